This is an optimization exercise on Yosys and OpenROAD, whose aim is small area, a short achievable clock period and few clock cycles per item, not a production implementation. RTL that was checked went through simulation tests only; none was proved equivalent to the original. Runs are listed by start time; runs that overlapped did not see each other's results, and the first one shown may already differ from the original design. Some runs may be left out. An edit can pass the tests and still lose a function that they never use. For runs 3 and 4, only the layout was checked, not whether the RTL still works.

==> flow/design.v <==
package ppt_pkg;
	localparam int N_CPUS_DEF     = 16;
	localparam int DEPTH_BITS_DEF = 8;
	localparam int ACT_W  = 3;
	localparam int CPU_W  = 4;
	localparam int TICK_W = 64;
	localparam int STAT_W = 2;
	localparam int CFG_W  = 5;
	localparam logic [ACT_W-1:0] ACT_DISABLE = 3'd0;
	localparam logic [ACT_W-1:0] ACT_ENABLE  = 3'd1;
	localparam logic [ACT_W-1:0] ACT_TICK    = 3'd2;
	localparam logic [ACT_W-1:0] ACT_SLEEP   = 3'd3;
	localparam logic [ACT_W-1:0] ACT_WAKE    = 3'd4;
	localparam logic [ACT_W-1:0] ACT_QUERY   = 3'd5;
	localparam logic [STAT_W-1:0] ST_OK           = 2'd0;
	localparam logic [STAT_W-1:0] ST_RANGE        = 2'd1;
	localparam logic [STAT_W-1:0] ST_NOT_DISABLED = 2'd2;
	localparam logic [STAT_W-1:0] ST_SCHED_FAIL   = 2'd3;
	typedef struct packed {
		logic [ACT_W-1:0]  action;
		logic [CPU_W-1:0]  cpu_index;
		logic [TICK_W-1:0] sleep_ticks;
		logic [TICK_W-1:0] wake_time;
		logic              schedule_ok;
	} ppt_in_t;
	typedef struct packed {
		logic [STAT_W-1:0] status;
		logic              schedule_request;
		logic              is_preemptible;
		logic [TICK_W-1:0] tick_count;
		logic [TICK_W-1:0] switch_count;
	} ppt_out_t;
	typedef struct packed {
		logic in_ready;
		logic rd_en;
		logic rd_sel_cpu;
		logic wk_clr;
		logic wk_step;
		logic wake_chk;
		logic exec;
		logic load_out;
	} ppt_cmd_t;
	typedef struct packed {
		logic in_valid;
		logic is_wake;
		logic wk_last;
		logic out_free;
	} ppt_sts_t;
endpackage
module ppt_ctrl (
	input  logic              clk,
	input  logic              arst_n,
	input  ppt_pkg::ppt_sts_t sts,
	output ppt_pkg::ppt_cmd_t cmd
);
	localparam logic [2:0] S_IDLE = 3'd0;
	localparam logic [2:0] S_DEC  = 3'd1;
	localparam logic [2:0] S_WAKE = 3'd2;
	localparam logic [2:0] S_WEND = 3'd3;
	localparam logic [2:0] S_RD   = 3'd4;
	localparam logic [2:0] S_EX   = 3'd5;
	localparam logic [2:0] S_OUT  = 3'd6;
	logic [2:0] state_q;
	logic [2:0] state_d;
	logic       chk_q;
	always_comb begin
		state_d = state_q;
		cmd     = '0;
		unique case (state_q)
			S_IDLE: begin
				cmd.in_ready = 1'b1;
				cmd.wk_clr   = 1'b1;
				if (sts.in_valid) begin
					state_d = S_DEC;
				end
			end
			S_DEC: begin
				state_d = sts.is_wake ? S_WAKE : S_RD;
			end
			S_WAKE: begin
				cmd.rd_en    = 1'b1;
				cmd.wk_step  = 1'b1;
				cmd.wake_chk = chk_q;
				if (sts.wk_last) begin
					state_d = S_WEND;
				end
			end
			S_WEND: begin
				cmd.wake_chk = chk_q;
				state_d      = S_RD;
			end
			S_RD: begin
				cmd.rd_en      = 1'b1;
				cmd.rd_sel_cpu = 1'b1;
				state_d        = S_EX;
			end
			S_EX: begin
				cmd.exec = 1'b1;
				state_d  = S_OUT;
			end
			S_OUT: begin
				if (sts.out_free) begin
					cmd.load_out = 1'b1;
					state_d      = S_IDLE;
				end
			end
			default: begin
				state_d = S_IDLE;
			end
		endcase
	end
	always_ff @(posedge clk or negedge arst_n) begin
		if (!arst_n) begin
			state_q <= S_IDLE;
			chk_q   <= 1'b0;
		end else begin
			state_q <= state_d;
			chk_q   <= (state_q == S_WAKE);
		end
	end
endmodule
module ppt_dp #(
	parameter int N_CPUS     = ppt_pkg::N_CPUS_DEF,
	parameter int DEPTH_BITS = ppt_pkg::DEPTH_BITS_DEF
) (
	input  logic                     clk,
	input  logic                     arst_n,
	input  logic                     cfg_wr_en,
	input  logic [ppt_pkg::CFG_W-1:0] cfg_wr_data,
	input  logic                     items_valid,
	output logic                     items_ready,
	input  ppt_pkg::ppt_in_t         items_data,
	output logic                     results_valid,
	input  logic                     results_ready,
	output ppt_pkg::ppt_out_t        results_data,
	input  ppt_pkg::ppt_cmd_t        cmd,
	output ppt_pkg::ppt_sts_t        sts
);
	localparam int TW  = ppt_pkg::TICK_W;
	localparam int AW  = (N_CPUS > 1) ? $clog2(N_CPUS) : 1;
	localparam int IW  = ((AW > ppt_pkg::CFG_W) ? AW : ppt_pkg::CFG_W) + 1;
	localparam int RW  = DEPTH_BITS + 3 * TW;
	localparam int DL0 = 0;
	localparam int SW0 = TW;
	localparam int TK0 = 2 * TW;
	localparam int DP0 = 3 * TW;
	logic [ppt_pkg::ACT_W-1:0] act_q;
	logic [ppt_pkg::CPU_W-1:0] cpu_q;
	logic [TW-1:0]             slp_q;
	logic [TW-1:0]             now_q;
	logic                      sok_q;
	logic [ppt_pkg::CFG_W-1:0] cpus_q;
	logic [AW-1:0]             idx_q;
	logic [N_CPUS-1:0]         vld_q;
	logic [RW-1:0]             mem_q [N_CPUS];
	logic [RW-1:0]             rd_row_s1;
	logic [AW-1:0]             rd_addr_s1;
	logic                      rd_vld_s1;
	ppt_pkg::ppt_out_t         res_q;
	ppt_pkg::ppt_out_t         out_q;
	logic                      out_vld_q;
	logic                  accept;
	logic                  cfg_ok;
	logic                  cpu_ok;
	logic [AW-1:0]         cpu_addr;
	logic [AW-1:0]         rd_addr;
	logic [RW-1:0]         row;
	logic [DEPTH_BITS-1:0] dp;
	logic [TW-1:0]         tk;
	logic [TW-1:0]         sw;
	logic [TW-1:0]         dl;
	logic [DEPTH_BITS-1:0] n_dp;
	logic [TW-1:0]         n_tk;
	logic [TW-1:0]         n_sw;
	logic [TW-1:0]         n_dl;
	logic [ppt_pkg::STAT_W-1:0] stat;
	logic                  req;
	logic                  ex_wr;
	logic                  expired;
	logic                  wr_en;
	logic [AW-1:0]         wr_addr;
	logic [RW-1:0]         wr_row;
	ppt_pkg::ppt_out_t     res_d;
	assign accept   = items_valid && items_ready;
	assign items_ready = cmd.in_ready;
	assign cfg_ok   = cfg_wr_en && (cfg_wr_data != '0)
		&& (IW'(cfg_wr_data) <= IW'(N_CPUS));
	assign cpu_ok   = (IW'(cpu_q) < IW'(cpus_q)) && (IW'(cpu_q) < IW'(N_CPUS));
	assign cpu_addr = AW'(cpu_q);
	assign rd_addr  = cmd.rd_sel_cpu ? cpu_addr : idx_q;
	assign sts.in_valid = items_valid;
	assign sts.is_wake  = (act_q == ppt_pkg::ACT_WAKE);
	assign sts.wk_last  = (IW'(idx_q) + IW'(1)) == IW'(cpus_q);
	assign sts.out_free = !out_vld_q || results_ready;
	always_ff @(posedge clk) begin
		if (accept) begin
			act_q <= items_data.action;
			cpu_q <= items_data.cpu_index;
			slp_q <= items_data.sleep_ticks;
			now_q <= items_data.wake_time;
			sok_q <= items_data.schedule_ok;
		end
	end
	always_ff @(posedge clk or negedge arst_n) begin
		if (!arst_n) begin
			cpus_q <= ppt_pkg::CFG_W'(1);
		end else if (cfg_ok) begin
			cpus_q <= cfg_wr_data;
		end
	end
	always_ff @(posedge clk or negedge arst_n) begin
		if (!arst_n) begin
			idx_q <= '0;
		end else if (cmd.wk_clr) begin
			idx_q <= '0;
		end else if (cmd.wk_step) begin
			idx_q <= idx_q + AW'(1);
		end
	end
	always_ff @(posedge clk) begin
		if (cmd.rd_en) begin
			rd_row_s1  <= mem_q[rd_addr];
			rd_addr_s1 <= rd_addr;
			rd_vld_s1  <= vld_q[rd_addr];
		end
	end
	always_ff @(posedge clk) begin
		if (wr_en) begin
			mem_q[wr_addr] <= wr_row;
		end
	end
	always_ff @(posedge clk or negedge arst_n) begin
		if (!arst_n) begin
			vld_q <= '0;
		end else if (cfg_ok) begin
			vld_q <= '0;
		end else if (wr_en) begin
			vld_q[wr_addr] <= 1'b1;
		end
	end
	always_comb begin
		row  = rd_vld_s1 ? rd_row_s1 : '0;
		dp   = row[DP0 +: DEPTH_BITS];
		tk   = row[TK0 +: TW];
		sw   = row[SW0 +: TW];
		dl   = row[DL0 +: TW];
		n_dp = dp;
		n_tk = tk;
		n_sw = sw;
		n_dl = dl;
		stat = ppt_pkg::ST_OK;
		req  = 1'b0;
		ex_wr = 1'b0;
		case (act_q)
			ppt_pkg::ACT_DISABLE: begin
				if (cpu_ok && (dp != '1)) begin
					n_dp  = dp + DEPTH_BITS'(1);
					ex_wr = 1'b1;
				end
			end
			ppt_pkg::ACT_ENABLE: begin
				if (!cpu_ok) begin
					stat = ppt_pkg::ST_RANGE;
				end else if (dp == '0) begin
					stat = ppt_pkg::ST_NOT_DISABLED;
				end else begin
					n_dp  = dp - DEPTH_BITS'(1);
					ex_wr = 1'b1;
				end
			end
			ppt_pkg::ACT_TICK: begin
				if (!cpu_ok) begin
					stat = ppt_pkg::ST_RANGE;
				end else begin
					n_tk  = tk + TW'(1);
					ex_wr = 1'b1;
					if ((dp == '0) && (dl == '0)) begin
						req = 1'b1;
						if (sok_q) begin
							n_sw = sw + TW'(1);
						end else begin
							stat = ppt_pkg::ST_SCHED_FAIL;
						end
					end
				end
			end
			ppt_pkg::ACT_SLEEP: begin
				if (!cpu_ok) begin
					stat = ppt_pkg::ST_RANGE;
				end else begin
					n_dl  = tk + slp_q;
					ex_wr = 1'b1;
				end
			end
			default: begin
			end
		endcase
	end
	assign expired = (dl != '0) && (dl <= now_q);
	always_comb begin
		wr_en   = (cmd.exec && ex_wr) || (cmd.wake_chk && expired);
		wr_addr = cmd.wake_chk ? rd_addr_s1 : cpu_addr;
		if (cmd.wake_chk) begin
			wr_row = {dp, tk, sw, TW'(0)};
		end else begin
			wr_row = {n_dp, n_tk, n_sw, n_dl};
		end
	end
	always_comb begin
		res_d.status           = stat;
		res_d.schedule_request = req;
		res_d.is_preemptible   = cpu_ok && (n_dp == '0) && (n_dl == '0);
		res_d.tick_count       = cpu_ok ? n_tk : '0;
		res_d.switch_count     = cpu_ok ? n_sw : '0;
	end
	always_ff @(posedge clk) begin
		if (cmd.exec) begin
			res_q <= res_d;
		end
		if (cmd.load_out) begin
			out_q <= res_q;
		end
	end
	always_ff @(posedge clk or negedge arst_n) begin
		if (!arst_n) begin
			out_vld_q <= 1'b0;
		end else if (cmd.load_out) begin
			out_vld_q <= 1'b1;
		end else if (results_ready) begin
			out_vld_q <= 1'b0;
		end
	end
	assign results_valid = out_vld_q;
	assign results_data  = out_q;
endmodule
module per_cpu_preemption_tracker #(
	parameter int N_CPUS     = ppt_pkg::N_CPUS_DEF,
	parameter int DEPTH_BITS = ppt_pkg::DEPTH_BITS_DEF
) (
	input  logic                      clk,
	input  logic                      arst_n,
	input  logic                      cfg_wr_en,
	input  logic [ppt_pkg::CFG_W-1:0] cfg_wr_data,
	input  logic                      in_valid,
	output logic                      in_ready,
	input  logic [ppt_pkg::ACT_W-1:0] in_action,
	input  logic [ppt_pkg::CPU_W-1:0] in_cpu,
	input  logic [ppt_pkg::TICK_W-1:0] in_sleep_ticks,
	input  logic [ppt_pkg::TICK_W-1:0] in_wake_time,
	input  logic                      in_schedule_ok,
	output logic                      out_valid,
	input  logic                      out_ready,
	output logic [ppt_pkg::STAT_W-1:0] out_status,
	output logic                      out_sched_req,
	output logic                      out_preemptible,
	output logic [ppt_pkg::TICK_W-1:0] out_tick_count,
	output logic [ppt_pkg::TICK_W-1:0] out_switch_count
);
	ppt_pkg::ppt_in_t  items_data;
	ppt_pkg::ppt_out_t results_data;
	assign items_data.action      = in_action;
	assign items_data.cpu_index   = in_cpu;
	assign items_data.sleep_ticks = in_sleep_ticks;
	assign items_data.wake_time   = in_wake_time;
	assign items_data.schedule_ok = in_schedule_ok;
	assign out_status       = results_data.status;
	assign out_sched_req    = results_data.schedule_request;
	assign out_preemptible  = results_data.is_preemptible;
	assign out_tick_count   = results_data.tick_count;
	assign out_switch_count = results_data.switch_count;
	ppt_pkg::ppt_cmd_t cmd;
	ppt_pkg::ppt_sts_t sts;
	ppt_ctrl u_ctrl (
		.clk    (clk),
		.arst_n (arst_n),
		.sts    (sts),
		.cmd    (cmd)
	);
	ppt_dp #(
		.N_CPUS     (N_CPUS),
		.DEPTH_BITS (DEPTH_BITS)
	) u_dp (
		.clk         (clk),
		.arst_n      (arst_n),
		.cfg_wr_en   (cfg_wr_en),
		.cfg_wr_data (cfg_wr_data),
		.items_valid   (in_valid),
		.items_ready   (in_ready),
		.items_data    (items_data),
		.results_valid (out_valid),
		.results_ready (out_ready),
		.results_data  (results_data),
		.cmd         (cmd),
		.sts         (sts)
	);
endmodule
==> flow/run.sh <==
#!/bin/bash
# synth_recipe.tcl (not shown) runs the flow's synth.tcl, then flattens the netlist and writes it again
# the make line also repeats each setting of config.mk as NAME=value (left out here)
make -C /OpenROAD-flow-scripts/flow DESIGN_CONFIG=/design/flow/config.mk WORK_HOME=/design/flow/orfs CLKGATE_MAP_FILE= SYNTH_SCRIPT=/design/flow/synth_recipe.tcl finish
==> flow/config.mk <==
export PLATFORM = sky130hd
export DESIGN_NAME = per_cpu_preemption_tracker
export DESIGN_NICKNAME = per_cpu_preemption_tracker
export VERILOG_FILES = /design/flow/design.v
export SDC_FILE = /design/flow/constraint.sdc
export NUM_CORES = 4
export LEC_CHECK = 0
export CAP_MARGIN = 20
export CORE_MARGIN = 2
export CORE_UTILIZATION = 40
export SLEW_MARGIN = 20
==> flow/constraint.sdc <==
create_clock -name core_clock -period 8.0 [get_ports {clk}]
set_input_delay 1.6000 -clock core_clock [delete_from_list [all_inputs] [get_ports {clk}]]
set_output_delay 1.6000 -clock core_clock [all_outputs]
set_load 0.01 [all_outputs]
==> results of run 1 <==
## cell families after synthesis
group,Yosys count,synth area share [%]
xor+xnor,374,2.02
simple gates,6546,17.9
fa+ha+maj,102,0.772
buf+inv,1021,2.45
flops,3835,71.0
mux,16,0.100
compound gates,1294,5.80
## stage by stage
step,hold slack (ns),std cells
3_3_place_gp,0.402,18300
5_1_grt,0.417,19000
4_1_cts,0.411,19000
3_5_place_dp,0.405,18300
6_report,0.418,19000
2_1_floorplan,0.400,13200
## worst paths after layout
kind | endpoint | slack, ns
setup / recovery | u_dp.mem_q[1][39]$_DFFE_PP_ | 1.77
hold / removal | u_dp.out_q[44]$_DFFE_PP_ | 0.42
setup reg to reg | u_dp.mem_q[1][39]$_DFFE_PP_ | 1.77
hold reg to reg | u_dp.out_q[44]$_DFFE_PP_ | 0.42
max in group asynchronous | u_dp.cpus_q[0]$_DFFE_PN1P_ | 6.62
min in group asynchronous | u_dp.out_vld_q$_DFFE_PN0P_ | 1.03
## layer usage
layer  track usage [%]  vias up  share of wire (%)
met2              39.1     4990                 47
met1              32.8    54600                 40
li1                  -    48500                  -
met3              2.95      880                7.4
met5                 0        -                  0
met4              12.1        0                5.6
## cells in the mapped netlist, drive strengths merged, types with 109 or more instances
library cell  instances  share of area (%)
nand3              1748                5.4
edfxtp             3805                 71
inv                 110               0.25
a311oi              407                2.2
and3                251               0.97
nand2              3629                8.4
xnor2               208                1.1
a31oi               247               0.96
nor2                407               0.94
xor2                166               0.90
and2                109               0.42
clkbuf              804                1.9
o21ai               171               0.53
a21oi               155               0.48
## state kept, by name (all words and copies together), names as in the netlist, 5 cells and up
signal and flops:
u_dp.out_q 132, u_dp.mem_q 3200, u_dp.now_q 64, u_dp.rd_row_s1 200, u_dp.cpus_q 5, u_dp.slp_q 64
u_dp.vld_q 16, u_dp.res_q 132
## area by class of cell
cell class	count	area [sq um]	share of cell area, %
sequential	3835	115000	62.3
multi-input combinational	8332	43700	23.7
clock buffer	489	10300	5.58
tap	5405	6760	3.66
timing repair buffer	574	6100	3.30
clock inverter	230	2230	1.21
inverter	111	444	0.241
antenna	11	27.5	0.0149
==> flow_summary_export.csv, run 1 <==
group,metric,value,unit
setup_path,cp.arrival,6.83,ns
min_path,worstHoldStart,"u_dp.res_q[44]$_SDFFCE_PN0P_",
sta,finalMaxSlewViolations,0,
placed_design,post-place-ws,1.93,ns
sta,min_period,6.23,ns
outcome,outcome,"no timing/DRC/antenna violations",
setup_path,path_max_fanout,123,
yosys,synth_edf_count,3805,
floorplan,die_w,640,microns
yosys,syn-num-nets,13400,
sta,tightest_slew,1.21,ns
setup_path,crit_type,"flop to flop",
floorplan,num_io_pins,280,
flow_run,cap_violations,0,
clock_tree,cts_buffer_depth,4,
sta,rsz0062_at_grt,"no",
setup_path,path_delay_family,"simple AND/OR/NAND/NOR gates",
cells_and_area,post-route-util,45.8,%
setup_path,r2r-start,"u_dp.rd_vld_s1$_DFFE_PP_",
yosys,ys_seq_area_share,71.0,%
setup_path,crit_start,"u_dp.rd_vld_s1$_DFFE_PP_",
floorplan,die_height,640,microns
global_route,antenna_found_initial,15,
clock_tree,clkTransAtPathRegs,0.06,ns
detailed_routing,viasPerCell,5.74,
cells_and_area,nFillCells,36000,
global_route,track_usage,24.3,%
setup_path,startpoint_type,"flop",
placed_design,dpl-instance-area,172000,sq um
setup_path,cp.depth,14,
clock_tree,cts_tree,"done",
yosys,synth-seq-cells,3835,
setup_path,r2r_cells,14,
sta,setup_viol,0,
yosys,synth_flop_cell,"edfxtp_1",
detailed_routing,drt_pass1_iterations,6,
clock_tree,cts_resized,0,
sta,setup_slack,1.77,ns
detailed_routing,num_vias,109000,
detailed_routing,drc,0,
min_path,hold_class,"flop to flop",
clock_tree,holdBufCountCts,0,
sta,slew_headroom,18.9,%
floorplan,fp-row-count,233,
setup_path,crit_slowest_cell,"nor2_4",
setup_path,critPathCaptureType,"flop",
setup_path,cp.required,8.60,ns
placed_design,io_buffers,279,
yosys,syn_inst,13200,
cells_and_area,layout_common_cells,"edfxtp_1 (3805), nand2_1 (3624), nand3_1 (1747)",
clock_tree,numCtsBuffers,395,
yosys,synthArstFlopShare,0.782,%
cells_and_area,design_area,185000,sq um
global_route,grt_max_degree,159,
yosys,synth_area_per_cell,12.3,sq um
cells_and_area,final_common_cell,"edfxtp_1",
global_route,grt_overflow,0,
sta,hold_viol,0,
detailed_routing,ant_nets,0,
clock_tree,postCtsSetupBuffers,0,
detailed_routing,wirelength,514000,microns
yosys,ys.warnings.count,2,
global_route,grt_pass1_vias,102000,
setup_path,slowest_delay,0.96,ns
yosys,syn-cell-area,162000,sq um
floorplan,start_util,40.2,%
sta,finalClockSkew,0.0640,ns
sta,fin_setup_tns,0,ns
setup_path,path_buf_inv,3,
floorplan,dieArea,410000,sq um
detailed_routing,wl_per_cell,27.1,microns
setup_path,cp_cell_sequence,"buf_12, buf_12, and2_1, ha_1, a21o_1, a21oi_1, nor2_1, a211oi_1, nor3_1, a2111oi_0, a21o_1, nand2_1, nor2_4, buf_4",
clock_tree,root_buffer,"clkbuf_16",
floorplan,core_area,403000,sq um
clock_tree,insertion_delay,1.00,ns
cells_and_area,syn2layout_area_growth,13.9,%
sta,fmax,160,MHz
min_path,min_path_cells,0,
cells_and_area,drive_above_1_share,7.35,%
cells_and_area,fin_nets,13500,
placed_design,place_congestion,0.918,
placed_design,dp_hpwl,304000,microns
global_route,grt_pass1_wl,735000,microns
clock_tree,h-tree-depth,5,
detailed_routing,dr.first_iter.drc_count,12700,
clock_tree,cts.sinks,3835,
yosys,ys_types,108,
sta,post-route-period-util,77.9,%
Testbench counts, summed over its fixed seeds: cycles 152,579, items 24,027.
Power of run 1 is not shown: the default activity estimate is doubtful for this run.
==> run 2, diff against run 1 <==
==> flow/design.v (replaced) <==
package ppt_pkg;
	localparam int N_CPUS_DEF     = 16;
	localparam int DEPTH_BITS_DEF = 8;
	localparam int ACT_W  = 3;
	localparam int CPU_W  = 4;
	localparam int TICK_W = 64;
	localparam int STAT_W = 2;
	localparam int CFG_W  = 5;
	localparam logic [ACT_W-1:0] ACT_DISABLE = 3'd0;
	localparam logic [ACT_W-1:0] ACT_ENABLE  = 3'd1;
	localparam logic [ACT_W-1:0] ACT_TICK    = 3'd2;
	localparam logic [ACT_W-1:0] ACT_SLEEP   = 3'd3;
	localparam logic [ACT_W-1:0] ACT_WAKE    = 3'd4;
	localparam logic [ACT_W-1:0] ACT_QUERY   = 3'd5;
	localparam logic [STAT_W-1:0] ST_OK           = 2'd0;
	localparam logic [STAT_W-1:0] ST_RANGE        = 2'd1;
	localparam logic [STAT_W-1:0] ST_NOT_DISABLED = 2'd2;
	localparam logic [STAT_W-1:0] ST_SCHED_FAIL   = 2'd3;
	typedef struct packed {
		logic [STAT_W-1:0] status;
		logic              schedule_request;
		logic              is_preemptible;
		logic [TICK_W-1:0] tick_count;
		logic [TICK_W-1:0] switch_count;
	} ppt_out_t;
	typedef struct packed {
		logic a_load;    
		logic b_load;    
		logic exec;      
		logic skid_ld;   
		logic out_ld;    
		logic out_sel;   
	} ppt_cmd_t;
endpackage
module ppt_ctrl (
	input  logic              clk,
	input  logic              arst_n,
	input  logic              in_valid,
	output logic              in_ready,
	output logic              out_valid,
	input  logic              out_ready,
	output ppt_pkg::ppt_cmd_t cmd
);
	logic a_v_q;
	logic b_v_q;
	logic skid_v_q;
	logic out_v_q;
	logic rdy_q;
	logic a_v_d;
	logic b_v_d;
	logic skid_v_d;
	logic out_v_d;
	logic exec;
	logic b_load;
	logic out_ld;
	assign exec   = b_v_q && !skid_v_q;
	assign b_load = !b_v_q || !skid_v_q;
	assign out_ld = !out_v_q || out_ready;
	assign a_v_d    = rdy_q ? in_valid : a_v_q;
	assign b_v_d    = b_load ? a_v_q : b_v_q;
	assign out_v_d  = out_ld ? (skid_v_q || exec) : out_v_q;
	assign skid_v_d = out_ld ? 1'b0 : (skid_v_q || exec);
	always_ff @(posedge clk or negedge arst_n) begin
		if (!arst_n) begin
			a_v_q    <= 1'b0;
			b_v_q    <= 1'b0;
			skid_v_q <= 1'b0;
			out_v_q  <= 1'b0;
			rdy_q    <= 1'b1;
		end else begin
			a_v_q    <= a_v_d;
			b_v_q    <= b_v_d;
			skid_v_q <= skid_v_d;
			out_v_q  <= out_v_d;
			rdy_q    <= !a_v_d || !b_v_d || !skid_v_d;
		end
	end
	assign in_ready  = rdy_q;
	assign out_valid = out_v_q;
	assign cmd.a_load  = rdy_q;
	assign cmd.b_load  = b_load;
	assign cmd.exec    = exec;
	assign cmd.skid_ld = exec;
	assign cmd.out_ld  = out_ld;
	assign cmd.out_sel = skid_v_q;
endmodule
module ppt_dp #(
	parameter int N_CPUS     = ppt_pkg::N_CPUS_DEF,
	parameter int DEPTH_BITS = ppt_pkg::DEPTH_BITS_DEF
) (
	input  logic                       clk,
	input  logic                       arst_n,
	input  logic                       cfg_wr_en,
	input  logic [ppt_pkg::CFG_W-1:0]  cfg_wr_data,
	input  logic [ppt_pkg::ACT_W-1:0]  in_action,
	input  logic [ppt_pkg::CPU_W-1:0]  in_cpu,
	input  logic [ppt_pkg::TICK_W-1:0] in_sleep_ticks,
	input  logic [ppt_pkg::TICK_W-1:0] in_wake_time,
	input  logic                       in_schedule_ok,
	output ppt_pkg::ppt_out_t          results_data,
	input  ppt_pkg::ppt_cmd_t          cmd
);
	localparam int TW = ppt_pkg::TICK_W;
	localparam int DW = DEPTH_BITS;
	localparam int AW = ppt_pkg::CPU_W;
	localparam int IW = ppt_pkg::CFG_W + 1;
	logic [ppt_pkg::ACT_W-1:0] a_act_q;
	logic [AW-1:0]             a_cpu_q;
	logic [TW-1:0]             a_slp_q;
	logic [TW-1:0]             a_now_q;
	logic                      a_sok_q;
	logic [ppt_pkg::ACT_W-1:0] b_act_q;
	logic [AW-1:0]             b_cpu_q;
	logic [TW-1:0]             b_op_q;
	logic                      b_sok_q;
	logic                      b_ok_q;
	logic                      b_byp_q;
	logic [TW-1:0]             r_tk_q;
	logic [TW-1:0]             r_sw_q;
	logic [TW-1:0]             w_tk_q;
	logic [TW-1:0]             w_sw_q;
	logic [ppt_pkg::CFG_W-1:0] cpus_q;
	logic [N_CPUS-1:0]         vld_q;
	logic [N_CPUS-1:0]         slp_q;
	logic [DW-1:0]             dp_q [N_CPUS];
	logic [TW-1:0]             tk_q [N_CPUS];
	logic [TW-1:0]             sw_q [N_CPUS];
	logic [TW-1:0]             dl_q [N_CPUS];
	ppt_pkg::ppt_out_t         skid_q;
	ppt_pkg::ppt_out_t         out_q;
	logic                      cfg_ok;
	logic [AW-1:0]             rd_cpu;
	logic [TW-1:0]             rd_tk;
	logic [TW-1:0]             rd_sw;
	logic [DW-1:0]             dp;
	logic                      sl;
	logic [TW-1:0]             tk;
	logic [TW-1:0]             sw;
	logic [N_CPUS-1:0]         le;
	logic [N_CPUS-1:0]         wsel;
	logic [DW-1:0]             n_dp;
	logic [TW-1:0]             n_tk;
	logic [TW-1:0]             n_sw;
	logic                      n_sl;
	logic [TW-1:0]             sum;
	logic                      sum_z;
	logic [ppt_pkg::STAT_W-1:0] stat;
	logic                      req;
	logic                      is_wake;
	logic                      is_sleep;
	logic                      upd;
	ppt_pkg::ppt_out_t         res;
	assign cfg_ok = cfg_wr_en && (cfg_wr_data != '0)
		&& (IW'(cfg_wr_data) <= IW'(N_CPUS));
	always_ff @(posedge clk) begin
		if (cmd.a_load) begin
			a_act_q <= in_action;
			a_cpu_q <= in_cpu;
			a_slp_q <= in_sleep_ticks;
			a_now_q <= in_wake_time;
			a_sok_q <= in_schedule_ok;
		end
	end
	assign rd_cpu = cmd.b_load ? a_cpu_q : b_cpu_q;
	always_comb begin
		rd_tk = '0;
		rd_sw = '0;
		for (int c = 0; c < N_CPUS; c++) begin
			if (vld_q[c] && (rd_cpu == AW'(c))) begin
				rd_tk = rd_tk | tk_q[c];
				rd_sw = rd_sw | sw_q[c];
			end
		end
	end
	always_ff @(posedge clk) begin
		if (cmd.b_load) begin
			b_act_q <= a_act_q;
			b_cpu_q <= a_cpu_q;
			b_op_q  <= (a_act_q == ppt_pkg::ACT_WAKE) ? a_now_q : a_slp_q;
			b_sok_q <= a_sok_q;
			b_ok_q  <= (IW'(a_cpu_q) < IW'(cpus_q));
		end
		r_tk_q  <= rd_tk;
		r_sw_q  <= rd_sw;
		b_byp_q <= cmd.exec && cmd.b_load && (a_cpu_q == b_cpu_q);
	end
	assign is_wake  = (b_act_q == ppt_pkg::ACT_WAKE);
	assign is_sleep = (b_act_q == ppt_pkg::ACT_SLEEP);
	always_comb begin
		dp = '0;
		sl = 1'b0;
		for (int c = 0; c < N_CPUS; c++) begin
			if (vld_q[c] && (b_cpu_q == AW'(c))) begin
				dp = dp | dp_q[c];
			end
			if (b_cpu_q == AW'(c)) begin
				sl = sl | slp_q[c];
			end
		end
	end
	assign tk = b_byp_q ? w_tk_q : r_tk_q;
	assign sw = b_byp_q ? w_sw_q : r_sw_q;
	always_comb begin
		for (int c = 0; c < N_CPUS; c++) begin
			le[c] = (dl_q[c] <= b_op_q);
		end
	end
	assign sum = tk + b_op_q;
	always_comb begin
		sum_z = !(tk[0] ^ b_op_q[0]);
		for (int i = 1; i < TW; i++) begin
			sum_z = sum_z && ((tk[i] ^ b_op_q[i]) == (tk[i-1] | b_op_q[i-1]));
		end
	end
	always_comb begin
		n_dp = dp;
		n_tk = tk;
		n_sw = sw;
		n_sl = sl;
		stat = ppt_pkg::ST_OK;
		req  = 1'b0;
		case (b_act_q)
			ppt_pkg::ACT_DISABLE: begin
				if (b_ok_q && (dp != '1)) begin
					n_dp = dp + DW'(1);
				end
			end
			ppt_pkg::ACT_ENABLE: begin
				if (!b_ok_q) begin
					stat = ppt_pkg::ST_RANGE;
				end else if (dp == '0) begin
					stat = ppt_pkg::ST_NOT_DISABLED;
				end else begin
					n_dp = dp - DW'(1);
				end
			end
			ppt_pkg::ACT_TICK: begin
				if (!b_ok_q) begin
					stat = ppt_pkg::ST_RANGE;
				end else begin
					n_tk = tk + TW'(1);
					if ((dp == '0) && !sl) begin
						req = 1'b1;
						if (b_sok_q) begin
							n_sw = sw + TW'(1);
						end else begin
							stat = ppt_pkg::ST_SCHED_FAIL;
						end
					end
				end
			end
			ppt_pkg::ACT_SLEEP: begin
				if (!b_ok_q) begin
					stat = ppt_pkg::ST_RANGE;
				end else begin
					n_sl = !sum_z;
				end
			end
			ppt_pkg::ACT_WAKE: begin
				n_sl = sl && !le[b_cpu_q];
			end
			default: begin
			end
		endcase
	end
	always_comb begin
		res.status           = stat;
		res.schedule_request = req;
		res.is_preemptible   = b_ok_q && (n_dp == '0) && !n_sl;
		res.tick_count       = b_ok_q ? n_tk : '0;
		res.switch_count     = b_ok_q ? n_sw : '0;
	end
	assign upd = cmd.exec && b_ok_q && !b_act_q[2];
	always_comb begin
		for (int c = 0; c < N_CPUS; c++) begin
			wsel[c] = upd && (b_cpu_q == AW'(c));
		end
	end
	always_ff @(posedge clk) begin
		if (cmd.exec) begin
			w_tk_q <= n_tk;
			w_sw_q <= n_sw;
		end
		for (int c = 0; c < N_CPUS; c++) begin
			if (wsel[c]) begin
				dp_q[c] <= n_dp;
				tk_q[c] <= n_tk;
				sw_q[c] <= n_sw;
			end
			if (wsel[c] && is_sleep) begin
				dl_q[c] <= sum;
			end
		end
	end
	always_ff @(posedge clk or negedge arst_n) begin
		if (!arst_n) begin
			cpus_q <= ppt_pkg::CFG_W'(1);
			vld_q  <= '0;
			slp_q  <= '0;
		end else if (cfg_ok) begin
			cpus_q <= cfg_wr_data;
			vld_q  <= '0;
			slp_q  <= '0;
		end else begin
			for (int c = 0; c < N_CPUS; c++) begin
				if (wsel[c]) begin
					vld_q[c] <= 1'b1;
				end
				if (cmd.exec && is_wake) begin
					slp_q[c] <= slp_q[c] && !le[c];
				end else if (wsel[c] && is_sleep) begin
					slp_q[c] <= !sum_z;
				end
			end
		end
	end
	always_ff @(posedge clk) begin
		if (cmd.skid_ld) begin
			skid_q <= res;
		end
		if (cmd.out_ld) begin
			out_q <= cmd.out_sel ? skid_q : res;
		end
	end
	assign results_data = out_q;
endmodule
module per_cpu_preemption_tracker #(
	parameter int N_CPUS     = ppt_pkg::N_CPUS_DEF,
	parameter int DEPTH_BITS = ppt_pkg::DEPTH_BITS_DEF
) (
	input  logic                      clk,
	input  logic                      arst_n,
	input  logic                      cfg_wr_en,
	input  logic [ppt_pkg::CFG_W-1:0] cfg_wr_data,
	input  logic                      in_valid,
	output logic                      in_ready,
	input  logic [ppt_pkg::ACT_W-1:0] in_action,
	input  logic [ppt_pkg::CPU_W-1:0] in_cpu,
	input  logic [ppt_pkg::TICK_W-1:0] in_sleep_ticks,
	input  logic [ppt_pkg::TICK_W-1:0] in_wake_time,
	input  logic                      in_schedule_ok,
	output logic                      out_valid,
	input  logic                      out_ready,
	output logic [ppt_pkg::STAT_W-1:0] out_status,
	output logic                      out_sched_req,
	output logic                      out_preemptible,
	output logic [ppt_pkg::TICK_W-1:0] out_tick_count,
	output logic [ppt_pkg::TICK_W-1:0] out_switch_count
);
	ppt_pkg::ppt_out_t results_data;
	ppt_pkg::ppt_cmd_t cmd;
	assign out_status       = results_data.status;
	assign out_sched_req    = results_data.schedule_request;
	assign out_preemptible  = results_data.is_preemptible;
	assign out_tick_count   = results_data.tick_count;
	assign out_switch_count = results_data.switch_count;
	ppt_ctrl u_ctrl (
		.clk       (clk),
		.arst_n    (arst_n),
		.in_valid  (in_valid),
		.in_ready  (in_ready),
		.out_valid (out_valid),
		.out_ready (out_ready),
		.cmd       (cmd)
	);
	ppt_dp #(
		.N_CPUS     (N_CPUS),
		.DEPTH_BITS (DEPTH_BITS)
	) u_dp (
		.clk            (clk),
		.arst_n         (arst_n),
		.cfg_wr_en      (cfg_wr_en),
		.cfg_wr_data    (cfg_wr_data),
		.in_action      (in_action),
		.in_cpu         (in_cpu),
		.in_sleep_ticks (in_sleep_ticks),
		.in_wake_time   (in_wake_time),
		.in_schedule_ok (in_schedule_ok),
		.results_data   (results_data),
		.cmd            (cmd)
	);
endmodule
==> run 2 against run 1 <==
Against the previous run:
- still clean on timing, DRC and antenna
- synthesized area rose by 2.9%
- non-clock buffer count rose by 47
- core utilization rose by 0.58 points
- fmax fell by 3.6%
- synthesized cell count fell by 22%
- design area rose by 4.5%
- critical path depth rose by 3
- register-to-register slack got worse by 0.23 ns
- sequential share of layout area fell by 1.3 points
- count of clock-buffer cells in the layout rose by 98
- die area rose by 2.9%
- wire length rose by 5.2%
- critical path type unchanged
- highest routed layer is now met5
==> flow_summary_export.csv, run 2 <==
group,metric,value,unit
outcome,outcome,"no timing/DRC/antenna violations",
yosys,synth_common_cells,"edfxtp_1 (3797), ha_1 (1158), a221oi_1 (527), a22o_1 (514), a21o_1 (391)",
setup_path,crit_start,"u_dp.b_byp_q$_DFF_P_",
yosys,synth-seq-cells,3972,
cells_and_area,drive_above_1_share,12.2,%
placed_design,io_buffers,279,
sta,fmax,155,MHz
global_route,grtUsageMet1,33.4,%
min_path,worstHoldStart,"u_dp.a_sok_q$_DFFE_PP_",
placed_design,dp_hpwl,322000,microns
min_path,hold_class,"flop to flop",
cells_and_area,nFillCells,35600,
yosys,syn_inst,10300,
yosys,synth_top_area_share,68.4,%
global_route,grt_overflow,0,
sta,rsz0062_at_grt,"no",
cells_and_area,syn2layout_area_growth,15.7,%
floorplan,start_util,40.1,%
yosys,synth_most_common_cell,"edfxtp_1",
floorplan,core_area,416000,sq um
flow_run,cap_violations,0,
sta,finalClockSkew,0.127,ns
yosys,synth_area_per_cell,16.2,sq um
yosys,synthArstFlopShare,1.06,%
detailed_routing,wl_per_cell,32.1,microns
detailed_routing,num_vias,102000,
cells_and_area,layout_common_cells,"edfxtp_1 (3797), ha_1 (1158), a221oi_1 (527)",
sta,setup_viol,0,
detailed_routing,wirelength,540000,microns
global_route,busiest_layer,"met2",
cells_and_area,fin_nets,12300,
yosys,syn-num-nets,11600,
placed_design,place_congestion,0.898,
global_route,grt_pass1_wl,755000,microns
detailed_routing,dr.first_iter.drc_count,11900,
global_route,track_usage,24.8,%
global_route,use_met3,3.76,%
detailed_routing,drt_pass1_iterations,5,
clock_tree,cts_resized,0,
setup_path,cp.required,8.57,ns
clock_tree,holdBufCountCts,0,
detailed_routing,drc,0,
floorplan,num_io_pins,280,
detailed_routing,ant_nets,0,
yosys,syn-cell-area,167000,sq um
global_route,grt_max_degree,124,
sta,min_period,6.46,ns
clock_tree,insertion_delay,1.02,ns
cells_and_area,top_regs,"u_dp.dl_q x1024, u_dp.sw_q x1024, u_dp.tk_q x1024",
setup_path,path_buf_inv,2,
clock_tree,cts_buffer_depth,4,
setup_path,r2r-start,"u_dp.b_byp_q$_DFF_P_",
clock_tree,h-tree-depth,5,
sta,fin_setup_tns,0,ns
yosys,ys.warnings.count,6,
floorplan,die_w,650,microns
clock_tree,root_buffer,"clkbuf_16",
placed_design,post-place-ws,1.70,ns
clock_tree,clkTransAtPathRegs,0.06,ns
sta,slew_headroom,19.1,%
cells_and_area,final_common_cell,"edfxtp_1",
yosys,ys_seq_area_share,70.6,%
global_route,antenna_found_initial,31,
clock_tree,cts_tree,"done",
sta,tightest_slew,1.21,ns
yosys,synth_area_leaders,"edfxtp_1 (68%), ha_1 (8.7%), a221oi_1 (2.8%)",
setup_path,path_max_fanout,54,
clock_tree,cts.sinks,3972,
setup_path,path_delay_family,"compound AO/OA/AOI/OAI gates",
setup_path,crit_type,"flop to flop",
clock_tree,numCtsBuffers,415,
global_route,grt_pass1_vias,101000,
floorplan,die_height,650,microns
yosys,synth_edf_count,3797,
floorplan,fp-row-count,237,
setup_path,startpoint_type,"flop",
yosys,ys_types,89,
global_route,met2_usage,40.2,%
sta,hold_viol,0,
sta,setup_slack,1.54,ns
yosys,synth_flop_cell,"edfxtp_1",
setup_path,cp.arrival,7.03,ns
floorplan,dieArea,422000,sq um
detailed_routing,viasPerCell,6.03,
setup_path,cp_cell_sequence,"mux2i_1, inv_1, ha_1, inv_1, fa_1, nand2b_1, a21oi_1, o2111ai_1, nand4b_1, a41o_1, o41ai_2, o22a_1, a31o_2, a31oi_1, a21oi_1, o41ai_1, xnor2_2",
yosys,yosys.area.top_type,"edfxtp_1",
sta,post-route-period-util,80.8,%
clock_tree,postCtsSetupBuffers,0,
setup_path,critPathCaptureType,"flop",
setup_path,slowest_delay,0.88,ns
setup_path,crit_slowest_cell,"xnor2_2",
sta,finalMaxSlewViolations,0,
-- run 2: cell type report --
class / count / area [sq um] / area share [%]
flip-flops and latches: 3972 / 118000 / 61.1
multi-input cells: 5726 / 47900 / 24.8
diodes: 31 / 77.6 / 0.0402
clock buffers: 587 / 11500 / 5.96
well taps: 5497 / 6880 / 3.57
repair buffers: 621 / 5820 / 3.02
clock inverters: 196 / 2130 / 1.11
inverters: 216 / 846 / 0.439
-- run 2: routing by layer --
metal | share of wire (%) | routed length (microns)
met1 | 40 | 218000
met2 | 47 | 252000
met3 | 8.5 | 45700
met4 | 4.5 | 24600
met5 | 0.0050 | 27
-- run 2: stage by stage --
| stage | std cells | util (%) | cell area (sq um) | hold WS, ns |
|---|---|---|---|---|
| 4_1_cts | 16800 | 46.3 | 193000 | 0.457 |
| 3_5_place_dp | 16000 | 43.0 | 179000 | 0.434 |
| 3_3_place_gp | 16000 | 43.0 | 179000 | 0.451 |
| 2_1_floorplan | 10300 | - | 167000 | 0.400 |
| 5_1_grt | 16800 | 46.4 | 193000 | 0.462 |
| 6_report | 16800 | 46.4 | 193000 | 0.455 |
-- run 2: worst register-to-register path: cells and delay by family (launching register included) --
kind	cells	cell delay, ns
AO/OA/AOI/OAI	9	2.57
XOR/XNOR	1	0.88
flip-flops	1	0.84
multiplexers	1	0.57
adder cells (fa/ha/maj)	2	0.49
AND/OR/NAND/NOR	2	0.47
buffers and inverters	2	0.25
-- run 2: worst paths after layout --
check,cells after the start,endpoint,slack [ns]
worst min register to register,0,u_dp.b_sok_q$_DFFE_PN_,0.45
worst max register to register,17,u_dp.dl_q[1][58]$_DFFE_PP_,1.54
worst max-delay path,17,u_dp.dl_q[1][58]$_DFFE_PP_,1.54
worst min-delay path,0,u_dp.b_sok_q$_DFFE_PN_,0.45
min in group asynchronous,2,u_ctrl.b_v_q$_DFF_PN0_,0.71
max in group asynchronous,2,u_dp.slp_q[15]$_DFFE_PN0P_,6.76
-- run 2: logic make-up (layout without fill, tap and decap cells) --
kind of cell,Yosys count,after routing,synth area share (%)
DFF,3972,3972,70.6
muxes,272,272,1.77
buffers and inverters,595,1620,1.39
AOI/OAI and AO/OA,2316,2316,10.5
and+or+nand+nor,1743,1743,5.76
adders and majority gates,1159,1159,8.71
xor gates and xnor gates,236,236,1.24
other,0,31,0
Testbench counts for the RTL of run 2, summed over its fixed seeds: cycles 24,051, items 24,027.
Power of run 2 is not shown: the default activity estimate is doubtful for this run.
==> run 3, diff against run 2 <==
--- a/flow/design.v
+++ b/flow/design.v
@@ -27,9 +27,8 @@
 		logic a_load;    
 		logic b_load;    
 		logic exec;      
-		logic skid_ld;   
+		logic skid_v;    
 		logic out_ld;    
-		logic out_sel;   
 	} ppt_cmd_t;
 endpackage
 module ppt_ctrl (
@@ -43,46 +42,50 @@
 );
 	logic a_v_q;
 	logic b_v_q;
+	logic r_ok_q;
 	logic skid_v_q;
 	logic out_v_q;
 	logic rdy_q;
 	logic a_v_d;
 	logic b_v_d;
+	logic r_ok_d;
 	logic skid_v_d;
 	logic out_v_d;
 	logic exec;
 	logic b_load;
 	logic out_ld;
-	assign exec   = b_v_q && !skid_v_q;
-	assign b_load = !b_v_q || !skid_v_q;
+	assign exec   = b_v_q && r_ok_q && !skid_v_q;
+	assign b_load = !skid_v_q && (!b_v_q || r_ok_q);
 	assign out_ld = !out_v_q || out_ready;
 	assign a_v_d    = rdy_q ? in_valid : a_v_q;
 	assign b_v_d    = b_load ? a_v_q : b_v_q;
+	assign r_ok_d   = !skid_v_q;
 	assign out_v_d  = out_ld ? (skid_v_q || exec) : out_v_q;
-	assign skid_v_d = out_ld ? 1'b0 : (skid_v_q || exec);
+	assign skid_v_d = !out_ld && (skid_v_q || exec);
 	always_ff @(posedge clk or negedge arst_n) begin
 		if (!arst_n) begin
 			a_v_q    <= 1'b0;
 			b_v_q    <= 1'b0;
+			r_ok_q   <= 1'b0;
 			skid_v_q <= 1'b0;
 			out_v_q  <= 1'b0;
 			rdy_q    <= 1'b1;
 		end else begin
 			a_v_q    <= a_v_d;
 			b_v_q    <= b_v_d;
+			r_ok_q   <= r_ok_d;
 			skid_v_q <= skid_v_d;
 			out_v_q  <= out_v_d;
-			rdy_q    <= !a_v_d || !b_v_d || !skid_v_d;
+			rdy_q    <= !a_v_d || (!skid_v_d && (!b_v_d || r_ok_d));
 		end
 	end
 	assign in_ready  = rdy_q;
 	assign out_valid = out_v_q;
-	assign cmd.a_load  = rdy_q;
-	assign cmd.b_load  = b_load;
-	assign cmd.exec    = exec;
-	assign cmd.skid_ld = exec;
-	assign cmd.out_ld  = out_ld;
-	assign cmd.out_sel = skid_v_q;
+	assign cmd.a_load = rdy_q;
+	assign cmd.b_load = b_load;
+	assign cmd.exec   = exec;
+	assign cmd.skid_v = skid_v_q;
+	assign cmd.out_ld = out_ld && (exec || skid_v_q);
 endmodule
 module ppt_dp #(
 	parameter int N_CPUS     = ppt_pkg::N_CPUS_DEF,
@@ -117,8 +120,10 @@
 	logic                      b_byp_q;
 	logic [TW-1:0]             r_tk_q;
 	logic [TW-1:0]             r_sw_q;
-	logic [TW-1:0]             w_tk_q;
-	logic [TW-1:0]             w_sw_q;
+	logic [AW-1:0]             x_cpu_q;
+	logic [ppt_pkg::STAT_W-1:0] x_stat_q;
+	logic                      x_req_q;
+	logic                      x_pe_q;
 	logic [ppt_pkg::CFG_W-1:0] cpus_q;
 	logic [N_CPUS-1:0]         vld_q;
 	logic [N_CPUS-1:0]         slp_q;
@@ -126,7 +131,6 @@
 	logic [TW-1:0]             tk_q [N_CPUS];
 	logic [TW-1:0]             sw_q [N_CPUS];
 	logic [TW-1:0]             dl_q [N_CPUS];
-	ppt_pkg::ppt_out_t         skid_q;
 	ppt_pkg::ppt_out_t         out_q;
 	logic                      cfg_ok;
 	logic [AW-1:0]             rd_cpu;
@@ -161,7 +165,15 @@
 			a_sok_q <= in_schedule_ok;
 		end
 	end
-	assign rd_cpu = cmd.b_load ? a_cpu_q : b_cpu_q;
+	always_comb begin
+		if (cmd.skid_v) begin
+			rd_cpu = x_cpu_q;
+		end else if (cmd.b_load) begin
+			rd_cpu = a_cpu_q;
+		end else begin
+			rd_cpu = b_cpu_q;
+		end
+	end
 	always_comb begin
 		rd_tk = '0;
 		rd_sw = '0;
@@ -182,7 +194,7 @@
 		end
 		r_tk_q  <= rd_tk;
 		r_sw_q  <= rd_sw;
-		b_byp_q <= cmd.exec && cmd.b_load && (a_cpu_q == b_cpu_q);
+		b_byp_q <= cmd.exec && (a_cpu_q == b_cpu_q);
 	end
 	assign is_wake  = (b_act_q == ppt_pkg::ACT_WAKE);
 	assign is_sleep = (b_act_q == ppt_pkg::ACT_SLEEP);
@@ -198,11 +210,21 @@
 			end
 		end
 	end
-	assign tk = b_byp_q ? w_tk_q : r_tk_q;
-	assign sw = b_byp_q ? w_sw_q : r_sw_q;
+	assign tk = b_byp_q ? out_q.tick_count : r_tk_q;
+	assign sw = b_byp_q ? out_q.switch_count : r_sw_q;
 	always_comb begin
+		logic [TW-1:0] g;
+		logic [TW-1:0] p;
 		for (int c = 0; c < N_CPUS; c++) begin
-			le[c] = (dl_q[c] <= b_op_q);
+			g = b_op_q & ~dl_q[c];
+			p = b_op_q | ~dl_q[c];
+			for (int w = 1; w < TW; w = w * 2) begin
+				for (int i = 0; i + w < TW; i = i + 2 * w) begin
+					g[i] = g[i+w] | (p[i+w] & g[i]);
+					p[i] = p[i+w] & p[i];
+				end
+			end
+			le[c] = g[0] | p[0];
 		end
 	end
 	assign sum = tk + b_op_q;
@@ -267,8 +289,8 @@
 		res.status           = stat;
 		res.schedule_request = req;
 		res.is_preemptible   = b_ok_q && (n_dp == '0) && !n_sl;
-		res.tick_count       = b_ok_q ? n_tk : '0;
-		res.switch_count     = b_ok_q ? n_sw : '0;
+		res.tick_count       = n_tk;
+		res.switch_count     = n_sw;
 	end
 	assign upd = cmd.exec && b_ok_q && !b_act_q[2];
 	always_comb begin
@@ -278,8 +300,10 @@
 	end
 	always_ff @(posedge clk) begin
 		if (cmd.exec) begin
-			w_tk_q <= n_tk;
-			w_sw_q <= n_sw;
+			x_cpu_q  <= b_cpu_q;
+			x_stat_q <= res.status;
+			x_req_q  <= res.schedule_request;
+			x_pe_q   <= res.is_preemptible;
 		end
 		for (int c = 0; c < N_CPUS; c++) begin
 			if (wsel[c]) begin
@@ -315,11 +339,16 @@
 		end
 	end
 	always_ff @(posedge clk) begin
-		if (cmd.skid_ld) begin
-			skid_q <= res;
-		end
 		if (cmd.out_ld) begin
-			out_q <= cmd.out_sel ? skid_q : res;
+			if (cmd.skid_v) begin
+				out_q.status           <= x_stat_q;
+				out_q.schedule_request <= x_req_q;
+				out_q.is_preemptible   <= x_pe_q;
+				out_q.tick_count       <= rd_tk;
+				out_q.switch_count     <= rd_sw;
+			end else begin
+				out_q <= res;
+			end
 		end
 	end
 	assign results_data = out_q;
--- a/flow/config.mk
+++ b/flow/config.mk
@@ -8,4 +8,5 @@
 export CAP_MARGIN = 20
 export CORE_MARGIN = 2
 export CORE_UTILIZATION = 40
+export SETUP_SLACK_MARGIN = 4
 export SLEW_MARGIN = 20
==> run 3 against run 2 <==
Against the previous run:
- critical path depth increased by 2
- count of clock-buffer cells in the layout decreased by 84
- fmax increased by 46%
- hold slack improved by 0.020 ns
- synthesized cell count increased by 0.99%
- non-clock buffer count increased by 605
- first-iteration DRC count increased by 30%
- critical path type unchanged
==> flow_summary_export.csv, run 3 <==
group,metric,value,unit
cells_and_area,top_regs,"u_dp.dl_q x1024, u_dp.sw_q x1024, u_dp.tk_q x1024",
sta,finalClockSkew,0.0697,ns
yosys,synth_common_cells,"edfxtp_1 (3545), a22oi_1 (1115), nand2_1 (881), clkbuf_1 (436), nor2_1 (334)",
detailed_routing,met3WireLength,58800,microns
setup_path,crit_type,"flop to flop",
global_route,antenna_found_initial,17,
cells_and_area,fin_nets,11800,
placed_design,place_congestion,0.929,
outcome,outcome,"no timing/DRC/antenna violations",
setup_path,crit_path_frequent_cell,"buf_12",
detailed_routing,ant_nets,0,
placed_design,dp_hpwl,311000,microns
sta,setup_viol,0,
detailed_routing,drc,0,
floorplan,die_w,623,microns
cells_and_area,final_cells,16900,
yosys,synth-seq-cells,3721,
yosys,synthArstFlopShare,1.16,%
detailed_routing,highest_layer,"met5",
sta,post-route-period-util,55.3,%
global_route,grt_overflow,0,
yosys,ys.warnings.count,6,
detailed_routing,wl_met1,219000,microns
sta,slew_headroom,21.1,%
setup_path,critPathCaptureType,"flop",
yosys,synth_edf_count,3545,
detailed_routing,wirelength,572000,microns
clock_tree,numCtsBuffers,388,
sta,hold_viol,0,
global_route,grt_pass1_wl,776000,microns
setup_path,slowest_delay,0.41,ns
global_route,grt_pass1_vias,101000,
yosys,synth_area_leaders,"edfxtp_1 (70%), a22oi_1 (5.5%), nand2_1 (2.2%)",
yosys,synth_top_area_share,69.5,%
setup_path,path_max_fanout,8,
floorplan,die_height,623,microns
floorplan,dieArea,388000,sq um
yosys,synth_most_common_cell,"edfxtp_1",
setup_path,startpoint_type,"flop",
sta,tightest_slew,1.18,ns
min_path,hold_class,"flop to flop",
detailed_routing,wl_per_cell,33.9,microns
clock_tree,h-tree-depth,5,
setup_path,ff2ff_setup_slack,3.57,ns
floorplan,num_io_pins,280,
cells_and_area,final_common_cell,"edfxtp_1",
yosys,syn-num-nets,10700,
detailed_routing,num_vias,105000,
setup_path,cp_cell_sequence,"buf_12, buf_6, buf_12, mux2i_4, ha_4, buf_6, a211o_1, o311ai_4, buf_4, o211ai_1, buf_4, a21oi_4, o21ai_4, a21oi_4, o21ai_4, a31o_2, a221o_1, xor2_4, buf_12",
clock_tree,clkTransAtPathRegs,0.06,ns
setup_path,r2r-start,"u_dp.b_byp_q$_DFF_P_",
floorplan,fp-row-count,227,
clock_tree,cts_buffer_depth,4,
yosys,ys_types,94,
detailed_routing,viasPerCell,6.25,
yosys,ys_seq_area_share,72.0,%
detailed_routing,dr_wl_met2,262000,microns
yosys,syn_inst,10400,
yosys,yosys.area.top_type,"edfxtp_1",
sta,min_period,4.43,ns
setup_path,crit_end,"u_dp.dl_q[14][62]$_DFFE_PP_",
sta,fin_setup_tns,0,ns
setup_path,crit_start,"u_dp.b_byp_q$_DFF_P_",
setup_path,cp.arrival,5.15,ns
clock_tree,insertion_delay,1.02,ns
setup_path,cp.required,8.73,ns
setup_path,r2r-end,"u_dp.dl_q[14][62]$_DFFE_PP_",
sta,finalMaxSlewViolations,0,
cells_and_area,drive_above_1_share,21.5,%
global_route,track_usage,28.1,%
sta,fmax,226,MHz
cells_and_area,layout_common_cells,"edfxtp_1 (3545), a22oi_1 (1107), nand2_1 (852)",
cells_and_area,post-route-util,50.0,%
clock_tree,cts.sinks,3721,
yosys,syn-cell-area,153000,sq um
cells_and_area,syn2layout_area_growth,24.7,%
floorplan,core_area,382000,sq um
detailed_routing,dr.first_iter.drc_count,15500,
yosys,synth_flop_cell,"edfxtp_1",
setup_path,r2r_cells,19,
placed_design,placed_cells,15500,
sta,whs,0.474,ns
flow_run,cap_violations,0,
floorplan,start_util,40.1,%
yosys,synth_area_per_cell,14.7,sq um
detailed_routing,drt_pass1_iterations,9,
clock_tree,cts_tree,"done",
clock_tree,root_buffer,"clkbuf_16",
sta,rsz0062_at_grt,"yes",
global_route,grt_max_degree,99,
placed_design,io_buffers,279,
setup_path,crit_slowest_cell,"a221o_1",
-- run 3: changes by cell type after synthesis, moves of 148 or more --
cell      change
maj3_1      +179
a22oi_1    +1098
o22ai_1     +161
edfxtp_1    -252
nand2_1     +643
a21o_1      -333
a21oi_1     -148
ha_1       -1024
nor2b_1     +158
a221oi_1    -462
a22o_1      -483
nand4_1     -318
nand2b_1    +200
-- run 3: layout make-up --
class | instances | area (sq um)
Sequential cell | 3721 | 110000
Antenna cell | 15 | 37.5
Inverter | 303 | 1240
Clock buffer | 503 | 10400
Tap cell | 5038 | 6300
Multi-Input combinational cell | 5862 | 46900
Timing Repair inverter | 2 | 16.3
Timing Repair Buffer | 1226 | 13400
Fill cell | 31500 | 191000
Clock inverter | 211 | 2380
-- run 3: routing by layer --
| metal | global-route usage, % | up-vias |
|---|---|---|
| met2 | 44.6 | 6707 |
| li1 | - | 43500 |
| met5 | 0 | - |
| met3 | 4.63 | 1182 |
| met4 | 13.9 | 12 |
| met1 | 37.6 | 54100 |
-- run 3: how the worst min path moves through the flow --
stage | depth (start not counted) | from | endpoint | slack (ns)
floorplan | 0 | u_dp.a_sok_q$_DFFE_PP_ | u_dp.b_sok_q$_DFFE_PP_ | 0.40
global placement | 2 | u_dp.cpus_q[0]$_DFFE_PN1P_ | u_dp.cpus_q[0]$_DFFE_PN1P_ | 0.46
detailed placement | 0 | u_dp.a_sok_q$_DFFE_PP_ | u_dp.b_sok_q$_DFFE_PP_ | 0.48
CTS | 0 | u_dp.a_sok_q$_DFFE_PP_ | u_dp.b_sok_q$_DFFE_PP_ | 0.47
global route | 0 | u_dp.a_sok_q$_DFFE_PP_ | u_dp.b_sok_q$_DFFE_PP_ | 0.48
finish | 0 | u_dp.a_sok_q$_DFFE_PP_ | u_dp.b_sok_q$_DFFE_PP_ | 0.47
-- run 3: critical path: cells and delay by family (launching register included) --
kind	cells	cell delay, ns
buffers and inverters	7	1.00
DFF	1	0.36
adders and majority gates	1	0.28
muxes	1	0.35
xor gates and xnor gates	1	0.21
AOI/OAI and AO/OA	9	1.96
-- run 3: timing repair --
action | CTS | global route
gates resized for setup | 938 | 416
pin swaps | 173 | 179
setup endpoints to repair | 4634 | 2466
hold buffers | 0 | 0
gates cloned | 54 | 18
hold endpoints to repair | 0 | 0
setup buffers | 385 | 195
-- run 3: logic make-up (layout without fill, tap and decap cells) --
| family | Yosys count | count (layout) | share of synthesized area [%] |
|---|---|---|---|
| flops | 3721 | 3721 | 72.0 |
| compound gates | 2527 | 2527 | 12.1 |
| simple gates | 2496 | 2513 | 8.28 |
| buf+inv | 830 | 2245 | 2.07 |
| fa+ha+maj | 314 | 314 | 2.28 |
| mux | 284 | 284 | 2.02 |
| xor+xnor | 223 | 224 | 1.28 |
| other cells | 0 | 15 | 0 |
-- run 3: through the flow --
stage          setup WS [ns]  cell area, sq um
2_1_floorplan           3.01            154000
3_3_place_gp          -0.718            164000
3_5_place_dp           0.735            164000
4_1_cts                 3.58            187000
5_1_grt                 3.44            191000
6_report                3.57            191000
Power of run 3 is not shown: the default activity estimate is doubtful for this run.
==> run 4, diff against run 3 <==
--- a/flow/design.v
+++ b/flow/design.v
@@ -24,7 +24,6 @@
 		logic [TICK_W-1:0] switch_count;
 	} ppt_out_t;
 	typedef struct packed {
-		logic a_load;    
 		logic b_load;    
 		logic exec;      
 		logic skid_v;    
@@ -40,13 +39,11 @@
 	input  logic              out_ready,
 	output ppt_pkg::ppt_cmd_t cmd
 );
-	logic a_v_q;
 	logic b_v_q;
 	logic r_ok_q;
 	logic skid_v_q;
 	logic out_v_q;
 	logic rdy_q;
-	logic a_v_d;
 	logic b_v_d;
 	logic r_ok_d;
 	logic skid_v_d;
@@ -57,32 +54,28 @@
 	assign exec   = b_v_q && r_ok_q && !skid_v_q;
 	assign b_load = !skid_v_q && (!b_v_q || r_ok_q);
 	assign out_ld = !out_v_q || out_ready;
-	assign a_v_d    = rdy_q ? in_valid : a_v_q;
-	assign b_v_d    = b_load ? a_v_q : b_v_q;
+	assign b_v_d    = b_load ? in_valid : b_v_q;
 	assign r_ok_d   = !skid_v_q;
 	assign out_v_d  = out_ld ? (skid_v_q || exec) : out_v_q;
 	assign skid_v_d = !out_ld && (skid_v_q || exec);
 	always_ff @(posedge clk or negedge arst_n) begin
 		if (!arst_n) begin
-			a_v_q    <= 1'b0;
 			b_v_q    <= 1'b0;
 			r_ok_q   <= 1'b0;
 			skid_v_q <= 1'b0;
 			out_v_q  <= 1'b0;
 			rdy_q    <= 1'b1;
 		end else begin
-			a_v_q    <= a_v_d;
 			b_v_q    <= b_v_d;
 			r_ok_q   <= r_ok_d;
 			skid_v_q <= skid_v_d;
 			out_v_q  <= out_v_d;
-			rdy_q    <= !a_v_d || (!skid_v_d && (!b_v_d || r_ok_d));
+			rdy_q    <= !skid_v_d && (!b_v_d || r_ok_d);
 		end
 	end
 	assign in_ready  = rdy_q;
 	assign out_valid = out_v_q;
-	assign cmd.a_load = rdy_q;
-	assign cmd.b_load = b_load;
+	assign cmd.b_load = rdy_q;
 	assign cmd.exec   = exec;
 	assign cmd.skid_v = skid_v_q;
 	assign cmd.out_ld = out_ld && (exec || skid_v_q);
@@ -107,19 +100,18 @@
 	localparam int DW = DEPTH_BITS;
 	localparam int AW = ppt_pkg::CPU_W;
 	localparam int IW = ppt_pkg::CFG_W + 1;
-	logic [ppt_pkg::ACT_W-1:0] a_act_q;
-	logic [AW-1:0]             a_cpu_q;
-	logic [TW-1:0]             a_slp_q;
-	logic [TW-1:0]             a_now_q;
-	logic                      a_sok_q;
 	logic [ppt_pkg::ACT_W-1:0] b_act_q;
 	logic [AW-1:0]             b_cpu_q;
 	logic [TW-1:0]             b_op_q;
 	logic                      b_sok_q;
 	logic                      b_ok_q;
-	logic                      b_byp_q;
+	logic [DW-1:0]             r_dp_q;
 	logic [TW-1:0]             r_tk_q;
 	logic [TW-1:0]             r_sw_q;
+	logic                      pd_wr_q;
+	logic                      pd_v_q;
+	logic [AW-1:0]             pd_cpu_q;
+	logic [TW-1:0]             pd_dl_q;
 	logic [AW-1:0]             x_cpu_q;
 	logic [ppt_pkg::STAT_W-1:0] x_stat_q;
 	logic                      x_req_q;
@@ -134,12 +126,16 @@
 	ppt_pkg::ppt_out_t         out_q;
 	logic                      cfg_ok;
 	logic [AW-1:0]             rd_cpu;
+	logic                      byp;
+	logic [DW-1:0]             rd_dp;
 	logic [TW-1:0]             rd_tk;
 	logic [TW-1:0]             rd_sw;
 	logic [DW-1:0]             dp;
 	logic                      sl;
 	logic [TW-1:0]             tk;
 	logic [TW-1:0]             sw;
+	logic [N_CPUS-1:0]         le_d;
+	logic [N_CPUS-1:0]         le_q;
 	logic [N_CPUS-1:0]         le;
 	logic [N_CPUS-1:0]         wsel;
 	logic [DW-1:0]             n_dp;
@@ -156,75 +152,83 @@
 	ppt_pkg::ppt_out_t         res;
 	assign cfg_ok = cfg_wr_en && (cfg_wr_data != '0)
 		&& (IW'(cfg_wr_data) <= IW'(N_CPUS));
-	always_ff @(posedge clk) begin
-		if (cmd.a_load) begin
-			a_act_q <= in_action;
-			a_cpu_q <= in_cpu;
-			a_slp_q <= in_sleep_ticks;
-			a_now_q <= in_wake_time;
-			a_sok_q <= in_schedule_ok;
-		end
-	end
 	always_comb begin
 		if (cmd.skid_v) begin
 			rd_cpu = x_cpu_q;
 		end else if (cmd.b_load) begin
-			rd_cpu = a_cpu_q;
+			rd_cpu = in_cpu;
 		end else begin
 			rd_cpu = b_cpu_q;
 		end
 	end
 	always_comb begin
+		rd_dp = '0;
 		rd_tk = '0;
 		rd_sw = '0;
 		for (int c = 0; c < N_CPUS; c++) begin
 			if (vld_q[c] && (rd_cpu == AW'(c))) begin
+				rd_dp = rd_dp | dp_q[c];
 				rd_tk = rd_tk | tk_q[c];
 				rd_sw = rd_sw | sw_q[c];
 			end
 		end
 	end
+	assign byp = cmd.exec && (in_cpu == b_cpu_q);
 	always_ff @(posedge clk) begin
 		if (cmd.b_load) begin
-			b_act_q <= a_act_q;
-			b_cpu_q <= a_cpu_q;
-			b_op_q  <= (a_act_q == ppt_pkg::ACT_WAKE) ? a_now_q : a_slp_q;
-			b_sok_q <= a_sok_q;
-			b_ok_q  <= (IW'(a_cpu_q) < IW'(cpus_q));
-		end
-		r_tk_q  <= rd_tk;
-		r_sw_q  <= rd_sw;
-		b_byp_q <= cmd.exec && (a_cpu_q == b_cpu_q);
+			b_act_q <= in_action;
+			b_cpu_q <= in_cpu;
+			b_op_q  <= (in_action == ppt_pkg::ACT_WAKE) ? in_wake_time : in_sleep_ticks;
+			b_sok_q <= in_schedule_ok;
+			b_ok_q  <= (IW'(in_cpu) < IW'(cpus_q));
+		end
+		r_dp_q <= byp ? n_dp : rd_dp;
+		r_tk_q <= byp ? n_tk : rd_tk;
+		r_sw_q <= byp ? n_sw : rd_sw;
 	end
 	assign is_wake  = (b_act_q == ppt_pkg::ACT_WAKE);
 	assign is_sleep = (b_act_q == ppt_pkg::ACT_SLEEP);
 	always_comb begin
-		dp = '0;
 		sl = 1'b0;
 		for (int c = 0; c < N_CPUS; c++) begin
-			if (vld_q[c] && (b_cpu_q == AW'(c))) begin
-				dp = dp | dp_q[c];
-			end
 			if (b_cpu_q == AW'(c)) begin
 				sl = sl | slp_q[c];
 			end
 		end
 	end
-	assign tk = b_byp_q ? out_q.tick_count : r_tk_q;
-	assign sw = b_byp_q ? out_q.switch_count : r_sw_q;
-	always_comb begin
+	assign dp = r_dp_q;
+	assign tk = r_tk_q;
+	assign sw = r_sw_q;
+	function automatic logic le_fn(input logic [TW-1:0] a, input logic [TW-1:0] b);
 		logic [TW-1:0] g;
 		logic [TW-1:0] p;
-		for (int c = 0; c < N_CPUS; c++) begin
-			g = b_op_q & ~dl_q[c];
-			p = b_op_q | ~dl_q[c];
-			for (int w = 1; w < TW; w = w * 2) begin
-				for (int i = 0; i + w < TW; i = i + 2 * w) begin
-					g[i] = g[i+w] | (p[i+w] & g[i]);
-					p[i] = p[i+w] & p[i];
-				end
+		g = b & ~a;
+		p = b | ~a;
+		for (int w = 1; w < TW; w = w * 2) begin
+			for (int i = 0; i + w < TW; i = i + 2 * w) begin
+				g[i] = g[i+w] | (p[i+w] & g[i]);
+				p[i] = p[i+w] & p[i];
 			end
-			le[c] = g[0] | p[0];
+		end
+		le_fn = g[0] | p[0];
+	endfunction
+	always_comb begin
+		for (int c = 0; c < N_CPUS; c++) begin
+			le_d[c] = le_fn(dl_q[c], in_wake_time);
+		end
+		if (pd_wr_q) begin
+			le_d[pd_cpu_q] = le_fn(pd_dl_q, in_wake_time);
+		end
+	end
+	always_ff @(posedge clk) begin
+		if (cmd.b_load) begin
+			le_q <= le_d;
+		end
+	end
+	always_comb begin
+		le = le_q;
+		if (pd_v_q) begin
+			le[pd_cpu_q] = le_fn(pd_dl_q, b_op_q);
 		end
 	end
 	assign sum = tk + b_op_q;
@@ -311,8 +315,23 @@
 				tk_q[c] <= n_tk;
 				sw_q[c] <= n_sw;
 			end
-			if (wsel[c] && is_sleep) begin
-				dl_q[c] <= sum;
+			if (pd_wr_q && (pd_cpu_q == AW'(c))) begin
+				dl_q[c] <= pd_dl_q;
+			end
+		end
+		if (upd && is_sleep) begin
+			pd_dl_q  <= sum;
+			pd_cpu_q <= b_cpu_q;
+		end
+	end
+	always_ff @(posedge clk or negedge arst_n) begin
+		if (!arst_n) begin
+			pd_wr_q <= 1'b0;
+			pd_v_q  <= 1'b0;
+		end else begin
+			pd_wr_q <= upd && is_sleep;
+			if (cmd.exec) begin
+				pd_v_q <= upd && is_sleep;
 			end
 		end
 	end
--- a/flow/config.mk
+++ b/flow/config.mk
@@ -7,6 +7,6 @@
 export LEC_CHECK = 0
 export CAP_MARGIN = 20
 export CORE_MARGIN = 2
-export CORE_UTILIZATION = 40
-export SETUP_SLACK_MARGIN = 4
+export CORE_UTILIZATION = 55
+export SETUP_SLACK_MARGIN = 4.5
 export SLEW_MARGIN = 20
==> run 4 against run 3 <==
Against the previous run:
- still clean
- synthesized area is 0.14% lower
- final cell count is 8.3% lower
- fmax is 8.4% higher
- critical path type is now input port to flop
==> flow_summary_export.csv, run 4 <==
group,metric,value,unit
sta,post-route-period-util,51.1,%
sta,min_period,4.09,ns
yosys,synth_top_area_share,68.6,%
outcome,outcome,"no timing/DRC/antenna violations",
clock_tree,cts_tree,"done",
floorplan,fp-row-count,193,
yosys,synth_compound_area_share,13.1,%
placed_design,placed_cells,14100,
yosys,synth_area_leaders,"edfxtp_1 (69%), a22oi_1 (3.2%), maj3_1 (2.9%)",
detailed_routing,ant_nets,0,
yosys,synth_xor_area_share,1.35,%
global_route,grt_pass1_wl,754000,microns
global_route,grt_overflow,0,
sta,setup_viol,0,
yosys,syn-cell-area,153000,sq um
cells_and_area,nFillCells,19000,
setup_path,crit_type,"input port to flop",
sta,finalClockSkew,0.0778,ns
detailed_routing,drc,0,
clock_tree,numCtsBuffers,374,
placed_design,post-place-ws,1.17,ns
global_route,track_usage,37.9,%
clock_tree,cts.sinks,3677,
detailed_routing,dr.first_iter.drc_count,15400,
sta,whs,0.505,ns
sta,rsz0062_at_grt,"yes",
yosys,muxShareOfSynthArea,1.64,%
yosys,synth_edf_count,3493,
clock_tree,insertion_delay,0.99,ns
sta,tightest_slew,1.15,ns
yosys,synth_flop_cell,"edfxtp_1",
yosys,synth_most_common_cell,"edfxtp_1",
cells_and_area,drive_above_1_share,22.5,%
cells_and_area,layout_common_cells,"edfxtp_1 (3493), buf_4 (669), a22oi_1 (642)",
clock_tree,cts_buffer_depth,4,
yosys,synthArstFlopShare,1.20,%
clock_tree,root_buffer,"clkbuf_16",
cells_and_area,fin_nets,11700,
yosys,synth-seq-cells,3677,
cells_and_area,final_common_cell,"edfxtp_1",
detailed_routing,wirelength,549000,microns
floorplan,die_w,531,microns
floorplan,dieArea,282000,sq um
yosys,ys.warnings.count,6,
clock_tree,clkTransAtPathRegs,0.06,ns
yosys,ys_seq_area_share,71.2,%
sta,fmax,245,MHz
yosys,synth_area_per_cell,14.8,sq um
setup_path,startpoint_type,"input port",
floorplan,core_area,276000,sq um
global_route,antenna_found_initial,34,
yosys,syn_inst,10300,
sta,hold_viol,0,
detailed_routing,num_vias,105000,
placed_design,place_congestion,0.970,
cells_and_area,syn2layout_area_growth,22.4,%
floorplan,num_io_pins,280,
floorplan,die_height,531,microns
setup_path,cp.required,8.78,ns
floorplan,start_util,55.3,%
yosys,syn-num-nets,10600,
setup_path,cp.arrival,4.87,ns
placed_design,io_buffers,279,
yosys,synth_common_cells,"edfxtp_1 (3493), a22oi_1 (651), nor2_1 (501), clkbuf_1 (450), maj3_1 (437)",
placed_design,dp_hpwl,309000,microns
sta,fin_setup_tns,0,ns
global_route,grt_pass1_vias,98600,
sta,finalMaxSlewViolations,0,
yosys,synthAdderAreaFrac,4.13,%
global_route,grt_max_degree,111,
cells_and_area,top_regs,"u_dp.dl_q x1024, u_dp.sw_q x1024, u_dp.tk_q x1024",
cells_and_area,final_cells,15500,
setup_path,path_max_fanout,10,
yosys,yosys.area.top_type,"edfxtp_1",
detailed_routing,viasPerCell,6.75,
min_path,hold_class,"flop to flop",
sta,setup_slack,3.91,ns
detailed_routing,wl_per_cell,35.5,microns
yosys,yosys.area_share.simple,6.10,%
detailed_routing,drt_pass1_iterations,7,
yosys,ys_types,91,
setup_path,critPathCaptureType,"flop",
sta,slew_headroom,23.5,%
flow_run,cap_violations,0,
yosys,synth_comb_area_leader,"compound AO/OA/AOI/OAI gates",
clock_tree,h-tree-depth,5,
-- run 4: cell count changes after synthesis, sizes merged, moves of 167 or more --
cell / before / now
a221oi: 65 / 335
a22o: 31 / 346
a22oi: 1115 / 652
maj3: 179 / 453
nand2: 882 / 320
nand3: 132 / 391
nor2: 334 / 501
-- run 4: timing repair --
item                       4_1_cts  5_1_grt
setup buffers                  427      162
gates cloned                    44       12
setup endpoints to repair     3663     1276
gates resized for setup       1349      482
hold buffers                     0        0
pin swaps                      314      305
-- run 4: final timing paths --
path | start | to | slack, ns | cells past startpoint
setup reg to reg | u_dp.pd_dl_q[56]$_DFFE_PP_ | u_dp.le_q[8]$_DFFE_PP_ | 4.21 | 13
setup / recovery | in_wake_time[11] | u_dp.le_q[4]$_DFFE_PP_ | 3.91 | 13
min in group asynchronous | arst_n | u_dp.cpus_q[2]$_DFFE_PN0P_ | 0.73 | 2
hold / removal | u_dp.slp_q[11]$_DFFE_PN0P_ | u_dp.slp_q[11]$_DFFE_PN0P_ | 0.50 | 1
hold reg to reg | u_dp.slp_q[11]$_DFFE_PN0P_ | u_dp.slp_q[11]$_DFFE_PN0P_ | 0.50 | 1
max in group asynchronous | arst_n | u_ctrl.skid_v_q$_DFF_PN0_ | 6.76 | 2
-- run 4: cell type report --
type	instances	area, sq um	area share, %
inverter	450	1900	1.02
multi-input combinational	5682	46400	24.8
sequential	3677	109000	58.2
tap	3705	4640	2.48
antenna	28	70.1	0.0374
timing repair inverter	7	46.3	0.0247
clock buffer	473	10100	5.40
timing repair buffer	1238	12700	6.81
clock inverter	214	2340	1.25
-- run 4: cells by family after synthesis --
kind of cell,count (synthesis)
compound gates,2703
xor+xnor,236
fa+ha+maj,593
simple gates,1886
buf+inv,1000
mux,241
flops,3677
-- run 4: metal layers --
metal  GRT usage [%]  vias to the layer above  share of wire, %
li1                -                    43500                 -
met1            50.7                    53000                37
met2            59.5                     6723                46
met3            6.33                     1266               9.9
met4            21.3                       10               6.8
met5               0                        -             0.012
-- run 4: critical path: stages --
cell	delay, ns
buf_12	0.09
buf_4	0.12
clkinvlp_2	0.47
a21oi_1	0.35
a211oi_1	0.10
maj3_1	0.39
maj3_1	0.38
maj3_2	0.33
o21ai_0	0.08
a21o_1	0.26
maj3_2	0.36
nand3_4	0.13
a32oi_1	0.19
-- run 4: through the flow --
| step | util (%) | instance area, sq um |
|---|---|---|
| 2_1_floorplan | - | 153000 |
| 3_3_place_gp | 58.4 | 162000 |
| 3_5_place_dp | 58.5 | 162000 |
| 4_1_cts | 66.3 | 183000 |
| 5_1_grt | 67.7 | 187000 |
| 6_report | 67.7 | 187000 |
Power of run 4 is not shown: the default activity estimate is doubtful for this run.
==> run 5, diff against run 4 <==
--- a/flow/design.v
+++ b/flow/design.v
@@ -80,6 +80,27 @@
 	assign cmd.skid_v = skid_v_q;
 	assign cmd.out_ld = out_ld && (exec || skid_v_q);
 endmodule
+module ppt_le #(
+	parameter int W = ppt_pkg::TICK_W
+) (
+	input  logic [W-1:0] a,
+	input  logic [W-1:0] b,
+	output logic         le
+);
+	always_comb begin
+		logic [W-1:0] g;
+		logic [W-1:0] p;
+		g = b & ~a;
+		p = b | ~a;
+		for (int w = 1; w < W; w = w * 2) begin
+			for (int i = 0; i + w < W; i = i + 2 * w) begin
+				g[i] = g[i+w] | (p[i+w] & g[i]);
+				p[i] = p[i+w] & p[i];
+			end
+		end
+		le = g[0] | p[0];
+	end
+endmodule
 module ppt_dp #(
 	parameter int N_CPUS     = ppt_pkg::N_CPUS_DEF,
 	parameter int DEPTH_BITS = ppt_pkg::DEPTH_BITS_DEF
@@ -199,25 +220,18 @@
 	assign dp = r_dp_q;
 	assign tk = r_tk_q;
 	assign sw = r_sw_q;
-	function automatic logic le_fn(input logic [TW-1:0] a, input logic [TW-1:0] b);
-		logic [TW-1:0] g;
-		logic [TW-1:0] p;
-		g = b & ~a;
-		p = b | ~a;
-		for (int w = 1; w < TW; w = w * 2) begin
-			for (int i = 0; i + w < TW; i = i + 2 * w) begin
-				g[i] = g[i+w] | (p[i+w] & g[i]);
-				p[i] = p[i+w] & p[i];
-			end
-		end
-		le_fn = g[0] | p[0];
-	endfunction
+	logic [N_CPUS-1:0] le_cpu;
+	logic              le_pd_in;
+	logic              le_pd_ex;
+	for (genvar c = 0; c < N_CPUS; c++) begin : g_le
+		ppt_le #(.W(TW)) u_le (.a(dl_q[c]), .b(in_wake_time), .le(le_cpu[c]));
+	end
+	ppt_le #(.W(TW)) u_le_pd_in (.a(pd_dl_q), .b(in_wake_time), .le(le_pd_in));
+	ppt_le #(.W(TW)) u_le_pd_ex (.a(pd_dl_q), .b(b_op_q), .le(le_pd_ex));
 	always_comb begin
-		for (int c = 0; c < N_CPUS; c++) begin
-			le_d[c] = le_fn(dl_q[c], in_wake_time);
-		end
+		le_d = le_cpu;
 		if (pd_wr_q) begin
-			le_d[pd_cpu_q] = le_fn(pd_dl_q, in_wake_time);
+			le_d[pd_cpu_q] = le_pd_in;
 		end
 	end
 	always_ff @(posedge clk) begin
@@ -228,7 +242,7 @@
 	always_comb begin
 		le = le_q;
 		if (pd_v_q) begin
-			le[pd_cpu_q] = le_fn(pd_dl_q, b_op_q);
+			le[pd_cpu_q] = le_pd_ex;
 		end
 	end
 	assign sum = tk + b_op_q;
--- a/flow/config.mk
+++ b/flow/config.mk
@@ -8,5 +8,6 @@
 export CAP_MARGIN = 20
 export CORE_MARGIN = 2
 export CORE_UTILIZATION = 55
-export SETUP_SLACK_MARGIN = 4.5
+export SETUP_SLACK_MARGIN = 4.4
 export SLEW_MARGIN = 20
+export SYNTH_HIERARCHICAL = 1
==> run 5 against run 4 <==
Against the previous run:
- still clean on timing, DRC and antenna
- sequential cell count unchanged
- clock skew shrank 0.0016 ns
- sequential share of layout area down 0.83 points
- register-to-register slack worse by 0.23 ns
- die area up 2.4%
- synthesized area grew 2.4%
- critical path depth up 4
- critical endpoint is now u_dp.out_q[128]$_DFFE_PP_
==> flow_summary_export.csv, run 5 <==
group,metric,value,unit
clock_tree,h-tree-depth,5,
yosys,synthArstFlopShare,1.20,%
detailed_routing,dr.first_iter.drc_count,13100,
yosys,synth_common_cells,"edfxtp_1 (3493), inv_1 (1282), nor2_1 (591), a22oi_1 (588), nand3_1 (425)",
floorplan,dieArea,289000,sq um
setup_path,path_max_fanout,8,
detailed_routing,num_vias,106000,
clock_tree,numCtsBuffers,377,
clock_tree,cts_buffer_depth,4,
sta,whs,0.494,ns
clock_tree,cts_tree,"done",
setup_path,cp.arrival,4.82,ns
floorplan,start_util,55.4,%
min_path,worstHoldStart,"u_ctrl.r_ok_q$_DFF_PN0_",
global_route,grt_overflow,0,
setup_path,crit_slowest_cell,"mux4_2",
floorplan,core_area,283000,sq um
detailed_routing,drt_pass1_iterations,9,
min_path,min_path_cells,1,
floorplan,fp-row-count,195,
floorplan,num_io_pins,280,
floorplan,die_w,538,microns
setup_path,cp_cell_sequence,"buf_4, inv_1, o2bb2ai_1, nor4_2, buf_4, o211ai_1, a21oi_2, nor3_4, o211ai_1, buf_4, and3_4, a32oi_2, mux4_2, nor2_2, a21oi_2, a2111oi_4, mux2_4",
setup_path,path_delay_family,"compound AO/OA/AOI/OAI gates",
global_route,grt_pass1_vias,102000,
setup_path,cp.required,8.80,ns
global_route,grt_pass1_wl,722000,microns
setup_path,r2r-end,"u_dp.out_q[128]$_DFFE_PP_",
setup_path,ff2ff_setup_slack,3.98,ns
setup_path,startpoint_type,"flop",
detailed_routing,ant_nets,0,
cells_and_area,drive_above_1_share,18.7,%
setup_path,crit_path_frequent_cell,"buf_4",
placed_design,post-place-ws,1.68,ns
clock_tree,insertion_delay,1.00,ns
global_route,antenna_found_initial,19,
yosys,ys.warnings.count,17,
setup_path,path_buf_inv,4,
detailed_routing,viasPerCell,6.46,
setup_path,slowest_delay,0.52,ns
yosys,synth_most_common_cell,"edfxtp_1",
clock_tree,clkTransAtPathRegs,0.06,ns
sta,setup_viol,0,
sta,fmax,249,MHz
sta,hold_viol,0,
cells_and_area,fin_nets,12600,
sta,finalMaxSlewViolations,0,
setup_path,r2r-start,"u_dp.b_op_q[12]$_DFFE_PP_",
global_route,grt_max_degree,100,
setup_path,critPathCaptureType,"flop",
min_path,hold_class,"flop to flop",
yosys,ys_types,98,
yosys,syn-num-nets,11500,
sta,finalClockSkew,0.0762,ns
min_path,min_to,"u_ctrl.rdy_q$_DFF_PN1_",
setup_path,r2r_cells,17,
sta,rsz0062_at_grt,"yes",
placed_design,io_buffers,279,
sta,slew_headroom,20.0,%
yosys,synth_area_per_cell,14.0,sq um
sta,post-route-period-util,50.2,%
cells_and_area,syn2layout_area_growth,21.2,%
placed_design,dp_hpwl,285000,microns
cells_and_area,final_common_cell,"edfxtp_1",
yosys,synth_flop_cell,"edfxtp_1",
global_route,track_usage,34.9,%
sta,tightest_slew,1.20,ns
detailed_routing,wl_per_cell,32.2,microns
flow_run,cap_violations,0,
setup_path,crit_start,"u_dp.b_op_q[12]$_DFFE_PP_",
clock_tree,holdBufCountCts,0,
yosys,synth-seq-cells,3677,
sta,min_period,4.02,ns
yosys,synth_edf_count,3493,
cells_and_area,layout_common_cells,"edfxtp_1 (3493), inv_1 (1243), a22oi_1 (584)",
yosys,yosys.area.top_type,"edfxtp_1",
cells_and_area,top_regs,"u_dp.dl_q x1024, u_dp.sw_q x1024, u_dp.tk_q x1024",
yosys,synth_area_leaders,"edfxtp_1 (67%), inv_1 (3.1%), a22oi_1 (2.8%)",
clock_tree,cts.sinks,3677,
yosys,synth_top_area_share,67.0,%
setup_path,crit_type,"flop to flop",
yosys,ys_seq_area_share,69.5,%
cells_and_area,nFillCells,19700,
sta,setup_slack,3.98,ns
detailed_routing,wirelength,528000,microns
floorplan,die_height,538,microns
outcome,outcome,"no timing/DRC/antenna violations",
yosys,syn-cell-area,157000,sq um
placed_design,place_congestion,0.915,
detailed_routing,drc,0,
sta,fin_setup_tns,0,ns
yosys,syn_inst,11200,
clock_tree,root_buffer,"clkbuf_16",
-- run 5: changes by cell type after synthesis, moves of 51 or more --
| cell | before | now |
|---|---|---|
| inv_1 | 426 | 1282 |
| clkbuf_1 | 450 | 314 |
| nor2b_1 | 117 | 250 |
| maj3_1 | 437 | 324 |
| nand2_1 | 320 | 221 |
| nand2b_1 | 215 | 305 |
| nor2_1 | 501 | 591 |
| o221ai_1 | 41 | 112 |
| nor3_1 | 50 | 120 |
| o2bb2ai_1 | 3 | 73 |
| a22oi_1 | 651 | 588 |
| maj3_2 | 16 | 72 |
| a22o_1 | 346 | 295 |
-- run 5: cell type report --
type,count,area (sq um),area share (%)
sequential,3677,109000,57.3
multi-input combinational,5886,46800,24.7
timing repair buffer,1087,12000,6.34
clock buffer,494,10400,5.50
inverter,1283,4880,2.57
tap,3743,4680,2.47
clock inverter,202,1920,1.01
timing repair inverter,16,121,0.0639
antenna,18,45.0,0.0237
-- run 5: cell families after synthesis --
kind of cell,share of synthesized area (%)
compound gates,12.6
xor+xnor,1.31
fa+ha+maj,3.70
buf+inv,3.99
flops,69.5
mux,1.69
simple gates,7.21
-- run 5: worst max-delay path by stage --
stage,to,slack (ns),cells after the start
after detailed placement,u_dp.out_q[128]$_DFFE_PP_,1.68,14
after CTS,u_dp.out_q[128]$_DFFE_PP_,3.88,15
after global placement,u_dp.le_q[3]$_DFFE_PP_,1.21,9
after floorplan,u_dp.dl_q[8][0]$_DFFE_PP_,3.63,5
final,u_dp.out_q[128]$_DFFE_PP_,3.98,17
after global routing,u_dp.out_q[128]$_DFFE_PP_,3.86,16
-- run 5: stage by stage --
step / instances / instance area (sq um) / util (%)
2_1_floorplan: 11200 / 157000 / -
3_3_place_gp: 15100 / 166000 / 58.5
3_5_place_dp: 15100 / 166000 / 58.6
4_1_cts: 16200 / 185000 / 65.5
5_1_grt: 16400 / 190000 / 67.1
6_report: 16400 / 190000 / 67.1
-- run 5: repair_timing --
action	4_1_cts	5_1_grt
pin swaps	144	201
cloned	51	45
setup endpoints to repair	3333	1593
gates resized for setup	893	578
setup buffers	318	159
-- run 5: per-layer routing --
layer	up-vias	global-route usage, %	share of wire [%]	wire, microns
met3	1219	4.89	8.6	45200
met5	-	0	0	0
li1	45400	-	-	-
met2	5789	56.5	47	249000
met1	53600	45.1	37	197000
met4	0	20.9	6.8	36100
Testbench counts for the RTL of run 5, summed over its fixed seeds: cycles 24,043, items 24,027.
Power of run 5 is not shown: the default activity estimate is doubtful for this run.
==> run 6, diff against run 5 <==
--- a/flow/design.v
+++ b/flow/design.v
@@ -101,6 +101,14 @@
 		le = g[0] | p[0];
 	end
 endmodule
+module ppt_late (
+	input  logic d0,
+	input  logic d1,
+	input  logic l,
+	output logic y
+);
+	assign y = l ? d1 : d0;
+endmodule
 module ppt_dp #(
 	parameter int N_CPUS     = ppt_pkg::N_CPUS_DEF,
 	parameter int DEPTH_BITS = ppt_pkg::DEPTH_BITS_DEF
@@ -133,7 +141,7 @@
 	logic                      pd_v_q;
 	logic [AW-1:0]             pd_cpu_q;
 	logic [TW-1:0]             pd_dl_q;
-	logic [AW-1:0]             x_cpu_q;
+	logic [N_CPUS-1:0]         x_sel_q;
 	logic [ppt_pkg::STAT_W-1:0] x_stat_q;
 	logic                      x_req_q;
 	logic                      x_pe_q;
@@ -146,7 +154,22 @@
 	logic [TW-1:0]             dl_q [N_CPUS];
 	ppt_pkg::ppt_out_t         out_q;
 	logic                      cfg_ok;
-	logic [AW-1:0]             rd_cpu;
+	logic [N_CPUS-1:0]         b_sel_q;
+	logic [N_CPUS-1:0]         in_sel;
+	logic [N_CPUS-1:0]         rd_sel;
+	logic                      r_sl_q;
+	logic [N_CPUS-1:0]         slp_d;
+	logic                      le_addr;
+	logic [N_CPUS-1:0]         pd_m;
+	logic                      r_sl_a;
+	logic                      r_sl_b;
+	logic                      r_sl_d;
+	logic                      sl_d0;
+	logic                      sl_d1;
+	logic                      pe_pre;
+	logic                      pe_gate;
+	logic                      pe;
+	logic                      pd_hit;
 	logic                      byp;
 	logic [DW-1:0]             rd_dp;
 	logic [TW-1:0]             rd_tk;
@@ -174,12 +197,15 @@
 	assign cfg_ok = cfg_wr_en && (cfg_wr_data != '0)
 		&& (IW'(cfg_wr_data) <= IW'(N_CPUS));
 	always_comb begin
+		for (int c = 0; c < N_CPUS; c++) begin
+			in_sel[c] = (in_cpu == AW'(c));
+		end
 		if (cmd.skid_v) begin
-			rd_cpu = x_cpu_q;
+			rd_sel = x_sel_q;
 		end else if (cmd.b_load) begin
-			rd_cpu = in_cpu;
+			rd_sel = in_sel;
 		end else begin
-			rd_cpu = b_cpu_q;
+			rd_sel = b_sel_q;
 		end
 	end
 	always_comb begin
@@ -187,7 +213,7 @@
 		rd_tk = '0;
 		rd_sw = '0;
 		for (int c = 0; c < N_CPUS; c++) begin
-			if (vld_q[c] && (rd_cpu == AW'(c))) begin
+			if (vld_q[c] && rd_sel[c]) begin
 				rd_dp = rd_dp | dp_q[c];
 				rd_tk = rd_tk | tk_q[c];
 				rd_sw = rd_sw | sw_q[c];
@@ -199,6 +225,7 @@
 		if (cmd.b_load) begin
 			b_act_q <= in_action;
 			b_cpu_q <= in_cpu;
+			b_sel_q <= in_sel;
 			b_op_q  <= (in_action == ppt_pkg::ACT_WAKE) ? in_wake_time : in_sleep_ticks;
 			b_sok_q <= in_schedule_ok;
 			b_ok_q  <= (IW'(in_cpu) < IW'(cpus_q));
@@ -206,17 +233,11 @@
 		r_dp_q <= byp ? n_dp : rd_dp;
 		r_tk_q <= byp ? n_tk : rd_tk;
 		r_sw_q <= byp ? n_sw : rd_sw;
+		r_sl_q <= r_sl_d;
 	end
 	assign is_wake  = (b_act_q == ppt_pkg::ACT_WAKE);
 	assign is_sleep = (b_act_q == ppt_pkg::ACT_SLEEP);
-	always_comb begin
-		sl = 1'b0;
-		for (int c = 0; c < N_CPUS; c++) begin
-			if (b_cpu_q == AW'(c)) begin
-				sl = sl | slp_q[c];
-			end
-		end
-	end
+	assign sl = r_sl_q;
 	assign dp = r_dp_q;
 	assign tk = r_tk_q;
 	assign sw = r_sw_q;
@@ -245,6 +266,18 @@
 			le[pd_cpu_q] = le_pd_ex;
 		end
 	end
+	assign le_addr = |(b_sel_q & le_q);
+	assign pd_hit  = pd_v_q && (pd_cpu_q == b_cpu_q);
+	always_comb begin
+		for (int c = 0; c < N_CPUS; c++) begin
+			pd_m[c] = cmd.exec && is_wake && pd_v_q && (pd_cpu_q == AW'(c));
+		end
+	end
+	assign r_sl_a = |(rd_sel & ~pd_m & slp_q & ~((cmd.exec && is_wake) ? le_q : '0));
+	assign r_sl_b = |(rd_sel & pd_m & slp_q);
+	assign sl_d1  = byp ? (n_sl && !(is_wake && pd_hit)) : r_sl_a;
+	assign sl_d0  = byp ? n_sl : (r_sl_a || r_sl_b);
+	ppt_late u_late_sl (.d0(sl_d0), .d1(sl_d1), .l(le_pd_ex), .y(r_sl_d));
 	assign sum = tk + b_op_q;
 	always_comb begin
 		sum_z = !(tk[0] ^ b_op_q[0]);
@@ -297,28 +330,31 @@
 				end
 			end
 			ppt_pkg::ACT_WAKE: begin
-				n_sl = sl && !le[b_cpu_q];
+				n_sl = sl && !(!pd_hit && le_addr);
 			end
 			default: begin
 			end
 		endcase
 	end
+	assign pe_pre  = b_ok_q && (n_dp == '0) && !n_sl;
+	assign pe_gate = is_wake && pd_hit && b_ok_q && (n_dp == '0);
+	ppt_late u_late_pe (.d0(pe_pre), .d1(pe_pre || pe_gate), .l(le_pd_ex), .y(pe));
 	always_comb begin
 		res.status           = stat;
 		res.schedule_request = req;
-		res.is_preemptible   = b_ok_q && (n_dp == '0) && !n_sl;
+		res.is_preemptible   = pe;
 		res.tick_count       = n_tk;
 		res.switch_count     = n_sw;
 	end
 	assign upd = cmd.exec && b_ok_q && !b_act_q[2];
 	always_comb begin
 		for (int c = 0; c < N_CPUS; c++) begin
-			wsel[c] = upd && (b_cpu_q == AW'(c));
+			wsel[c] = upd && b_sel_q[c];
 		end
 	end
 	always_ff @(posedge clk) begin
 		if (cmd.exec) begin
-			x_cpu_q  <= b_cpu_q;
+			x_sel_q  <= b_sel_q;
 			x_stat_q <= res.status;
 			x_req_q  <= res.schedule_request;
 			x_pe_q   <= res.is_preemptible;
@@ -349,6 +385,16 @@
 			end
 		end
 	end
+	always_comb begin
+		for (int c = 0; c < N_CPUS; c++) begin
+			slp_d[c] = slp_q[c];
+			if (cmd.exec && is_wake) begin
+				slp_d[c] = slp_q[c] && !le[c];
+			end else if (wsel[c] && is_sleep) begin
+				slp_d[c] = !sum_z;
+			end
+		end
+	end
 	always_ff @(posedge clk or negedge arst_n) begin
 		if (!arst_n) begin
 			cpus_q <= ppt_pkg::CFG_W'(1);
@@ -359,15 +405,11 @@
 			vld_q  <= '0;
 			slp_q  <= '0;
 		end else begin
+			slp_q <= slp_d;
 			for (int c = 0; c < N_CPUS; c++) begin
 				if (wsel[c]) begin
 					vld_q[c] <= 1'b1;
 				end
-				if (cmd.exec && is_wake) begin
-					slp_q[c] <= slp_q[c] && !le[c];
-				end else if (wsel[c] && is_sleep) begin
-					slp_q[c] <= !sum_z;
-				end
 			end
 		end
 	end
--- a/flow/config.mk
+++ b/flow/config.mk
@@ -8,6 +8,6 @@
 export CAP_MARGIN = 20
 export CORE_MARGIN = 2
 export CORE_UTILIZATION = 55
-export SETUP_SLACK_MARGIN = 4.4
+export SETUP_SLACK_MARGIN = 4.5
 export SLEW_MARGIN = 20
 export SYNTH_HIERARCHICAL = 1
==> run 6 against run 5 <==
Against the previous run:
- non-clock buffer count down 147
- via count up 2.6%
- fmax up 11%
- critical path depth down 5
- synthesized cell count up 1.4%
- register-to-register slack better by 0.41 ns
- still clean on timing, DRC and antenna
- first-iteration DRC count up 16%
- clock skew down 0.023 ns
- design area down 0.73%
- die area up 0.89%
- count of clock-buffer cells in the layout down 21
==> flow_summary_export.csv, run 6 <==
group,metric,value,unit
cells_and_area,fin_nets,12600,
yosys,synth_common_cells,"edfxtp_1 (3509), inv_1 (1263), nor2_1 (648), a22oi_1 (623), a21oi_1 (364)",
sta,finalClockSkew,0.0535,ns
outcome,outcome,"no timing/DRC/antenna violations",
detailed_routing,drc,0,
setup_path,ff2ff_setup_slack,4.39,ns
yosys,ys_types,87,
min_path,hold_class,"flop to flop",
floorplan,num_io_pins,280,
setup_path,crit_type,"flop to flop",
floorplan,core_area,285000,sq um
clock_tree,h-tree-depth,5,
yosys,synth_top_area_share,66.7,%
cells_and_area,syn2layout_area_growth,19.2,%
yosys,synth_edf_count,3509,
cells_and_area,post-route-util,66.0,%
yosys,synth_most_common_cell,"edfxtp_1",
cells_and_area,layout_common_cells,"edfxtp_1 (3509), inv_1 (1236), a22oi_1 (621)",
setup_path,path_buf_inv,3,
setup_path,r2r-start,"u_dp.pd_dl_q[50]$_DFFE_PP_",
global_route,antenna_found_initial,39,
detailed_routing,drt_pass1_iterations,7,
setup_path,path_delay_family,"compound AO/OA/AOI/OAI gates",
floorplan,die_w,540,microns
yosys,syn-cell-area,158000,sq um
setup_path,cp.depth,12,
setup_path,cp.arrival,4.29,ns
yosys,synth-seq-cells,3706,
placed_design,post-place-ws,2.05,ns
cells_and_area,top_regs,"u_dp.dl_q x1024, u_dp.sw_q x1024, u_dp.tk_q x1024",
clock_tree,cts.sinks,3706,
yosys,synthArstFlopShare,1.19,%
yosys,synth_area_per_cell,13.9,sq um
yosys,ys_seq_area_share,69.3,%
placed_design,dpl-instance-area,167000,sq um
sta,tightest_slew,1.20,ns
setup_path,critPathCaptureType,"flop",
sta,hold_viol,0,
yosys,syn_inst,11400,
sta,setup_slack,4.39,ns
sta,finalMaxSlewViolations,0,
sta,min_period,3.61,ns
flow_run,cap_violations,0,
setup_path,path_max_fanout,20,
clock_tree,cts_tree,"done",
setup_path,crit_end,"u_dp.out_q[128]$_DFFE_PP_",
sta,rsz0062_at_grt,"yes",
cells_and_area,multi_input_area,46300,sq um
yosys,synth_area_leaders,"edfxtp_1 (67%), inv_1 (3.0%), a22oi_1 (3.0%)",
detailed_routing,num_vias,109000,
placed_design,io_buffers,279,
detailed_routing,viasPerCell,6.62,
sta,setup_viol,0,
setup_path,crit_start,"u_dp.pd_dl_q[50]$_DFFE_PP_",
cells_and_area,final_common_cell,"edfxtp_1",
clock_tree,clkTransAtPathRegs,0.06,ns
detailed_routing,dr.first_iter.drc_count,15100,
clock_tree,numCtsBuffers,384,
setup_path,cp_cell_sequence,"buf_12, nor2b_1, maj3_1, maj3_1, o21ai_0, a221oi_1, a2111oi_4, o211ai_1, buf_6, buf_4, mux2_4, mux2_2",
cells_and_area,drive_above_1_share,16.9,%
placed_design,place_congestion,0.947,
global_route,grt_overflow,0,
cells_and_area,nFillCells,20400,
detailed_routing,ant_nets,0,
setup_path,slowest_delay,0.41,ns
sta,fmax,277,MHz
global_route,grt_max_degree,103,
sta,fin_setup_tns,0,ns
setup_path,cp.required,8.67,ns
yosys,ys.warnings.count,17,
setup_path,crit_slowest_cell,"a2111oi_4",
detailed_routing,wirelength,560000,microns
detailed_routing,wl_per_cell,34.1,microns
setup_path,r2r_cells,12,
clock_tree,cts_buffer_depth,4,
yosys,yosys.area.top_type,"edfxtp_1",
clock_tree,insertion_delay,0.96,ns
yosys,syn-num-nets,11600,
cells_and_area,register_area,110000,sq um
clock_tree,root_buffer,"clkbuf_16",
global_route,grt_pass1_vias,105000,
setup_path,r2r-end,"u_dp.out_q[128]$_DFFE_PP_",
floorplan,dieArea,292000,sq um
placed_design,dp_hpwl,302000,microns
sta,slew_headroom,19.6,%
sta,post-route-period-util,45.1,%
floorplan,die_height,540,microns
floorplan,start_util,55.4,%
global_route,track_usage,36.9,%
floorplan,fp-row-count,196,
setup_path,crit_path_frequent_cell,"maj3_1",
yosys,synth_flop_cell,"edfxtp_1",
global_route,grt_pass1_wl,766000,microns
cells_and_area,design_area,188000,sq um
setup_path,startpoint_type,"flop",
## run 6: cell families (layout without fill, tap and decap cells)
kind of cell | Yosys count | in the layout | synth area share, %
compound gates | 2673 | 2673 | 12.6
xor+xnor | 246 | 246 | 1.37
fa+ha+maj | 536 | 536 | 3.68
buf+inv | 1655 | 2917 | 3.96
flops | 3706 | 3706 | 69.3
mux | 231 | 231 | 1.57
other cells | 0 | 16 | 0
simple gates | 2306 | 2335 | 7.53
## run 6: area by class of cell
class,instances,share of cell area [%]
flip-flops and latches,3706,58.2
clock inverters,237,1.28
diodes,16,0.0213
repair buffers,940,5.50
clock buffers,473,5.45
well taps,3762,2.50
multi-input cells,6021,24.6
repair inverters,4,0.0159
inverters,1263,2.52
## run 6: worst min-delay path by stage
stage	start	end	slack, ns	depth (start not counted)
finish	u_dp.vld_q[7]$_DFFE_PN0P_	u_dp.vld_q[7]$_DFFE_PN0P_	0.51	2
global route	u_dp.cpus_q[4]$_DFFE_PN0P_	u_dp.cpus_q[4]$_DFFE_PN0P_	0.52	1
CTS	u_dp.slp_q[15]$_DFFE_PN0P_	u_dp.slp_q[15]$_DFFE_PN0P_	0.50	2
detailed placement	u_ctrl.r_ok_q$_DFF_PN0_	u_ctrl.rdy_q$_DFF_PN1_	0.48	1
global placement	u_ctrl.r_ok_q$_DFF_PN0_	u_ctrl.rdy_q$_DFF_PN1_	0.46	1
floorplan	u_dp.b_sel_q[15]$_DFF_P_	u_dp.x_sel_q[15]$_DFFE_PP_	0.43	0
## run 6: stage by stage
| step | hold WS, ns | instances |
|---|---|---|
| final | 0.505 | 16400 |
| after global routing | 0.516 | 16400 |
| after CTS | 0.499 | 16300 |
| after detailed placement | 0.477 | 15300 |
| after global placement | 0.462 | 15300 |
| after floorplan | 0.431 | 11400 |
## run 6: modules after synthesis, one instance, submodules excluded, excerpt
module / cells / flip-flops and latches
ppt_ctrl: 20 / 5
ppt_late: 1 / 0
## run 6: what timing repair did
| item | CTS | global route |
|---|---|---|
| setup endpoints to repair | 4500 | 1141 |
| pin swaps | 143 | 144 |
| cloned | 54 | 23 |
| resized for setup | 848 | 399 |
| setup buffers | 221 | 104 |
| hold buffers | 0 | 0 |
## run 6: worst reg2reg max path, cell delays in order (launching register included)
cell and delay, ns:
edfxtp_1 0.37, buf_12 0.20, nor2b_1 0.08, maj3_1 0.36, maj3_1 0.37, o21ai_0 0.21
a221oi_1 0.16, a2111oi_4 0.41, o211ai_1 0.24, buf_6 0.21, buf_4 0.17, mux2_4 0.30
mux2_2 0.29
## run 6: per-layer routing
| layer | global-route usage (%) | part of all wire [%] | wire, microns |
|---|---|---|---|
| met5 | 0 | 0.010 | 58 |
| met2 | 60.3 | 47 | 264000 |
| met4 | 19.4 | 6.2 | 34400 |
| met3 | 5.78 | 9.8 | 55100 |
| met1 | 47.8 | 37 | 206000 |
Testbench counts for the RTL of run 6, summed over its fixed seeds: cycles 24,043, items 24,027.
Power of run 6 is not shown: the default activity estimate is doubtful for this run.
==> run 7, diff against run 6 <==
--- a/flow/config.mk
+++ b/flow/config.mk
@@ -8,6 +8,8 @@
 export CAP_MARGIN = 20
 export CORE_MARGIN = 2
 export CORE_UTILIZATION = 55
+export CTS_CLUSTER_DIAMETER = 100
+export CTS_CLUSTER_SIZE = 24
 export SETUP_SLACK_MARGIN = 4.5
 export SLEW_MARGIN = 20
 export SYNTH_HIERARCHICAL = 1
==> run 7 against run 6 <==
Against the previous run:
- clock skew down 0.0022 ns
- synthesized area stayed put
- global-route usage fell by 0.39 points
- first-iteration DRC count shrank 1.3%
- design area fell by 3.9%
- synthesized cell count is the same
- register-to-register slack better by 0.08 ns
- final cell count down 2.4%
- fmax is 1.8% higher
- count of clock-buffer cells in the layout is 189 lower
- critical endpoint is now u_dp.le_q[4]$_DFFE_PP_
- largest cell class unchanged
==> flow_summary_export.csv, run 7 <==
group,metric,value,unit
sta,post-route-period-util,44.4,%
clock_tree,numCtsBuffers,182,
sta,min_period,3.55,ns
global_route,track_usage,36.5,%
setup_path,cp.required,8.66,ns
cells_and_area,final_cells,16000,
sta,setup_slack,4.45,ns
global_route,grt_pass1_vias,102000,
yosys,syn-num-nets,11600,
floorplan,num_io_pins,280,
yosys,synth_flop_cell,"edfxtp_1",
sta,rsz0062_at_grt,"yes",
detailed_routing,wirelength,555000,microns
yosys,synth_top_area_share,66.7,%
yosys,synth_most_common_cell,"edfxtp_1",
placed_design,post-place-ws,2.05,ns
detailed_routing,drt_pass1_iterations,9,
floorplan,die_height,540,microns
yosys,yosys.area.top_type,"edfxtp_1",
sta,fin_setup_tns,0,ns
yosys,syn-cell-area,158000,sq um
sta,hold_viol,0,
floorplan,start_util,55.4,%
outcome,outcome,"no timing/DRC/antenna violations",
floorplan,core_area,285000,sq um
cells_and_area,top_regs,"u_dp.dl_q x1024, u_dp.sw_q x1024, u_dp.tk_q x1024",
clock_tree,holdBufCountCts,0,
floorplan,die_w,540,microns
setup_path,path_max_fanout,11,
yosys,synth_edf_count,3509,
setup_path,critPathCaptureType,"flop",
clock_tree,h-tree-depth,4,
setup_path,cp.arrival,4.21,ns
clock_tree,insertion_delay,0.92,ns
yosys,syn_inst,11400,
detailed_routing,viasPerCell,6.68,
floorplan,fp-row-count,196,
clock_tree,root_buffer,"clkbuf_16",
cells_and_area,layout_common_cells,"edfxtp_1 (3509), inv_1 (1237), a22oi_1 (622)",
clock_tree,cts_buffer_depth,4,
placed_design,placed_cells,15300,
detailed_routing,dr.first_iter.drc_count,14900,
cells_and_area,drive_above_1_share,14.7,%
yosys,ys.warnings.count,17,
sta,finalMaxSlewViolations,0,
global_route,antenna_found_initial,33,
sta,fmax,282,MHz
yosys,ys_types,87,
detailed_routing,num_vias,107000,
yosys,synthArstFlopShare,1.19,%
yosys,ys_seq_area_share,69.3,%
sta,slew_headroom,19.7,%
global_route,grt_pass1_wl,757000,microns
yosys,synth_area_leaders,"edfxtp_1 (67%), inv_1 (3.0%), a22oi_1 (3.0%)",
sta,finalClockSkew,0.0512,ns
min_path,hold_class,"flop to flop",
yosys,synth_common_cells,"edfxtp_1 (3509), inv_1 (1263), nor2_1 (648), a22oi_1 (623), a21oi_1 (364)",
global_route,grt_overflow,0,
setup_path,crit_type,"input port to flop",
yosys,synth-seq-cells,3706,
cells_and_area,nFillCells,21100,
placed_design,io_buffers,279,
placed_design,place_congestion,0.947,
placed_design,dp_hpwl,302000,microns
floorplan,dieArea,292000,sq um
detailed_routing,wl_per_cell,34.6,microns
yosys,synth_area_per_cell,13.9,sq um
flow_run,cap_violations,0,
global_route,grt_max_degree,103,
cells_and_area,fin_nets,12400,
cells_and_area,final_common_cell,"edfxtp_1",
clock_tree,clkTransAtPathRegs,0.10,ns
detailed_routing,drc,0,
sta,setup_viol,0,
setup_path,startpoint_type,"input port",
clock_tree,cts_tree,"done",
cells_and_area,syn2layout_area_growth,14.6,%
detailed_routing,ant_nets,0,
clock_tree,cts.sinks,3706,
sta,tightest_slew,1.20,ns
[run 7: cell counts after synthesis]
Identical to the previous run, type by type.
[run 7: worst max-delay path: stages]
cell	delay (ns)
buf_12	0.12
buf_12	0.14
buf_4	0.14
nor2b_1	0.12
maj3_1	0.35
maj3_1	0.38
o21ai_2	0.15
a221oi_2	0.11
a2111oi_4	0.60
o211ai_1	0.20
mux2_2	0.30
[run 7: cell type report]
| class | count | area (sq um) | share of cell area, % |
|---|---|---|---|
| flip-flops and latches | 3706 | 110000 | 60.5 |
| multi-input cells | 6019 | 46300 | 25.6 |
| repair buffers | 953 | 10300 | 5.71 |
| clock buffers | 284 | 5050 | 2.79 |
| inverters | 1263 | 4750 | 2.62 |
| well taps | 3762 | 4710 | 2.60 |
| clock inverters | 20 | 226 | 0.125 |
| diodes | 23 | 57.6 | 0.0318 |
| repair inverters | 3 | 22.5 | 0.0124 |
[run 7: logic make-up (layout without fill, tap and decap cells)]
group,count (synthesis),in the layout,share of synthesized area (%)
compound gates,2673,2673,12.6
xor+xnor,246,246,1.37
fa+ha+maj,536,536,3.68
buf+inv,1655,2523,3.96
flops,3706,3706,69.3
mux,231,231,1.57
other cells,0,23,0
simple gates,2306,2333,7.53
[run 7: per-stage QoR]
step                      area, sq um  util [%]  hold slack [ns]
after floorplan                158000         -            0.431
after global placement         167000      58.5            0.462
after detailed placement       167000      58.6            0.477
after CTS                      178000      62.4            0.506
after global routing           181000      63.4            0.525
final                          181000      63.4            0.514
[run 7: timing repair]
item | CTS | global route
endpoints found under the setup margin | 4458 | 830
setup buffers | 216 | 123
gates resized for setup | 861 | 418
cloned | 52 | 21
pin swaps | 147 | 165
[run 7: per-module statistics from Yosys (local to each module, per instance), excerpt]
module / flops+latches / area [sq um] / cells inside / copies in the design
ppt_ctrl: 5 / 224 / 20 / 1
ppt_late: 0 / 15.0 / 1 / 2
[run 7: final timing paths]
kind,startpoint,end,slack [ns],cells after the start
max,in_wake_time[50],u_dp.le_q[4]$_DFFE_PP_,4.45,11
min,u_dp.cpus_q[4]$_DFFE_PN0P_,u_dp.cpus_q[4]$_DFFE_PN0P_,0.51,1
max reg2reg,u_dp.pd_cpu_q[0]$_DFFE_PP_,u_dp.le_q[8]$_DFFE_PP_,4.47,6
min reg2reg,u_dp.cpus_q[4]$_DFFE_PN0P_,u_dp.cpus_q[4]$_DFFE_PN0P_,0.51,1
max in group asynchronous,arst_n,u_ctrl.skid_v_q$_DFF_PN0_,6.70,2
min in group asynchronous,arst_n,u_dp.pd_v_q$_DFFE_PN0P_,0.79,2
[run 7: layer usage]
metal	global-route usage [%]	routed length (microns)	up-vias
met4	18.1	32700	14
met1	47.8	207000	54900
li1	-	-	44900
met5	0	91	-
met2	60.1	264000	6300
met3	5.00	51300	1081
Power of run 7 is not shown: the default activity estimate is doubtful for this run.
==> run 8, diff against run 7 <==
--- a/flow/design.v
+++ b/flow/design.v
@@ -84,21 +84,21 @@
 	parameter int W = ppt_pkg::TICK_W
 ) (
 	input  logic [W-1:0] a,
-	input  logic [W-1:0] b,
+	input  logic [W-1:0] nb,
 	output logic         le
 );
 	always_comb begin
 		logic [W-1:0] g;
 		logic [W-1:0] p;
-		g = b & ~a;
-		p = b | ~a;
+		g = a & nb;
+		p = a | nb;
 		for (int w = 1; w < W; w = w * 2) begin
 			for (int i = 0; i + w < W; i = i + 2 * w) begin
 				g[i] = g[i+w] | (p[i+w] & g[i]);
 				p[i] = p[i+w] & p[i];
 			end
 		end
-		le = g[0] | p[0];
+		le = !g[0];
 	end
 endmodule
 module ppt_late (
@@ -243,12 +243,14 @@
 	assign sw = r_sw_q;
 	logic [N_CPUS-1:0] le_cpu;
 	logic              le_pd_in;
+	logic [TW-1:0]     now_n;
+	assign now_n = ~in_wake_time;
 	logic              le_pd_ex;
 	for (genvar c = 0; c < N_CPUS; c++) begin : g_le
-		ppt_le #(.W(TW)) u_le (.a(dl_q[c]), .b(in_wake_time), .le(le_cpu[c]));
+		ppt_le #(.W(TW)) u_le (.a(dl_q[c]), .nb(now_n), .le(le_cpu[c]));
 	end
-	ppt_le #(.W(TW)) u_le_pd_in (.a(pd_dl_q), .b(in_wake_time), .le(le_pd_in));
-	ppt_le #(.W(TW)) u_le_pd_ex (.a(pd_dl_q), .b(b_op_q), .le(le_pd_ex));
+	ppt_le #(.W(TW)) u_le_pd_in (.a(pd_dl_q), .nb(now_n), .le(le_pd_in));
+	ppt_le #(.W(TW)) u_le_pd_ex (.a(pd_dl_q), .nb(~b_op_q), .le(le_pd_ex));
 	always_comb begin
 		le_d = le_cpu;
 		if (pd_wr_q) begin
==> run 8 against run 7 <==
Against the previous run:
- still clean on timing, DRC and antenna
- synthesized cell count is 6.9% lower
- critical path depth is 3 higher
- first-iteration DRC count is 5.1% higher
- sequential cell count stayed put
- design area is 2.2% lower
- core utilization is 0.53 points higher
- count of clock-buffer cells in the layout is 14 lower
- critical path type unchanged
- largest cell class unchanged
==> flow_summary_export.csv, run 8 <==
group,metric,value,unit
outcome,outcome,"no timing/DRC/antenna violations",
setup_path,crit_type,"input port to flop",
yosys,synthArstFlopShare,1.19,%
yosys,yosys.area.top_type,"edfxtp_1",
cells_and_area,layout_common_cells,"edfxtp_1 (3509), nor2_1 (866), a21oi_1 (604)",
yosys,synth_most_common_cell,"edfxtp_1",
yosys,synth_flop_cell,"edfxtp_1",
setup_path,critPathCaptureType,"flop",
min_path,min_to,"u_dp.dl_q[4][7]$_DFFE_PP_",
min_path,hold_class,"flop to flop",
yosys,syn_inst,10600,
yosys,synth-seq-cells,3706,
sta,hold_viol,0,
cells_and_area,syn2layout_area_growth,15.6,%
placed_design,place_congestion,0.934,
cells_and_area,final_common_cell,"edfxtp_1",
detailed_routing,highest_layer,"met5",
clock_tree,cts.sinks,3706,
cells_and_area,top_regs,"u_dp.dl_q x1024, u_dp.sw_q x1024, u_dp.tk_q x1024",
placed_design,io_buffers,279,
min_path,worstHoldStart,"u_dp.pd_dl_q[7]$_DFFE_PP_",
yosys,synth_area_leaders,"edfxtp_1 (69%), a22oi_1 (2.8%), nor2_1 (2.3%)",
detailed_routing,wl_per_cell,36.2,microns
global_route,track_usage,37.7,%
floorplan,dieArea,283000,sq um
cells_and_area,drive_above_1_share,16.6,%
setup_path,r2r-end,"u_dp.pd_dl_q[62]$_DFFE_PP_",
detailed_routing,wirelength,554000,microns
floorplan,start_util,55.3,%
yosys,synth_top_area_share,68.8,%
sta,fmax,276,MHz
detailed_routing,wl_met1,203000,microns
clock_tree,holdBufCountCts,0,
detailed_routing,dr_wl_met2,256000,microns
sta,rsz0062_at_grt,"yes",
global_route,antenna_found_initial,20,
detailed_routing,num_vias,107000,
yosys,synth_edf_count,3509,
cells_and_area,fin_nets,11700,
flow_run,cap_violations,0,
clock_tree,insertion_delay,0.93,ns
sta,fin_setup_tns,0,ns
yosys,syn-cell-area,153000,sq um
floorplan,die_height,532,microns
detailed_routing,met3WireLength,57600,microns
detailed_routing,drc,0,
clock_tree,h-tree-depth,4,
clock_tree,cts_tree,"done",
sta,tightest_slew,1.11,ns
sta,min_period,3.62,ns
min_path,min_path_cells,0,
yosys,syn-num-nets,10900,
setup_path,path_max_fanout,6,
setup_path,cp.arrival,4.37,ns
clock_tree,cts_buffer_depth,4,
sta,whs,0.484,ns
global_route,grt_overflow,0,
clock_tree,clkTransAtPathRegs,0.10,ns
global_route,grt_pass1_wl,760000,microns
sta,finalClockSkew,0.0520,ns
detailed_routing,drt_pass1_iterations,6,
sta,finalMaxSlewViolations,0,
clock_tree,numCtsBuffers,180,
floorplan,fp-row-count,193,
floorplan,die_w,532,microns
clock_tree,root_buffer,"clkbuf_16",
setup_path,cp.required,8.74,ns
placed_design,dp_hpwl,306000,microns
detailed_routing,ant_nets,0,
floorplan,num_io_pins,280,
sta,slew_headroom,25.7,%
sta,post-route-period-util,45.3,%
setup_path,startpoint_type,"input port",
global_route,grt_max_degree,84,
yosys,synth_common_cells,"edfxtp_1 (3509), nor2_1 (941), a21oi_1 (638), a22oi_1 (575), a22o_1 (375)",
sta,setup_viol,0,
setup_path,r2r-start,"u_dp.r_tk_q[3]$_DFF_P_",
floorplan,core_area,277000,sq um
setup_path,ff2ff_setup_slack,4.45,ns
yosys,ys.warnings.count,17,
detailed_routing,viasPerCell,6.98,
yosys,synth_area_per_cell,14.5,sq um
yosys,ys_seq_area_share,71.5,%
yosys,ys_types,94,
setup_path,r2r_cells,15,
detailed_routing,dr.first_iter.drc_count,15700,
global_route,grt_pass1_vias,99500,
==> run 8: cell families (layout without fill, tap and decap cells) <==
kind of cell	Yosys count	after routing	synth area share (%)
and+or+nand+nor	2180	2210	6.82
other	0	8	0
DFF	3706	3706	71.5
xor gates and xnor gates	252	252	1.46
adders and majority gates	212	212	1.63
buffers and inverters	707	1670	1.77
muxes	230	230	1.60
AOI/OAI and AO/OA	3282	3282	15.2
==> run 8: repair_timing <==
item | CTS | global route
endpoints found under the setup margin | 4164 | 905
gates resized for setup | 802 | 456
setup buffers | 272 | 134
gates cloned | 71 | 20
pin swaps | 117 | 116
==> run 8: cell type report <==
class	instances	area [sq um]
Sequential cell	3706	110000
Fill cell	20400	99700
Multi-Input combinational cell	6186	44700
Timing Repair Buffer	1051	11400
Clock buffer	270	4880
Tap cell	3705	4640
Inverter	314	1350
Clock inverter	18	248
Timing Repair inverter	17	120
Antenna cell	8	20.0
==> run 8: worst max-delay path by stage <==
stage / start / end / slack (ns) / cells past startpoint
floorplan: u_ctrl.skid_v_q$_DFF_PN0_ / u_dp.slp_q[4]$_DFFE_PN0P_ / 1.96 / 7
global placement: in_wake_time[49] / u_dp.le_q[3]$_DFFE_PP_ / 1.86 / 11
detailed placement: in_wake_time[49] / u_dp.le_q[3]$_DFFE_PP_ / 1.80 / 11
CTS: u_dp.b_op_q[31]$_DFFE_PP_ / u_dp.pd_dl_q[62]$_DFFE_PP_ / 4.39 / 13
global route: u_dp.b_op_q[31]$_DFFE_PP_ / u_dp.pd_dl_q[62]$_DFFE_PP_ / 4.32 / 13
finish: in_wake_time[50] / u_dp.le_q[1]$_DFFE_PP_ / 4.38 / 14
==> run 8: through the flow <==
stage / util, % / setup slack, ns / cell area, sq um / cells
floorplan: - / 1.96 / 153000 / 10600
global placement: 58.6 / 1.86 / 162000 / 14500
detailed placement: 58.7 / 1.80 / 162000 / 14500
CTS: 62.8 / 4.39 / 174000 / 15100
global route: 64.0 / 4.32 / 177000 / 15300
finish: 64.0 / 4.38 / 177000 / 15300
==> run 8: critical path, stage by stage <==
cell and delay, ns:
buf_2 0.11, clkinvlp_4 0.21, buf_4 0.21, buf_6 0.13
buf_4 0.13, o22ai_2 0.20, o32ai_2 0.12, maj3_1 0.40
a2bb2oi_4 0.30, nor4b_4 0.38, o221ai_2 0.17, a21oi_4 0.24
nand2_1 0.08, o21ai_0 0.08
==> run 8: per-layer routing <==
| layer | track usage, % | up-vias |
|---|---|---|
| met4 | 20.2 | 8 |
| met5 | 0 | - |
| met2 | 60.0 | 6992 |
| li1 | - | 44400 |
| met3 | 5.62 | 1160 |
| met1 | 50.5 | 54100 |
==> run 8: Yosys stat by module, one instance, submodules excluded, excerpt <==
module,cells,flip-flops and latches,times used
ppt_late,1,0,2
ppt_ctrl,20,5,1
Testbench counts for the RTL of run 8, summed over its fixed seeds: cycles 24,043, items 24,027.
Power of run 8 is not shown: the default activity estimate is doubtful for this run.
==> run 9, diff against run 8 <==
--- a/flow/config.mk
+++ b/flow/config.mk
@@ -13,3 +13,4 @@
 export SETUP_SLACK_MARGIN = 4.5
 export SLEW_MARGIN = 20
 export SYNTH_HIERARCHICAL = 1
+export TNS_END_PERCENT = 5
==> run 9 against run 8 <==
Against the previous run:
- still clean
- core utilization shrank 1.0 points
- hold slack got worse by 0.016 ns
- die area is the same
- register-to-register slack worse by 0.12 ns
- critical path type is now flop to output port
- largest cell class unchanged
==> flow_summary_export.csv, run 9 <==
group,metric,value,unit
yosys,synth_flop_cell,"edfxtp_1",
yosys,syn-num-nets,10900,
setup_path,slowest_delay,0.63,ns
flow_run,cap_violations,0,
yosys,ys_seq_area_share,71.5,%
detailed_routing,drt_pass1_iterations,9,
floorplan,core_area,277000,sq um
setup_path,cp_cell_sequence,"clkdlybuf4s50_1",
sta,tightest_slew,1.25,ns
sta,setup_viol,0,
placed_design,place_congestion,0.948,
yosys,ys.warnings.count,17,
yosys,synthArstFlopShare,1.19,%
yosys,synth_area_per_cell,14.5,sq um
setup_path,crit_type,"flop to output port",
global_route,grt_overflow,0,
sta,min_period,3.74,ns
detailed_routing,viasPerCell,7.01,
sta,finalClockSkew,0.0593,ns
detailed_routing,ant_nets,0,
sta,rsz0062_at_grt,"yes",
yosys,synth_common_cells,"edfxtp_1 (3509), nor2_1 (941), a21oi_1 (638), a22oi_1 (575), a22o_1 (375)",
clock_tree,cts_tree,"done",
yosys,synth_area_leaders,"edfxtp_1 (69%), a22oi_1 (2.8%), nor2_1 (2.3%)",
sta,post-route-period-util,46.8,%
cells_and_area,register_area,110000,sq um
floorplan,start_util,55.3,%
clock_tree,holdBufCountCts,0,
yosys,synth_most_common_cell,"edfxtp_1",
setup_path,startpoint_type,"flop",
floorplan,dieArea,283000,sq um
yosys,synth_edf_count,3509,
floorplan,num_io_pins,280,
cells_and_area,drive_above_1_share,13.7,%
clock_tree,numCtsBuffers,180,
cells_and_area,final_common_cell,"edfxtp_1",
floorplan,die_height,532,microns
cells_and_area,layout_common_cells,"edfxtp_1 (3509), nor2_1 (895), a21oi_1 (608)",
setup_path,path_buf_inv,1,
setup_path,path_max_fanout,1,
yosys,yosys.area.top_type,"edfxtp_1",
yosys,synth_top_area_share,68.8,%
global_route,grt_pass1_wl,746000,microns
clock_tree,root_buffer,"clkbuf_16",
floorplan,die_w,532,microns
floorplan,fp-row-count,193,
global_route,grt_max_degree,93,
clock_tree,insertion_delay,0.94,ns
global_route,antenna_found_initial,26,
placed_design,dp_hpwl,300000,microns
setup_path,cp.required,6.40,ns
yosys,synth-seq-cells,3706,
setup_path,ff2ff_setup_slack,4.33,ns
detailed_routing,wl_per_cell,36.6,microns
cells_and_area,nFillCells,20500,
cells_and_area,top_regs,"u_dp.dl_q x1024, u_dp.sw_q x1024, u_dp.tk_q x1024",
outcome,outcome,"no timing/DRC/antenna violations",
placed_design,io_buffers,279,
detailed_routing,dr.first_iter.drc_count,15300,
yosys,ys_types,94,
clock_tree,clkTransAtPathRegs,0.10,ns
detailed_routing,num_vias,106000,
yosys,syn-cell-area,153000,sq um
sta,fmax,267,MHz
setup_path,crit_slowest_cell,"clkdlybuf4s50_1",
detailed_routing,drc,0,
clock_tree,cts.sinks,3706,
cells_and_area,fin_nets,11500,
setup_path,critPathCaptureType,"output port",
detailed_routing,wirelength,551000,microns
global_route,track_usage,37.1,%
sta,finalMaxSlewViolations,0,
setup_path,cp.arrival,2.14,ns
setup_path,path_delay_family,"buffers and inverters",
global_route,grt_pass1_vias,98300,
sta,slew_headroom,16.5,%
cells_and_area,multi_input_area,43900,sq um
sta,hold_viol,0,
clock_tree,cts_buffer_depth,4,
yosys,syn_inst,10600,
cells_and_area,syn2layout_area_growth,13.8,%
clock_tree,h-tree-depth,4,
min_path,hold_class,"flop to flop",
sta,fin_setup_tns,0,ns
==> run 9: final cells by class <==
type	instances	share of cell area, %
Antenna cell	17	0.0244
Tap cell	3705	2.66
Inverter	314	0.758
Timing Repair Buffer	854	5.42
Timing Repair inverter	7	0.0302
Clock buffer	280	2.85
Clock inverter	17	0.131
Multi-Input combinational cell	6181	25.2
Sequential cell	3706	62.9
==> run 9: routing by layer <==
metal | global-route usage [%] | part of all wire, % | vias to the layer above
met2 | 59.4 | 47 | 6765
met4 | 19.3 | 6.0 | 10
met5 | 0 | 0.011 | -
met1 | 50.0 | 37 | 53900
li1 | - | - | 44000
met3 | 4.88 | 10 | 1116
==> run 9: path summary, 6_finish.rpt <==
path                                             from                           to  cells after the start
setup / recovery            u_dp.out_q[127]$_DFFE_PP_           out_tick_count[63]                      1
max in group asynchronous                      arst_n    u_ctrl.skid_v_q$_DFF_PN0_                      2
hold / removal             u_dp.pd_dl_q[53]$_DFFE_PP_  u_dp.dl_q[10][53]$_DFFE_PP_                      0
hold reg to reg            u_dp.pd_dl_q[53]$_DFFE_PP_  u_dp.dl_q[10][53]$_DFFE_PP_                      0
setup reg to reg              u_dp.r_sw_q[31]$_DFF_P_  u_dp.sw_q[10][63]$_DFFE_PP_                     10
min in group asynchronous                      arst_n    u_dp.vld_q[0]$_DFFE_PN0P_                      2
==> run 9: logic make-up after synthesis <==
group	share of synthesized area, %
fa+ha+maj	1.63
xor+xnor	1.46
simple gates	6.82
buf+inv	1.77
flops	71.5
mux	1.60
compound gates	15.2
==> run 9: per-module statistics from Yosys, one instance, submodules excluded, a selection <==
| module | flip-flops and latches | cell area, sq um |
|---|---|---|
| ppt_ctrl | 5 | 224 |
| ppt_late | 0 | 15.0 |
==> run 9: per-stage QoR <==
stage	setup WS [ns]	util, %	std cells	hold WS, ns	area [sq um]
4_1_cts	4.24	61.9	14900	0.469	171000
5_1_grt	4.19	63.0	15100	0.475	174000
6_report	4.26	63.0	15100	0.468	174000
2_1_floorplan	1.95	-	10600	0.431	153000
3_5_place_dp	2.40	58.6	14400	0.446	162000
3_3_place_gp	2.39	58.5	14400	0.432	162000
==> run 9: worst reg2reg max path, stage by stage (launching register included) <==
cell,delay (ns)
dfxtp_1,0.44
and3_1,0.23
and4_1,0.42
nand3_1,0.27
nor2_2,0.41
nand3_1,0.34
nand2b_4,0.30
nor2_4,0.21
nand4_1,0.29
xor2_2,0.32
inv_2,0.16
==> run 9: repair_timing <==
item / in CTS / in global routing
setup endpoints to repair: 3675 / 2793
setup buffers: 158 / 91
gates resized for setup: 439 / 397
gates cloned: 43 / 28
pin swaps: 69 / 68
Power of run 9 is not shown: the default activity estimate is doubtful for this run.
==> run 10, diff against run 9 <==
--- a/flow/config.mk
+++ b/flow/config.mk
@@ -7,10 +7,9 @@
 export LEC_CHECK = 0
 export CAP_MARGIN = 20
 export CORE_MARGIN = 2
-export CORE_UTILIZATION = 55
+export CORE_UTILIZATION = 60
 export CTS_CLUSTER_DIAMETER = 100
 export CTS_CLUSTER_SIZE = 24
 export SETUP_SLACK_MARGIN = 4.5
 export SLEW_MARGIN = 20
 export SYNTH_HIERARCHICAL = 1
-export TNS_END_PERCENT = 5
==> run 10 against run 9 <==
Against the previous run:
- critical endpoint is now u_dp.out_q[124]$_DFFE_PP_
- hold slack better by 0.027 ns
- global-route usage increased by 3.8 points
- synthesized area unchanged
- clock skew increased by 0.017 ns
- sequential share of layout area decreased by 0.75 points
- count of clock-buffer cells in the layout shrank 5
==> flow_summary_export.csv, run 10 <==
group,metric,value,unit
floorplan,core_area,254000,sq um
sta,min_period,3.64,ns
sta,finalMaxSlewViolations,0,
setup_path,crit_slowest_cell,"bufbuf_16",
clock_tree,root_buffer,"clkbuf_16",
min_path,hold_class,"flop to flop",
sta,post-route-period-util,45.5,%
yosys,synth_most_common_cell,"edfxtp_1",
sta,fmax,275,MHz
floorplan,dieArea,259000,sq um
yosys,synth_flop_cell,"edfxtp_1",
clock_tree,clkTransAtPathRegs,0.10,ns
setup_path,startpoint_type,"input port",
yosys,syn_inst,10600,
sta,setup_viol,0,
yosys,synth_top_area_share,68.8,%
yosys,synth_common_cells,"edfxtp_1 (3509), nor2_1 (941), a21oi_1 (638), a22oi_1 (575), a22o_1 (375)",
sta,tightest_slew,1.21,ns
yosys,syn-cell-area,153000,sq um
floorplan,num_io_pins,280,
clock_tree,cts.sinks,3706,
detailed_routing,dr.first_iter.drc_count,18000,
yosys,synth_area_leaders,"edfxtp_1 (69%), a22oi_1 (2.8%), nor2_1 (2.3%)",
clock_tree,cts_buffer_depth,3,
setup_path,crit_type,"input port to flop",
cells_and_area,final_common_cell,"edfxtp_1",
cells_and_area,syn2layout_area_growth,15.1,%
setup_path,slowest_delay,0.42,ns
yosys,synth_edf_count,3509,
outcome,outcome,"no timing/DRC/antenna violations",
placed_design,dpl-instance-area,162000,sq um
clock_tree,holdBufCountCts,0,
sta,fin_setup_tns,0,ns
detailed_routing,wirelength,552000,microns
sta,hold_viol,0,
placed_design,dp_hpwl,295000,microns
detailed_routing,drt_pass1_iterations,7,
global_route,grt_pass1_vias,100000,
placed_design,post-place-ws,2.06,ns
setup_path,cp.arrival,4.32,ns
yosys,yosys.area.top_type,"edfxtp_1",
cells_and_area,post-route-util,69.4,%
detailed_routing,num_vias,108000,
setup_path,cp_cell_sequence,"buf_4, nor2b_1, nand3_1, o21ai_1, mux2_4, and2_4, buf_4, bufbuf_16, a22oi_1, nand3_1, nor2_2, mux2i_2",
global_route,grt_max_degree,118,
detailed_routing,viasPerCell,7.27,
floorplan,die_w,509,microns
cells_and_area,top_regs,"u_dp.dl_q x1024, u_dp.sw_q x1024, u_dp.tk_q x1024",
cells_and_area,drive_above_1_share,16.1,%
sta,setup_slack,4.36,ns
min_path,worstHoldStart,"u_dp.b_sel_q[6]$_DFF_P_",
setup_path,path_max_fanout,22,
floorplan,start_util,60.3,%
sta,finalClockSkew,0.0766,ns
floorplan,die_height,509,microns
yosys,ys_types,94,
clock_tree,numCtsBuffers,174,
setup_path,critPathCaptureType,"flop",
yosys,synthArstFlopShare,1.19,%
flow_run,cap_violations,0,
global_route,grt_pass1_wl,746000,microns
placed_design,io_buffers,279,
yosys,ys.warnings.count,17,
sta,slew_headroom,19.2,%
setup_path,cp.required,8.68,ns
detailed_routing,wl_per_cell,37.1,microns
yosys,synth-seq-cells,3706,
yosys,synth_area_per_cell,14.5,sq um
detailed_routing,drc,0,
floorplan,fp-row-count,185,
cells_and_area,fin_nets,11700,
global_route,grt_overflow,0,
detailed_routing,ant_nets,0,
clock_tree,h-tree-depth,4,
global_route,antenna_found_initial,40,
cells_and_area,layout_common_cells,"edfxtp_1 (3509), nor2_1 (867), a21oi_1 (603)",
setup_path,r2r-start,"u_dp.r_dp_q[0]$_DFF_P_",
setup_path,crit_start,"in_cpu[2]",
sta,rsz0062_at_grt,"yes",
yosys,ys_seq_area_share,71.5,%
global_route,track_usage,40.9,%
yosys,syn-num-nets,10900,
clock_tree,insertion_delay,0.92,ns
placed_design,place_congestion,0.950,
clock_tree,cts_tree,"done",
cells_and_area,design_area,176000,sq um
run 10: cell counts after synthesis:
No cell type changed its count.
run 10: routing by layer:
| metal | track usage [%] | vias to the layer above | part of all wire (%) |
|---|---|---|---|
| met1 | 54.2 | 54300 | 35 |
| met3 | 7.42 | 1496 | 12 |
| met4 | 24.4 | 24 | 7.4 |
| li1 | - | 44300 | - |
| met2 | 63.8 | 8202 | 45 |
| met5 | 0 | - | 0.063 |
run 10: timing repair:
item | CTS | global route
resized for setup | 756 | 404
setup buffers | 271 | 113
gates cloned | 72 | 21
setup endpoints to repair | 4469 | 1229
pin swaps | 109 | 109
run 10: final cells by class:
| cell class | count | area [sq um] |
|---|---|---|
| Fill cell | 17100 | 77600 |
| Timing Repair inverter | 21 | 148 |
| Timing Repair Buffer | 986 | 10800 |
| Tap cell | 3366 | 4210 |
| Antenna cell | 21 | 52.6 |
| Clock buffer | 275 | 4800 |
| Sequential cell | 3706 | 110000 |
| Inverter | 314 | 1370 |
| Multi-Input combinational cell | 6187 | 44900 |
| Clock inverter | 20 | 338 |
run 10: path summary, 6_finish.rpt:
check | slack, ns | cells past startpoint | end
max | 4.36 | 12 | u_dp.out_q[124]$_DFFE_PP_
max in group asynchronous | 6.70 | 2 | u_dp.slp_q[1]$_DFFE_PN0P_
min in group asynchronous | 0.80 | 2 | u_ctrl.skid_v_q$_DFF_PN0_
max reg2reg | 4.37 | 13 | u_dp.out_q[37]$_DFFE_PP_
min | 0.50 | 0 | u_dp.x_sel_q[6]$_DFFE_PP_
min reg2reg | 0.50 | 0 | u_dp.x_sel_q[6]$_DFFE_PP_
run 10: logic make-up after synthesis:
| group | Yosys count | synth area share, % |
|---|---|---|
| multiplexers | 230 | 1.60 |
| adder cells (fa/ha/maj) | 212 | 1.63 |
| AO/OA/AOI/OAI | 3282 | 15.2 |
| XOR/XNOR | 252 | 1.46 |
| AND/OR/NAND/NOR | 2180 | 6.82 |
| buffers and inverters | 707 | 1.77 |
| flip-flops | 3706 | 71.5 |
run 10: Yosys stat by module, one instance, submodules excluded, excerpt:
| module | flip-flops and latches | area, sq um |
|---|---|---|
| ppt_ctrl | 5 | 224 |
| ppt_late | 0 | 15.0 |
run 10: stage by stage:
| step | std cells | hold slack [ns] |
|---|---|---|
| detailed placement | 14100 | 0.467 |
| global route | 14900 | 0.514 |
| floorplan | 10600 | 0.431 |
| CTS | 14700 | 0.499 |
| global placement | 14100 | 0.458 |
| finish | 14900 | 0.495 |
run 10: critical path, delay by kind of cell:
family	cells	cell delay, ns
and+or+nand+nor	5	1.02
buffers and inverters	3	0.76
muxes	2	0.63
AOI/OAI and AO/OA	2	0.26
Power of run 10 is not shown: the default activity estimate is doubtful for this run.
==> run 11, diff against run 10 <==
--- a/flow/config.mk
+++ b/flow/config.mk
@@ -7,9 +7,9 @@
 export LEC_CHECK = 0
 export CAP_MARGIN = 20
 export CORE_MARGIN = 2
-export CORE_UTILIZATION = 60
-export CTS_CLUSTER_DIAMETER = 100
-export CTS_CLUSTER_SIZE = 24
+export CORE_UTILIZATION = 55
+export CTS_CLUSTER_DIAMETER = 90
+export CTS_CLUSTER_SIZE = 28
 export SETUP_SLACK_MARGIN = 4.5
 export SLEW_MARGIN = 20
 export SYNTH_HIERARCHICAL = 1
==> run 11 against run 10 <==
Against the previous run:
- first-iteration DRC count down 14%
- core utilization shrank 5.4 points
- synthesized cell count unchanged
- sequential cell count did not move
- non-clock buffer count increased by 67
- worst setup slack improved by 0.070 ns
- synthesized area is the same
- die area grew 9.0%
- clock skew rose by 0.027 ns
- register-to-register slack gained 0.06 ns
==> flow_summary_export.csv, run 11 <==
group,metric,value,unit
min_path,min_path_cells,0,
sta,post-route-period-util,44.6,%
yosys,synth_most_common_cell,"edfxtp_1",
yosys,syn_inst,10600,
yosys,synth-seq-cells,3706,
sta,finalClockSkew,0.103,ns
placed_design,dp_hpwl,306000,microns
placed_design,place_congestion,0.934,
detailed_routing,wirelength,556000,microns
global_route,track_usage,37.9,%
global_route,grtUsageMet1,50.4,%
detailed_routing,dr.first_iter.drc_count,15400,
floorplan,die_w,532,microns
setup_path,r2r_cells,15,
setup_path,startpoint_type,"flop",
sta,tightest_slew,1.15,ns
yosys,synth_area_leaders,"edfxtp_1 (69%), a22oi_1 (2.8%), nor2_1 (2.3%)",
yosys,synth_area_per_cell,14.5,sq um
clock_tree,holdBufCountCts,0,
cells_and_area,drive_above_1_share,16.5,%
sta,fmax,280,MHz
global_route,met2_usage,60.5,%
cells_and_area,syn2layout_area_growth,15.6,%
floorplan,start_util,55.3,%
global_route,grt_pass1_wl,762000,microns
setup_path,critPathCaptureType,"flop",
flow_run,cap_violations,0,
setup_path,cp.arrival,4.22,ns
global_route,use_met3,5.72,%
global_route,grt_overflow,0,
yosys,ys_seq_area_share,71.5,%
clock_tree,root_buffer,"clkbuf_16",
sta,rsz0062_at_grt,"yes",
sta,finalMaxSlewViolations,0,
yosys,synth_flop_cell,"edfxtp_1",
floorplan,core_area,277000,sq um
cells_and_area,top_regs,"u_dp.dl_q x1024, u_dp.sw_q x1024, u_dp.tk_q x1024",
setup_path,cp.required,8.65,ns
placed_design,io_buffers,279,
yosys,ys.warnings.count,17,
clock_tree,insertion_delay,0.96,ns
sta,min_period,3.57,ns
detailed_routing,ant_nets,0,
yosys,synth_common_cells,"edfxtp_1 (3509), nor2_1 (941), a21oi_1 (638), a22oi_1 (575), a22o_1 (375)",
detailed_routing,wl_per_cell,36.4,microns
clock_tree,numCtsBuffers,163,
floorplan,dieArea,283000,sq um
min_path,worstHoldStart,"u_dp.pd_dl_q[7]$_DFFE_PP_",
setup_path,crit_type,"flop to flop",
sta,setup_viol,0,
detailed_routing,num_vias,107000,
yosys,ys_types,94,
setup_path,crit_start,"u_dp.r_tk_q[0]$_DFF_P_",
cells_and_area,final_common_cell,"edfxtp_1",
yosys,yosys.area.top_type,"edfxtp_1",
yosys,synth_edf_count,3509,
global_route,antenna_found_initial,15,
floorplan,fp-row-count,193,
cells_and_area,layout_common_cells,"edfxtp_1 (3509), nor2_1 (868), a21oi_1 (608)",
global_route,grt_pass1_vias,99400,
detailed_routing,drc,0,
setup_path,path_max_fanout,4,
setup_path,r2r-end,"u_dp.pd_dl_q[62]$_DFFE_PP_",
global_route,busiest_layer,"met2",
cells_and_area,nFillCells,20300,
yosys,syn-cell-area,153000,sq um
yosys,synth_top_area_share,68.8,%
sta,slew_headroom,23.2,%
yosys,syn-num-nets,10900,
global_route,grt_max_degree,70,
floorplan,num_io_pins,280,
clock_tree,cts_tree,"done",
clock_tree,cts_buffer_depth,4,
outcome,outcome,"no timing/DRC/antenna violations",
cells_and_area,fin_nets,11700,
floorplan,die_height,532,microns
sta,setup_slack,4.43,ns
detailed_routing,drt_pass1_iterations,8,
yosys,synthArstFlopShare,1.19,%
placed_design,post-place-ws,1.80,ns
min_path,min_to,"u_dp.dl_q[4][7]$_DFFE_PP_",
detailed_routing,viasPerCell,6.98,
min_path,hold_class,"flop to flop",
sta,fin_setup_tns,0,ns
sta,hold_viol,0,
clock_tree,clkTransAtPathRegs,0.11,ns
clock_tree,cts.sinks,3706,
setup_path,ff2ff_setup_slack,4.43,ns
clock_tree,h-tree-depth,4,
setup_path,r2r-start,"u_dp.r_tk_q[0]$_DFF_P_",
## run 11: cell counts after synthesis
No cell type changed its count.
## run 11: per-stage QoR
step	hold WS, ns	util [%]	instances	area [sq um]
6_report	0.494	64.0	15300	177000
5_1_grt	0.522	64.0	15300	177000
4_1_cts	0.500	62.9	15100	174000
3_5_place_dp	0.485	58.7	14500	162000
3_3_place_gp	0.464	58.6	14500	162000
2_1_floorplan	0.431	-	10600	153000
## run 11: cell families (layout without fill, tap and decap cells)
kind of cell,after synthesis,in the layout,share of synthesized area [%]
compound gates,3282,3282,15.2
xor+xnor,252,252,1.46
fa+ha+maj,212,212,1.63
buf+inv,707,1669,1.77
flops,3706,3706,71.5
mux,230,230,1.60
other cells,0,12,0
simple gates,2180,2207,6.82
## run 11: how the worst max path moves through the flow
stage,endpoint
after CTS,u_dp.pd_dl_q[62]$_DFFE_PP_
after global placement,u_dp.le_q[3]$_DFFE_PP_
after floorplan,u_dp.slp_q[4]$_DFFE_PN0P_
after global routing,u_dp.pd_dl_q[62]$_DFFE_PP_
after detailed placement,u_dp.le_q[3]$_DFFE_PP_
final,u_dp.pd_dl_q[62]$_DFFE_PP_
## run 11: repair_timing
| item | in CTS | in global routing |
|---|---|---|
| endpoints found under the setup margin | 4203 | 1337 |
| resized for setup | 880 | 396 |
| setup buffers | 278 | 127 |
| cloned | 78 | 16 |
| pin swaps | 127 | 115 |
## run 11: critical path, cell delays in order (launching register included)
cell and delay (ns):
dfxtp_4 0.42, buf_12 0.14, ha_4 0.13, inv_2 0.04
fa_2 0.35, nand2b_4 0.16, a21oi_4 0.17, o21ai_4 0.12
a2111oi_4 0.41, o21ai_2 0.18, a21boi_2 0.27, a21oi_2 0.09
buf_6 0.14, o41ai_4 0.33, nand4_1 0.16, and4_1 0.18
## run 11: metal layers
layer  vias to the layer above  routed length [microns]  share of wire [%]
met1                     54200                   206000                 37
met2                      6775                   256000                 46
met4                         6                    37800                6.8
met5                         -                       38             0.0068
li1                      44400                        -                  -
met3                      1187                    55300                9.9
## run 11: per-module statistics from Yosys (local to each module, per instance), a selection
module    cells  flip-flops and latches  cell area (sq um)  times used
ppt_ctrl     20                       5                224           1
ppt_late      1                       0               15.0           2
## run 11: final cells by class
| class | count | area [sq um] | share of cell area, % |
|---|---|---|---|
| Tap cell | 3705 | 4640 | 2.62 |
| Sequential cell | 3706 | 110000 | 61.9 |
| Inverter | 314 | 1350 | 0.764 |
| Antenna cell | 12 | 30.0 | 0.0170 |
| Timing Repair Buffer | 1053 | 11700 | 6.59 |
| Multi-Input combinational cell | 6183 | 44700 | 25.2 |
| Clock buffer | 254 | 4620 | 2.61 |
| Clock inverter | 28 | 314 | 0.177 |
| Timing Repair inverter | 20 | 143 | 0.0805 |
Power of run 11 is not shown: the default activity estimate is doubtful for this run.
==> run 12, diff against run 11 <==
--- a/flow/config.mk
+++ b/flow/config.mk
@@ -8,8 +8,8 @@
 export CAP_MARGIN = 20
 export CORE_MARGIN = 2
 export CORE_UTILIZATION = 55
-export CTS_CLUSTER_DIAMETER = 90
-export CTS_CLUSTER_SIZE = 28
+export CTS_CLUSTER_DIAMETER = 80
+export CTS_CLUSTER_SIZE = 32
 export SETUP_SLACK_MARGIN = 4.5
 export SLEW_MARGIN = 20
 export SYNTH_HIERARCHICAL = 1
==> run 12 against run 11 <==
Against the previous run:
- still clean
- count of clock-buffer cells in the layout down 42
- register-to-register slack got worse by 0.12 ns
- core utilization rose by 0.14 points
- hold slack improved by 0.0098 ns
- fmax is 3.2% lower
==> flow_summary_export.csv, run 12 <==
group,metric,value,unit
sta,setup_slack,4.31,ns
floorplan,fp-row-count,193,
clock_tree,cts_tree,"done",
floorplan,die_w,532,microns
setup_path,slowest_delay,0.53,ns
clock_tree,root_buffer,"clkbuf_16",
cells_and_area,layout_common_cells,"edfxtp_1 (3509), nor2_1 (869), a21oi_1 (603)",
detailed_routing,num_vias,107000,
setup_path,path_max_fanout,5,
floorplan,start_util,55.3,%
detailed_routing,dr.first_iter.drc_count,15900,
clock_tree,cts_buffer_depth,4,
setup_path,cp.required,8.65,ns
detailed_routing,viasPerCell,6.98,
sta,post-route-period-util,46.1,%
sta,hold_viol,0,
placed_design,post-place-ws,1.80,ns
yosys,syn-num-nets,10900,
sta,setup_viol,0,
sta,slew_headroom,22.2,%
flow_run,cap_violations,0,
floorplan,num_io_pins,280,
floorplan,core_area,277000,sq um
cells_and_area,nFillCells,20300,
detailed_routing,drc,0,
sta,fin_setup_tns,0,ns
placed_design,dp_hpwl,306000,microns
yosys,yosys.area.top_type,"edfxtp_1",
global_route,antenna_found_initial,20,
setup_path,crit_type,"flop to flop",
clock_tree,clkTransAtPathRegs,0.11,ns
global_route,grt_pass1_wl,759000,microns
cells_and_area,top_regs,"u_dp.dl_q x1024, u_dp.sw_q x1024, u_dp.tk_q x1024",
yosys,ys_seq_area_share,71.5,%
floorplan,die_height,532,microns
setup_path,cp_cell_sequence,"inv_1, ha_4, nand2_1, a21oi_4, o21ai_4, a2111oi_4, o21ai_2, a21boi_2, a21oi_2, buf_6, o41ai_4, nand4_1, and4_1",
yosys,synth_common_cells,"edfxtp_1 (3509), nor2_1 (941), a21oi_1 (638), a22oi_1 (575), a22o_1 (375)",
clock_tree,cts.sinks,3706,
yosys,synth_area_per_cell,14.5,sq um
placed_design,place_congestion,0.934,
yosys,ys.warnings.count,17,
clock_tree,numCtsBuffers,166,
setup_path,cp.arrival,4.34,ns
clock_tree,insertion_delay,0.95,ns
clock_tree,h-tree-depth,4,
sta,rsz0062_at_grt,"yes",
yosys,ys_types,94,
setup_path,critPathCaptureType,"flop",
cells_and_area,fin_nets,11700,
yosys,synth_top_area_share,68.8,%
outcome,outcome,"no timing/DRC/antenna violations",
cells_and_area,syn2layout_area_growth,15.9,%
yosys,synth_edf_count,3509,
placed_design,io_buffers,279,
global_route,grt_overflow,0,
global_route,track_usage,37.7,%
sta,min_period,3.69,ns
detailed_routing,drt_pass1_iterations,8,
detailed_routing,ant_nets,0,
setup_path,startpoint_type,"flop",
detailed_routing,wirelength,553000,microns
yosys,synth_most_common_cell,"edfxtp_1",
global_route,grt_max_degree,101,
setup_path,crit_slowest_cell,"dfxtp_1",
floorplan,dieArea,283000,sq um
sta,tightest_slew,1.16,ns
yosys,syn_inst,10600,
yosys,synthArstFlopShare,1.19,%
yosys,synth-seq-cells,3706,
sta,finalMaxSlewViolations,0,
sta,fmax,271,MHz
global_route,grt_pass1_vias,99600,
min_path,hold_class,"flop to flop",
yosys,synth_flop_cell,"edfxtp_1",
clock_tree,holdBufCountCts,0,
yosys,synth_area_leaders,"edfxtp_1 (69%), a22oi_1 (2.8%), nor2_1 (2.3%)",
cells_and_area,drive_above_1_share,16.8,%
sta,finalClockSkew,0.0929,ns
cells_and_area,final_common_cell,"edfxtp_1",
detailed_routing,wl_per_cell,36.2,microns
sta,whs,0.504,ns
yosys,syn-cell-area,153000,sq um
run 12: cell counts after synthesis:
No cell type changed its count.
run 12: cells by family (layout without fill, tap and decap cells):
logic type               count (synthesis)  after routing  share of synthesized area [%]
other                                    0              9                              0
AO/OA/AOI/OAI                         3282           3282                           15.2
buffers and inverters                  707           1671                           1.77
XOR/XNOR                               252            252                           1.46
adder cells (fa/ha/maj)                212            212                           1.63
multiplexers                           230            230                           1.60
AND/OR/NAND/NOR                       2180           2209                           6.82
flip-flops                            3706           3706                           71.5
run 12: worst max-delay path: cells and delay by family (launching register included):
family,cells,cell delay (ns)
AOI/OAI and AO/OA,7,1.64
DFF,1,0.53
and+or+nand+nor,3,0.51
adders and majority gates,1,0.40
buffers and inverters,2,0.32
run 12: final timing paths:
kind / start / endpoint / slack [ns] / depth (start not counted)
setup / recovery: u_dp.r_tk_q[3]$_DFF_P_ / u_dp.pd_dl_q[62]$_DFFE_PP_ / 4.31 / 13
hold / removal: u_dp.pd_dl_q[7]$_DFFE_PP_ / u_dp.dl_q[4][7]$_DFFE_PP_ / 0.50 / 0
setup reg to reg: u_dp.r_tk_q[3]$_DFF_P_ / u_dp.pd_dl_q[62]$_DFFE_PP_ / 4.31 / 13
hold reg to reg: u_dp.pd_dl_q[7]$_DFFE_PP_ / u_dp.dl_q[4][7]$_DFFE_PP_ / 0.50 / 0
max in group asynchronous: arst_n / u_dp.vld_q[12]$_DFFE_PN0P_ / 6.70 / 2
min in group asynchronous: arst_n / asynchronous set/reset pin / 0.79 / 2
run 12: per-stage QoR:
stage                     cell area (sq um)  utilization [%]  instances
after floorplan                      153000                -      10600
after global placement               162000             58.6      14500
after detailed placement             162000             58.7      14500
after CTS                            175000             63.1      15100
after global routing                 177000             64.1      15300
final                                177000             64.1      15300
run 12: per-layer routing:
metal	part of all wire (%)	up-vias	GRT usage (%)
li1	-	44400	-
met1	37	54200	50.3
met2	46	6758	60.1
met3	10	1184	5.28
met4	6.7	10	20.8
met5	0.010	-	0
run 12: modules after synthesis, one instance, submodules excluded, excerpt:
module | flip-flops and latches | cells
ppt_late | 0 | 1
ppt_ctrl | 5 | 20
run 12: what timing repair did:
item	CTS	global route
setup endpoints to repair	4192	813
resized for setup	855	386
pin swaps	122	116
setup buffers	266	124
gates cloned	73	18
run 12: area by class of cell:
type	instances	area [sq um]	area share, %
clock buffer	212	4560	2.57
antenna	9	22.5	0.0127
inverter	314	1350	0.761
multi-input combinational	6185	44700	25.2
clock inverter	92	1210	0.682
sequential	3706	110000	61.8
timing repair inverter	19	138	0.0775
timing repair buffer	1034	11300	6.34
tap	3705	4640	2.61
Power of run 12 is not shown: the default activity estimate is doubtful for this run.
==> run 13, diff against run 12 <==
--- a/flow/config.mk
+++ b/flow/config.mk
@@ -7,9 +7,9 @@
 export LEC_CHECK = 0
 export CAP_MARGIN = 20
 export CORE_MARGIN = 2
-export CORE_UTILIZATION = 55
-export CTS_CLUSTER_DIAMETER = 80
-export CTS_CLUSTER_SIZE = 32
+export CORE_UTILIZATION = 60
+export CTS_CLUSTER_DIAMETER = 90
+export CTS_CLUSTER_SIZE = 28
 export SETUP_SLACK_MARGIN = 4.5
 export SLEW_MARGIN = 20
 export SYNTH_HIERARCHICAL = 1
==> run 13 against run 12 <==
Against the previous run:
- still clean on timing, DRC and antenna
- first-iteration DRC count rose by 18%
- final cell count shrank 2.0%
- count of clock-buffer cells in the layout grew 34
- worst setup slack gained 0.022 ns
- critical path depth unchanged
- register-to-register slack gained 0.02 ns
==> flow_summary_export.csv, run 13 <==
group,metric,value,unit
detailed_routing,viasPerCell,7.30,
sta,finalMaxSlewViolations,0,
setup_path,path_max_fanout,6,
setup_path,crit_slowest_cell,"nand4_1",
detailed_routing,wl_per_cell,37.6,microns
flow_run,cap_violations,0,
min_path,hold_class,"flop to flop",
floorplan,core_area,254000,sq um
yosys,synthArstFlopShare,1.19,%
detailed_routing,wirelength,562000,microns
setup_path,cp.arrival,4.32,ns
global_route,grt_max_degree,118,
sta,setup_viol,0,
detailed_routing,dr.first_iter.drc_count,18700,
global_route,grt_pass1_wl,755000,microns
cells_and_area,fin_nets,11700,
global_route,grt_overflow,0,
cells_and_area,nFillCells,16900,
floorplan,die_height,509,microns
floorplan,dieArea,259000,sq um
sta,min_period,3.67,ns
sta,whs,0.508,ns
sta,tightest_slew,1.08,ns
yosys,yosys.area.top_type,"edfxtp_1",
clock_tree,cts_buffer_depth,3,
yosys,syn_inst,10600,
cells_and_area,top_regs,"u_dp.dl_q x1024, u_dp.sw_q x1024, u_dp.tk_q x1024",
cells_and_area,layout_common_cells,"edfxtp_1 (3509), nor2_1 (868), a21oi_1 (603)",
detailed_routing,wl_met1,194000,microns
floorplan,start_util,60.3,%
setup_path,slowest_delay,0.51,ns
yosys,ys_types,94,
yosys,synth_common_cells,"edfxtp_1 (3509), nor2_1 (941), a21oi_1 (638), a22oi_1 (575), a22o_1 (375)",
setup_path,cp_cell_sequence,"inv_4, ha_4, nor3b_4, nand2_2, or3_4, clkinv_8, nand3_1, nor2_1, nor4b_4, buf_6, nand4_1, xnor2_4, mux2_2",
clock_tree,holdBufCountCts,0,
detailed_routing,drc,0,
clock_tree,cts_tree,"done",
yosys,synth_most_common_cell,"edfxtp_1",
sta,rsz0062_at_grt,"yes",
global_route,antenna_found_initial,39,
setup_path,path_delay_family,"simple AND/OR/NAND/NOR gates",
setup_path,crit_type,"flop to flop",
detailed_routing,drt_pass1_iterations,10,
cells_and_area,syn2layout_area_growth,15.9,%
yosys,synth_top_area_share,68.8,%
floorplan,die_w,509,microns
placed_design,place_congestion,0.950,
sta,slew_headroom,27.9,%
yosys,syn-cell-area,153000,sq um
outcome,outcome,"no timing/DRC/antenna violations",
yosys,ys_seq_area_share,71.5,%
clock_tree,h-tree-depth,4,
sta,fmax,273,MHz
global_route,grt_pass1_vias,101000,
setup_path,startpoint_type,"flop",
setup_path,cp.required,8.65,ns
yosys,synth_flop_cell,"edfxtp_1",
sta,finalClockSkew,0.0550,ns
clock_tree,clkTransAtPathRegs,0.11,ns
sta,hold_viol,0,
setup_path,path_buf_inv,3,
detailed_routing,met3WireLength,70000,microns
sta,fin_setup_tns,0,ns
yosys,syn-num-nets,10900,
cells_and_area,final_common_cell,"edfxtp_1",
clock_tree,insertion_delay,0.88,ns
clock_tree,root_buffer,"clkbuf_16",
cells_and_area,post-route-util,69.9,%
clock_tree,cts.sinks,3706,
yosys,synth_area_per_cell,14.5,sq um
floorplan,num_io_pins,280,
placed_design,dp_hpwl,295000,microns
detailed_routing,highest_layer,"met5",
clock_tree,numCtsBuffers,159,
placed_design,io_buffers,279,
detailed_routing,num_vias,109000,
detailed_routing,dr_wl_met2,254000,microns
sta,post-route-period-util,45.8,%
yosys,synth_area_leaders,"edfxtp_1 (69%), a22oi_1 (2.8%), nor2_1 (2.3%)",
cells_and_area,drive_above_1_share,17.0,%
yosys,synth_edf_count,3509,
detailed_routing,ant_nets,0,
global_route,track_usage,41.5,%
yosys,ys.warnings.count,17,
yosys,synth-seq-cells,3706,
floorplan,fp-row-count,185,
setup_path,critPathCaptureType,"flop",
-- run 13: logic make-up after synthesis --
group	count (synthesis)	share of synthesized area (%)
simple gates	2180	6.82
fa+ha+maj	212	1.63
flops	3706	71.5
compound gates	3282	15.2
mux	230	1.60
xor+xnor	252	1.46
buf+inv	707	1.77
-- run 13: what timing repair did --
action                     in CTS  in global routing
pin swaps                     150                114
setup buffers                 298                143
setup endpoints to repair    4483               1426
gates cloned                   82                 29
resized for setup             814                428
-- run 13: cell type report --
cell class	count	area (sq um)	area share, %
multi-input cells	6188	45100	25.4
clock inverters	40	543	0.306
repair inverters	21	143	0.0804
diodes	26	65.1	0.0367
inverters	314	1380	0.778
repair buffers	1060	12000	6.76
flip-flops and latches	3706	110000	61.8
clock buffers	246	4380	2.47
well taps	3366	4210	2.37
-- run 13: final timing paths --
check	slack, ns	cells after the start	end	from
max in group asynchronous	6.65	2	u_ctrl.skid_v_q$_DFF_PN0_	arst_n
max reg2reg	4.33	13	u_dp.out_q[42]$_DFFE_PP_	u_dp.r_dp_q[1]$_DFF_P_
min	0.51	0	u_dp.x_sel_q[4]$_DFFE_PP_	u_dp.b_sel_q[4]$_DFF_P_
min in group asynchronous	0.80	2	u_dp.pd_v_q$_DFFE_PN0P_	arst_n
max	4.33	13	u_dp.out_q[42]$_DFFE_PP_	u_dp.r_dp_q[1]$_DFF_P_
min reg2reg	0.51	0	u_dp.x_sel_q[4]$_DFFE_PP_	u_dp.b_sel_q[4]$_DFF_P_
-- run 13: per-stage QoR --
step                setup slack, ns  std cells  area [sq um]
floorplan                      1.96      10600        153000
finish                         4.33      15000        177000
detailed placement             2.06      14100        162000
CTS                            4.33      14800        174000
global placement               2.11      14100        162000
global route                   4.29      15000        177000
-- run 13: modules after synthesis (local to each module, per instance), excerpt --
module | cells inside | cell area, sq um
ppt_ctrl | 20 | 224
ppt_late | 1 | 15.0
-- run 13: metal layers --
layer,vias to the layer above,GRT usage [%]
met5,-,0
met4,17,25.4
met3,1556,7.78
met2,8623,64.4
met1,54600,54.8
li1,44400,-
Power of run 13 is not shown: the default activity estimate is doubtful for this run.

-- static timing again, ports no longer ideal --
In the flow no input, the clock included, has a driving cell. The finished layouts below were timed again as built, in two steps.
Step 1, drivers: a clkbuf_16 drives clk and a buf_2 each remaining input, both assumed.
Step 2 times the ports against the registers' clock, not the clock port: input delays grow and output delays shrink by t, the midpoint of the rising clock arrivals with the driver on.
Three values: no drivers, after step 1, after step 2; two values: the first two.
| run | t (ns) | slack for setup (ns) | slew at the worst register clock pin (ns) | worst slew at a driven data input, ns | cell pins on the clock port's net |
|---|---|---|---|---|---|
| run 1 | 1.078 | 1.767 / 1.767 / 1.767 | 0.07 / 0.07 | 0.13 | 1 |
| run 2 | 1.077 | 1.536 / 1.536 / 1.536 | 0.07 / 0.07 | 0.07 | 1 |
| run 3 | 1.095 | 3.573 / 3.573 / 3.573 | 0.07 / 0.07 | 0.06 | 1 |
| run 4 | 1.059 | 3.915 / 3.942 / 2.882 | 0.07 / 0.07 | 0.09 | 1 |
| run 5 | 1.045 | 3.980 / 3.980 / 3.332 | 0.07 / 0.07 | 0.13 | 1 |
| run 6 | 1.039 | 4.389 / 4.389 / 3.430 | 0.07 / 0.07 | 0.05 | 1 |
| run 7 | 1.003 | 4.451 / 4.412 / 3.505 | 0.10 / 0.10 | 0.07 | 1 |
| run 8 | 1.005 | 4.378 / 4.428 / 3.446 | 0.10 / 0.10 | 0.04 | 1 |
| run 9 | 1.028 | 4.256 / 4.141 / 3.394 | 0.11 / 0.11 | 0.05 | 1 |
| run 10 | 0.990 | 4.358 / 4.365 / 3.447 | 0.11 / 0.11 | 0.05 | 1 |
| run 11 | 1.012 | 4.428 / 4.428 / 3.522 | 0.11 / 0.11 | 0.05 | 1 |
| run 12 | 1.010 | 4.311 / 4.311 / 3.522 | 0.12 / 0.12 | 0.04 | 1 |
| run 13 | 0.963 | 4.333 / 4.319 / 3.551 | 0.11 / 0.11 | 0.05 | 1 |
After both steps setup and hold are still met in every run listed. For run 4, which loses most, drivers alone change the setup slack by +0.027 ns; drivers and shift together by -1.033 ns.
